Context: an optimization exercise on an open-source flow, tuned for small area. The choices shown serve that exercise and are no tape-out recipe.
Where RTL was checked, it was by simulation tests only, not by an equivalence proof against the original.
The runs stand in the order in which they began. Some may have run side by side, so a run need not build on the results above it, and the first need not be the original design.
Not every run is shown, and edits may drop behaviour that the tests do not exercise.
Only the layout flow was run in run 8; the RTL was not checked for function there.
Power is estimated from default activity; no workload was simulated.

==> flow/design.v <==
module apb_completer_mem #(
    parameter int ADDR_W = 60,
    parameter int DATA_W = 32,
    parameter int IDX_W  = 4,
    parameter int WAIT_W = 4,
    parameter int CNT_W  = 16
) (
    input  logic                pclk,
    input  logic                preset,
    input  logic                psel,
    input  logic                penable,
    input  logic                pwrite,
    input  logic [ADDR_W-1:0]   paddr,
    input  logic [DATA_W-1:0]   pwdata,
    input  logic [DATA_W/8-1:0] pstrb,
    input  logic [WAIT_W-1:0]   wait_cfg,
    output logic                pready,
    output logic [DATA_W-1:0]   prdata,
    output logic                pslverr,
    output logic [CNT_W-1:0]    wr_cnt,
    output logic [CNT_W-1:0]    rd_cnt,
    output logic [CNT_W-1:0]    err_cnt
);
    localparam int STRB_W    = DATA_W / 8;
    localparam int MEM_DEPTH = 2 ** IDX_W;
    logic                               done_q, wait_q;
    logic [WAIT_W-1:0]                  cnt_q;
    logic [IDX_W-1:0]                   idx_q;
    logic                               err_q, rdok_q;
    logic [MEM_DEPTH-1:0]               vld_q;
    logic [MEM_DEPTH-1:0][DATA_W-1:0]   mem_q;
    logic [CNT_W-1:0]                   wr_cnt_q, rd_cnt_q, err_cnt_q;
    logic idle, setup, last, a_err, commit, wr_commit;
    logic done_d, wait_d;
    logic [DATA_W-1:0] wdata_m;
    assign idle   = !wait_q && !done_q;
    assign setup  = idle && psel && !penable;
    assign last   = (cnt_q == WAIT_W'(1));
    assign a_err  = (paddr[1:0] != 2'b00) || (paddr[ADDR_W-1:IDX_W+2] != '0);
    assign done_d = setup ? (wait_cfg == '0) : (wait_q && psel && last);
    assign wait_d = setup ? (wait_cfg != '0) : (wait_q && psel && !last);
    assign commit    = done_q && psel;
    assign wr_commit = commit && !err_q && !rdok_q;
    always_comb begin
        for (int b = 0; b < STRB_W; b++) begin
            wdata_m[8*b +: 8] = pwdata[8*b +: 8] & {8{pstrb[b]}};
        end
    end
    always_ff @(posedge pclk or posedge preset) begin
        if (preset) begin
            done_q <= 1'b0;
            wait_q <= 1'b0;
        end else begin
            done_q <= done_d;
            wait_q <= wait_d;
        end
    end
    always_ff @(posedge pclk) begin
        cnt_q  <= wait_q ? cnt_q - 1'b1 : wait_cfg;
        idx_q  <= paddr[IDX_W+1:2];
        err_q  <= a_err;
        rdok_q <= !pwrite && !a_err;
    end
    for (genvar w = 0; w < MEM_DEPTH; w++) begin : g_word
        logic we;
        assign we = wr_commit && (idx_q == IDX_W'(w));
        always_ff @(posedge pclk or posedge preset) begin
            if (preset) vld_q[w] <= 1'b0;
            else if (we) vld_q[w] <= 1'b1;
        end
        for (genvar b = 0; b < STRB_W; b++) begin : g_byte
            always_ff @(posedge pclk) begin
                if (we && (pstrb[b] || !vld_q[w]))
                    mem_q[w][8*b +: 8] <= wdata_m[8*b +: 8];
            end
        end
    end
    always_ff @(posedge pclk or posedge preset) begin
        if (preset) begin
            wr_cnt_q  <= '0;
            rd_cnt_q  <= '0;
            err_cnt_q <= '0;
        end else if (commit) begin
            if (err_q) begin
                if (err_cnt_q != '1) err_cnt_q <= err_cnt_q + 1'b1;
            end else if (rdok_q) begin
                if (rd_cnt_q != '1) rd_cnt_q <= rd_cnt_q + 1'b1;
            end else begin
                if (wr_cnt_q != '1) wr_cnt_q <= wr_cnt_q + 1'b1;
            end
        end
    end
    always_comb begin
        prdata = '0;
        for (int w = 0; w < MEM_DEPTH; w++) begin
            if (done_q && rdok_q && vld_q[w] && idx_q == IDX_W'(w))
                prdata = prdata | mem_q[w];
        end
    end
    assign pready  = done_q;
    assign pslverr = done_q && err_q;
    assign wr_cnt  = wr_cnt_q;
    assign rd_cnt  = rd_cnt_q;
    assign err_cnt = err_cnt_q;
endmodule
==> flow/run.sh <==
#!/bin/bash
# synth_recipe.tcl (not shown) runs the flow's synth.tcl, then flattens the netlist and writes it again
# the make line also repeats each setting of config.mk as NAME=value (left out here)
make -C /OpenROAD-flow-scripts/flow DESIGN_CONFIG=/design/flow/config.mk WORK_HOME=/design/flow/orfs CLKGATE_MAP_FILE= SYNTH_SCRIPT=/design/flow/synth_recipe.tcl finish
==> flow/config.mk <==
export PLATFORM = sky130hd
export DESIGN_NAME = apb_completer_mem
export DESIGN_NICKNAME = apb_completer_mem
export VERILOG_FILES = /design/flow/design.v
export SDC_FILE = /design/flow/constraint.sdc
export NUM_CORES = 4
export LEC_CHECK = 0
export CAP_MARGIN = 20
export CORE_MARGIN = 2
export CORE_UTILIZATION = 40
export SLEW_MARGIN = 20
==> flow/constraint.sdc <==
create_clock -name core_clock -period 5.0 [get_ports {pclk}]
set_input_delay 1.0000 -clock core_clock [delete_from_list [all_inputs] [get_ports {pclk}]]
set_output_delay 1.0000 -clock core_clock [all_outputs]
set_load 0.01 [all_outputs]
==> impl_metrics.json, run 1 <==
{
  "diodes": 0,
  "yosysTopAreaCell": "edfxtp_1",
  "finalSetupViolations": 0,
  "hold_viol": 0,
  "multiInputGateArea_mm2": 0.00537,
  "ys_seq_elements": 588,
  "synthFlopType": "edfxtp_1",
  "hp-class": "flip-flop to flip-flop",
  "clockBufferDepth": 3,
  "viasPerCell": 5.95,
  "synthDistinctLibCells": 61,
  "ant_nets": 0,
  "io_pins": 187,
  "tightest_slew_ns": 1.16,
  "setup_tns_ns": 0,
  "grt_usage_pct": 24.4,
  "cts-root-buf": "clkbuf_16",
  "crit_path_top_delay_cell": "nor2b_4",
  "grt_antenna_before_repair": 1,
  "min_period_over_period_pct": 95.3,
  "dr.pass1.iters": 8,
  "synth_top_area_share_pct": 66.8,
  "crit_required_ns": 4.00,
  "fp.dieW_um": 244,
  "drive_gt1_share_pct": 11.6,
  "hold_slack_ns": 0.500,
  "drc_errors": 0,
  "io_buffers": 186,
  "wirelength_um": 72700,
  "syn_to_final_growth_pct": 22.0,
  "mappedNetlistNets": 1611,
  "synthTopCellsByCount": "512 x edfxtp_1, 121 x a21oi_1, 103 x a22oi_1",
  "rrSetupSlack_ns": 1.84,
  "htreeDepth": 2,
  "drt-initial-drc-count": 2044,
  "cts.sinks": 588,
  "synthArstFlopShare_pct": 11.2,
  "crit_arrival_ns": 3.76,
  "vdd_drop_max_uv": 256,
  "setup_ws_ns": 0.236,
  "cts_inserted_buffers": 56,
  "fin_nets": 1872,
  "clk_pin_slew_ns": 0.06,
  "postSynthCellCount": 1501,
  "slew_violations": 0,
  "grt_max_degree": 44,
  "cts_tree": "done",
  "yosys-top-cells-area": "edfxtp_1 67%, dfrtp_1 7.2%, a22oi_1 3.4%",
  "dp.final_hpwl_um": 47800,
  "core-area_mm2": 0.0566,
  "clk-insertion-delay-late_ns": 0.62,
  "seq_area_mm2": 0.0172,
  "synth_edf_count": 512,
  "fillCellCount": 4811,
  "power_density_mw_per_mm2": 353,
  "holdBufCountCts": 0,
  "p_leak_uw": 0.00881,
  "worstPathCellList": "nand4b_1 > buf_4 > nor2b_4 > a22oi_1 > o211ai_1 > or4_1 > clkdlybuf4s50_1",
  "ys_seq_area_share_pct": 74.8,
  "slew-limit-headroom_pct": 22.9,
  "fmax_ghz": 0.210,
  "grt_pass1_wl_um": 105000,
  "grt-ovfl-total": 0,
  "rows": 87,
  "end_kind": "primary output",
  "wl_per_cell_um": 28.3,
  "layout_min_cycle_time_ns": 4.76,
  "start_util_pct": 40.7,
  "ys.warnings.count": 1,
  "yosysMostFrequentCell": "edfxtp_1",
  "place_ws_ns": 0.562,
  "place_congestion": 0.959,
  "vias": 15300,
  "maxCapViolations": 0,
  "dieArea_mm2": 0.0595,
  "crit_type": "flip-flop to primary output",
  "critPathLaunchType": "flip-flop",
  "cp_max_fo": 18,
  "avgSynthCellArea_um2": 15.3,
  "rsz0062_at_grt": "no",
  "outcome": "no timing/DRC/antenna violations",
  "first_global_vias": 14800,
  "synth_area_mm2": 0.0230,
  "die_h_um": 244,
  "max_stage_delay_ns": 0.69,
  "fin_worst_skew_ns": 0.0293
}
## cells by family (layout without fill, tap and decap cells)
family,Yosys count,in the layout,share of synthesized area [%]
XOR/XNOR,44,44,1.67
buffers and inverters,100,409,2.05
adder cells (fa/ha/maj),5,5,0.272
flip-flops,588,588,74.8
AO/OA/AOI/OAI,391,391,12.2
AND/OR/NAND/NOR,369,369,8.81
multiplexers,4,4,0.196
## sequential cells by signal, indices dropped and copies added, names as in the netlist
signal	flops
done_q	1
vld_q	16
err_q	1
err_cnt_q	16
mem_q	512
idx_q	4
rdok_q	1
rd_cnt_q	16
wait_q	1
wr_cnt_q	16
cnt_q	4
## where the power goes
part | leakage (µW) | switching (µW) | internal (µW) | total (µW)
clock | 0.000898 | 1840 | 2450 | 4290
sequential | 0.00501 | 18.1 | 5350 | 5360
combinational | 0.00290 | 146 | 105 | 251
## critical path, delay by kind of cell (launching register included)
kind	cells	cell delay (ns)
simple gates	3	1.34
compound gates	2	0.34
buf+inv	2	0.92
flops	1	0.55
## cell type report
cell class,instances,share of cell area (%)
repair buffers,291,9.48
inverters,12,0.165
well taps,756,3.37
clock buffers,67,5.21
multi-input cells,813,19.1
clock inverters,39,1.34
flip-flops and latches,588,61.3
## layout by cell type (no fill, tap or decap), drive strengths merged, types with 20 or more instances in the layout
master,synthesis,final
a21oi,121,121
a221oi,22,22
a222oi,22,22
a22o,29,29
a22oi,104,104
a32oi,24,24
and2,44,44
buf,38,105
clkbuf,50,67
clkdlybuf4s50,0,186
clkinv,0,28
dfrtp,66,66
edfxtp,512,512
nand2,84,84
nand3,42,42
nand4,34,34
nor2,35,35
nor2b,20,20
nor3,21,21
xnor2,33,33
## routing by layer
metal	vias to the layer above	global-route usage (%)	wire, µm	part of all wire, %
met4	0	8.48	2650	3.6
met3	167	4.13	7090	9.7
met5	-	0	0	0
met1	7706	33.5	28700	39
met2	847	39.3	34300	47
li1	6541	-	-	-
## what timing repair did
action / 4_1_cts / 5_1_grt
resized for setup: 0 / 1
endpoints found under the setup margin: 0 / 4
setup buffers: 0 / 0
## worst paths after layout
kind	startpoint	to	cells after the start
setup / recovery	idx_q[1]	prdata[2]	7
hold / removal	wr_cnt_q[14]	wr_cnt_q[14]	1
setup reg to reg	idx_q[3]	mem_q[337]	4
hold reg to reg	wr_cnt_q[14]	wr_cnt_q[14]	1
max in group asynchronous	preset	rd_cnt_q[13]	3
min in group asynchronous	preset	err_cnt_q[15]	2
## through the flow
step	total power, µW	utilization, %	area, µm²	instances
floorplan	5560	-	23000	1501
global placement	5710	46.3	26200	2460
detailed placement	5720	46.4	26200	2460
CTS	9960	49.6	28100	2566
global route	10200	49.6	28100	2566
finish	9910	49.6	28100	2566
==> run 2: changes to the inputs <==
--- a/flow/config.mk
+++ b/flow/config.mk
@@ -7,5 +7,6 @@
 export LEC_CHECK = 0
-export CAP_MARGIN = 20
+export CAP_MARGIN = 0
 export CORE_MARGIN = 2
 export CORE_UTILIZATION = 40
-export SLEW_MARGIN = 20
+export CTS_BUF_LIST = sky130_fd_sc_hd__clkbuf_4
+export SLEW_MARGIN = 0
==> run 2 against run 1 <==
Effect of this change:
- still clean on timing, DRC and antenna
- total power shrank 0.69%
- maximum frequency shrank 2.4%
- global-route usage grew 0.56 points
- clock skew grew 0.015 ns
- sequential power is essentially flat
- synthesized area is the same
- die area is the same
==> impl_metrics.json, run 2 <==
{
  "dr.pass1.iters": 5,
  "slew_violations": 0,
  "finalSetupViolations": 0,
  "postSynthCellCount": 1501,
  "clk-insertion-delay-late_ns": 1.00,
  "final_cell_mix": "512 x edfxtp_1, 215 x clkbuf_4, 186 x clkdlybuf4s50_1",
  "cts_tree": "done",
  "crit_required_ns": 4.00,
  "rsz0062_at_grt": "no",
  "io_buffers": 186,
  "crit_type": "flip-flop to primary output",
  "final_common_cell": "edfxtp_1",
  "grt_max_degree": 44,
  "first_global_vias": 15700,
  "synth_edf_count": 512,
  "drc_errors": 0,
  "synth_top_area_share_pct": 66.8,
  "ys.warnings.count": 1,
  "clk_pin_slew_ns": 0.06,
  "layout_min_cycle_time_ns": 4.88,
  "wl_per_cell_um": 27.2,
  "dieArea_mm2": 0.0595,
  "synthArstFlopShare_pct": 11.2,
  "grt_antenna_before_repair": 2,
  "avgSynthCellArea_um2": 15.3,
  "grt_usage_pct": 24.9,
  "drt-initial-drc-count": 1977,
  "cts.sinks": 588,
  "fp.dieW_um": 244,
  "hold_viol": 0,
  "ys_seq_area_share_pct": 74.8,
  "yosys-top-cells-area": "edfxtp_1 67%, dfrtp_1 7.2%, a22oi_1 3.4%",
  "yosysMostFrequentCell": "edfxtp_1",
  "io_pins": 187,
  "cts-root-buf": "clkbuf_4",
  "ant_nets": 0,
  "tightest_slew_ns": 1.46,
  "cp_max_fo": 8,
  "start_util_pct": 40.7,
  "fillCellCount": 4886,
  "power_density_mw_per_mm2": 348,
  "outcome": "no timing/DRC/antenna violations",
  "p_leak_uw": 0.00911,
  "min_period_over_period_pct": 97.6,
  "yosysTopAreaCell": "edfxtp_1",
  "end_kind": "primary output",
  "setup_tns_ns": 0,
  "viasPerCell": 5.86,
  "wirelength_um": 74100,
  "fin_nets": 1969,
  "clockBufferDepth": 3,
  "cts_inserted_buffers": 147,
  "synth_area_mm2": 0.0230,
  "place_congestion": 0.959,
  "ys_seq_elements": 588,
  "fin_worst_skew_ns": 0.0445,
  "htreeDepth": 4,
  "place_ws_ns": 0.560,
  "largest_reg_flops": 512,
  "hp-class": "primary input to flip-flop",
  "grt-ovfl-total": 0,
  "core-area_mm2": 0.0566,
  "rows": 87,
  "mappedNetlistNets": 1611,
  "syn_to_final_growth_pct": 22.9,
  "dp.final_hpwl_um": 47900,
  "die_h_um": 244,
  "regMostFlops": "mem_q",
  "fmax_ghz": 0.205,
  "fin_cells": 2727,
  "synthDistinctLibCells": 61,
  "setup_ws_ns": 0.119,
  "numPlacedInstances": 2460,
  "crit_arrival_ns": 3.88,
  "synthTopCellsByCount": "512 x edfxtp_1, 121 x a21oi_1, 103 x a22oi_1",
  "vdd_drop_max_uv": 164,
  "vias": 16000,
  "maxCapViolations": 0,
  "drive_gt1_share_pct": 18.8,
  "synthFlopType": "edfxtp_1",
  "slew-limit-headroom_pct": 2.92,
  "grt_pass1_wl_um": 107000,
  "critPathLaunchType": "flip-flop"
}
[run 2: cell count changes in the layout (fill, tap and decap cells not counted), moves of 4 or more]
cell and delta:
a21oi_1 +4, inv_2 +4, clkbuf_16 -57, clkinv_1 +9
clkinv_2 -5, a21oi_2 -4, clkbuf_1 -10, clkbuf_4 +215
[run 2: final timing paths]
path                                 endpoint  cells after the start    startpoint  slack (ns)
worst min register to register   rd_cnt_q[15]                      1  rd_cnt_q[15]        0.50
worst min-delay path                 idx_q[0]                      1      paddr[2]        0.48
max in group asynchronous        err_cnt_q[8]                      3        preset        3.50
worst max register to register     mem_q[282]                      4        done_q        1.55
worst max-delay path               prdata[21]                      7      vld_q[1]        0.12
min in group asynchronous       err_cnt_q[15]                      2        preset        0.60
[run 2: through the flow]
stage / utilization [%] / total power, µW / instance area, µm² / hold WS [ns]
4_1_cts: 49.9 / 9910 / 28300 / 0.398
3_3_place_gp: 46.3 / 5710 / 26200 / 0.483
3_5_place_dp: 46.3 / 5720 / 26200 / 0.492
6_report: 50.0 / 9840 / 28300 / 0.482
2_1_floorplan: - / 5560 / 23000 / 0.515
5_1_grt: 50.0 / 10200 / 28300 / 0.411
[run 2: cells by family after synthesis]
group,Yosys count,share of synthesized area [%]
DFF,588,74.8
AOI/OAI and AO/OA,391,12.2
and+or+nand+nor,369,8.81
buffers and inverters,100,2.05
xor gates and xnor gates,44,1.67
adders and majority gates,5,0.272
muxes,4,0.196
[run 2: worst max-delay path, cell delays in order, from the launching register on]
cell             delay [ns]
dfrtp_1                0.57
nor3b_4                0.65
nor2b_1                0.50
buf_4                  0.26
a222oi_1               0.07
o21ai_0                0.15
or3_1                  0.16
clkdlybuf4s50_1        0.53
[run 2: cell type report]
type / count / area, µm² / share of cell area (%)
antenna: 2 / 5.00 / 0.0177
clock buffer: 215 / 1610 / 5.70
clock inverter: 44 / 354 / 1.25
inverter: 12 / 45.0 / 0.159
multi-input combinational: 813 / 5360 / 18.9
sequential: 588 / 17200 / 60.9
tap: 756 / 946 / 3.34
timing repair buffer: 297 / 2740 / 9.70
[run 2: repair_timing]
action,4_1_cts,5_1_grt
setup endpoints to repair,25,9
gates resized for setup,7,7
setup buffers,5,1
hold buffers,0,0
cloned,0,0
[run 2: power breakdown]
part / internal (µW) / switching, µW
registers: 5340 / 18.5
clock network: 2290 / 1930
logic: 107 / 146
total: 7740 / 2100
[run 2: metal layers]
layer / global-route usage, % / wire length (µm) / part of all wire [%] / up-vias
met5: 0 / 0 / 0 / -
met1: 32.7 / 29100 / 39 / 8002
met2: 39.6 / 35000 / 47 / 963
met3: 6.19 / 7360 / 9.9 / 153
met4: 10.5 / 2630 / 3.5 / 0
li1: - / - / - / 6851
==> run 3: changes to the inputs <==
--- a/flow/design.v
+++ b/flow/design.v
@@ -27,10 +27,17 @@
     logic [WAIT_W-1:0]                  cnt_q;
-    logic [IDX_W-1:0]                   idx_q;
     logic                               err_q, rdok_q;
-    logic [MEM_DEPTH-1:0]               vld_q;
-    logic [MEM_DEPTH-1:0][DATA_W-1:0]   mem_q;
+    logic [IDX_W-1:0]                   rot_q;
+    logic [MEM_DEPTH-1:0]               sel_q;     
+    logic [MEM_DEPTH-1:0]               vld_q;     
+    logic [MEM_DEPTH-1:0][DATA_W-1:0]   slot_q;
+    logic                               pend_q;
+    logic [MEM_DEPTH-1:0]               psel_q;    
+    logic [STRB_W-1:0]                  bstrb_q;
+    logic [DATA_W-1:0]                  bwd_q;
     logic [CNT_W-1:0]                   wr_cnt_q, rd_cnt_q, err_cnt_q;
-    logic idle, setup, last, a_err, commit, wr_commit;
+    logic idle, setup, last, a_err, commit, wr_commit, rd_en;
     logic done_d, wait_d;
-    logic [DATA_W-1:0] wdata_m;
+    logic [IDX_W-1:0] npos;
+    logic [STRB_W-1:0] wstrb;
+    logic [DATA_W-1:0] wdata_m, wd;
     assign idle   = !wait_q && !done_q;
@@ -43,2 +50,3 @@
     assign wr_commit = commit && !err_q && !rdok_q;
+    assign rd_en     = done_q && rdok_q;
     always_comb begin
@@ -48,2 +56,3 @@
     end
+    assign npos = paddr[IDX_W+1:2] + rot_q + 1'b1;
     always_ff @(posedge pclk or posedge preset) begin
@@ -52,2 +61,4 @@
             wait_q <= 1'b0;
+            rot_q  <= '0;
+            pend_q <= 1'b0;
         end else begin
@@ -55,2 +66,4 @@
             wait_q <= wait_d;
+            rot_q  <= rot_q + 1'b1;
+            pend_q <= wr_commit && |(sel_q & {(MEM_DEPTH/2){2'b01}});
         end
@@ -58,19 +71,37 @@
     always_ff @(posedge pclk) begin
-        cnt_q  <= wait_q ? cnt_q - 1'b1 : wait_cfg;
-        idx_q  <= paddr[IDX_W+1:2];
-        err_q  <= a_err;
-        rdok_q <= !pwrite && !a_err;
+        cnt_q   <= wait_q ? cnt_q - 1'b1 : wait_cfg;
+        err_q   <= a_err;
+        rdok_q  <= !pwrite && !a_err;
+        for (int s = 0; s < MEM_DEPTH; s++) begin
+            sel_q[s]  <= (npos == IDX_W'(s));
+            psel_q[s] <= sel_q[(s + MEM_DEPTH - 1) % MEM_DEPTH];
+        end
+        bstrb_q <= pstrb;
+        bwd_q   <= wdata_m;
     end
-    for (genvar w = 0; w < MEM_DEPTH; w++) begin : g_word
-        logic we;
-        assign we = wr_commit && (idx_q == IDX_W'(w));
-        always_ff @(posedge pclk or posedge preset) begin
-            if (preset) vld_q[w] <= 1'b0;
-            else if (we) vld_q[w] <= 1'b1;
-        end
-        for (genvar b = 0; b < STRB_W; b++) begin : g_byte
-            always_ff @(posedge pclk) begin
-                if (we && (pstrb[b] || !vld_q[w]))
-                    mem_q[w][8*b +: 8] <= wdata_m[8*b +: 8];
+    assign wstrb = pend_q ? bstrb_q : pstrb;
+    assign wd    = pend_q ? bwd_q : wdata_m;
+    for (genvar s = 0; s < MEM_DEPTH; s++) begin : g_slot
+        localparam int P = (s + MEM_DEPTH - 1) % MEM_DEPTH;
+        if (s % 2 == 0) begin : g_wr
+            logic we;
+            assign we = (wr_commit && sel_q[P]) || (pend_q && psel_q[P]);
+            always_ff @(posedge pclk or posedge preset) begin
+                if (preset) vld_q[s] <= 1'b0;
+                else        vld_q[s] <= vld_q[P] || we;
             end
+            for (genvar b = 0; b < STRB_W; b++) begin : g_byte
+                always_ff @(posedge pclk) begin
+                    if (we && (wstrb[b] || !vld_q[P]))
+                        slot_q[s][8*b +: 8] <= wd[8*b +: 8];
+                    else
+                        slot_q[s][8*b +: 8] <= slot_q[P][8*b +: 8];
+                end
+            end
+        end else begin : g_sh
+            always_ff @(posedge pclk or posedge preset) begin
+                if (preset) vld_q[s] <= 1'b0;
+                else        vld_q[s] <= vld_q[P];
+            end
+            always_ff @(posedge pclk) slot_q[s] <= slot_q[P];
         end
@@ -94,5 +125,5 @@
         prdata = '0;
-        for (int w = 0; w < MEM_DEPTH; w++) begin
-            if (done_q && rdok_q && vld_q[w] && idx_q == IDX_W'(w))
-                prdata = prdata | mem_q[w];
+        for (int s = 0; s < MEM_DEPTH; s++) begin
+            if (rd_en && sel_q[s] && vld_q[s])
+                prdata = prdata | slot_q[s];
         end
==> flow/flow/run.sh (new file) <==
#!/bin/bash
# Standard synthesis, then the standard ORFS layout with: combinational cells
# swapped to their smallest size before floorplan (resizing then upsizes
# only where needed), port buffers of the smallest buffer, and a clock tree
# of small clock buffers with larger sink clusters.
set -uo pipefail
W=$(pwd)
bash standard.sh synth > "$W/synth.log" 2>&1 || { tail -50 "$W/synth.log"; exit 1; }
export PRE_FLOORPLAN_TCL="$W/flow/downsize.tcl"
export BUFFER_PORTS_ARGS="-buffer_cell sky130_fd_sc_hd__buf_1"
export CTS_ARGS="-sink_clustering_enable -repair_clock_nets -buf_list {sky130_fd_sc_hd__clkbuf_4 sky130_fd_sc_hd__clkbuf_8} -sink_clustering_size 24 -sink_clustering_max_diameter 80"
bash standard.sh finish > "$W/layout.log" 2>&1 || { tail -50 "$W/layout.log"; exit 1; }
==> flow/flow/downsize.tcl (new file) <==
# Swap every combinational standard cell to the smallest cell of its family
# (same function and pins, e.g. mux2_4 -> mux2_1). Registers are left alone.
# repair_design / repair_timing later upsize or buffer where timing needs it.
set db [ord::get_db]
set fams [dict create]
foreach lib [$db getLibs] {
  foreach m [$lib getMasters] {
    set n [$m getName]
    if {![regexp {^(sky130_fd_sc_hd__[a-z0-9]+)_([0-9]+)$} $n -> base drv]} { continue }
    if {[string match "*lpflow*" $n]} { continue }
    set a [expr {[$m getWidth] * [$m getHeight]}]
    dict lappend fams $base [list $a $drv $m]
  }
}
set nswap 0
foreach inst [[ord::get_db_block] getInsts] {
  set m [$inst getMaster]
  set n [$m getName]
  if {![regexp {^(sky130_fd_sc_hd__[a-z0-9]+)_([0-9]+)$} $n -> base drv]} { continue }
  if {[regexp {__(df|edf|sdf|sedf|dl|tap|fill|decap|conb|probe)} $n]} { continue }
  if {![dict exists $fams $base]} { continue }
  set best ""
  set ba 0
  set bd 0
  foreach e [dict get $fams $base] {
    lassign $e a d mm
    if {[sta::is_dont_use_cell [sta::find_liberty_cell [$mm getName]]]} { continue }
    if {$best eq "" || $a < $ba || ($a == $ba && $d > $bd)} {
      set best $mm; set ba $a; set bd $d
    }
  }
  if {$best ne "" && [$best getName] ne $n} {
    $inst swapMaster $best
    incr nswap
  }
}
puts "downsize: swapped $nswap instances"
==> flow/standard.sh (new file) <==
#!/bin/bash
# synth_recipe.tcl (not shown) runs the flow's synth.tcl, then flattens the netlist and writes it again
# the make line also repeats each setting of config.mk as NAME=value (left out here)
make -C /OpenROAD-flow-scripts/flow DESIGN_CONFIG=/design/flow/config.mk WORK_HOME=/design/flow/orfs CLKGATE_MAP_FILE= SYNTH_SCRIPT=/design/flow/synth_recipe.tcl "${@:-finish}"
--- a/flow/config.mk
+++ b/flow/config.mk
@@ -7,6 +7,5 @@
 export LEC_CHECK = 0
-export CAP_MARGIN = 0
+export CAP_MARGIN = 20
 export CORE_MARGIN = 2
 export CORE_UTILIZATION = 40
-export CTS_BUF_LIST = sky130_fd_sc_hd__clkbuf_4
-export SLEW_MARGIN = 0
+export SLEW_MARGIN = 20
removed: flow/run.sh
==> run 3 against run 2 <==
Effect of this change:
- the flow now stops in floorplan
==> impl_metrics.json, run 3 <==
{
  "outcome": "aborted with a tool error",
  "lastStage": "floorplan",
  "error": "Error: floorplan.tcl, 5 invalid command name \"sta::is_dont_use_cell\"",
  "ys.warnings.count": 1
}
==> run 4: changes to the inputs <==
--- a/flow/flow/run.sh
+++ b/flow/flow/run.sh
@@ -10,3 +10,3 @@
 export BUFFER_PORTS_ARGS="-buffer_cell sky130_fd_sc_hd__buf_1"
-export CTS_ARGS="-sink_clustering_enable -repair_clock_nets -buf_list {sky130_fd_sc_hd__clkbuf_4 sky130_fd_sc_hd__clkbuf_8} -sink_clustering_size 24 -sink_clustering_max_diameter 80"
+export CTS_ARGS="-sink_clustering_enable -repair_clock_nets -buf_list {sky130_fd_sc_hd__clkbuf_4 sky130_fd_sc_hd__clkbuf_8} -sink_clustering_size 12 -sink_clustering_max_diameter 40"
 bash standard.sh finish > "$W/layout.log" 2>&1 || { tail -50 "$W/layout.log"; exit 1; }
--- a/flow/flow/downsize.tcl
+++ b/flow/flow/downsize.tcl
@@ -4,2 +4,3 @@
 set db [ord::get_db]
+set dont [expr {[info exists ::env(DONT_USE_CELLS)] ? $::env(DONT_USE_CELLS) : {}}]
 set fams [dict create]
@@ -26,3 +27,3 @@
     lassign $e a d mm
-    if {[sta::is_dont_use_cell [sta::find_liberty_cell [$mm getName]]]} { continue }
+    if {[lsearch -exact $dont [$mm getName]] >= 0} { continue }
     if {$best eq "" || $a < $ba || ($a == $ba && $d > $bd)} {
==> run 4 against run 3 <==
Effect of this change:
- now clean on timing, DRC and antenna
==> impl_metrics.json, run 4 <==
{
  "hold_viol": 0,
  "min_period_over_period_pct": 85.0,
  "place_congestion": 0.832,
  "crit_type": "flip-flop to primary output",
  "cts.sinks": 649,
  "htreeDepth": 3,
  "core-area_mm2": 0.0540,
  "ant_nets": 0,
  "slew_violations": 0,
  "fin_cells": 2661,
  "cts_setup_buffers": 0,
  "postSynthCellCount": 1693,
  "grt_antenna_before_repair": 3,
  "first_global_vias": 15400,
  "p_leak_uw": 0.0104,
  "setup_tns_ns": 0,
  "cts-root-buf": "clkbuf_8",
  "cp_max_fo": 25,
  "drt-initial-drc-count": 1070,
  "finalSetupViolations": 0,
  "holdBufCountCts": 0,
  "final_common_cell": "dfxtp_1",
  "crit_required_ns": 4.00,
  "mappedNetlistNets": 1808,
  "p_int_uw": 8000,
  "clock_power_share_pct": 47.7,
  "cts_inserted_buffers": 90,
  "dpl-instance-area_mm2": 0.0234,
  "grt_usage_pct": 21.6,
  "end_kind": "primary output",
  "swShare_pct": 22.5,
  "drc_errors": 0,
  "tightest_slew_ns": 1.05,
  "clk-insertion-delay-late_ns": 0.71,
  "switchingPower_uw": 2320,
  "dp.final_hpwl_um": 39100,
  "fmax_ghz": 0.235,
  "hold_slack_ns": 0.284,
  "fp.dieW_um": 238,
  "vias": 15100,
  "grt_max_degree": 45,
  "clockBufferDepth": 3,
  "die_h_um": 238,
  "start_util_pct": 40.6,
  "ys.warnings.count": 1,
  "combPwrFrac_pct": 1.6,
  "fin_worst_skew_ns": 0.0574,
  "largest_reg_flops": 512,
  "pwr-share-seq_pct": 50.6,
  "grt-ovfl-total": 0,
  "cts_resized": 0,
  "biggestRegsByFlops": "slot_q: 512 flops, bwd_q: 32 flops",
  "outcome": "no timing/DRC/antenna violations",
  "setup_ws_ns": 0.751,
  "dr.pass1.iters": 5,
  "maxCapViolations": 0,
  "rsz0062_at_grt": "no",
  "wirelength_um": 61600,
  "rows": 85,
  "final_cell_mix": "578 x dfxtp_1, 295 x mux2_2, 186 x buf_1",
  "viasPerCell": 5.67,
  "cts_tree": "done",
  "grt_pass1_wl_um": 93200,
  "dieArea_mm2": 0.0567,
  "layout_min_cycle_time_ns": 4.25,
  "clk_pin_slew_ns": 0.07,
  "crit_arrival_ns": 3.25,
  "vdd_drop_max_uv": 199,
  "io_buffers": 186,
  "io_pins": 187,
  "regMostFlops": "slot_q",
  "fin_nets": 2008,
  "drive_gt1_share_pct": 26.5,
  "final_area_mm2": 0.0256,
  "critPathLaunchType": "flip-flop",
  "hp-class": "primary input to async pin",
  "numPlacedInstances": 2496,
  "place_ws_ns": 1.47,
  "wl_per_cell_um": 23.1,
  "power_density_mw_per_mm2": 404,
  "slew-limit-headroom_pct": 29.9
}
run 4: critical path: stages, from the launching register on:
cell,delay (ns)
dfrtp_1,0.74
and4_2,0.92
buf_4,0.30
a22o_1,0.17
a221oi_1,0.05
nand4_1,0.22
buf_1,0.18
run 4: worst paths after layout:
path	from	endpoint	slack (ns)	cells past startpoint
worst max-delay path	done_q	prdata[28]	0.75	6
worst min register to register	slot_q[87]	slot_q[119]	0.33	0
max in group asynchronous	preset	done_q	3.98	3
worst max register to register	pend_q	slot_q[15]	2.07	4
worst min-delay path	preset	err_cnt_q[2]	0.28	2
min in group core_clock	slot_q[87]	slot_q[119]	0.33	0
run 4: area by class of cell:
cell class	count	area [µm²]
Tap cell	696	871
Clock inverter	62	863
Inverter	11	41.3
Antenna cell	2	5.00
Clock buffer	100	1350
Sequential cell	649	13300
Fill cell	4854	28400
Multi-Input combinational cell	924	8140
Timing Repair Buffer	217	968
run 4: stage by stage:
| step | utilization, % | power (µW) |
|---|---|---|
| final | 47.4 | 10300 |
| after global routing | 47.4 | 10700 |
| after CTS | 47.3 | 10400 |
| after detailed placement | 43.2 | 5520 |
| after global placement | 43.2 | 5510 |
| after floorplan | - | 5430 |
run 4: power groups by stage:
stage / Combinational, µW / Sequential (µW) / Clock [µW]
global placement: 163 / 5350 / 0
floorplan: 92.2 / 5340 / 0
detailed placement: 168 / 5350 / 0
global route: 191 / 5230 / 5260
CTS: 169 / 5230 / 5030
finish: 168 / 5230 / 4930
run 4: layer usage:
metal	vias up	GRT usage (%)	share of wire (%)
li1	6851	-	-
met1	7614	28.6	44
met2	516	35.2	47
met3	105	4.13	5.9
met4	2	7.59	2.4
met5	-	0	0.011
==> run 5: changes to the inputs <==
--- a/flow/flow/run.sh
+++ b/flow/flow/run.sh
@@ -10,3 +10,3 @@
 export BUFFER_PORTS_ARGS="-buffer_cell sky130_fd_sc_hd__buf_1"
-export CTS_ARGS="-sink_clustering_enable -repair_clock_nets -buf_list {sky130_fd_sc_hd__clkbuf_4 sky130_fd_sc_hd__clkbuf_8} -sink_clustering_size 12 -sink_clustering_max_diameter 40"
+export CTS_ARGS="-sink_clustering_enable -repair_clock_nets -buf_list {sky130_fd_sc_hd__clkbuf_8} -sink_clustering_size 16 -sink_clustering_max_diameter 50"
 bash standard.sh finish > "$W/layout.log" 2>&1 || { tail -50 "$W/layout.log"; exit 1; }
--- a/flow/config.mk
+++ b/flow/config.mk
@@ -9,3 +9,3 @@
 export CORE_MARGIN = 2
-export CORE_UTILIZATION = 40
+export CORE_UTILIZATION = 55
 export SLEW_MARGIN = 20
==> run 5 against run 4 <==
Effect of this change:
- still clean on timing, DRC and antenna
- clock skew decreased by 0.023 ns
- sequential share of layout area up 3.1 points
- combinational power hardly changed
- setup slack got worse by 0.12 ns
- global-route usage rose by 6.5 points
- die area is 27% lower
- total power down 19%
- non-clock buffer count decreased by 4
==> impl_metrics.json, run 5 <==
{
  "outcome": "no timing/DRC/antenna violations",
  "mappedNetlistNets": 1808,
  "cts_setup_buffers": 0,
  "wirelength_um": 58800,
  "core-area_mm2": 0.0395,
  "rows": 73,
  "seq_area_mm2": 0.0133,
  "finalSetupViolations": 0,
  "switchingPower_uw": 1870,
  "ys.warnings.count": 1,
  "layout_min_cycle_time_ns": 4.37,
  "grt_usage_pct": 28.1,
  "grt-ovfl-total": 0,
  "ant_nets": 0,
  "cp_max_fo": 28,
  "regMostFlops": "slot_q",
  "fin_worst_skew_ns": 0.0341,
  "place_congestion": 0.813,
  "combPwrFrac_pct": 2.0,
  "cts_inserted_buffers": 52,
  "maxCapViolations": 0,
  "final_area_mm2": 0.0242,
  "min_period_over_period_pct": 87.5,
  "cts_resized": 0,
  "biggestRegsByFlops": "slot_q: 512 flops, bwd_q: 32 flops",
  "crit_type": "flip-flop to primary output",
  "htreeDepth": 2,
  "dr.pass1.iters": 5,
  "holdBufCountCts": 0,
  "dp.final_hpwl_um": 36800,
  "drc_errors": 0,
  "grt_max_degree": 43,
  "p_leak_uw": 0.00987,
  "rsz0062_at_grt": "no",
  "first_global_vias": 14700,
  "postSynthCellCount": 1693,
  "dieArea_mm2": 0.0415,
  "critPathLaunchType": "flip-flop",
  "dpl-instance-area_mm2": 0.0231,
  "power_density_mw_per_mm2": 348,
  "viasPerCell": 6.13,
  "fmax_ghz": 0.229,
  "end_kind": "primary output",
  "final_common_cell": "dfxtp_1",
  "hold_viol": 0,
  "vdd_drop_max_uv": 264,
  "clk-insertion-delay-late_ns": 0.68,
  "die_h_um": 204,
  "grt_pass1_wl_um": 88400,
  "tightest_slew_ns": 1.15,
  "cts-root-buf": "clkbuf_8",
  "vias": 14800,
  "clockBufferDepth": 3,
  "multiInputGateArea_mm2": 0.00814,
  "pwr-share-seq_pct": 62.2,
  "slew-limit-headroom_pct": 23.4,
  "drive_gt1_share_pct": 22.6,
  "largest_reg_flops": 512,
  "cts.sinks": 649,
  "fillCellCount": 3181,
  "clock_power_share_pct": 35.8,
  "setup_tns_ns": 0,
  "slew_violations": 0,
  "cts_tree": "done",
  "p_int_uw": 6530,
  "fp.dieW_um": 204,
  "io_pins": 187,
  "drt-initial-drc-count": 940,
  "swShare_pct": 22.3,
  "final_cell_mix": "578 x dfxtp_1, 295 x mux2_2, 186 x buf_1",
  "start_util_pct": 55.4,
  "wl_per_cell_um": 24.4,
  "io_buffers": 186,
  "hp-class": "flip-flop to flip-flop",
  "crit_required_ns": 4.00,
  "clk_pin_slew_ns": 0.10,
  "crit_arrival_ns": 3.37,
  "fin_nets": 1966,
  "grt_antenna_before_repair": 0
}
-- run 5: worst max-delay path: stages (launching register included) --
cell and delay (ns):
dfrtp_1 0.77, and4_2 1.17, a22o_1 0.28, a221oi_1 0.05, nand4_1 0.24, buf_1 0.18
-- run 5: layer usage --
metal	vias up	global-route usage, %	part of all wire (%)	routed length (µm)
met5	-	0	0	0
met4	0	10.3	3.3	1920
met3	133	4.73	5.8	3410
met2	518	45.3	46	26900
met1	7371	38.1	45	26600
li1	6735	-	-	-
-- run 5: power groups by stage --
stage	combinational (µW)	sequential (µW)	clock, µW
floorplan	92.2	5340	0
global placement	163	5350	0
detailed placement	168	5350	0
CTS	168	5230	3060
global route	186	5230	3250
finish	166	5230	3010
-- run 5: worst paths after layout --
kind                                end        from  slack, ns  cells past startpoint
hold reg to reg             slot_q[124]  slot_q[92]       0.33                      0
setup reg to reg            slot_q[155]      done_q       2.09                      4
hold / removal              slot_q[124]  slot_q[92]       0.33                      0
min in group asynchronous   rd_cnt_q[7]      preset       0.49                      2
setup / recovery             prdata[30]      done_q       0.63                      5
max in group asynchronous  wr_cnt_q[13]      preset       3.55                      3
-- run 5: through the flow --
step | total power (µW) | setup slack [ns] | std cells | hold WS [ns] | utilization, %
2_1_floorplan | 5430 | 2.07 | 1693 | 0.331 | -
3_3_place_gp | 5510 | 1.49 | 2322 | 0.333 | 58.4
3_5_place_dp | 5510 | 1.44 | 2322 | 0.337 | 58.4
4_1_cts | 8450 | 0.692 | 2408 | 0.341 | 61.1
5_1_grt | 8670 | 0.535 | 2408 | 0.345 | 61.1
6_report | 8400 | 0.627 | 2409 | 0.333 | 61.1
-- run 5: cell type report --
| type | instances | share of cell area (%) |
|---|---|---|
| clock inverters | 27 | 0.969 |
| clock buffers | 59 | 3.36 |
| diodes | 1 | 0.0104 |
| multi-input cells | 924 | 33.7 |
| flip-flops and latches | 649 | 55.3 |
| well taps | 525 | 2.72 |
| repair buffers | 213 | 3.78 |
| inverters | 11 | 0.171 |
==> run 6: changes to the inputs <==
--- a/flow/flow/run.sh
+++ b/flow/flow/run.sh
@@ -10,3 +10,3 @@
 export BUFFER_PORTS_ARGS="-buffer_cell sky130_fd_sc_hd__buf_1"
-export CTS_ARGS="-sink_clustering_enable -repair_clock_nets -buf_list {sky130_fd_sc_hd__clkbuf_8} -sink_clustering_size 16 -sink_clustering_max_diameter 50"
+export CTS_ARGS="-sink_clustering_enable -repair_clock_nets -dont_use_dummy_load -buf_list {sky130_fd_sc_hd__clkbuf_8} -sink_clustering_size 24 -sink_clustering_max_diameter 40"
 bash standard.sh finish > "$W/layout.log" 2>&1 || { tail -50 "$W/layout.log"; exit 1; }
==> run 6 against run 5 <==
Effect of this change:
- still clean on timing, DRC and antenna
- critical path depth did not move
- first-iteration DRC count is 0.32% lower
- maximum frequency grew 2.5%
- via count decreased by 0.20%
- non-clock buffer count unchanged
- synthesized cell count did not move
- wire length rose by 0.50%
- register-to-register slack better by 0.08 ns
- clock-buffer cell count grew 13
- sequential share of layout area increased by 0.13 points
- utilization fell by 0.15 points
- clock power is 2% lower
- critical path type unchanged
- highest routed layer unchanged
==> impl_metrics.json, run 6 <==
{
  "grt_usage_pct": 28.3,
  "viasPerCell": 6.15,
  "crit_path_top_delay_cell": "and4_2",
  "mappedNetlistNets": 1808,
  "vdd_drop_max_uv": 249,
  "maxCapViolations": 0,
  "ys.warnings.count": 1,
  "pwr-share-seq_pct": 62.7,
  "final_cell_mix": "578 x dfxtp_1, 295 x mux2_2, 186 x buf_1",
  "cts_inserted_buffers": 72,
  "die_h_um": 204,
  "io_pins": 187,
  "cts_tree": "done",
  "crit_required_ns": 4.00,
  "fin_nets": 1986,
  "postSynthCellCount": 1693,
  "wl_per_cell_um": 24.7,
  "slew-limit-headroom_pct": 22.6,
  "first_global_vias": 14900,
  "crit_type": "flip-flop to primary output",
  "wirelength_um": 59100,
  "drive_gt1_share_pct": 22.8,
  "hp-class": "flip-flop to flip-flop",
  "fin_worst_skew_ns": 0.0568,
  "drc_errors": 0,
  "switchingPower_uw": 1790,
  "rows": 73,
  "vias": 14700,
  "hold_slack_ns": 0.312,
  "tightest_slew_ns": 1.16,
  "setup_ws_ns": 0.732,
  "ant_nets": 0,
  "clk-insertion-delay-late_ns": 0.64,
  "dp.final_hpwl_um": 36800,
  "layout_min_cycle_time_ns": 4.27,
  "grt_antenna_before_repair": 0,
  "drt-initial-drc-count": 937,
  "grt_pass1_wl_um": 88900,
  "critPathTopFamily": "simple AND/OR/NAND/NOR gates",
  "slew_violations": 0,
  "finalSetupViolations": 0,
  "holdBufCountCts": 0,
  "rsz0062_at_grt": "no",
  "cts_resized": 0,
  "io_buffers": 186,
  "cts-root-buf": "clkbuf_8",
  "final_common_cell": "dfxtp_1",
  "worstPathCellList": "and4_2 > a22o_1 > a221oi_1 > nand4_1 > buf_1",
  "crit_arrival_ns": 3.27,
  "p_int_uw": 6550,
  "max_stage_delay_ns": 1.17,
  "p_leak_uw": 0.00980,
  "outcome": "no timing/DRC/antenna violations",
  "critPathLaunchType": "flip-flop",
  "regMostFlops": "slot_q",
  "crit_buf_inv": 1,
  "grt_max_degree": 43,
  "cp_max_fo": 28,
  "cts_setup_buffers": 0,
  "dieArea_mm2": 0.0415,
  "grt-ovfl-total": 0,
  "min_period_over_period_pct": 85.4,
  "hold_viol": 0,
  "diodes": 0,
  "place_congestion": 0.813,
  "start_util_pct": 55.4,
  "cts.sinks": 649,
  "biggestRegsByFlops": "slot_q: 512 flops, bwd_q: 32 flops",
  "core-area_mm2": 0.0395,
  "end_kind": "primary output",
  "fmax_ghz": 0.234,
  "final_core_utilization_pct": 60.9,
  "htreeDepth": 3,
  "clockBufferDepth": 3,
  "fillCellCount": 3211,
  "combPwrFrac_pct": 2.0,
  "setup_tns_ns": 0,
  "largest_reg_flops": 512,
  "clock_power_share_pct": 35.3,
  "clk_pin_slew_ns": 0.08,
  "power_density_mw_per_mm2": 346,
  "place_ws_ns": 1.44,
  "fp.dieW_um": 204,
  "dr.pass1.iters": 5,
  "swShare_pct": 21.4
}
==> run 6: changes by cell type in the layout (fill, tap and decap cells not counted) <==
cell,change
inv_1,-14
inv_6,-3
clkinvlp_4,-1
bufinv_16,-3
inv_8,-2
clkinv_8,-1
clkinv_2,-2
clkbuf_8,+13
diode_2,-1
clkinv_4,-1
==> run 6: routing by layer <==
layer | vias to the layer above | global-route usage [%] | wire length, µm
met5 | - | 0 | 0
met4 | 0 | 10.2 | 1640
met3 | 114 | 5.26 | 3890
met2 | 543 | 45.7 | 27200
met1 | 7339 | 38.0 | 26400
li1 | 6732 | - | -
==> run 6: path summary, 6_finish.rpt <==
check	slack [ns]	endpoint	depth (start not counted)	from
max in group asynchronous	3.43	wr_cnt_q[12]	3	preset
worst min register to register	0.31	slot_q[486]	0	slot_q[454]
worst min-delay path	0.31	slot_q[486]	0	slot_q[454]
worst max-delay path	0.73	prdata[7]	5	done_q
worst max register to register	2.17	slot_q[153]	4	done_q
min in group asynchronous	0.55	rd_cnt_q[7]	2	preset
==> run 6: cell type report <==
class                   instances  area (µm²)  area share (%)
inverters                      11        41.3           0.171
well taps                     525         657            2.73
multi-input cells             924        8140            33.8
flip-flops and latches        649       13300            55.4
repair buffers                213         913            3.79
clock buffers                  72         991            4.11
==> run 6: per-stage QoR <==
step,cells,area (µm²),total power [µW]
CTS,2394,24100,8420
global placement,2322,23100,5510
floorplan,1693,21900,5430
finish,2394,24100,8340
global route,2394,24100,8640
detailed placement,2322,23100,5510
==> run 6: power by group through the flow <==
stage	sequential [µW]	combinational [µW]	clock [µW]
global placement	5350	163	0
global route	5230	186	3220
detailed placement	5350	168	0
CTS	5230	168	3020
finish	5230	166	2940
floorplan	5340	92.2	0
==> run 7: changes to the inputs <==
--- a/flow/flow/run.sh
+++ b/flow/flow/run.sh
@@ -10,3 +10,3 @@
 export BUFFER_PORTS_ARGS="-buffer_cell sky130_fd_sc_hd__buf_1"
-export CTS_ARGS="-sink_clustering_enable -repair_clock_nets -dont_use_dummy_load -buf_list {sky130_fd_sc_hd__clkbuf_8} -sink_clustering_size 24 -sink_clustering_max_diameter 40"
+export CTS_ARGS="-sink_clustering_enable -repair_clock_nets -dont_use_dummy_load -buf_list {sky130_fd_sc_hd__clkbuf_8} -sink_clustering_size 30 -sink_clustering_max_diameter 35"
 bash standard.sh finish > "$W/layout.log" 2>&1 || { tail -50 "$W/layout.log"; exit 1; }
--- a/flow/config.mk
+++ b/flow/config.mk
@@ -9,3 +9,3 @@
 export CORE_MARGIN = 2
-export CORE_UTILIZATION = 55
+export CORE_UTILIZATION = 65
 export SLEW_MARGIN = 20
==> run 7 against run 6 <==
Effect of this change:
- sequential share of layout area shrank 0.13 points
- clock-buffer cell count up 13
- final area up 0.23%
- die area decreased by 15%
- critical path type unchanged
- highest routed layer unchanged
==> impl_metrics.json, run 7 <==
{
  "crit_path_top_delay_cell": "and4_2",
  "mappedNetlistNets": 1808,
  "ys.warnings.count": 1,
  "htreeDepth": 3,
  "finalSetupViolations": 0,
  "layout_min_cycle_time_ns": 4.22,
  "place_congestion": 0.850,
  "regMostFlops": "slot_q",
  "vias": 14900,
  "crit_required_ns": 4.00,
  "r2r.worst_path.cells": 4,
  "fin_worst_skew_ns": 0.0672,
  "wirelength_um": 56200,
  "path_depth": 6,
  "clk-insertion-delay-late_ns": 0.65,
  "drc_errors": 0,
  "postSynthCellCount": 1693,
  "fmax_ghz": 0.237,
  "cts.sinks": 649,
  "core-area_mm2": 0.0334,
  "worstPathCellList": "and4_2 > buf_4 > a22o_1 > a221oi_1 > nand4_1 > buf_1",
  "cts_tree": "done",
  "viasPerCell": 6.41,
  "cts-root-buf": "clkbuf_8",
  "cp_max_fo": 25,
  "outcome": "no timing/DRC/antenna violations",
  "grt_usage_pct": 31.8,
  "grt_antenna_before_repair": 0,
  "critPathTopFamily": "simple AND/OR/NAND/NOR gates",
  "rsz0062_at_grt": "no",
  "max_stage_delay_ns": 0.84,
  "vdd_drop_max_uv": 264,
  "fin_nets": 1995,
  "fin_cells": 2326,
  "crit_buf_inv": 2,
  "hold_viol": 0,
  "place_ws_ns": 1.49,
  "first_global_vias": 15300,
  "setup_ws_ns": 0.776,
  "drt-initial-drc-count": 1016,
  "setup_tns_ns": 0,
  "final_common_cell": "dfxtp_1",
  "min_period_over_period_pct": 84.5,
  "final_cell_mix": "578 x dfxtp_1, 295 x mux2_2, 186 x buf_1",
  "crit_arrival_ns": 3.22,
  "slew-limit-headroom_pct": 35.5,
  "largest_reg_flops": 512,
  "slew_violations": 0,
  "diodes": 0,
  "end_kind": "primary output",
  "hold_depth": 0,
  "numPlacedInstances": 2240,
  "hold_slack_ns": 0.306,
  "cts_inserted_buffers": 85,
  "seq_area_mm2": 0.0133,
  "dr.pass1.iters": 5,
  "io_buffers": 186,
  "cts_resized": 0,
  "io_pins": 187,
  "drive_gt1_share_pct": 22.7,
  "hp-class": "flip-flop to flip-flop",
  "tightest_slew_ns": 0.968,
  "clockBufferDepth": 3,
  "crit_type": "flip-flop to primary output",
  "p_leak_uw": 0.00988,
  "cts_setup_buffers": 0,
  "ant_nets": 0,
  "dieArea_mm2": 0.0352,
  "multiInputGateArea_mm2": 0.00813,
  "critPathLaunchType": "flip-flop",
  "dp.final_hpwl_um": 34300,
  "grt_pass1_wl_um": 86300,
  "holdBufCountCts": 0,
  "power_density_mw_per_mm2": 356,
  "biggestRegsByFlops": "slot_q: 512 flops, bwd_q: 32 flops",
  "grt_max_degree": 47,
  "fp.dieW_um": 188,
  "clk_pin_slew_ns": 0.07,
  "start_util_pct": 65.7,
  "die_h_um": 188,
  "maxCapViolations": 0,
  "final_core_utilization_pct": 72.4,
  "rows": 67,
  "wl_per_cell_um": 24.2,
  "fillCellCount": 2423,
  "grt-ovfl-total": 0
}
-- run 7: worst reg2reg max path, delay by kind of cell, from the launching register on --
family / cells / cell delay, ns
AOI/OAI and AO/OA: 1 / 0.60
buffers and inverters: 1 / 0.53
DFF: 1 / 0.81
muxes: 2 / 1.01
-- run 7: cell type report --
cell class	instances	share of cell area (%)
tap	448	2.32
timing repair buffer	209	3.71
clock buffer	85	4.84
inverter	11	0.171
sequential	649	55.3
multi-input combinational	924	33.7
-- run 7: report_power, final --
group	leakage, µW	switching, µW	internal, µW
combinational	0.00362	99.8	63.3
clock	0.000611	1690	1500
sequential	0.00565	21.4	5210
-- run 7: worst paths after layout --
path	start	end	slack (ns)
setup / recovery	done_q	prdata[7]	0.78
hold / removal	slot_q[12]	slot_q[44]	0.31
setup reg to reg	pend_q	slot_q[396]	1.94
hold reg to reg	slot_q[12]	slot_q[44]	0.31
max in group asynchronous	preset	wr_cnt_q[10]	3.73
min in group asynchronous	preset	rd_cnt_q[9]	0.35
-- run 7: through the flow --
step           total power, µW  instance area (µm²)
2_1_floorplan             5430                21900
3_3_place_gp              5500                23000
3_5_place_dp              5510                23000
4_1_cts                   8640                24100
5_1_grt                   8880                24100
6_report                  8590                24100
-- run 7: metal layers --
layer	vias up	GRT usage (%)	share of wire (%)
met2	666	52.0	47
li1	6753	-	-
met3	131	5.78	7.3
met1	7350	42.3	43
met4	0	12.1	2.7
met5	-	0	0
==> run 8: changes to the inputs <==
--- a/flow/design.v
+++ b/flow/design.v
@@ -35,3 +35,3 @@
     logic [STRB_W-1:0]                  bstrb_q;
-    logic [DATA_W-1:0]                  bwd_q;
+    logic [DATA_W-1:0]                  buf_q;     
     logic [CNT_W-1:0]                   wr_cnt_q, rd_cnt_q, err_cnt_q;
@@ -39,3 +39,7 @@
     logic done_d, wait_d;
-    logic [IDX_W-1:0] npos;
+    logic [IDX_W-1:0] cpos;
+    logic [MEM_DEPTH-1:0] dec_now;
+    logic [MEM_DEPTH/2-1:0] esel;
+    logic [DATA_W-1:0] emux;
+    logic podd;
     logic [STRB_W-1:0] wstrb;
@@ -56,3 +60,6 @@
     end
-    assign npos = paddr[IDX_W+1:2] + rot_q + 1'b1;
+    assign cpos = paddr[IDX_W+1:2] + rot_q;
+    always_comb begin
+        for (int s = 0; s < MEM_DEPTH; s++) dec_now[s] = (cpos == IDX_W'(s));
+    end
     always_ff @(posedge pclk or posedge preset) begin
@@ -75,3 +82,3 @@
         for (int s = 0; s < MEM_DEPTH; s++) begin
-            sel_q[s]  <= (npos == IDX_W'(s));
+            sel_q[s]  <= dec_now[(s + MEM_DEPTH - 1) % MEM_DEPTH];
             psel_q[s] <= sel_q[(s + MEM_DEPTH - 1) % MEM_DEPTH];
@@ -79,6 +86,6 @@
         bstrb_q <= pstrb;
-        bwd_q   <= wdata_m;
+        buf_q   <= done_d ? emux : wdata_m;
     end
     assign wstrb = pend_q ? bstrb_q : pstrb;
-    assign wd    = pend_q ? bwd_q : wdata_m;
+    assign wd    = pend_q ? buf_q : wdata_m;
     for (genvar s = 0; s < MEM_DEPTH; s++) begin : g_slot
@@ -124,8 +131,10 @@
     always_comb begin
-        prdata = '0;
-        for (int s = 0; s < MEM_DEPTH; s++) begin
-            if (rd_en && sel_q[s] && vld_q[s])
-                prdata = prdata | slot_q[s];
+        emux = '0;
+        for (int k = 0; k < MEM_DEPTH/2; k++) begin
+            esel[k] = done_q ? sel_q[2*k] : dec_now[2*k];
+            if (esel[k] && vld_q[2*k]) emux = emux | slot_q[2*k];
         end
     end
+    assign podd   = |(sel_q & {(MEM_DEPTH/2){2'b10}});
+    assign prdata = rd_en ? (podd ? buf_q : emux) : '0;
     assign pready  = done_q;
--- a/flow/flow/run.sh
+++ b/flow/flow/run.sh
@@ -10,3 +10,3 @@
 export BUFFER_PORTS_ARGS="-buffer_cell sky130_fd_sc_hd__buf_1"
-export CTS_ARGS="-sink_clustering_enable -repair_clock_nets -dont_use_dummy_load -buf_list {sky130_fd_sc_hd__clkbuf_8} -sink_clustering_size 30 -sink_clustering_max_diameter 35"
+export CTS_ARGS="-sink_clustering_enable -repair_clock_nets -dont_use_dummy_load -buf_list {sky130_fd_sc_hd__clkbuf_8} -sink_clustering_size 24 -sink_clustering_max_diameter 40"
 bash standard.sh finish > "$W/layout.log" 2>&1 || { tail -50 "$W/layout.log"; exit 1; }
--- a/flow/config.mk
+++ b/flow/config.mk
@@ -9,3 +9,3 @@
 export CORE_MARGIN = 2
-export CORE_UTILIZATION = 65
+export CORE_UTILIZATION = 55
 export SLEW_MARGIN = 20
==> run 8 against run 7 <==
Effect of this change:
- sequential power barely moved
- maximum frequency down 14%
- hold slack better by 0.025 ns
- via count increased by 23%
- wire length increased by 20%
- total power increased by 0.11%
- clock-buffer cell count down 10
- combinational power grew 110%
- non-clock buffer count is 53 higher
- utilization is 10 points lower
- final cell count rose by 27%
- largest power group unchanged
==> impl_metrics.json, run 8 <==
{
  "synth_edf_count": 0,
  "mappedNetlistNets": 2358,
  "io_pins": 187,
  "hold_depth": 0,
  "regMostFlops": "slot_q",
  "clk_pin_slew_ns": 0.08,
  "numPlacedInstances": 2881,
  "yosys_area_mm2": 0.0223,
  "dr.pass1.iters": 8,
  "cts.sinks": 649,
  "swShare_pct": 22.7,
  "biggestRegsByFlops": "slot_q: 512 flops, buf_q: 32 flops",
  "synthFlopType": "dfxtp_1",
  "setup_ws_ns": 0.116,
  "rsz0062_at_grt": "yes",
  "rows": 73,
  "dieArea_mm2": 0.0420,
  "max_stage_delay_ns": 0.63,
  "grt-ovfl-total": 0,
  "postSynthCellCount": 2243,
  "wl_per_cell_um": 22.8,
  "grt_util_met2_pct": 48.6,
  "grt_antenna_before_repair": 0,
  "hold_slack_ns": 0.331,
  "final_cell_mix": "578 x dfxtp_1, 355 x nand2_1, 295 x o21ai_1",
  "drive_gt1_share_pct": 8.58,
  "r2r_start": "rot_q[0]",
  "dp.final_hpwl_um": 42700,
  "synthTopCellsByCount": "578 x dfxtp_1, 357 x nand2_1, 293 x o21ai_0",
  "fin_worst_skew_ns": 0.0697,
  "fillCellCount": 3433,
  "maxCapViolations": 0,
  "synthDistinctLibCells": 62,
  "viasPerCell": 6.17,
  "holdBufCountCts": 0,
  "clock_power_share_pct": 35.2,
  "htreeDepth": 3,
  "tightest_slew_ns": 1.22,
  "finalSetupViolations": 0,
  "slew-limit-headroom_pct": 18.8,
  "end_kind": "primary output",
  "place_ws_ns": -0.218,
  "slew_violations": 0,
  "outcome": "no timing/DRC/antenna violations",
  "fmax_ghz": 0.205,
  "rrSetupSlack_ns": 1.79,
  "crit_path_top_delay_cell": "fa_1",
  "ys_seq_area_share_pct": 59.8,
  "final_core_utilization_pct": 62.4,
  "pwr-share-seq_pct": 60.9,
  "grt_util_met1_pct": 45.1,
  "synthArstFlopShare_pct": 10.9,
  "vias": 18300,
  "drt-initial-drc-count": 2040,
  "hold_start": "slot_q[204]",
  "power_density_mw_per_mm2": 346,
  "fp.dieW_um": 205,
  "grt_use_met3_pct": 5.70,
  "yosys-top-cells-area": "dfxtp_1 52%, dfrtp_1 8.0%, o21ai_0 6.6%",
  "cp_max_fo": 23,
  "synth_top_area_share_pct": 51.8,
  "busiest_layer": "met2",
  "crit_required_ns": 4.00,
  "start_util_pct": 55.8,
  "crit_arrival_ns": 3.88,
  "clk-insertion-delay-late_ns": 0.66,
  "place_congestion": 0.862,
  "ant_nets": 0,
  "cts_inserted_buffers": 75,
  "r2r.worst_path.cells": 11,
  "p_int_uw": 6650,
  "vdd_drop_max_uv": 242,
  "reg2reg_to": "buf_q[13]",
  "worstPathCellList": "buf_1 > ha_1 > inv_2 > fa_1 > buf_4 > nor4_2 > buf_12 > a222oi_1 > nor2_1 > a2111oi_0 > buf_4 > a21oi_1 > buf_1",
  "p_leak_uw": 0.00915,
  "switchingPower_uw": 1950,
  "ys.warnings.count": 1,
  "largest_reg_flops": 512,
  "first_global_vias": 17300,
  "ys_seq_elements": 649,
  "cts-root-buf": "clkbuf_8",
  "diodes": 0,
  "total_power_uw": 8600,
  "layout_min_cycle_time_ns": 4.88,
  "die_h_um": 205,
  "grt_max_degree": 44,
  "hp-class": "flip-flop to flip-flop",
  "wirelength_um": 67500,
  "final_common_cell": "dfxtp_1",
  "fin_nets": 2553,
  "core-area_mm2": 0.0398,
  "hold_viol": 0,
  "multiInputGateArea_mm2": 0.00840,
  "hold_end": "slot_q[236]",
  "crit_type": "primary input to primary output",
  "min_period_over_period_pct": 97.7,
  "critPathLaunchType": "primary input",
  "yosysMostFrequentCell": "dfxtp_1",
  "drc_errors": 0,
  "fin_cells": 2961,
  "grt_pass1_wl_um": 102000,
  "cts_tree": "done",
  "seq_area_mm2": 0.0133,
  "yosysTopAreaCell": "dfxtp_1",
  "grt_usage_pct": 32.0,
  "combPwrFrac_pct": 3.9,
  "clockBufferDepth": 3,
  "io_buffers": 186
}
run 8: cell count changes in the layout (fill, tap and decap cells not counted), moves of 56 or more:
cell | before | now
a21oi_1 | 8 | 93
a22o_1 | 128 | 49
nor2_1 | 20 | 76
a221oi_1 | 128 | 31
nand2_1 | 19 | 355
o21ai_1 | 3 | 295
mux2_2 | 295 | 4
a22oi_1 | 8 | 112
run 8: worst max-delay path: cells and delay by family:
kind	cells	cell delay, ns
and+or+nand+nor	2	0.17
buffers and inverters	6	0.97
adders and majority gates	2	0.82
AOI/OAI and AO/OA	3	0.89
run 8: power by group through the flow:
stage | registers [µW] | logic (µW) | clock network, µW
final | 5240 | 336 | 3020
after global routing | 5240 | 367 | 3270
after CTS | 5240 | 329 | 3070
after detailed placement | 5360 | 325 | 0
after global placement | 5350 | 321 | 0
after floorplan | 5350 | 180 | 0
run 8: what timing repair did:
item                       CTS  global route
setup buffers                0             5
gates resized for setup      3            10
setup endpoints to repair   28            31
hold endpoints to repair     0             0
cloned                       0             0
pin swaps                    0             2
run 8: cell type report:
cell class / count / area share (%)
multi-input cells: 1434 / 33.8
clock buffers: 75 / 4.15
repair buffers: 262 / 5.46
inverters: 16 / 0.242
flip-flops and latches: 649 / 53.7
well taps: 525 / 2.64
run 8: through the flow:
step	area [µm²]	setup TNS (ns)
after global placement	23700	-0.268
final	24900	0
after CTS	24800	0
after floorplan	22200	0
after global routing	24900	-0.0136
after detailed placement	23700	-2.58
run 8: cells by family after synthesis:
logic type,count (synthesis),synth area share [%]
AO/OA/AOI/OAI,755,21.9
XOR/XNOR,52,2.07
adder cells (fa/ha/maj),10,0.594
buffers and inverters,160,2.90
flip-flops,649,59.8
multiplexers,12,0.560
AND/OR/NAND/NOR,605,12.2
run 8: worst max path at each step:
stage                  start          to  slack (ns)  depth (start not counted)
detailed placement  paddr[2]  prdata[31]       -0.22                         12
global route        paddr[2]   prdata[5]       -0.01                         13
floorplan           paddr[2]  prdata[31]        0.01                         11
CTS                 paddr[4]  prdata[10]        0.01                          9
global placement    paddr[2]  prdata[24]       -0.07                         13
finish              paddr[2]  prdata[13]        0.12                         13
run 8: per-layer routing:
metal / routed length, µm / vias up
li1: - / 8480
met5: 0 / -
met3: 5760 / 196
met1: 30100 / 8710
met2: 29000 / 892
met4: 2630 / 0
==> run 9: changes to the inputs <==
--- a/flow/design.v
+++ b/flow/design.v
@@ -35,3 +35,3 @@
     logic [STRB_W-1:0]                  bstrb_q;
-    logic [DATA_W-1:0]                  buf_q;     
+    logic [DATA_W-1:0]                  bwd_q;
     logic [CNT_W-1:0]                   wr_cnt_q, rd_cnt_q, err_cnt_q;
@@ -39,7 +39,3 @@
     logic done_d, wait_d;
-    logic [IDX_W-1:0] cpos;
-    logic [MEM_DEPTH-1:0] dec_now;
-    logic [MEM_DEPTH/2-1:0] esel;
-    logic [DATA_W-1:0] emux;
-    logic podd;
+    logic [IDX_W-1:0] npos;
     logic [STRB_W-1:0] wstrb;
@@ -60,6 +56,3 @@
     end
-    assign cpos = paddr[IDX_W+1:2] + rot_q;
-    always_comb begin
-        for (int s = 0; s < MEM_DEPTH; s++) dec_now[s] = (cpos == IDX_W'(s));
-    end
+    assign npos = paddr[IDX_W+1:2] + rot_q + 1'b1;
     always_ff @(posedge pclk or posedge preset) begin
@@ -82,3 +75,3 @@
         for (int s = 0; s < MEM_DEPTH; s++) begin
-            sel_q[s]  <= dec_now[(s + MEM_DEPTH - 1) % MEM_DEPTH];
+            sel_q[s]  <= (npos == IDX_W'(s));
             psel_q[s] <= sel_q[(s + MEM_DEPTH - 1) % MEM_DEPTH];
@@ -86,6 +79,6 @@
         bstrb_q <= pstrb;
-        buf_q   <= done_d ? emux : wdata_m;
+        bwd_q   <= wdata_m;
     end
     assign wstrb = pend_q ? bstrb_q : pstrb;
-    assign wd    = pend_q ? buf_q : wdata_m;
+    assign wd    = pend_q ? bwd_q : wdata_m;
     for (genvar s = 0; s < MEM_DEPTH; s++) begin : g_slot
@@ -131,10 +124,8 @@
     always_comb begin
-        emux = '0;
-        for (int k = 0; k < MEM_DEPTH/2; k++) begin
-            esel[k] = done_q ? sel_q[2*k] : dec_now[2*k];
-            if (esel[k] && vld_q[2*k]) emux = emux | slot_q[2*k];
+        prdata = '0;
+        for (int s = 0; s < MEM_DEPTH; s++) begin
+            if (rd_en && sel_q[s] && vld_q[s])
+                prdata = prdata | slot_q[s];
         end
     end
-    assign podd   = |(sel_q & {(MEM_DEPTH/2){2'b10}});
-    assign prdata = rd_en ? (podd ? buf_q : emux) : '0;
     assign pready  = done_q;
--- a/flow/flow/run.sh
+++ b/flow/flow/run.sh
@@ -10,3 +10,3 @@
 export BUFFER_PORTS_ARGS="-buffer_cell sky130_fd_sc_hd__buf_1"
-export CTS_ARGS="-sink_clustering_enable -repair_clock_nets -dont_use_dummy_load -buf_list {sky130_fd_sc_hd__clkbuf_8} -sink_clustering_size 24 -sink_clustering_max_diameter 40"
+export CTS_ARGS="-sink_clustering_enable -repair_clock_nets -dont_use_dummy_load -buf_list {sky130_fd_sc_hd__clkbuf_16} -sink_clustering_size 36 -sink_clustering_max_diameter 70"
 bash standard.sh finish > "$W/layout.log" 2>&1 || { tail -50 "$W/layout.log"; exit 1; }
==> run 9 against run 8 <==
Effect of this change:
- largest cell class unchanged
- utilization fell by 1.6 points
- via count is 20% lower
- hold slack is essentially flat
- critical endpoint is now prdata[7]
- final area shrank 3.3%
- clock power down 3%
- clock skew shrank 0.012 ns
- die area down 1.2%
- largest power group unchanged
- maximum frequency up 15%
- synthesized cell count decreased by 25%
- global-route usage decreased by 4.1 points
==> impl_metrics.json, run 9 <==
{
  "crit_type": "flip-flop to primary output",
  "critPathLaunchType": "flip-flop",
  "cts_tree": "done",
  "p_int_uw": 6590,
  "final_common_cell": "dfxtp_1",
  "max_stage_delay_ns": 1.17,
  "path_depth": 5,
  "cts-root-buf": "clkbuf_16",
  "die_h_um": 204,
  "slew-limit-headroom_pct": 23.0,
  "first_global_vias": 14600,
  "vias": 14600,
  "switchingPower_uw": 1720,
  "fillCellCount": 3199,
  "drive_gt1_share_pct": 21.3,
  "finalSetupViolations": 0,
  "htreeDepth": 2,
  "ys.warnings.count": 1,
  "crit_arrival_ns": 3.26,
  "rsz0062_at_grt": "no",
  "critPathTopFamily": "simple AND/OR/NAND/NOR gates",
  "start_util_pct": 55.4,
  "fin_worst_skew_ns": 0.0574,
  "dpl-instance-area_mm2": 0.0231,
  "dp.final_hpwl_um": 36800,
  "swShare_pct": 20.7,
  "ant_nets": 0,
  "holdBufCountCts": 0,
  "grt_pass1_wl_um": 88100,
  "regMostFlops": "slot_q",
  "fp.dieW_um": 204,
  "wl_per_cell_um": 24.8,
  "postSynthCellCount": 1693,
  "layout_min_cycle_time_ns": 4.26,
  "fmax_ghz": 0.235,
  "largest_reg_flops": 512,
  "grt_usage_pct": 27.9,
  "dieArea_mm2": 0.0415,
  "core-area_mm2": 0.0395,
  "place_congestion": 0.813,
  "pwr-share-seq_pct": 62.9,
  "hold_viol": 0,
  "clock_power_share_pct": 35.1,
  "r2r.worst_path.cells": 4,
  "min_period_over_period_pct": 85.2,
  "clockBufferDepth": 3,
  "final_area_mm2": 0.0240,
  "hp-class": "flip-flop to flip-flop",
  "hold_depth": 0,
  "clk-insertion-delay-late_ns": 0.57,
  "clk_pin_slew_ns": 0.08,
  "final_cell_mix": "578 x dfxtp_1, 295 x mux2_2, 186 x buf_1",
  "vdd_drop_max_uv": 413,
  "slew_violations": 0,
  "crit_path_top_delay_cell": "and4_2",
  "end_kind": "primary output",
  "fin_nets": 1951,
  "outcome": "no timing/DRC/antenna violations",
  "cts_setup_buffers": 0,
  "mappedNetlistNets": 1808,
  "wirelength_um": 58500,
  "tightest_slew_ns": 1.15,
  "drt-initial-drc-count": 988,
  "cts_inserted_buffers": 37,
  "cts_resized": 0,
  "p_leak_uw": 0.00974,
  "grt_max_degree": 43,
  "grt_antenna_before_repair": 0,
  "combPwrFrac_pct": 2.0,
  "cp_max_fo": 28,
  "grt-ovfl-total": 0,
  "cts.sinks": 649,
  "biggestRegsByFlops": "slot_q: 512 flops, bwd_q: 32 flops",
  "io_buffers": 186,
  "crit_buf_inv": 1,
  "power_density_mw_per_mm2": 346,
  "rows": 73,
  "worstPathCellList": "and4_2 > a22o_1 > a221oi_1 > nand4_1 > buf_1",
  "viasPerCell": 6.18,
  "crit_required_ns": 4.00,
  "setup_tns_ns": 0,
  "dr.pass1.iters": 5,
  "io_pins": 187,
  "drc_errors": 0,
  "maxCapViolations": 0
}
run 9: path summary, 6_finish.rpt:
kind / from / endpoint / slack (ns)
worst max-delay path: done_q / prdata[7] / 0.74
worst max register to register: done_q / slot_q[154] / 2.14
worst min register to register: slot_q[474] / slot_q[506] / 0.33
min in group asynchronous: preset / rd_cnt_q[10] / 0.60
max in group asynchronous: preset / wr_cnt_q[5] / 3.40
worst min-delay path: slot_q[474] / slot_q[506] / 0.33
run 9: cell type report:
type                    instances  area, µm²  share of cell area (%)
flip-flops and latches        649      13300                    55.5
multi-input cells             924       8140                    33.9
clock buffers                  37        926                    3.85
repair buffers                213        913                    3.80
well taps                     525        657                    2.73
inverters                      11       41.3                   0.172
diodes                          1       2.50                  0.0104
run 9: power by group through the flow:
stage / Clock (µW) / Combinational [µW] / Sequential (µW)
2_1_floorplan: 0 / 92.2 / 5340
3_3_place_gp: 0 / 163 / 5350
3_5_place_dp: 0 / 168 / 5350
4_1_cts: 2980 / 169 / 5230
5_1_grt: 3170 / 187 / 5230
6_report: 2920 / 167 / 5230
run 9: per-stage QoR:
stage,std cells,power [µW],setup slack (ns),hold slack (ns),utilization [%]
after floorplan,1693,5430,2.07,0.331,-
after global placement,2322,5510,1.49,0.333,58.4
after detailed placement,2322,5510,1.44,0.337,58.4
after CTS,2359,8380,0.811,0.332,60.8
after global routing,2359,8590,0.657,0.343,60.8
final,2360,8310,0.738,0.331,60.8
run 9: layer usage:
| layer | track usage [%] | up-vias | share of wire [%] |
|---|---|---|---|
| met5 | 0 | - | 0 |
| met4 | 8.65 | 0 | 2.5 |
| met3 | 4.06 | 104 | 5.6 |
| met2 | 45.7 | 489 | 47 |
| met1 | 38.3 | 7309 | 45 |
| li1 | - | 6678 | - |
==> run 10: changes to the inputs <==
==> flow/flow/run.sh (replaced) <==
#!/bin/bash
# Standard synthesis, then the standard ORFS layout with: combinational cells
# swapped to their smallest size and remapped for area by OpenROAD's
# restructure before floorplan (resizing then upsizes only where
# needed), port buffers of the smallest buffer, and a clock tree of small
# clock buffers with larger sink clusters.
set -uo pipefail
W=$(pwd)
bash standard.sh synth > "$W/synth.log" 2>&1 || { tail -50 "$W/synth.log"; exit 1; }
export PRE_FLOORPLAN_TCL="$W/flow/restructure.tcl"
# Library for restructure's ABC run, without the platform's don't-use cells.
DU=$(make -s -C "$FLOW_HOME" DESIGN_CONFIG="$W/config.mk" print-DONT_USE_CELLS 2>/dev/null | sed 's/^DONT_USE_CELLS: //')
LIB=$(make -s -C "$FLOW_HOME" DESIGN_CONFIG="$W/config.mk" print-LIB_FILES 2>/dev/null | sed 's/^LIB_FILES: //' | awk '{print $1}')
python3 "$W/flow/filter_lib.py" "$LIB" "$W/rmp.lib" "$DU" > "$W/filter_lib.log" 2>&1 || exit 1
if grep -q "lpflow_inputiso" "$W/rmp.lib"; then echo "don't-use cells left in rmp.lib"; exit 1; fi
export RMP_LIB="$W/rmp.lib"
export BUFFER_PORTS_ARGS="-buffer_cell sky130_fd_sc_hd__buf_1"
export CTS_ARGS="-sink_clustering_enable -repair_clock_nets -dont_use_dummy_load -buf_list {sky130_fd_sc_hd__clkbuf_8} -sink_clustering_size 24 -sink_clustering_max_diameter 40"
bash standard.sh finish > "$W/layout.log" 2>&1 || { tail -50 "$W/layout.log"; exit 1; }
==> flow/flow/filter_lib.py (new file) <==
#!/usr/bin/env python3
"""Copy a liberty file without the cells named on the command line (the
platform's don't-use list), so ABC inside restructure cannot pick them."""
import re
import sys

src, dst, drop = sys.argv[1], sys.argv[2], set(sys.argv[3].split())
text = open(src).read()
out = []
pos = 0
for m in re.finditer(r'\n\s*cell\s*\(\s*"?([\w]+)"?\s*\)\s*\{', text):
    if m.start() < pos:
        continue
    if m.group(1) not in drop:
        continue
    # find the matching closing brace of this cell group
    depth = 0
    i = m.end() - 1
    while True:
        c = text[i]
        if c == '{':
            depth += 1
        elif c == '}':
            depth -= 1
            if depth == 0:
                break
        i += 1
    out.append(text[pos:m.start()])
    pos = i + 1
out.append(text[pos:])
open(dst, 'w').write(''.join(out))
==> flow/flow/restructure.tcl (new file) <==
# Before floorplan: shrink every combinational cell to its smallest size,
# let OpenROAD's ABC-based restructure remap the combinational logic for
# area, then shrink again. Registers are not touched. Later repair_design /
# repair_timing upsize or buffer wherever timing or slew needs it.
source [file join [file dirname [info script]] downsize.tcl]
set rmp_dir [file join [pwd] rmp_work]
file mkdir $rmp_dir
# The platform's library without its don't-use cells (see run.sh).
set lib $::env(RMP_LIB)
restructure -target area -liberty_file $lib \
  -tielo_port sky130_fd_sc_hd__conb_1/LO -tiehi_port sky130_fd_sc_hd__conb_1/HI \
  -work_dir $rmp_dir -abc_logfile [file join $rmp_dir abc.log]
source [file join [file dirname [info script]] downsize.tcl]
==> run 10 against run 9 <==
Effect of this change:
- the flow now stops in floorplan
==> impl_metrics.json, run 10 <==
{
  "outcome": "aborted with a tool error",
  "error": "Error: floorplan.tcl, 5 can't create directory \"/OpenROAD-flow-scripts/flow/rmp_work\": read-only file system",
  "lastStage": "floorplan",
  "ys.warnings.count": 1
}
==> run 11: changes to the inputs <==
--- a/flow/flow/run.sh
+++ b/flow/flow/run.sh
@@ -16,2 +16,3 @@
 export RMP_LIB="$W/rmp.lib"
+export RMP_DIR="$W/rmp_work"
 export BUFFER_PORTS_ARGS="-buffer_cell sky130_fd_sc_hd__buf_1"
--- a/flow/flow/restructure.tcl
+++ b/flow/flow/restructure.tcl
@@ -5,3 +5,3 @@
 source [file join [file dirname [info script]] downsize.tcl]
-set rmp_dir [file join [pwd] rmp_work]
+set rmp_dir $::env(RMP_DIR)
 file mkdir $rmp_dir
==> run 11 against run 10 <==
Effect of this change:
- the flow again stops in floorplan
==> impl_metrics.json, run 11 <==
{
  "error": "[ERROR EST-0104] inconsistent parasitics state",
  "die_h_um": 197,
  "start_util_pct": 56.0,
  "fp.dieW_um": 197,
  "lastStage": "floorplan",
  "synth_area_mm2": 0.0205,
  "rows": 70,
  "ys.warnings.count": 1,
  "postSynthCellCount": 1684,
  "outcome": "aborted with a tool error",
  "avgSynthCellArea_um2": 12.2
}
==> run 12: changes to the inputs <==
--- a/flow/flow/run.sh
+++ b/flow/flow/run.sh
@@ -9,3 +9,2 @@
 bash standard.sh synth > "$W/synth.log" 2>&1 || { tail -50 "$W/synth.log"; exit 1; }
-export PRE_FLOORPLAN_TCL="$W/flow/restructure.tcl"
 # Library for restructure's ABC run, without the platform's don't-use cells.
@@ -17,2 +16,5 @@
 export RMP_DIR="$W/rmp_work"
+export FULL_LIB="$LIB"
+export RESULTS="$W/orfs/results/sky130hd/apb_completer_mem/base"
+DONT_USE_CELLS="$DU" openroad -no_init -exit "$W/flow/restructure_step.tcl" > "$W/restructure.log" 2>&1 || { tail -50 "$W/restructure.log"; exit 1; }
 export BUFFER_PORTS_ARGS="-buffer_cell sky130_fd_sc_hd__buf_1"
==> flow/flow/restructure_step.tcl (new file) <==
# Run between synthesis and floorplan on the synthesized database: shrink
# every combinational cell to its smallest size, let OpenROAD's ABC-based
# restructure remap the combinational logic for area, then shrink again.
# Registers are not touched. The floorplan, placement and CTS steps then
# upsize or buffer wherever timing, slew or capacitance needs it.
set results $::env(RESULTS)
read_liberty $::env(FULL_LIB)
read_db $results/1_synth.odb
read_sdc $results/1_synth.sdc
source [file join [file dirname [info script]] downsize.tcl]
file mkdir $::env(RMP_DIR)
restructure -target area -liberty_file $::env(RMP_LIB) \
  -tielo_port sky130_fd_sc_hd__conb_1/LO -tiehi_port sky130_fd_sc_hd__conb_1/HI \
  -work_dir $::env(RMP_DIR) -abc_logfile [file join $::env(RMP_DIR) abc.log]
source [file join [file dirname [info script]] downsize.tcl]
write_db $results/1_synth.odb
removed: flow/flow/restructure.tcl
==> run 12 against run 11 <==
Effect of this change:
- now clean on timing, DRC and antenna
- synthesized cell count unchanged
- synthesized area unchanged
==> impl_metrics.json, run 12 <==
{
  "cts_inserted_buffers": 74,
  "clk-insertion-delay-late_ns": 0.68,
  "biggestRegsByFlops": "slot_q: 512 flops, bwd_q: 32 flops",
  "max_stage_delay_ns": 0.93,
  "setup_tns_ns": 0,
  "final_common_cell": "dfxtp_1",
  "holdBufCountCts": 0,
  "slew-limit-headroom_pct": 19.3,
  "power_density_mw_per_mm2": 364,
  "worstPathCellList": "nand2_1 > buf_4 > nor2_4 > buf_4 > a22o_1 > a221oi_1 > nand4_1 > buf_1",
  "rsz0062_at_grt": "no",
  "r2r_start": "pend_q",
  "grt-ovfl-total": 0,
  "combPwrFrac_pct": 2.5,
  "regMostFlops": "slot_q",
  "crit_arrival_ns": 3.33,
  "grt_antenna_before_repair": 0,
  "fmax_ghz": 0.231,
  "final_area_mm2": 0.0233,
  "fin_nets": 2093,
  "clk_pin_slew_ns": 0.12,
  "drc_errors": 0,
  "fin_worst_skew_ns": 0.100,
  "p_int_uw": 6620,
  "slew_violations": 0,
  "outcome": "no timing/DRC/antenna violations",
  "cp_max_fo": 23,
  "pwr-share-seq_pct": 62.0,
  "viasPerCell": 6.64,
  "min_period_over_period_pct": 86.5,
  "finalSetupViolations": 0,
  "avgSynthCellArea_um2": 12.2,
  "rrSetupSlack_ns": 1.39,
  "clockBufferDepth": 3,
  "critPathTopFamily": "simple AND/OR/NAND/NOR gates",
  "r2r.worst_path.cells": 6,
  "drive_gt1_share_pct": 7.35,
  "die_h_um": 197,
  "vias": 16300,
  "synth_area_mm2": 0.0205,
  "fp.dieW_um": 197,
  "crit_buf_inv": 3,
  "crit_top_cell": "buf_4",
  "hp-class": "flip-flop to flip-flop",
  "dieArea_mm2": 0.0389,
  "io_pins": 187,
  "total_power_uw": 8480,
  "maxCapViolations": 0,
  "largest_reg_flops": 512,
  "rows": 70,
  "crit_type": "flip-flop to primary output",
  "crit_required_ns": 4.00,
  "cts_setup_buffers": 0,
  "swShare_pct": 22.0,
  "dp.final_hpwl_um": 40300,
  "hold_viol": 0,
  "core-area_mm2": 0.0367,
  "reg2reg_to": "slot_q[449]",
  "cts_tree": "done",
  "switchingPower_uw": 1870,
  "place_congestion": 0.849,
  "start_util_pct": 56.0,
  "p_leak_uw": 0.00862,
  "mappedNetlistNets": 1789,
  "end_kind": "primary output",
  "grt_pass1_wl_um": 97000,
  "ys.warnings.count": 1,
  "diodes": 0,
  "critPathLaunchType": "flip-flop",
  "hold_start": "slot_q[154]",
  "hold_end": "slot_q[186]",
  "dpl-instance-area_mm2": 0.0223,
  "ant_nets": 0,
  "crit_path_top_delay_cell": "nor2_4",
  "hold_depth": 0,
  "final_cell_mix": "578 x dfxtp_1, 293 x o22a_1, 186 x buf_1",
  "first_global_vias": 16100,
  "grt_usage_pct": 33.3,
  "dr.pass1.iters": 6,
  "wirelength_um": 65400,
  "layout_min_cycle_time_ns": 4.33,
  "wl_per_cell_um": 26.7,
  "htreeDepth": 3,
  "io_buffers": 186,
  "clock_power_share_pct": 35.5,
  "cts-root-buf": "clkbuf_8",
  "cts.sinks": 649,
  "vdd_drop_max_uv": 254,
  "syn_to_final_growth_pct": 13.4,
  "cts_resized": 0,
  "grt_max_degree": 45,
  "drt-initial-drc-count": 1694,
  "tightest_slew_ns": 1.20,
  "postSynthCellCount": 1684
}
## run 12: power by group through the flow
stage          Sequential, µW  Combinational [µW]  Clock (µW)
2_1_floorplan            5370                 121           0
3_3_place_gp             5370                 215           0
3_5_place_dp             5370                 216           0
4_1_cts                  5260                 217        3060
5_1_grt                  5260                 239        3250
6_report                 5260                 216        3010
## run 12: worst max-delay path by stage
stage	slack, ns	depth (start not counted)	start	end
3_5_place_dp	1.32	9	psel	slot_q[278]
5_1_grt	0.55	8	rdok_q	prdata[12]
6_report	0.67	8	rdok_q	prdata[12]
2_1_floorplan	0.89	5	done_q	prdata[31]
4_1_cts	0.73	8	rdok_q	prdata[6]
3_3_place_gp	1.27	5	pstrb[1]	slot_q[140]
## run 12: final cells by class
| cell class | instances | area (µm²) |
|---|---|---|
| Sequential cell | 649 | 13300 |
| Tap cell | 468 | 586 |
| Inverter | 84 | 315 |
| Fill cell | 3001 | 13400 |
| Multi-Input combinational cell | 951 | 6980 |
| Timing Repair Buffer | 228 | 1040 |
| Clock buffer | 74 | 1020 |
## run 12: stage by stage
| step | hold WS [ns] | std cells | setup slack (ns) | util, % |
|---|---|---|---|---|
| floorplan | 0.330 | 1684 | 0.890 | - |
| global placement | 0.333 | 2379 | 1.27 | 60.7 |
| detailed placement | 0.337 | 2380 | 1.32 | 60.7 |
| CTS | 0.282 | 2454 | 0.727 | 63.5 |
| global route | 0.282 | 2454 | 0.554 | 63.5 |
| finish | 0.293 | 2454 | 0.674 | 63.5 |
## run 12: per-layer routing
metal	share of wire (%)	vias to the layer above	GRT usage, %
met5	0	-	0
met4	3.4	0	13.1
li1	-	7135	-
met1	42	7973	45.1
met2	44	1001	52.0
met3	10	181	7.70
==> run 13: changes to the inputs <==
==> flow/flow/run.sh (replaced) <==
#!/bin/bash
# Standard synthesis, then the standard ORFS layout with: combinational cells
# swapped to their smallest size before floorplan (resizing then upsizes
# only where needed), port buffers of the smallest buffer, and a clock tree
# of small clock buffers with larger sink clusters.
set -uo pipefail
W=$(pwd)
bash standard.sh synth > "$W/synth.log" 2>&1 || { tail -50 "$W/synth.log"; exit 1; }
export PRE_FLOORPLAN_TCL="$W/flow/downsize.tcl"
export BUFFER_PORTS_ARGS="-buffer_cell sky130_fd_sc_hd__buf_1"
export CTS_ARGS="-sink_clustering_enable -repair_clock_nets -dont_use_dummy_load -buf_list {sky130_fd_sc_hd__clkbuf_8} -sink_clustering_size 20 -sink_clustering_max_diameter 45"
bash standard.sh finish > "$W/layout.log" 2>&1 || { tail -50 "$W/layout.log"; exit 1; }
removed: flow/flow/filter_lib.py
removed: flow/flow/restructure_step.tcl
==> run 13 against run 12 <==
Effect of this change:
- highest routed layer unchanged
- still clean
- critical endpoint is now prdata[30]
- clock-buffer cell count shrank 18
- via count shrank 9.5%
- wire length shrank 9.5%
- synthesized cell count grew 0.53%
==> impl_metrics.json, run 13 <==
{
  "end_kind": "primary output",
  "fin_worst_skew_ns": 0.0716,
  "die_h_um": 204,
  "cts_inserted_buffers": 56,
  "rows": 73,
  "drive_gt1_share_pct": 22.1,
  "largest_reg_flops": 512,
  "fp.dieW_um": 204,
  "dr.pass1.iters": 6,
  "maxCapViolations": 0,
  "clk-insertion-delay-late_ns": 0.70,
  "crit_required_ns": 4.00,
  "cts_tree": "done",
  "cts.sinks": 649,
  "vias": 14700,
  "setup_ws_ns": 0.696,
  "place_congestion": 0.813,
  "fillCellCount": 3199,
  "power_density_mw_per_mm2": 335,
  "core-area_mm2": 0.0395,
  "grt_pass1_wl_um": 88700,
  "dieArea_mm2": 0.0415,
  "mappedNetlistNets": 1808,
  "io_buffers": 186,
  "finalSetupViolations": 0,
  "cts_setup_buffers": 0,
  "worstPathCellList": "and4_2 > a22o_1 > a221oi_1 > nand4_1 > buf_1",
  "cts_resized": 0,
  "outcome": "no timing/DRC/antenna violations",
  "grt_max_degree": 43,
  "hp-class": "flip-flop to flip-flop",
  "cp_max_fo": 28,
  "postSynthCellCount": 1693,
  "grt_antenna_before_repair": 0,
  "slew-limit-headroom_pct": 24.3,
  "max_stage_delay_ns": 1.16,
  "viasPerCell": 6.20,
  "htreeDepth": 2,
  "place_ws_ns": 1.44,
  "rsz0062_at_grt": "no",
  "p_leak_uw": 0.00969,
  "hold_depth": 0,
  "final_common_cell": "dfxtp_1",
  "fmax_ghz": 0.232,
  "grt_usage_pct": 28.2,
  "ys.warnings.count": 1,
  "final_cell_mix": "578 x dfxtp_1, 295 x mux2_2, 186 x buf_1",
  "slew_violations": 0,
  "wirelength_um": 59200,
  "grt-ovfl-total": 0,
  "critPathTopFamily": "simple AND/OR/NAND/NOR gates",
  "crit_arrival_ns": 3.30,
  "biggestRegsByFlops": "slot_q: 512 flops, bwd_q: 32 flops",
  "io_pins": 187,
  "drc_errors": 0,
  "first_global_vias": 14800,
  "clk_pin_slew_ns": 0.12,
  "holdBufCountCts": 0,
  "tightest_slew_ns": 1.13,
  "setup_tns_ns": 0,
  "dp.final_hpwl_um": 36800,
  "r2r.worst_path.cells": 4,
  "drt-initial-drc-count": 893,
  "hold_viol": 0,
  "vdd_drop_max_uv": 252,
  "cts-root-buf": "clkbuf_8",
  "regMostFlops": "slot_q",
  "crit_buf_inv": 1,
  "start_util_pct": 55.4,
  "critPathLaunchType": "flip-flop",
  "crit_path_top_delay_cell": "and4_2",
  "wl_per_cell_um": 24.9,
  "path_depth": 5,
  "min_period_over_period_pct": 86.1,
  "ant_nets": 0,
  "crit_type": "flip-flop to primary output",
  "layout_min_cycle_time_ns": 4.30,
  "clockBufferDepth": 3,
  "fin_nets": 1970
}
-- run 13: metrics by stage --
stage	std cells	hold WS [ns]	util [%]	instance area, µm²	total power [µW]
after floorplan	1693	0.331	-	21900	5430
after global placement	2322	0.333	58.4	23100	5510
after detailed placement	2322	0.337	58.4	23100	5510
after CTS	2378	0.304	60.4	23900	8060
after global routing	2378	0.297	60.4	23900	8280
final	2379	0.306	60.4	23900	8000
-- run 13: worst reg2reg max path, stage by stage, from the launching register on --
cell      delay [ns]
dfrtp_1         0.63
and4bb_2        0.49
a22oi_1         0.65
a21o_1          0.58
mux2_2          0.40
-- run 13: metal layers --
| layer | GRT usage (%) | share of wire (%) | wire length [µm] | vias up |
|---|---|---|---|---|
| met2 | 45.7 | 46 | 27200 | 542 |
| met4 | 10.1 | 3.2 | 1900 | 0 |
| met3 | 4.83 | 5.9 | 3490 | 132 |
| met5 | 0 | 0 | 0 | - |
| met1 | 38.0 | 45 | 26600 | 7382 |
| li1 | - | - | - | 6692 |
-- run 13: power breakdown --
group	switching [µW]	internal, µW	leakage (µW)	total, µW
combinational	104	61.7	0.00364	166
sequential	20.2	5210	0.00565	5230
clock	1610	994	0.000403	2610
total	1740	6260	0.00969	8000
-- run 13: layout make-up --
cell class,instances,area (µm²),area share (%)
clock buffers,56,771,3.23
flip-flops and latches,649,13300,55.9
multi-input cells,924,8140,34.1
well taps,525,657,2.75
repair buffers,213,913,3.83
diodes,1,2.50,0.0105
inverters,11,41.3,0.173
-- run 13: worst paths after layout --
path                             start      endpoint  slack, ns
max                             done_q    prdata[30]       0.70
min                        slot_q[454]   slot_q[486]       0.31
max reg2reg                     done_q   slot_q[154]       2.13
min reg2reg                slot_q[454]   slot_q[486]       0.31
max in group asynchronous       preset  err_cnt_q[9]       3.49
min in group asynchronous       preset     vld_q[10]       0.50
==> run 14: changes to the inputs <==
--- a/flow/design.v
+++ b/flow/design.v
@@ -35,3 +35,3 @@
     logic [STRB_W-1:0]                  bstrb_q;
-    logic [DATA_W-1:0]                  bwd_q;
+    logic [DATA_W-1:0]                  bwd_q;     
     logic [CNT_W-1:0]                   wr_cnt_q, rd_cnt_q, err_cnt_q;
@@ -40,4 +40,3 @@
     logic [IDX_W-1:0] npos;
-    logic [STRB_W-1:0] wstrb;
-    logic [DATA_W-1:0] wdata_m, wd;
+    logic [DATA_W-1:0] wdata_m;
     assign idle   = !wait_q && !done_q;
@@ -81,4 +80,2 @@
     end
-    assign wstrb = pend_q ? bstrb_q : pstrb;
-    assign wd    = pend_q ? bwd_q : wdata_m;
     for (genvar s = 0; s < MEM_DEPTH; s++) begin : g_slot
@@ -94,4 +91,4 @@
                 always_ff @(posedge pclk) begin
-                    if (we && (wstrb[b] || !vld_q[P]))
-                        slot_q[s][8*b +: 8] <= wd[8*b +: 8];
+                    if (we && (bstrb_q[b] || !vld_q[P]))
+                        slot_q[s][8*b +: 8] <= bwd_q[8*b +: 8];
                     else
==> flow/flow/run.sh (replaced) <==
#!/bin/bash
# Standard synthesis, then the standard ORFS layout with: combinational cells
# swapped to their smallest size and remapped for area by OpenROAD's
# restructure before floorplan (resizing then upsizes only where
# needed), port buffers of the smallest buffer, and a clock tree of small
# clock buffers with larger sink clusters.
set -uo pipefail
W=$(pwd)
bash standard.sh synth > "$W/synth.log" 2>&1 || { tail -50 "$W/synth.log"; exit 1; }
# Library for restructure's ABC run, without the platform's don't-use cells.
DU=$(make -s -C "$FLOW_HOME" DESIGN_CONFIG="$W/config.mk" print-DONT_USE_CELLS 2>/dev/null | sed 's/^DONT_USE_CELLS: //')
LIB=$(make -s -C "$FLOW_HOME" DESIGN_CONFIG="$W/config.mk" print-LIB_FILES 2>/dev/null | sed 's/^LIB_FILES: //' | awk '{print $1}')
python3 "$W/flow/filter_lib.py" "$LIB" "$W/rmp.lib" "$DU" > "$W/filter_lib.log" 2>&1 || exit 1
if grep -q "lpflow_inputiso" "$W/rmp.lib"; then echo "don't-use cells left in rmp.lib"; exit 1; fi
export RMP_LIB="$W/rmp.lib"
export RMP_DIR="$W/rmp_work"
export FULL_LIB="$LIB"
export RESULTS="$W/orfs/results/sky130hd/apb_completer_mem/base"
DONT_USE_CELLS="$DU" openroad -no_init -exit "$W/flow/restructure_step.tcl" > "$W/restructure.log" 2>&1 || { tail -50 "$W/restructure.log"; exit 1; }
export BUFFER_PORTS_ARGS="-buffer_cell sky130_fd_sc_hd__buf_1"
export CTS_ARGS="-sink_clustering_enable -repair_clock_nets -dont_use_dummy_load -buf_list {sky130_fd_sc_hd__clkbuf_8} -sink_clustering_size 20 -sink_clustering_max_diameter 45"
bash standard.sh finish > "$W/layout.log" 2>&1 || { tail -50 "$W/layout.log"; exit 1; }
==> flow/flow/filter_lib.py (new file) <==
#!/usr/bin/env python3
"""Copy a liberty file without the cells named on the command line (the
platform's don't-use list), so ABC inside restructure cannot pick them."""
import re
import sys

src, dst, drop = sys.argv[1], sys.argv[2], set(sys.argv[3].split())
text = open(src).read()
out = []
pos = 0
for m in re.finditer(r'\n\s*cell\s*\(\s*"?([\w]+)"?\s*\)\s*\{', text):
    if m.start() < pos:
        continue
    if m.group(1) not in drop:
        continue
    # find the matching closing brace of this cell group
    depth = 0
    i = m.end() - 1
    while True:
        c = text[i]
        if c == '{':
            depth += 1
        elif c == '}':
            depth -= 1
            if depth == 0:
                break
        i += 1
    out.append(text[pos:m.start()])
    pos = i + 1
out.append(text[pos:])
open(dst, 'w').write(''.join(out))
==> flow/flow/restructure_step.tcl (new file) <==
# Run between synthesis and floorplan on the synthesized database: shrink
# every combinational cell to its smallest size, let OpenROAD's ABC-based
# restructure remap the combinational logic for area, then shrink again.
# Registers are not touched. The floorplan, placement and CTS steps then
# upsize or buffer wherever timing, slew or capacitance needs it.
set results $::env(RESULTS)
read_liberty $::env(FULL_LIB)
read_db $results/1_synth.odb
read_sdc $results/1_synth.sdc
source [file join [file dirname [info script]] downsize.tcl]
file mkdir $::env(RMP_DIR)
restructure -target area -liberty_file $::env(RMP_LIB) \
  -tielo_port sky130_fd_sc_hd__conb_1/LO -tiehi_port sky130_fd_sc_hd__conb_1/HI \
  -work_dir $::env(RMP_DIR) -abc_logfile [file join $::env(RMP_DIR) abc.log]
source [file join [file dirname [info script]] downsize.tcl]
write_db $results/1_synth.odb
==> run 14 against run 13 <==
Effect of this change:
- clock skew is 0.031 ns lower
- clock power is 3% lower
- sequential power is 0.8% higher
- sequential share of layout area is 2.1 points higher
- synthesized cell count is 8.6% higher
- global-route usage is 3.2 points higher
- utilization is 2.5 points higher
- clock-buffer cell count is 3 lower
- combinational power is 14% higher
- largest cell class unchanged
- largest power group unchanged
==> impl_metrics.json, run 14 <==
{
  "ant_nets": 0,
  "syn_to_final_growth_pct": 12.8,
  "multiInputGateArea_mm2": 0.00608,
  "slew_violations": 0,
  "seq_area_mm2": 0.0133,
  "fin_nets": 2249,
  "place_ws_ns": 1.08,
  "grt_usage_pct": 31.4,
  "slew-limit-headroom_pct": 24.3,
  "crit_top_cell": "a221oi_1",
  "fp.dieW_um": 197,
  "final_cell_mix": "578 x dfxtp_1, 286 x clkinv_1, 218 x o22ai_1",
  "drc_errors": 0,
  "fin_cells": 2610,
  "maxCapViolations": 0,
  "viasPerCell": 6.16,
  "cts_tree": "done",
  "clk_pin_slew_ns": 0.12,
  "crit_type": "flip-flop to primary output",
  "hold_slack_ns": 0.314,
  "clk-insertion-delay-late_ns": 0.67,
  "grt_max_degree": 46,
  "io_buffers": 186,
  "cts_resized": 0,
  "final_area_mm2": 0.0230,
  "avgSynthCellArea_um2": 11.1,
  "setup_ws_ns": 0.360,
  "largest_reg_flops": 512,
  "critPathTopFamily": "buffers and inverters",
  "die_h_um": 197,
  "htreeDepth": 2,
  "synth_area_mm2": 0.0204,
  "cp_max_fo": 11,
  "io_pins": 187,
  "outcome": "no timing/DRC/antenna violations",
  "tightest_slew_ns": 1.13,
  "max_stage_delay_ns": 0.55,
  "layout_min_cycle_time_ns": 4.64,
  "dpl-instance-area_mm2": 0.0223,
  "end_kind": "primary output",
  "setup_tns_ns": 0,
  "regMostFlops": "slot_q",
  "diodes": 0,
  "drive_gt1_share_pct": 7.05,
  "dp.final_hpwl_um": 39300,
  "numPlacedInstances": 2557,
  "rsz0062_at_grt": "no",
  "crit_buf_inv": 3,
  "vias": 16100,
  "wl_per_cell_um": 23.3,
  "postSynthCellCount": 1838,
  "wirelength_um": 60800,
  "hp-class": "flip-flop to flip-flop",
  "crit_path_top_delay_cell": "clkinv_1",
  "power_density_mw_per_mm2": 347,
  "cts_setup_buffers": 0,
  "core-area_mm2": 0.0366,
  "finalSetupViolations": 0,
  "mappedNetlistNets": 1943,
  "ys.warnings.count": 1,
  "dr.pass1.iters": 8,
  "final_common_cell": "dfxtp_1",
  "cts-root-buf": "clkbuf_8",
  "fin_worst_skew_ns": 0.0404,
  "place_congestion": 0.888,
  "crit_required_ns": 4.00,
  "first_global_vias": 15800,
  "grt-ovfl-total": 0,
  "clockBufferDepth": 3,
  "grt_antenna_before_repair": 0,
  "cts_inserted_buffers": 53,
  "crit_arrival_ns": 3.64,
  "biggestRegsByFlops": "slot_q: 512 flops, bwd_q: 32 flops",
  "holdBufCountCts": 0,
  "rows": 70,
  "fmax_ghz": 0.216,
  "drt-initial-drc-count": 1546,
  "critPathLaunchType": "flip-flop",
  "worstPathCellList": "nand2_1 > buf_4 > nor3_2 > clkinv_1 > o22ai_1 > a221oi_1 > o21ai_1 > a221oi_1 > a21boi_1 > nand4_1 > buf_1",
  "min_period_over_period_pct": 92.8,
  "cts.sinks": 649,
  "start_util_pct": 55.7,
  "dieArea_mm2": 0.0387,
  "vdd_drop_max_uv": 236,
  "grt_pass1_wl_um": 92200,
  "p_leak_uw": 0.00854,
  "fillCellCount": 3145,
  "hold_viol": 0
}
## run 14: final timing paths
kind                            cells past startpoint        start  slack, ns       endpoint
worst min-delay path                                0  slot_q[473]       0.31    slot_q[505]
min in group asynchronous                           2       preset       0.53  err_cnt_q[12]
worst max register to register                      8       done_q       2.01     slot_q[19]
max in group asynchronous                           3       preset       3.51       rot_q[2]
worst max-delay path                               11       done_q       0.36     prdata[12]
worst min register to register                      0  slot_q[473]       0.31    slot_q[505]
## run 14: final cells by class
| cell class | instances | share of cell area [%] |
|---|---|---|
| multi-input combinational | 902 | 26.4 |
| clock buffer | 53 | 3.17 |
| sequential | 649 | 58.0 |
| inverter | 287 | 4.68 |
| timing repair buffer | 251 | 5.15 |
| tap | 468 | 2.54 |
## run 14: per-stage QoR
| stage | total power (µW) | util, % |
|---|---|---|
| 4_1_cts | 8040 | 62.8 |
| 5_1_grt | 8250 | 62.9 |
| 3_5_place_dp | 5570 | 60.8 |
| 6_report | 7990 | 62.9 |
| 3_3_place_gp | 5570 | 60.8 |
| 2_1_floorplan | 5490 | - |
## run 14: routing by layer
metal	global-route usage [%]	part of all wire (%)
met5	0	0
met2	49.6	45
met3	5.73	9.3
met1	43.6	43
met4	11.1	3.3
## run 14: power by group
group / switching [µW] / internal [µW]
Sequential: 43.9 / 5220
Combinational: 116 / 73.9
Clock: 1590 / 945
==> run 15: changes to the inputs <==
--- a/flow/config.mk
+++ b/flow/config.mk
@@ -7,5 +7,5 @@
 export LEC_CHECK = 0
-export CAP_MARGIN = 20
+export CAP_MARGIN = 10
 export CORE_MARGIN = 2
-export CORE_UTILIZATION = 55
-export SLEW_MARGIN = 20
+export CORE_UTILIZATION = 65
+export SLEW_MARGIN = 10
==> run 15 against run 14 <==
Effect of this change:
- largest power group unchanged
- clock-buffer cell count is 4 lower
- clock power is 5% lower
- clock skew is 0.022 ns higher
- critical path depth is 1 higher
- first-iteration DRC count is 41% higher
==> impl_metrics.json, run 15 <==
{
  "end_kind": "primary output",
  "tightest_slew_ns": 1.33,
  "final_common_cell": "dfxtp_1",
  "fin_nets": 2230,
  "vdd_drop_max_uv": 242,
  "rsz0062_at_grt": "no",
  "fin_worst_skew_ns": 0.0625,
  "fillCellCount": 2237,
  "crit_path_top_delay_cell": "dfrtp_1",
  "crit_required_ns": 4.00,
  "grt_pass1_wl_um": 90000,
  "wirelength_um": 58600,
  "htreeDepth": 2,
  "cts_tree": "done",
  "hold_slack_ns": 0.311,
  "regMostFlops": "slot_q",
  "rows": 64,
  "hp-class": "flip-flop to flip-flop",
  "io_pins": 187,
  "postSynthCellCount": 1838,
  "finalSetupViolations": 0,
  "r2r.worst_path.cells": 8,
  "cts_inserted_buffers": 49,
  "ant_nets": 0,
  "grt_util_met2_pct": 55.1,
  "grt-ovfl-total": 0,
  "cts-root-buf": "clkbuf_8",
  "slew_violations": 0,
  "grt_util_met1_pct": 49.1,
  "maxCapViolations": 0,
  "ys.warnings.count": 1,
  "start_util_pct": 66.4,
  "seq_area_mm2": 0.0133,
  "cts.sinks": 649,
  "crit_arrival_ns": 3.71,
  "r2r_start": "done_q",
  "grt_usage_pct": 35.4,
  "swShare_pct": 21.4,
  "slew-limit-headroom_pct": 10.9,
  "largest_reg_flops": 512,
  "viasPerCell": 6.46,
  "grt_antenna_before_repair": 0,
  "clock_power_share_pct": 30.6,
  "grt_use_met3_pct": 6.53,
  "pwr-share-seq_pct": 67.0,
  "biggestRegsByFlops": "slot_q: 512 flops, bwd_q: 32 flops",
  "combPwrFrac_pct": 2.4,
  "vias": 16300,
  "clockBufferDepth": 3,
  "startpoint": "done_q",
  "cts_setup_buffers": 0,
  "die_h_um": 181,
  "fmax_ghz": 0.212,
  "hold_viol": 0,
  "crit_type": "flip-flop to primary output",
  "p_int_uw": 6180,
  "switchingPower_uw": 1680,
  "power_density_mw_per_mm2": 345,
  "first_global_vias": 15900,
  "cts_resized": 0,
  "wl_per_cell_um": 23.2,
  "worstPathCellList": "nand2_1 > buf_4 > nor3_2 > clkinv_1 > buf_4 > o22ai_1 > a221oi_1 > o21ai_1 > a221oi_1 > a21boi_1 > nand4_1 > buf_1",
  "busiest_layer": "met2",
  "min_period_over_period_pct": 94.3,
  "dr.pass1.iters": 6,
  "mappedNetlistNets": 1943,
  "outcome": "no timing/DRC/antenna violations",
  "hold_depth": 0,
  "clk_pin_slew_ns": 0.11,
  "critPathCapture": "prdata[28]",
  "avgSynthCellArea_um2": 11.1,
  "critPathTopFamily": "buffers and inverters",
  "final_cell_mix": "578 x dfxtp_1, 286 x clkinv_1, 218 x o22ai_1",
  "layout_min_cycle_time_ns": 4.71,
  "place_congestion": 0.885,
  "drt-initial-drc-count": 2182,
  "rrSetupSlack_ns": 1.84,
  "multiInputGateArea_mm2": 0.00608,
  "clk-insertion-delay-late_ns": 0.62,
  "diodes": 0,
  "max_stage_delay_ns": 0.47,
  "syn_to_final_growth_pct": 11.5,
  "dp.final_hpwl_um": 38200,
  "drc_errors": 0,
  "dieArea_mm2": 0.0328,
  "synth_area_mm2": 0.0204,
  "core-area_mm2": 0.0307,
  "cp_max_fo": 9,
  "crit_buf_inv": 4,
  "critPathLaunchType": "flip-flop",
  "fp.dieW_um": 181,
  "reg2reg_to": "slot_q[89]",
  "path_depth": 12,
  "holdBufCountCts": 0,
  "setup_tns_ns": 0,
  "grt_max_degree": 47,
  "hold_start": "slot_q[343]",
  "drive_gt1_share_pct": 6.12,
  "p_leak_uw": 0.00845,
  "io_buffers": 186
}
## run 15: cell count changes in the layout (fill, tap and decap cells not counted), sizes merged
| cell | previous run | this run |
|---|---|---|
| buf | 251 | 236 |
| clkbuf | 53 | 49 |
## run 15: metrics by stage
| step | instance area (µm²) | instances | utilization [%] | total power [µW] | setup slack [ns] |
|---|---|---|---|---|---|
| 2_1_floorplan | 20400 | 1838 | - | 5490 | 0.594 |
| 3_3_place_gp | 22100 | 2470 | 71.8 | 5560 | 1.14 |
| 3_5_place_dp | 22100 | 2470 | 71.8 | 5570 | 1.01 |
| 4_1_cts | 22800 | 2519 | 74.0 | 7870 | 0.373 |
| 5_1_grt | 22800 | 2519 | 74.0 | 8090 | 0.110 |
| 6_report | 22800 | 2519 | 74.0 | 7850 | 0.286 |
## run 15: routing by layer
layer  share of wire [%]  wire length [µm]  vias up
met5                   0                 0        -
met3                  11              6660      190
met4                 4.0              2350        0
met2                  45             26100     1069
met1                  40             23500     7627
li1                    -                 -     7385
## run 15: layout make-up
cell class	instances	area share [%]
flip-flops and latches	649	58.7
multi-input cells	902	26.7
repair buffers	236	4.77
inverters	287	4.73
clock buffers	49	2.96
well taps	396	2.18
## run 15: power groups by stage
stage          combinational [µW]  sequential (µW)  clock [µW]
3_5_place_dp                  190             5380           0
4_1_cts                       191             5260        2410
6_report                      190             5260        2400
3_3_place_gp                  185             5380           0
2_1_floorplan                 104             5380           0
5_1_grt                       214             5270        2600
## run 15: worst min path at each step
| stage | to | slack, ns |
|---|---|---|
| after floorplan | slot_q[100] | 0.33 |
| after global placement | slot_q[434] | 0.33 |
| after detailed placement | slot_q[352] | 0.34 |
| after CTS | slot_q[426] | 0.31 |
| after global routing | slot_q[426] | 0.31 |
| final | slot_q[375] | 0.31 |
==> run 16: changes to the inputs <==
--- a/flow/design.v
+++ b/flow/design.v
@@ -33,3 +33,2 @@
     logic                               pend_q;
-    logic [MEM_DEPTH-1:0]               psel_q;    
     logic [STRB_W-1:0]                  bstrb_q;
@@ -75,3 +74,2 @@
             sel_q[s]  <= (npos == IDX_W'(s));
-            psel_q[s] <= sel_q[(s + MEM_DEPTH - 1) % MEM_DEPTH];
         end
@@ -84,3 +82,3 @@
             logic we;
-            assign we = (wr_commit && sel_q[P]) || (pend_q && psel_q[P]);
+            assign we = (wr_commit || pend_q) && sel_q[P];
             always_ff @(posedge pclk or posedge preset) begin
--- a/flow/config.mk
+++ b/flow/config.mk
@@ -7,5 +7,5 @@
 export LEC_CHECK = 0
-export CAP_MARGIN = 10
+export CAP_MARGIN = 5
 export CORE_MARGIN = 2
-export CORE_UTILIZATION = 65
-export SLEW_MARGIN = 10
+export CORE_UTILIZATION = 75
+export SLEW_MARGIN = 5
==> run 16 against run 15 <==
Effect of this change:
- combinational power about the same
- global-route usage increased by 4.9 points
- critical path depth decreased by 4
- synthesized cell count decreased by 2.3%
- critical endpoint is now prdata[13]
- largest power group unchanged
==> impl_metrics.json, run 16 <==
{
  "outcome": "no timing/DRC/antenna violations",
  "cts-root-buf": "clkbuf_8",
  "crit_path_top_delay_cell": "or4_1",
  "crit_type": "flip-flop to primary output",
  "p_leak_uw": 0.00833,
  "p_int_uw": 6080,
  "grt_usage_pct": 40.2,
  "grt-ovfl-total": 0,
  "ys.warnings.count": 1,
  "hp-class": "flip-flop to flip-flop",
  "slew_violations": 0,
  "ant_nets": 0,
  "min_period_over_period_pct": 87.7,
  "swShare_pct": 21.5,
  "cts_tree": "done",
  "final_cell_mix": "570 x dfxtp_1, 264 x clkinv_1, 196 x o22ai_1",
  "dr.pass1.iters": 12,
  "first_global_vias": 16300,
  "synth_area_mm2": 0.0202,
  "final_common_cell": "dfxtp_1",
  "grt_antenna_before_repair": 1,
  "setup_tns_ns": 0,
  "htreeDepth": 2,
  "drc_errors": 0,
  "worstPathCellList": "nand2_1 > buf_4 > nor2_4 > buf_4 > a222oi_1 > o2111ai_1 > or4_1 > buf_1",
  "clock_power_share_pct": 30.0,
  "diodes": 0,
  "fillCellCount": 1525,
  "hold_viol": 0,
  "grt_pass1_wl_um": 88400,
  "rsz0062_at_grt": "no",
  "combPwrFrac_pct": 2.5,
  "vias": 16400,
  "fp.dieW_um": 168,
  "cts_inserted_buffers": 46,
  "seq_area_mm2": 0.0132,
  "crit_arrival_ns": 3.38,
  "layout_min_cycle_time_ns": 4.38,
  "clk-insertion-delay-late_ns": 0.61,
  "drive_gt1_share_pct": 6.00,
  "fin_nets": 2190,
  "biggestRegsByFlops": "slot_q: 512 flops, bwd_q: 32 flops",
  "rows": 60,
  "power_density_mw_per_mm2": 345,
  "cts.sinks": 641,
  "hold_slack_ns": 0.327,
  "drt-initial-drc-count": 2211,
  "postSynthCellCount": 1795,
  "crit_top_cell": "buf_4",
  "maxCapViolations": 0,
  "syn_to_final_growth_pct": 11.3,
  "core-area_mm2": 0.0267,
  "cts_resized": 0,
  "startpoint": "done_q",
  "die_h_um": 168,
  "holdBufCountCts": 0,
  "cts_setup_buffers": 0,
  "clk_pin_slew_ns": 0.11,
  "dp.final_hpwl_um": 37800,
  "tightest_slew_ns": 1.16,
  "io_pins": 187,
  "place_congestion": 0.951,
  "finalSetupViolations": 0,
  "total_power_uw": 7750,
  "critPathLaunchType": "flip-flop",
  "multiInputGateArea_mm2": 0.00610,
  "crit_required_ns": 4.00,
  "mappedNetlistNets": 1900,
  "avgSynthCellArea_um2": 11.2,
  "viasPerCell": 6.76,
  "r2r_start": "done_q",
  "cp_max_fo": 22,
  "io_buffers": 186,
  "wl_per_cell_um": 23.7,
  "vdd_drop_max_uv": 227,
  "regMostFlops": "slot_q",
  "grt_max_degree": 47,
  "max_stage_delay_ns": 0.45,
  "pwr-share-seq_pct": 67.6,
  "slew-limit-headroom_pct": 22.2,
  "largest_reg_flops": 512,
  "end_kind": "primary output",
  "clockBufferDepth": 3,
  "switchingPower_uw": 1670,
  "start_util_pct": 75.6,
  "hold_start": "slot_q[265]",
  "wirelength_um": 57400,
  "fin_worst_skew_ns": 0.0575,
  "dieArea_mm2": 0.0283,
  "fmax_ghz": 0.228
}
[run 16: changes by cell type in the layout (fill, tap and decap cells not counted), sizes merged, moves of 13 or more]
| cell | delta |
|---|---|
| o2bb2ai | +27 |
| o21ai | -14 |
| clkinv | -22 |
| nand2 | -17 |
| nor2 | +13 |
| a22oi | +20 |
| o22ai | -22 |
[run 16: final timing paths]
path                       depth (start not counted)  slack, ns      endpoint
setup / recovery                                   8       0.62    prdata[13]
setup reg to reg                                   9       2.01   slot_q[330]
min in group asynchronous                          2       0.61        pend_q
max in group asynchronous                          3       3.43  err_cnt_q[4]
hold reg to reg                                    0       0.33   slot_q[297]
hold / removal                                     0       0.33   slot_q[297]
[run 16: area by class of cell]
class                      instances  area share [%]
clock buffer                      46            2.82
sequential                       641            58.7
inverter                         265            4.43
timing repair buffer             242            4.98
multi-input combinational        889            27.2
tap                              341            1.90
[run 16: layer usage]
metal	global-route usage, %	routed length (µm)
met2	65.2	26000
met5	0	0
met4	19.2	2950
met1	52.3	22000
met3	8.30	6490
[run 16: critical path: cells and delay by family (launching register included)]
family	cells	cell delay, ns
compound gates	2	0.57
buf+inv	3	0.80
flops	1	0.43
simple gates	3	1.00
[run 16: through the flow]
stage | instance area (µm²) | instances | setup slack (ns) | util (%)
finish | 22500 | 2424 | 0.617 | 84.1
global route | 22500 | 2424 | 0.525 | 84.1
CTS | 22500 | 2424 | 0.693 | 84.1
detailed placement | 21800 | 2378 | 1.30 | 81.7
global placement | 21800 | 2378 | 1.36 | 81.7
floorplan | 20200 | 1795 | 0.687 | -
[run 16: power groups by stage]
stage          Sequential [µW]  Clock [µW]  Combinational [µW]
2_1_floorplan             5340           0                 105
3_3_place_gp              5350           0                 184
3_5_place_dp              5350           0                 191
4_1_cts                   5240        2310                 192
5_1_grt                   5250        2500                 214
6_report                  5240        2320                 192
==> run 17: changes to the inputs <==
--- a/flow/config.mk
+++ b/flow/config.mk
@@ -7,5 +7,5 @@
 export LEC_CHECK = 0
-export CAP_MARGIN = 5
+export CAP_MARGIN = 10
 export CORE_MARGIN = 2
-export CORE_UTILIZATION = 75
-export SLEW_MARGIN = 5
+export CORE_UTILIZATION = 65
+export SLEW_MARGIN = 10
==> run 17 against run 16 <==
Effect of this change:
- combinational power up 2%
- sequential cell count unchanged
- hold slack worse by 0.023 ns
- global-route usage shrank 4.8 points
- synthesized area unchanged
- total power rose by 0.90%
- maximum frequency is essentially flat
- first-iteration DRC count decreased by 5.8%
- setup slack hardly changed
- non-clock buffer count up 9
- clock skew decreased by 0.0075 ns
- critical path type unchanged
- critical endpoint is now prdata[2]
- largest power group unchanged
==> impl_metrics.json, run 17 <==
{
  "wirelength_um": 59000,
  "setup_ws_ns": 0.617,
  "fin_worst_skew_ns": 0.0500,
  "fmax_ghz": 0.228,
  "largest_reg_flops": 512,
  "die_h_um": 180,
  "vias": 16200,
  "viasPerCell": 6.49,
  "min_period_over_period_pct": 87.7,
  "diodes": 0,
  "hp-class": "flip-flop to flip-flop",
  "cts-root-buf": "clkbuf_8",
  "tightest_slew_ns": 1.02,
  "rows": 64,
  "regMostFlops": "slot_q",
  "fin_nets": 2202,
  "cts_setup_buffers": 0,
  "core-area_mm2": 0.0306,
  "cp_max_fo": 11,
  "dieArea_mm2": 0.0325,
  "crit_path_top_delay_cell": "nand2_1",
  "fillCellCount": 2186,
  "critPathTopFamily": "compound AO/OA/AOI/OAI gates",
  "start_util_pct": 66.0,
  "biggestRegsByFlops": "slot_q: 512 flops, bwd_q: 32 flops",
  "dpl-instance-area_mm2": 0.0220,
  "postSynthCellCount": 1795,
  "final_cell_mix": "570 x dfxtp_1, 264 x clkinv_1, 196 x o22ai_1",
  "crit_top_cell": "a221oi_1",
  "multiInputGateArea_mm2": 0.00610,
  "crit_type": "flip-flop to primary output",
  "clk-insertion-delay-late_ns": 0.62,
  "fp.dieW_um": 180,
  "wl_per_cell_um": 23.7,
  "grt_max_degree": 49,
  "seq_area_mm2": 0.0132,
  "ant_nets": 0,
  "clockBufferDepth": 3,
  "io_pins": 187,
  "final_common_cell": "dfxtp_1",
  "final_area_mm2": 0.0227,
  "crit_arrival_ns": 3.38,
  "finalSetupViolations": 0,
  "place_congestion": 0.948,
  "clk_pin_slew_ns": 0.11,
  "htreeDepth": 2,
  "drt-initial-drc-count": 2083,
  "power_density_mw_per_mm2": 345,
  "hold_viol": 0,
  "critPathLaunchType": "flip-flop",
  "dp.final_hpwl_um": 38400,
  "crit_required_ns": 4.00,
  "cts_tree": "done",
  "vdd_drop_max_uv": 231,
  "end_kind": "primary output",
  "crit_buf_inv": 3,
  "grt_pass1_wl_um": 89700,
  "slew-limit-headroom_pct": 32.1,
  "setup_tns_ns": 0,
  "cts.sinks": 641,
  "maxCapViolations": 0,
  "drc_errors": 0,
  "rsz0062_at_grt": "no",
  "synth_area_mm2": 0.0202,
  "p_leak_uw": 0.00840,
  "grt_usage_pct": 35.5,
  "grt_antenna_before_repair": 0,
  "slew_violations": 0,
  "mappedNetlistNets": 1900,
  "layout_min_cycle_time_ns": 4.38,
  "first_global_vias": 15700,
  "cts_resized": 0,
  "ys.warnings.count": 1,
  "place_ws_ns": 1.29,
  "cts_inserted_buffers": 49,
  "dr.pass1.iters": 6,
  "drive_gt1_share_pct": 6.54,
  "outcome": "no timing/DRC/antenna violations",
  "hold_slack_ns": 0.304,
  "worstPathCellList": "nand2_1 > buf_4 > nor3_2 > clkinv_1 > o22ai_1 > a221oi_1 > o21ai_1 > a221oi_1 > a21boi_1 > nand4_1 > buf_1",
  "io_buffers": 186,
  "syn_to_final_growth_pct": 12.3,
  "avgSynthCellArea_um2": 11.2,
  "max_stage_delay_ns": 0.45,
  "holdBufCountCts": 0,
  "grt-ovfl-total": 0
}
## run 17: worst register-to-register path, delay by kind of cell (launching register included)
family,cells,cell delay [ns]
buf+inv,4,0.59
flops,1,0.41
compound gates,1,0.14
simple gates,6,1.43
## run 17: final cells by class
class	instances	area share [%]
timing repair buffer	251	5.34
tap	396	2.19
clock buffer	49	2.98
multi-input combinational	889	26.9
sequential	641	58.2
inverter	265	4.39
## run 17: through the flow
| step | instances | power [µW] | utilization (%) |
|---|---|---|---|
| 2_1_floorplan | 1795 | 5450 | - |
| 3_3_place_gp | 2442 | 5540 | 71.9 |
| 3_5_place_dp | 2442 | 5540 | 71.9 |
| 4_1_cts | 2491 | 7840 | 74.1 |
| 5_1_grt | 2491 | 8060 | 74.1 |
| 6_report | 2491 | 7820 | 74.1 |
## run 17: path summary, 6_finish.rpt
kind / startpoint / to / slack [ns] / cells past startpoint
max in group asynchronous: preset / rot_q[0] / 3.47 / 3
worst min-delay path: slot_q[458] / slot_q[490] / 0.30 / 0
worst max-delay path: done_q / prdata[2] / 0.62 / 11
worst min register to register: slot_q[458] / slot_q[490] / 0.30 / 0
min in group asynchronous: preset / wr_cnt_q[13] / 0.59 / 2
worst max register to register: done_q / wr_cnt_q[12] / 2.33 / 11
## run 17: layer usage
metal,up-vias,part of all wire [%],GRT usage [%]
met5,-,0,0
met4,0,4.1,13.7
met3,176,11,6.53
met2,993,45,55.9
met1,7698,40,48.9
li1,7294,-,-
## run 17: power by group
part	switching (µW)	internal, µW	total [µW]
registers	50.0	5190	5240
logic	127	68.9	196
clock network	1510	878	2390
==> run 18: changes to the inputs <==
--- a/flow/design.v
+++ b/flow/design.v
@@ -25,2 +25,3 @@
     localparam int MEM_DEPTH = 2 ** IDX_W;
+    localparam logic [MEM_DEPTH-1:0] INV_R = {(MEM_DEPTH/4){4'b1100}};
     logic                               done_q, wait_q;
@@ -80,2 +81,3 @@
         localparam int P = (s + MEM_DEPTH - 1) % MEM_DEPTH;
+        localparam bit INV = (s / 2) % 2;
         if (s % 2 == 0) begin : g_wr
@@ -90,5 +92,5 @@
                     if (we && (bstrb_q[b] || !vld_q[P]))
-                        slot_q[s][8*b +: 8] <= bwd_q[8*b +: 8];
+                        slot_q[s][8*b +: 8] <= bwd_q[8*b +: 8] ^ {8{INV}};
                     else
-                        slot_q[s][8*b +: 8] <= slot_q[P][8*b +: 8];
+                        slot_q[s][8*b +: 8] <= ~slot_q[P][8*b +: 8];
                 end
@@ -122,3 +124,3 @@
             if (rd_en && sel_q[s] && vld_q[s])
-                prdata = prdata | slot_q[s];
+                prdata = prdata | (slot_q[s] ^ {DATA_W{INV_R[s]}});
         end
--- a/flow/config.mk
+++ b/flow/config.mk
@@ -7,5 +7,5 @@
 export LEC_CHECK = 0
-export CAP_MARGIN = 10
+export CAP_MARGIN = 5
 export CORE_MARGIN = 2
-export CORE_UTILIZATION = 65
-export SLEW_MARGIN = 10
+export CORE_UTILIZATION = 75
+export SLEW_MARGIN = 5
==> run 18 against run 17 <==
Effect of this change:
- final cell count shrank 7.5%
- non-clock buffer count fell by 15
- largest cell class unchanged
- critical path type unchanged
- die area fell by 15%
- combinational power about the same
- sequential power is essentially flat
==> impl_metrics.json, run 18 <==
{
  "drt-initial-drc-count": 2483,
  "die_h_um": 166,
  "crit_type": "flip-flop to primary output",
  "crit_required_ns": 4.00,
  "syn_to_final_growth_pct": 11.0,
  "htreeDepth": 2,
  "cp_max_fo": 16,
  "place_ws_ns": 0.929,
  "slew-limit-headroom_pct": 19.3,
  "fp.dieW_um": 166,
  "hold_viol": 0,
  "vias": 16300,
  "rsz0062_at_grt": "no",
  "holdBufCountCts": 0,
  "maxCapViolations": 0,
  "numPlacedInstances": 2259,
  "cts-root-buf": "clkbuf_8",
  "tightest_slew_ns": 1.20,
  "crit_path_top_delay_cell": "nor4b_4",
  "io_pins": 187,
  "power_density_mw_per_mm2": 353,
  "fin_worst_skew_ns": 0.0598,
  "cts_tree": "done",
  "io_buffers": 186,
  "clk-insertion-delay-late_ns": 0.63,
  "place_congestion": 0.954,
  "critPathTopFamily": "buffers and inverters",
  "ys.warnings.count": 1,
  "largest_reg_flops": 512,
  "grt-ovfl-total": 0,
  "fin_cells": 2305,
  "min_period_over_period_pct": 90.5,
  "wirelength_um": 59600,
  "biggestRegsByFlops": "slot_q: 512 flops, bwd_q: 32 flops",
  "synth_area_mm2": 0.0198,
  "drive_gt1_share_pct": 5.43,
  "rows": 59,
  "multiInputGateArea_mm2": 0.00617,
  "hp-class": "flip-flop to flip-flop",
  "wl_per_cell_um": 25.8,
  "final_area_mm2": 0.0220,
  "grt_usage_pct": 41.6,
  "cts_inserted_buffers": 46,
  "first_global_vias": 16100,
  "dieArea_mm2": 0.0277,
  "dp.final_hpwl_um": 38800,
  "cts.sinks": 641,
  "diodes": 0,
  "viasPerCell": 7.08,
  "final_cell_mix": "570 x dfxtp_1, 275 x a22oi_1, 186 x buf_1",
  "mappedNetlistNets": 1793,
  "slew_violations": 0,
  "dr.pass1.iters": 8,
  "r2r.worst_path.cells": 7,
  "p_leak_uw": 0.00870,
  "ant_nets": 0,
  "clockBufferDepth": 3,
  "avgSynthCellArea_um2": 11.7,
  "end_kind": "primary output",
  "finalSetupViolations": 0,
  "grt_antenna_before_repair": 0,
  "start_util_pct": 76.1,
  "cts_setup_buffers": 0,
  "outcome": "no timing/DRC/antenna violations",
  "crit_arrival_ns": 3.52,
  "seq_area_mm2": 0.0132,
  "drc_errors": 0,
  "hold_depth": 0,
  "dpl-instance-area_mm2": 0.0213,
  "fillCellCount": 1457,
  "grt_pass1_wl_um": 89700,
  "path_depth": 8,
  "fmax_ghz": 0.221,
  "cts_resized": 0,
  "crit_buf_inv": 3,
  "total_power_uw": 7740,
  "final_common_cell": "dfxtp_1",
  "worstPathCellList": "clkinv_1 > nor4b_4 > buf_4 > a22oi_1 > o221ai_1 > a2111oi_0 > nand4_1 > buf_1",
  "hold_slack_ns": 0.315,
  "layout_min_cycle_time_ns": 4.52,
  "max_stage_delay_ns": 0.85,
  "core-area_mm2": 0.0260,
  "grt_max_degree": 41,
  "regMostFlops": "slot_q",
  "fin_nets": 2077,
  "critPathLaunchType": "flip-flop",
  "postSynthCellCount": 1688,
  "vdd_drop_max_uv": 332,
  "setup_ws_ns": 0.476,
  "clk_pin_slew_ns": 0.11
}
[run 18: routing by layer]
metal  share of wire, %  GRT usage [%]
met2                 45           64.8
met3                 13           9.96
met1                 37           54.1
met5                  0              0
met4                5.6           23.3
[run 18: path summary, 6_finish.rpt]
path,from,endpoint,slack (ns)
max in group asynchronous,preset,vld_q[12],3.49
min in group asynchronous,preset,rd_cnt_q[0],0.55
worst max-delay path,done_q,prdata[2],0.48
worst min register to register,slot_q[10],slot_q[42],0.32
worst max register to register,done_q,slot_q[339],0.93
worst min-delay path,slot_q[10],slot_q[42],0.32
[run 18: cell type report]
| class | count | share of cell area (%) |
|---|---|---|
| clock buffers | 46 | 2.88 |
| inverters | 125 | 2.14 |
| multi-input cells | 922 | 28.1 |
| flip-flops and latches | 641 | 60.0 |
| well taps | 335 | 1.91 |
| repair buffers | 236 | 4.94 |
[run 18: stage by stage]
step                      utilization, %  TNS (ns)
after CTS                           84.5         0
after global placement              82.1         0
after floorplan                        -    -0.739
final                               84.5         0
after detailed placement            82.1         0
after global routing                84.5         0
[run 18: power breakdown]
part | switching (µW) | internal (µW) | leakage, µW | total [µW]
Clock | 1490 | 827 | 0.000331 | 2320
Sequential | 69.9 | 5160 | 0.00556 | 5230
Combinational | 116 | 78.7 | 0.00281 | 195
[run 18: worst register-to-register path, delay by kind of cell (launching register included)]
kind | cells | cell delay [ns]
AND/OR/NAND/NOR | 3 | 1.25
buffers and inverters | 2 | 1.08
AO/OA/AOI/OAI | 2 | 1.08
flip-flops | 1 | 0.59
==> run 19: changes to the inputs <==
--- a/flow/config.mk
+++ b/flow/config.mk
@@ -10,2 +10,3 @@
 export CORE_UTILIZATION = 75
+export GPL_TIMING_DRIVEN = 0
 export SLEW_MARGIN = 5
==> run 19 against run 18 <==
Effect of this change:
- synthesized area unchanged
- register-to-register slack got worse by 0.47 ns
- hold slack improved by 0.0015 ns
- clock power about the same
- non-clock buffer count down 7
- via count rose by 1.6%
- final cell count is 0.30% lower
- setup slack worse by 0.40 ns
- utilization up 0.69 points
- largest cell class unchanged
==> impl_metrics.json, run 19 <==
{
  "setup_ws_ns": 0.0789,
  "fin_worst_skew_ns": 0.0457,
  "grt_pass1_wl_um": 91300,
  "htreeDepth": 2,
  "cts-root-buf": "clkbuf_8",
  "cts_resized": 0,
  "start_util_pct": 76.1,
  "crit_type": "flip-flop to primary output",
  "postSynthCellCount": 1688,
  "vias": 16600,
  "viasPerCell": 7.22,
  "place_congestion": 0.936,
  "min_period_over_period_pct": 98.4,
  "grt_usage_pct": 42.2,
  "cts_setup_buffers": 0,
  "final_cell_mix": "570 x dfxtp_1, 275 x a22oi_1, 186 x buf_1",
  "maxCapViolations": 0,
  "drt-initial-drc-count": 2632,
  "grt_max_degree": 46,
  "final_common_cell": "dfxtp_1",
  "fp.dieW_um": 166,
  "cts_tree": "done",
  "outcome": "no timing/DRC/antenna violations",
  "fin_nets": 2069,
  "total_power_uw": 7730,
  "io_buffers": 186,
  "die_h_um": 166,
  "power_density_mw_per_mm2": 349,
  "holdBufCountCts": 0,
  "cp_max_fo": 16,
  "cts_inserted_buffers": 45,
  "grt-ovfl-total": 0,
  "crit_required_ns": 4.00,
  "drive_gt1_share_pct": 5.25,
  "clk-insertion-delay-late_ns": 0.62,
  "core-area_mm2": 0.0260,
  "clk_pin_slew_ns": 0.11,
  "slew_violations": 0,
  "hold_viol": 0,
  "dr.pass1.iters": 10,
  "syn_to_final_growth_pct": 11.9,
  "rsz0062_at_grt": "no",
  "hold_slack_ns": 0.317,
  "tightest_slew_ns": 1.22,
  "critPathLaunchType": "flip-flop",
  "ant_nets": 0,
  "finalSetupViolations": 0,
  "p_leak_uw": 0.00875,
  "layout_min_cycle_time_ns": 4.92,
  "crit_arrival_ns": 3.92,
  "biggestRegsByFlops": "slot_q: 512 flops, bwd_q: 32 flops",
  "mappedNetlistNets": 1793,
  "wl_per_cell_um": 26.2,
  "ys.warnings.count": 1,
  "cts.sinks": 641,
  "fillCellCount": 1365,
  "synth_area_mm2": 0.0198,
  "rows": 59,
  "io_pins": 187,
  "regMostFlops": "slot_q",
  "grt_antenna_before_repair": 1,
  "clockBufferDepth": 3,
  "vdd_drop_max_uv": 275,
  "drc_errors": 0,
  "largest_reg_flops": 512,
  "wirelength_um": 60100,
  "place_ws_ns": 0.707,
  "seq_area_mm2": 0.0132,
  "slew-limit-headroom_pct": 18.2,
  "hp-class": "flip-flop to flip-flop",
  "dieArea_mm2": 0.0277,
  "first_global_vias": 16600,
  "avgSynthCellArea_um2": 11.7,
  "multiInputGateArea_mm2": 0.00617,
  "fmax_ghz": 0.203,
  "end_kind": "primary output",
  "dp.final_hpwl_um": 39400
}
==> run 19: power breakdown <==
part	leakage, µW	switching (µW)	total, µW	internal [µW]
logic	0.00287	121	201	80.0
registers	0.00556	68.4	5230	5160
clock network	0.000324	1490	2300	810
total	0.00875	1680	7730	6050
==> run 19: final cells by class <==
| type | count | share of cell area [%] |
|---|---|---|
| timing repair buffer | 229 | 5.74 |
| antenna | 1 | 0.0113 |
| multi-input combinational | 922 | 27.9 |
| sequential | 641 | 59.6 |
| clock buffer | 45 | 2.80 |
| tap | 335 | 1.89 |
| inverter | 125 | 2.12 |
==> run 19: through the flow <==
| step | cells | utilization, % | area (µm²) | TNS [ns] |
|---|---|---|---|---|
| 6_report | 2298 | 85.2 | 22100 | 0 |
| 5_1_grt | 2297 | 85.2 | 22100 | 0 |
| 4_1_cts | 2297 | 85.2 | 22100 | 0 |
| 3_5_place_dp | 2252 | 82.8 | 21500 | 0 |
| 3_3_place_gp | 2209 | 80.5 | 20900 | -165.70 |
| 2_1_floorplan | 1688 | - | 19800 | -0.739 |
==> run 19: critical path: stages (launching register included) <==
cell      delay [ns]
dfrtp_1         0.71
clkinv_1        0.52
nor4b_2         0.95
buf_4           0.33
buf_4           0.19
buf_4           0.16
nand2_1         0.07
o211ai_1        0.09
or4_1           0.15
buf_1           0.15
==> run 19: worst paths after layout <==
kind	start	slack, ns	end	depth (start not counted)
min in group asynchronous	preset	0.51	wr_cnt_q[8]	2
hold reg to reg	slot_q[479]	0.32	slot_q[511]	0
setup / recovery	done_q	0.08	prdata[23]	9
max in group asynchronous	preset	3.85	vld_q[2]	3
setup reg to reg	done_q	0.46	slot_q[471]	7
hold / removal	slot_q[479]	0.32	slot_q[511]	0
==> run 19: layer usage <==
metal	global-route usage, %	routed length [µm]	vias to the layer above
met1	55.5	21800	7809
met5	0	0	-
met4	21.3	3080	0
met3	9.81	8080	300
li1	-	-	6993
met2	66.3	27200	1492
==> run 20: changes to the inputs <==
--- a/flow/config.mk
+++ b/flow/config.mk
@@ -7,6 +7,5 @@
 export LEC_CHECK = 0
-export CAP_MARGIN = 5
+export CAP_MARGIN = 0
 export CORE_MARGIN = 2
 export CORE_UTILIZATION = 75
-export GPL_TIMING_DRIVEN = 0
-export SLEW_MARGIN = 5
+export SLEW_MARGIN = 0
==> run 20 against run 19 <==
Effect of this change:
- synthesized area stayed put
- still clean
- total power up 0.16%
- maximum frequency grew 8.8%
- largest cell class unchanged
- final cell count grew 0.30%
- sequential cell count is the same
- utilization shrank 0.69 points
==> impl_metrics.json, run 20 <==
{
  "ant_nets": 0,
  "core-area_mm2": 0.0260,
  "diodes": 0,
  "grt_util_met2_pct": 64.8,
  "final_common_cell": "dfxtp_1",
  "die_h_um": 166,
  "dieArea_mm2": 0.0277,
  "vias": 16300,
  "clk-insertion-delay-late_ns": 0.63,
  "place_ws_ns": 0.929,
  "total_power_uw": 7740,
  "crit_arrival_ns": 3.52,
  "grt_use_met3_pct": 9.96,
  "grt_util_met1_pct": 54.1,
  "holdBufCountCts": 0,
  "regMostFlops": "slot_q",
  "avgSynthCellArea_um2": 11.7,
  "mappedNetlistNets": 1793,
  "drt-initial-drc-count": 2483,
  "hold_end": "slot_q[42]",
  "ys.warnings.count": 1,
  "end_kind": "primary output",
  "slew_violations": 0,
  "cts_resized": 0,
  "place_congestion": 0.954,
  "fillCellCount": 1457,
  "rows": 59,
  "start_util_pct": 76.1,
  "wirelength_um": 59600,
  "grt_max_degree": 41,
  "rsz0062_at_grt": "no",
  "final_cell_mix": "570 x dfxtp_1, 275 x a22oi_1, 186 x buf_1",
  "cts_inserted_buffers": 46,
  "finalSetupViolations": 0,
  "io_buffers": 186,
  "cts_setup_buffers": 0,
  "cp_max_fo": 16,
  "hold_start": "slot_q[10]",
  "drive_gt1_share_pct": 5.43,
  "grt_pass1_wl_um": 89700,
  "largest_reg_flops": 512,
  "dr.pass1.iters": 8,
  "slew-limit-headroom_pct": 19.3,
  "syn_to_final_growth_pct": 11.0,
  "fin_nets": 2077,
  "setup_ws_ns": 0.476,
  "grt-ovfl-total": 0,
  "fin_worst_skew_ns": 0.0598,
  "p_leak_uw": 0.00870,
  "synth_area_mm2": 0.0198,
  "hold_viol": 0,
  "cts_tree": "done",
  "vdd_drop_max_uv": 332,
  "outcome": "no timing/DRC/antenna violations",
  "min_period_over_period_pct": 90.5,
  "busiest_layer": "met2",
  "drc_errors": 0,
  "htreeDepth": 2,
  "power_density_mw_per_mm2": 353,
  "postSynthCellCount": 1688,
  "cts-root-buf": "clkbuf_8",
  "rrSetupSlack_ns": 0.93,
  "layout_min_cycle_time_ns": 4.52,
  "wl_per_cell_um": 25.8,
  "grt_antenna_before_repair": 0,
  "reg2reg_to": "slot_q[339]",
  "hold_depth": 0,
  "cts.sinks": 641,
  "r2r_start": "done_q",
  "maxCapViolations": 0,
  "r2r.worst_path.cells": 7,
  "setup_tns_ns": 0,
  "first_global_vias": 16100,
  "critPathLaunchType": "flip-flop",
  "fmax_ghz": 0.221,
  "tightest_slew_ns": 1.20,
  "viasPerCell": 7.08,
  "clockBufferDepth": 3,
  "clk_pin_slew_ns": 0.11,
  "dp.final_hpwl_um": 38800,
  "io_pins": 187,
  "grt_usage_pct": 41.6,
  "hp-class": "flip-flop to flip-flop",
  "biggestRegsByFlops": "slot_q: 512 flops, bwd_q: 32 flops",
  "crit_type": "flip-flop to primary output",
  "fp.dieW_um": 166,
  "crit_required_ns": 4.00
}
-- run 20: metal layers --
layer,vias to the layer above,share of wire (%)
met5,-,0
met4,0,5.6
met3,304,13
met2,1377,45
met1,7662,37
li1,6984,-
-- run 20: final cells by class --
class / count / area, µm² / area share, %
multi-input cells: 922 / 6170 / 28.1
clock buffers: 46 / 633 / 2.88
well taps: 335 / 419 / 1.91
flip-flops and latches: 641 / 13200 / 60.0
inverters: 125 / 469 / 2.14
repair buffers: 236 / 1090 / 4.94
-- run 20: per-stage QoR --
| step | std cells | hold WS [ns] | utilization, % | cell area [µm²] |
|---|---|---|---|---|
| floorplan | 1688 | 0.327 | - | 19800 |
| detailed placement | 2259 | 0.336 | 82.1 | 21300 |
| CTS | 2305 | 0.311 | 84.5 | 22000 |
| global placement | 2259 | 0.333 | 82.1 | 21300 |
| finish | 2305 | 0.315 | 84.5 | 22000 |
| global route | 2305 | 0.319 | 84.5 | 22000 |
-- run 20: critical path, cell delays in order, from the launching register on --
cell and delay, ns:
dfrtp_1 0.68, clkinv_1 0.48, nor4b_4 0.85, buf_4 0.36
a22oi_1 0.12, o221ai_1 0.08, a2111oi_0 0.10, nand4_1 0.11
buf_1 0.15
-- run 20: worst max-delay path by stage --
stage                        endpoint  slack (ns)  startpoint  cells past startpoint
after floorplan             prdata[2]       -0.09      done_q                      4
after detailed placement  slot_q[340]        0.93        psel                      8
after global placement    slot_q[337]        0.97        psel                      8
final                       prdata[2]        0.48      done_q                      8
after CTS                   prdata[2]        0.57      done_q                      8
after global routing        prdata[2]        0.37      done_q                      8
-- run 20: report_power, final --
part           internal (µW)  switching (µW)
logic                   78.7             116
clock network            827            1490
registers               5160            69.9
==> run 21: changes to the inputs <==
--- a/flow/config.mk
+++ b/flow/config.mk
@@ -7,5 +7,5 @@
 export LEC_CHECK = 0
-export CAP_MARGIN = 0
+export CAP_MARGIN = 5
 export CORE_MARGIN = 2
-export CORE_UTILIZATION = 75
-export SLEW_MARGIN = 0
+export CORE_UTILIZATION = 80
+export SLEW_MARGIN = 5
==> run 21 against run 20 <==
Effect of this change:
- clock power fell by 2%
- die area fell by 6.1%
- wire length rose by 4.7%
- setup slack gained 0.076 ns
- synthesized cell count stayed put
- via count is 4.2% higher
- final area shrank 0.61%
- clock skew is 0.015 ns higher
- global-route usage is 5.6 points higher
- sequential share of layout area rose by 0.37 points
- largest cell class unchanged
- largest power group unchanged
==> impl_metrics.json, run 21 <==
{
  "outcome": "no timing/DRC/antenna violations",
  "mappedNetlistNets": 1793,
  "diodes": 0,
  "hold_viol": 0,
  "total_power_uw": 7710,
  "rsz0062_at_grt": "no",
  "clk_pin_slew_ns": 0.12,
  "setup_ws_ns": 0.552,
  "cts-root-buf": "clkbuf_8",
  "grt_pass1_wl_um": 94800,
  "viasPerCell": 7.46,
  "p_leak_uw": 0.00863,
  "maxCapViolations": 0,
  "htreeDepth": 2,
  "clockBufferDepth": 3,
  "final_core_utilization_pct": 89.8,
  "first_global_vias": 17100,
  "hp-class": "flip-flop to flip-flop",
  "ys.warnings.count": 1,
  "biggestRegsByFlops": "slot_q: 512 flops, bwd_q: 32 flops",
  "setup_tns_ns": 0,
  "dp.final_hpwl_um": 39400,
  "fin_worst_skew_ns": 0.0745,
  "io_buffers": 186,
  "drt-initial-drc-count": 3088,
  "crit_required_ns": 4.00,
  "io_pins": 187,
  "avgSynthCellArea_um2": 11.7,
  "start_util_pct": 81.3,
  "grt_antenna_before_repair": 0,
  "fin_nets": 2065,
  "dpl-instance-area_mm2": 0.0212,
  "place_ws_ns": 0.654,
  "crit_type": "flip-flop to primary output",
  "tightest_slew_ns": 1.36,
  "crit_arrival_ns": 3.45,
  "rows": 57,
  "grt_max_degree": 44,
  "cts_tree": "done",
  "wirelength_um": 62400,
  "final_area_mm2": 0.0218,
  "final_cell_mix": "570 x dfxtp_1, 275 x a22oi_1, 186 x buf_1",
  "layout_min_cycle_time_ns": 4.45,
  "drc_errors": 0,
  "grt_usage_pct": 47.2,
  "ant_nets": 0,
  "die_h_um": 161,
  "synth_area_mm2": 0.0198,
  "critPathLaunchType": "flip-flop",
  "place_congestion": 0.951,
  "largest_reg_flops": 512,
  "grt-ovfl-total": 0,
  "vias": 17000,
  "cts.sinks": 641,
  "syn_to_final_growth_pct": 10.3,
  "slew_violations": 0,
  "cts_inserted_buffers": 43,
  "clk-insertion-delay-late_ns": 0.62,
  "holdBufCountCts": 0,
  "cp_max_fo": 32,
  "fmax_ghz": 0.225,
  "drive_gt1_share_pct": 4.90,
  "vdd_drop_max_uv": 324,
  "dieArea_mm2": 0.0260,
  "cts_setup_buffers": 0,
  "power_density_mw_per_mm2": 353,
  "min_period_over_period_pct": 89.0,
  "end_kind": "primary output",
  "fp.dieW_um": 161,
  "wl_per_cell_um": 27.3,
  "regMostFlops": "slot_q",
  "slew-limit-headroom_pct": 8.45,
  "finalSetupViolations": 0,
  "dr.pass1.iters": 8,
  "postSynthCellCount": 1688,
  "core-area_mm2": 0.0243,
  "final_common_cell": "dfxtp_1",
  "cts_resized": 0
}
-- run 21: power breakdown --
part	switching, µW	leakage [µW]	internal (µW)
clock	1490	0.000309	778
sequential	72.4	0.00556	5160
combinational	124	0.00275	78.9
-- run 21: critical path: stages, from the launching register on --
cell       delay [ns]
dfrtp_1          0.72
clkinv_1         0.52
nor4b_2          0.41
buf_4            0.58
a2bb2oi_1        0.13
o221ai_1         0.12
a2111oi_0        0.11
nand4_1          0.14
buf_1            0.17
-- run 21: worst paths after layout --
path | from | slack [ns] | endpoint | cells after the start
max reg2reg | done_q | 0.61 | slot_q[82] | 8
min reg2reg | slot_q[10] | 0.30 | slot_q[42] | 0
max | done_q | 0.55 | prdata[17] | 8
max in group asynchronous | preset | 3.45 | err_cnt_q[0] | 3
min in group asynchronous | preset | 0.57 | err_cnt_q[14] | 2
min | slot_q[10] | 0.30 | slot_q[42] | 0
-- run 21: stage by stage --
stage,instances,hold slack [ns]
after floorplan,1688,0.327
after global placement,2239,0.330
after detailed placement,2239,0.336
after CTS,2282,0.310
after global routing,2282,0.323
final,2282,0.301
-- run 21: cell type report --
type	count	area, µm²
Tap cell	324	405
Timing Repair Buffer	227	1010
Clock buffer	43	592
Fill cell	1084	2490
Inverter	125	469
Multi-Input combinational cell	922	6170
Sequential cell	641	13200
-- run 21: per-layer routing --
metal | vias up | global-route usage [%] | part of all wire (%)
met4 | 0 | 25.6 | 6.3
met1 | 7863 | 59.9 | 34
met5 | - | 0 | 0
li1 | 6961 | - | -
met2 | 1751 | 73.4 | 44
met3 | 438 | 14.3 | 15

## what the ideal ports hide
The results above use ideal ports. As a check the final layouts listed here were re-extracted and re-timed, cells and wires unchanged. Step 1: set_driving_cell puts a clkbuf_16 on pclk and a buf_2 on each other input, an assumption about the parent block. Step 2 moves the port delays by t, midway between the first and last clock arrival at a register: inputs arrive t later, outputs are due t later. That takes back most of the time a late clock gives input paths. Three values: no drivers, after step 1, after step 2; two values: the first two.
| run | t, ns | setup slack, ns | pins driven straight from the clock port |
|---|---|---|---|
| run 1 | 0.662 | 0.236 / 0.182 / 0.838 | 1 |
| run 2 | 1.030 | 0.119 / 0.064 / 0.417 | 1 |
| run 4 | 0.740 | 0.751 / 0.691 / 1.431 | 1 |
| run 5 | 0.722 | 0.627 / 0.569 / 1.291 | 1 |
| run 6 | 0.658 | 0.732 / 0.677 / 1.335 | 1 |
| run 7 | 0.666 | 0.776 / 0.725 / 1.391 | 1 |
| run 8 | 0.673 | 0.116 / 0.070 / 0.070 | 1 |
| run 9 | 0.605 | 0.738 / 0.678 / 1.283 | 1 |
| run 12 | 0.679 | 0.674 / 0.621 / 1.153 | 1 |
| run 13 | 0.704 | 0.696 / 0.641 / 1.344 | 1 |
| run 14 | 0.701 | 0.360 / 0.305 / 1.006 | 1 |
| run 15 | 0.639 | 0.286 / 0.235 / 0.874 | 1 |
| run 16 | 0.629 | 0.617 / 0.570 / 1.197 | 1 |
| run 17 | 0.642 | 0.617 / 0.569 / 1.211 | 1 |
| run 18 | 0.641 | 0.476 / 0.432 / 0.671 | 1 |
| run 19 | 0.639 | 0.079 / 0.033 / 0.463 | 1 |
| run 20 | 0.641 | 0.476 / 0.432 / 0.671 | 1 |
| run 21 | 0.621 | 0.552 / 0.512 / 0.342 | 1 |
After both steps every run listed still meets setup and hold. For run 21, which loses most, drivers alone change the setup slack by -0.040 ns; drivers and shift together by -0.210 ns.
